Context: an optimization exercise on an open-source flow, tuned for small area. The choices shown serve that exercise and are no tape-out recipe. RTL that was checked went through simulation tests only; none was proved equivalent to the original. Order is by start time. A run may have started before the one above it ended, and the first run may already hold edits. The series may have gaps, and a smaller design here may also do less where the tests do not look. Function not checked in runs 2 to 9, 13, 14 and 17 to 20: the RTL went through the layout flow alone. Power and IR drop assume default switching activity.

`flow/run.sh`:
```
#!/bin/bash
# synth_recipe.tcl (not shown) runs the flow's synth.tcl, then flattens the netlist and writes it again
# the make line also repeats each setting of config.mk as NAME=value (left out here)
make -C /OpenROAD-flow-scripts/flow DESIGN_CONFIG=/design/flow/config.mk WORK_HOME=/design/flow/orfs CLKGATE_MAP_FILE= SYNTH_SCRIPT=/design/flow/synth_recipe.tcl finish
```
`flow/config.mk`:
```
export PLATFORM = sky130hd
export DESIGN_NAME = am_sdr_1bit_rx
export DESIGN_NICKNAME = am_sdr_1bit_rx
export VERILOG_FILES = /design/flow/design.v
export SDC_FILE = /design/flow/constraint.sdc
export NUM_CORES = 4
export LEC_CHECK = 0
export CAP_MARGIN = 20
export CORE_MARGIN = 2
export CORE_UTILIZATION = 40
export SLEW_MARGIN = 20
```
`flow/constraint.sdc`:
```
create_clock -name core_clock -period 8.0 [get_ports {clk}]
set_input_delay 1.6000 -clock core_clock [delete_from_list [all_inputs] [get_ports {clk}]]
set_output_delay 1.6000 -clock core_clock [all_outputs]
set_load 0.01 [all_outputs]
```
`flow/design.v`:
```
module am_sdr_1bit_rx #(
  parameter int PHASE_W   = 24,
  parameter int CIC_ORDER = 3,
  parameter int DEC_LOG2  = 8,
  parameter int OUT_W     = 8
) (
  input  logic               clk,
  input  logic               rst_n,
  input  logic               rf_in,
  input  logic [PHASE_W-1:0] tune_word,
  input  logic               tune_load,
  input  logic               pwm_en,
  output logic [OUT_W-1:0]   mag_out,
  output logic               mag_valid,
  output logic               pwm_out
);
  localparam int N = CIC_ORDER;
  localparam int W = CIC_ORDER * DEC_LOG2 + 2;
  logic [PHASE_W-1:0]  phase, tune_reg;
  logic [DEC_LOG2-1:0] dec_cnt;
  logic [OUT_W-1:0]    pwm_cnt;
  logic [W-1:0] integ_i [N];
  logic [W-1:0] integ_q [N];
  logic [W-1:0] dly_i   [N];
  logic [W-1:0] dly_q   [N];
  logic [W-1:0] comb_i  [N];
  logic [W-1:0] comb_q  [N];
  logic [N-1:0] comb_vld;
  logic [W-2:0] abs_i, abs_q;
  logic         abs_vld;
  logic         lo_i, lo_q, pi, pq, tick;
  logic [W-1:0] x_i, x_q, neg_i, neg_q;
  logic [W-2:0] abs_next_i, abs_next_q, mx, mn, mag_sum;
  assign lo_i = phase[PHASE_W-1];
  assign lo_q = phase[PHASE_W-1] ^ phase[PHASE_W-2];
  assign pi   = rf_in ^ lo_i;
  assign pq   = rf_in ^ lo_q;
  assign x_i  = pi ? {W{1'b1}} : W'(1);
  assign x_q  = pq ? {W{1'b1}} : W'(1);
  assign tick = (dec_cnt == {DEC_LOG2{1'b1}});
  always_ff @(posedge clk or negedge rst_n) begin
    if (!rst_n) begin
      phase    <= '0;
      tune_reg <= '0;
      dec_cnt  <= '0;
      pwm_cnt  <= '0;
      pwm_out  <= 1'b0;
    end else begin
      phase   <= phase + tune_reg;
      if (tune_load) tune_reg <= tune_word;
      dec_cnt <= dec_cnt + DEC_LOG2'(1);
      pwm_cnt <= pwm_cnt + OUT_W'(1);
      pwm_out <= pwm_en & (pwm_cnt < mag_out);
    end
  end
  always_ff @(posedge clk or negedge rst_n) begin
    if (!rst_n) begin
      for (int k = 0; k < N; k++) begin
        integ_i[k] <= '0;
        integ_q[k] <= '0;
      end
    end else begin
      integ_i[0] <= integ_i[0] + x_i;
      integ_q[0] <= integ_q[0] + x_q;
      for (int k = 1; k < N; k++) begin
        integ_i[k] <= integ_i[k] + integ_i[k-1];
        integ_q[k] <= integ_q[k] + integ_q[k-1];
      end
    end
  end
  always_ff @(posedge clk or negedge rst_n) begin
    if (!rst_n) begin
      comb_vld <= '0;
      for (int k = 0; k < N; k++) begin
        dly_i[k]  <= '0;
        dly_q[k]  <= '0;
        comb_i[k] <= '0;
        comb_q[k] <= '0;
      end
    end else begin
      comb_vld[0] <= tick;
      for (int k = 1; k < N; k++) comb_vld[k] <= comb_vld[k-1];
      if (tick) begin
        comb_i[0] <= integ_i[N-1] - dly_i[0];
        comb_q[0] <= integ_q[N-1] - dly_q[0];
        dly_i[0]  <= integ_i[N-1];
        dly_q[0]  <= integ_q[N-1];
      end
      for (int k = 1; k < N; k++) begin
        if (comb_vld[k-1]) begin
          comb_i[k] <= comb_i[k-1] - dly_i[k];
          comb_q[k] <= comb_q[k-1] - dly_q[k];
          dly_i[k]  <= comb_i[k-1];
          dly_q[k]  <= comb_q[k-1];
        end
      end
    end
  end
  always_comb begin
    neg_i      = -comb_i[N-1];
    neg_q      = -comb_q[N-1];
    abs_next_i = comb_i[N-1][W-1] ? neg_i[W-2:0] : comb_i[N-1][W-2:0];
    abs_next_q = comb_q[N-1][W-1] ? neg_q[W-2:0] : comb_q[N-1][W-2:0];
    if (abs_i >= abs_q) begin
      mx = abs_i;
      mn = abs_q;
    end else begin
      mx = abs_q;
      mn = abs_i;
    end
    mag_sum = mx + (mn >> 1);
  end
  always_ff @(posedge clk or negedge rst_n) begin
    if (!rst_n) begin
      abs_i     <= '0;
      abs_q     <= '0;
      abs_vld   <= 1'b0;
      mag_out   <= '0;
      mag_valid <= 1'b0;
    end else begin
      abs_vld   <= comb_vld[N-1];
      if (comb_vld[N-1]) begin
        abs_i <= abs_next_i;
        abs_q <= abs_next_q;
      end
      mag_valid <= abs_vld;
      if (abs_vld) mag_out <= mag_sum[W-2 -: OUT_W];
    end
  end
endmodule
```
==> impl_metrics.tcl, run 1 <==
set metrics [dict create \
    htreeDepth 3 \
    dr.max_layer_used "met4" \
    hold_viol 0 \
    p_total_mw 14.8 \
    fin_cells 5249 \
    endpoint_kind "flip-flop" \
    die_h_um 308 \
    met1_length_um 36000 \
    routedWlPerCell_um 13.3 \
    cts_resized 0 \
    drt_iter0_markers 1405 \
    cts_tree "built" \
    drc 0 \
    antenna_found_initial 0 \
    power_density_nw_per_um2 359 \
    synthAdderAreaFrac 0.135 \
    synthTopCellsByArea "dfrtp_1, ha_1, xnor2_1" \
    fin_worst_skew_ns 0.0304 \
    grt_pass1_vias 25700 \
    ys_seq_area_frac 0.402 \
    avgSynthCellArea_um2 9.48 \
    synth_top_cell_by_area "dfrtp_1" \
    rsz0062_at_grt "no" \
    p_sw_frac 0.383 \
    cts_buffers 72 \
    die_w_um 308 \
    routabilityCongestion 0.825 \
    syn-instance-count 3913 \
    ys_async_sr_fraction 1.00 \
    grt_max_degree 162 \
    area_growth_pct 11.2 \
    critPathRequiredTime_ns 8.56 \
    nFillCells 8733 \
    hold_class "flip-flop to flip-flop" \
    drt_first_pass_iters 5 \
    synth.most_common_cell "dfrtp_1" \
    nNetsFinal 4374 \
    ios 39 \
    ys_seq_elements 596 \
    max_freq_mhz 178 \
    dr_total_vias 26400 \
    coreArea_um2 91800 \
    die_area_um2 95200 \
    placed_cell_area_um2 38900 \
    start_util 0.404 \
    ys_top_cells_by_count "dfrtp_1, nand2_1, ha_1" \
    cp_slowest_stage_delay_ns 0.90 \
    p_leak_nw 19.1 \
    fin_crit_sh 0.704 \
    ys_types 77 \
    wl_met2_um 30400 \
    design_area_um2 41300 \
    status "finished clean" \
    hpwl_um 51500 \
    via_per_inst 5.03 \
    cp_data_arrival_time_ns 6.19 \
    syn_area_um2 37100 \
    path_cells "ha_1, a21o_1, a211o_1, or3_1, a211oi_4, buf_4, mux2_2, ha_1, a21o_1, a41o_1, a21oi_1, o21ai_0, a221oi_1, nor2_1, a21oi_1, nand2_1, o21ai_1, o21a_1, mux2_2" \
    worst-setup-path-type "flip-flop to flip-flop" \
    dp.cells 5121 \
    cts-root-buf "clkbuf_16" \
    overflow 0 \
    dr_wl_met3_um 2040 \
    ir_worst_vdd_uv 186 \
    cts.sinks 596 \
    drive_gt1_frac 0.0746 \
    start_kind "flip-flop" \
    fin_util 0.449 \
    clock_latency_ns 0.62 \
    power_frac_seq 0.274 \
    clkTransAtPathRegs_ns 0.06 \
    grtUsageTotal 0.152 \
    ctsHoldBuffers 0 \
    ant_nets 0 \
    synth_top_area_share 0.402 \
    drt-total-wl_um 70000 \
    setup_tns_ns 0 \
    power_frac_clock 0.220 \
    muxShareOfSynthArea 0.0442 \
    final-max-slew-violation-count 0 \
    num_rows 111 \
    combPwrFrac 0.506 \
    finalSetupViolCount 0 \
    clk_path_buf_depth 3 \
    synth_xor_area_frac 0.0803 \
    power.internal_mw 9.15 \
    crit_buf_inv 1 \
    layout_min_cycle_time_ns 5.63 \
    port_buffers 38 \
    grt_pass1_wl_um 123000 \
    worstMarginPinSlew_ns 1.04 \
    synth_warnings 7 \
    cp_top_family "compound AO/OA/AOI/OAI gates" \
    maxCapViolCount 0 \
    post_cts_buffers 0 \
    synth-compound-area-share 0.174 \
    synth_comb_area_leader "compound AO/OA/AOI/OAI gates" \
    synth_edf_count 0 \
    critical_path.max_fanout 29 \
    yosys.area_share.simple 0.126 \
    cp_slowest_cell "a211oi_4" \
    synth_ff_type "dfrtp_1" \
    antenna_cells 0 \
    switching_power_mw 5.67 \
    relSlewSlack 0.304 \
]
placed cells by master (no fill, tap or decap), types with 10 or more instances in the layout:
cell,instances
a211o_1,13
a211oi_1,34
a21boi_0,16
a21o_1,109
a21oi_1,251
a31oi_1,21
and3_1,32
buf_4,12
clkbuf_1,23
clkbuf_16,73
clkbuf_8,13
clkdlybuf4s50_1,36
dfrtp_1,593
fa_1,13
ha_1,380
inv_1,274
mux2_2,135
mux2i_1,12
nand2_1,438
nand2b_1,42
nand3_1,79
nand4_1,27
nor2_1,215
nor2b_1,40
nor3_1,53
o211ai_1,17
o21a_1,62
o21ai_0,367
o21bai_1,23
o31ai_1,31
o41ai_1,13
or2_2,22
or3_1,29
or4_1,10
xnor2_1,219
xor2_1,119
per-stage QoR:
step	hold WS, ns	setup WS (ns)
after floorplan	0.352	1.55
after global placement	0.455	2.40
after detailed placement	0.458	2.35
after CTS	0.470	2.36
after global routing	0.491	1.93
final	0.470	2.37
per-layer routing:
layer  vias to the layer above  GRT usage
li1                      13900          -
met1                     12200      0.212
met2                       222      0.242
met3                        95     0.0228
met4                         0     0.0474
met5                         -          0
power by group through the flow:
stage / logic (mW) / registers, mW / clock network [mW]
2_1_floorplan: 6.32 / 3.95 / 0
3_3_place_gp: 7.41 / 4.11 / 0
3_5_place_dp: 7.50 / 4.11 / 0
4_1_cts: 7.54 / 4.07 / 3.38
5_1_grt: 8.60 / 4.13 / 3.49
6_report: 7.50 / 4.06 / 3.26
final timing paths:
| check | startpoint | end | slack [ns] | depth (start not counted) |
|---|---|---|---|---|
| min in group asynchronous | rst_n | tune_reg[7]$_DFFE_PN0P_ | 0.96 | 1 |
| max in group asynchronous | rst_n | integ_q[2][25]$_DFF_PN0_ | 5.65 | 2 |
| worst min register to register | dec_cnt[4]$_DFF_PN0_ | dec_cnt[4]$_DFF_PN0_ | 0.47 | 1 |
| worst min-delay path | dec_cnt[4]$_DFF_PN0_ | dec_cnt[4]$_DFF_PN0_ | 0.47 | 1 |
| worst max-delay path | abs_i[6]$_DFFE_PN0P_ | mag_out[4]$_DFFE_PN0P_ | 2.37 | 19 |
| worst max register to register | abs_i[6]$_DFFE_PN0P_ | mag_out[4]$_DFFE_PN0P_ | 2.37 | 19 |
cell type report:
| class | count | area, um^2 | area share |
|---|---|---|---|
| multi-input cells | 2953 | 20800 | 0.505 |
| flip-flops and latches | 596 | 14900 | 0.362 |
| clock buffers | 109 | 2090 | 0.0507 |
| well taps | 1243 | 1560 | 0.0377 |
| inverters | 275 | 1030 | 0.0250 |
| repair buffers | 54 | 551 | 0.0133 |
| clock inverters | 19 | 278 | 0.00673 |
kinds of logic (layout without fill, tap and decap cells):
logic type,after synthesis,after routing
xor gates and xnor gates,340,340
buffers and inverters,364,457
AOI/OAI and AO/OA,1048,1048
DFF,596,596
muxes,147,147
adders and majority gates,393,393
and+or+nand+nor,1025,1025
==> run 2, diff against run 1 <==
==> flow/design.v (replaced) <==
module am_sdr_1bit_rx #(
  parameter int PHASE_W   = 24,
  parameter int CIC_ORDER = 3,
  parameter int DEC_LOG2  = 8,
  parameter int OUT_W     = 8
) (
  input  logic               clk,
  input  logic               rst_n,
  input  logic               rf_in,
  input  logic [PHASE_W-1:0] tune_word,
  input  logic               tune_load,
  input  logic               pwm_en,
  output logic [OUT_W-1:0]   mag_out,
  output logic               mag_valid,
  output logic               pwm_out
);
  function automatic logic [26:0] rca(input logic [25:0] a, input logic [25:0] b,
                                      input logic ci);
    logic c;
    logic [26:0] r;
    c = ci;
    for (int i = 0; i < 26; i++) begin
      r[i] = a[i] ^ b[i] ^ c;
      c    = (a[i] & b[i]) | (c & (a[i] ^ b[i]));
    end
    r[26] = c;
    rca = r;
  endfunction
  logic [PHASE_W-1:0] phase, tune_reg;
  logic [7:0]         cnt;           
  logic               seen;          
  logic [7:0]         mag_pend;
  logic tick, ui, uq;
  logic [7:0] j;                     
  assign tick = (cnt == 8'd255);
  assign j    = cnt + 8'd1;
  assign ui   = ~(rf_in ^ phase[PHASE_W-1]);
  assign uq   = ~(rf_in ^ phase[PHASE_W-1] ^ phase[PHASE_W-2]);
  always_ff @(posedge clk or negedge rst_n) begin
    if (!rst_n) begin
      phase    <= '0;
      tune_reg <= '0;
      cnt      <= '0;
      pwm_out  <= 1'b0;
    end else begin
      phase   <= PHASE_W'(rca(26'(phase), 26'(tune_reg), 1'b0));
      if (tune_load) tune_reg <= tune_word;
      cnt     <= cnt + 8'd1;
      pwm_out <= pwm_en & (cnt < mag_out);
    end
  end
  logic [15:0] wa, wb, wc;
  always_ff @(posedge clk or negedge rst_n) begin
    if (!rst_n) begin
      wa <= 16'd32131;
      wb <= 16'd33402;
      wc <= 16'd3;
    end else if (cnt == 8'd254) begin
      wa <= 16'd32385;
      wb <= 16'd33150;
      wc <= 16'd1;
    end else begin
      wa <= 16'(rca(26'(wa), 26'(16'(j) - 16'd254), 1'b0));
      wb <= 16'(rca(26'(wb), 26'(16'd252 - {7'd0, j, 1'b0}), 1'b0));
      wc <= 16'(rca(26'(wc), 26'({8'd0, j} + 16'd2), 1'b0));
    end
  end
  logic [24:0] acc_ai, acc_aq;
  logic [23:0] acc_bi, acc_bq;
  logic [21:0] acc_ci, acc_cq;
  logic        lsb_a, lsb_b, lsb_c;
  always_ff @(posedge clk or negedge rst_n) begin
    if (!rst_n) begin
      acc_ai <= 25'd7023040; acc_aq <= 25'd7023040;
      acc_bi <= 24'd1431103; acc_bq <= 24'd1431103;
      acc_ci <= '0;          acc_cq <= '0;
      lsb_a  <= 1'b1; lsb_b <= 1'b0; lsb_c <= 1'b1;
    end else begin
      acc_ai <= 25'(rca(26'(tick ? {1'b0, acc_bi} : acc_ai), 26'(wa & {16{ui}}), 1'b0));
      acc_aq <= 25'(rca(26'(tick ? {1'b0, acc_bq} : acc_aq), 26'(wa & {16{uq}}), 1'b0));
      acc_bi <= 24'(rca(26'(tick ? {2'b0, acc_ci} : acc_bi), 26'(wb & {16{ui}}), 1'b0));
      acc_bq <= 24'(rca(26'(tick ? {2'b0, acc_cq} : acc_bq), 26'(wb & {16{uq}}), 1'b0));
      acc_ci <= 22'(rca(26'(tick ? 22'd0 : acc_ci), 26'(wc & {16{ui}}), 1'b0));
      acc_cq <= 22'(rca(26'(tick ? 22'd0 : acc_cq), 26'(wc & {16{uq}}), 1'b0));
      if (tick) begin
        lsb_a <= lsb_b;
        lsb_b <= lsb_c;
        lsb_c <= 1'b0;
      end
    end
  end
  logic        neg_i, neg_q;
  logic [29:0] s_i, s_q;
  assign neg_i = ~acc_ai[24] & ~acc_ai[23];
  assign neg_q = ~acc_aq[24] & ~acc_aq[23];
  assign s_i   = {{5{neg_i}}, acc_ai[24] | ~acc_ai[23], acc_ai[22:0], lsb_a};
  assign s_q   = {{5{neg_q}}, acc_aq[24] | ~acc_aq[23], acc_aq[22:0], lsb_a};
  logic [1:0] dsel;
  logic       d0;
  logic [9:0] t_i, t_q;
  assign dsel = cnt[1:0];
  assign d0   = (dsel == 2'd1);
  always_comb begin
    case (dsel)
      2'd1:    begin t_i = s_i[9:0];   t_q = s_q[9:0];   end
      2'd2:    begin t_i = s_i[18:9];  t_q = s_q[18:9];  end
      default: begin t_i = s_i[27:18]; t_q = s_q[27:18]; end
    endcase
  end
  logic       cab_i, cab_q, c1, c2, cge, s1_17, s2_17;    
  logic [9:0] a_i, a_q;
  logic [8:0] nq;
  logic [9:0] sum1, sum2, cmp;
  logic [10:0] inc_i, inc_q;
  always_comb begin
    inc_i = 11'(rca(26'(t_i ^ {10{neg_i}}), 26'd0, d0 ? neg_i : cab_i));
    inc_q = 11'(rca(26'(t_q ^ {10{neg_q}}), 26'd0, d0 ? neg_q : cab_q));
    inc_i[10] = inc_i[9] ^ t_i[9] ^ neg_i;
    inc_q[10] = inc_q[9] ^ t_q[9] ^ neg_q;
    a_i   = inc_i[9:0];
    a_q   = inc_q[9:0];
    sum1  = 10'(rca(26'(a_i[8:0]), 26'(a_q[9:1]), d0 ? 1'b0 : c1));
    sum2  = 10'(rca(26'(a_q[8:0]), 26'(a_i[9:1]), d0 ? 1'b0 : c2));
    nq    = ~a_q[8:0];
    cmp   = 10'(rca(26'(a_i[8:0]), 26'(nq), d0 ? 1'b1 : cge));
  end
  always_ff @(posedge clk) begin
    cab_i <= inc_i[10];
    cab_q <= inc_q[10];
    c1    <= sum1[9];
    c2    <= sum2[9];
    cge   <= cmp[9];
    s1_17 <= sum1[8];
    s2_17 <= sum2[8];
    if (tick) mag_pend <= cmp[9] ? {sum1[6:0], s1_17} : {sum2[6:0], s2_17};
  end
  always_ff @(posedge clk or negedge rst_n) begin
    if (!rst_n) begin
      seen      <= 1'b0;
      mag_out   <= '0;
      mag_valid <= 1'b0;
    end else begin
      if (tick) seen <= 1'b1;
      mag_valid <= seen & (cnt == 8'd3);
      if (seen & (cnt == 8'd3)) mag_out <= mag_pend;
    end
  end
endmodule
==> run 2 against run 1 <==
Now fails the layout checks on setup timing. Clock-buffer cell count shrank 60. Non-clock buffer count rose by 22. Synthesized area shrank 57%. Register-to-register slack got worse by 3.0 ns. Largest cell class unchanged.
==> impl_metrics.tcl, run 2 <==
set metrics [dict create \
    ant_nets 0 \
    synthTopCellsByArea "dfrtp_1, fa_1, dfstp_2" \
    ctsHoldBuffers 0 \
    rrSetupSlack_ns -0.62 \
    via_per_inst 4.76 \
    pre_cts_slack_ns -1.43 \
    max_freq_mhz 116 \
    rr_startpoint "tune_reg[0]$_DFFE_PN0P_" \
    rsz0062_at_grt "yes" \
    hpwl_um 24500 \
    ys_seq_area_frac 0.436 \
    seqCellArea_um2 6950 \
    grt_pass1_vias 10100 \
    violations "setup timing" \
    grt_max_degree 153 \
    die_h_um 204 \
    htreeDepth 1 \
    ir_worst_vdd_uv 187 \
    layout_commonest_cell "nand2_1" \
    antenna_found_initial 0 \
    synth.most_common_cell "nand2_1" \
    drt_first_pass_iters 4 \
    cts-root-buf "clkbuf_16" \
    layout_setup_ws_ns -0.616 \
    hold_viol 0 \
    ys_async_sr_fraction 0.945 \
    cts_buffers 31 \
    grtUsageTotal 0.170 \
    synth_edf_count 8 \
    startpoint "tune_reg[0]$_DFFE_PN0P_" \
    cp_data_arrival_time_ns 9.05 \
    nNetsFinal 1672 \
    num_rows 73 \
    clock_latency_ns 0.56 \
    syn_area_um2 15900 \
    ys_types 56 \
    critPathRequiredTime_ns 8.44 \
    area_growth_pct 19.5 \
    routedWlPerCell_um 17.1 \
    hold_class "flip-flop to flip-flop" \
    layout_min_cycle_time_ns 8.62 \
    port_buffers 38 \
    worstMarginPinSlew_ns 1.04 \
    synth_warnings 1 \
    fin_cells 1930 \
    reg_top3 "acc_ai: 25 flops, acc_aq: 25 flops" \
    relSlewSlack 0.304 \
    dp.cells 1869 \
    clkTransAtPathRegs_ns 0.06 \
    die_w_um 204 \
    drc 0 \
    ios 39 \
    fin_worst_skew_ns 0.0192 \
    start_util 0.403 \
    worst-setup-path-type "flip-flop to flip-flop" \
    cts.sinks 274 \
    dr_total_vias 9178 \
    maxCapViolCount 0 \
    routabilityCongestion 0.803 \
    drive_gt1_frac 0.275 \
    nFillCells 3590 \
    endpoint_kind "flip-flop" \
    drt-total-wl_um 32900 \
    clk_path_buf_depth 3 \
    synth_ff_type "dfrtp_1" \
    p_leak_nw 8.19 \
    overflow 0 \
    grt_pass1_wl_um 55300 \
    start_kind "flip-flop" \
    finalSetupViolCount 19 \
    power_density_nw_per_um2 345 \
    avgSynthCellArea_um2 12.1 \
    drt_iter0_markers 494 \
    ys_seq_elements 274 \
    syn-instance-count 1320 \
    cts_tree "built" \
    synth_top_area_share 0.300 \
    critical_path.max_fanout 2 \
    ys_top_cells_by_count "nand2_1, dfrtp_1, fa_1" \
    final-max-slew-violation-count 0 \
    coreArea_um2 39500 \
    fin_crit_sh 1.08 \
    worstHoldStart "lsb_a$_DFFE_PN1P_" \
    synth_top_cell_by_area "dfrtp_1" \
    die_area_um2 41400 \
    antenna_cells 0 \
    status "complete, but fails checks" \
    final_cell_mix "nand2_1, dfrtp_1, inv_1" \
    multi_input_area_um2 9090 \
]
run 2: cell types whose count changed after synthesis, moves of 150 or more:
cell,delta
ha_1,-282
a21oi_1,-241
nor2_1,-190
dfrtp_1,-405
xnor2_1,-177
o21ai_0,-346
fa_1,+150
nand2_1,-229
run 2: report_power, final:
| group | switching, mW | internal, mW |
|---|---|---|
| registers | 0.298 | 1.96 |
| clock network | 0.564 | 0.888 |
| logic | 1.52 | 1.33 |
| total | 2.39 | 4.17 |
run 2: layer usage:
metal  GRT usage  share of wire  up-vias
met5           0              0        -
met1       0.236           0.46     4738
li1            -              -     4287
met2       0.284           0.48      112
met3      0.0252          0.036       41
met4      0.0368          0.020        0
run 2: cell families after synthesis:
group                    share of synthesized area
AO/OA/AOI/OAI                               0.0317
XOR/XNOR                                    0.0301
adder cells (fa/ha/maj)                      0.282
buffers and inverters                       0.0514
flip-flops                                   0.436
multiplexers                                0.0591
other                                     0.000235
AND/OR/NAND/NOR                              0.110
run 2: cell type report:
type | instances | share of cell area
inverter | 152 | 0.0301
multi-input combinational | 847 | 0.477
clock buffer | 49 | 0.0490
tap | 525 | 0.0345
sequential | 274 | 0.365
timing repair buffer | 76 | 0.0382
clock inverter | 7 | 0.00591
run 2: path summary, 6_finish.rpt:
kind / to / cells after the start
min in group asynchronous: acc_bi[22]$_DFF_PN0_ / 1
hold reg to reg: lsb_a$_DFFE_PN1P_ / 2
max in group asynchronous: mag_out[5]$_DFFE_PN0P_ / 2
setup / recovery: phase[23]$_DFF_PN0_ / 25
hold / removal: lsb_a$_DFFE_PN1P_ / 2
setup reg to reg: phase[23]$_DFF_PN0_ / 25
run 2: repair_timing:
action / CTS / global route
endpoints found under the setup margin: 43 / 25
gates cloned: 0 / 0
setup buffers: 4 / 1
pin swaps: 1 / 0
resized for setup: 28 / 3
run 2: critical path, stage by stage (launching register included):
cell     delay, ns
dfrtp_1       0.38
ha_2          0.18
fa_2          0.33
fa_2          0.34
fa_2          0.34
fa_2          0.34
fa_2          0.34
fa_2          0.35
fa_2          0.35
fa_2          0.35
fa_2          0.35
fa_2          0.35
fa_2          0.35
fa_2          0.34
fa_2          0.35
fa_2          0.35
fa_2          0.35
fa_2          0.35
fa_2          0.36
fa_2          0.35
fa_2          0.35
fa_2          0.35
fa_2          0.35
fa_2          0.36
xnor2_2       0.14
xnor2_1       0.13
run 2: stage by stage:
step | instance area (um^2) | util | hold slack, ns | setup TNS [ns] | total power [mW]
final | 19000 | 0.481 | 0.471 | -2.99 | 6.56
after floorplan | 16700 | - | 0.415 | -6.86 | 4.23
after global routing | 19000 | 0.481 | 0.488 | -6.87 | 7.22
after detailed placement | 17800 | 0.450 | 0.462 | -48.33 | 5.07
after global placement | 17800 | 0.450 | 0.452 | -44.78 | 4.92
after CTS | 19000 | 0.481 | 0.475 | -3.08 | 6.69
==> run 3, diff against run 2 <==
==> flow/design.v (replaced) <==
module am_sdr_1bit_rx #(
  parameter int PHASE_W   = 24,
  parameter int CIC_ORDER = 3,
  parameter int DEC_LOG2  = 8,
  parameter int OUT_W     = 8
) (
  input  logic               clk,
  input  logic               rst_n,
  input  logic               rf_in,
  input  logic [PHASE_W-1:0] tune_word,
  input  logic               tune_load,
  input  logic               pwm_en,
  output logic [OUT_W-1:0]   mag_out,
  output logic               mag_valid,
  output logic               pwm_out
);
  function automatic logic [26:0] rca(input logic [25:0] a, input logic [25:0] b,
                                      input logic ci);
    logic c;
    logic [26:0] r;
    c = ci;
    for (int i = 0; i < 26; i++) begin
      r[i] = a[i] ^ b[i] ^ c;
      c    = (a[i] & b[i]) | (c & (a[i] ^ b[i]));
    end
    r[26] = c;
    rca = r;
  endfunction
  logic [11:0] ph_lo, ph_hi;         
  logic        ph_c;
  logic [PHASE_W-1:0] tune_reg;
  logic [7:0]  j;                    
  logic [12:0] ph_lo_n;
  logic [1:0]  lo;                   
  logic        tick, ui, uq;
  assign ph_lo_n = 13'(rca(26'(ph_lo), 26'(tune_reg[11:0]), 1'b0));
  assign lo      = ph_hi[11:10] + 2'(ph_c & (&ph_hi[9:0]));
  assign tick    = (j == 8'd0);
  assign ui      = ~(rf_in ^ lo[1]);
  assign uq      = ~(rf_in ^ lo[1] ^ lo[0]);
  always_ff @(posedge clk or negedge rst_n) begin
    if (!rst_n) begin
      ph_lo    <= '0;
      ph_hi    <= '0;
      ph_c     <= 1'b0;
      tune_reg <= '0;
      j        <= 8'd1;
      pwm_out  <= 1'b0;
    end else begin
      ph_lo   <= ph_lo_n[11:0];
      ph_c    <= ph_lo_n[12];
      ph_hi   <= 12'(rca(26'(ph_hi), 26'(tune_reg[23:12]), ph_c));
      if (tune_load) tune_reg <= tune_word;
      j       <= j + 8'd1;
      pwm_out <= pwm_en & (j != 8'd0) & ~(mag_out < j);
    end
  end
  logic [15:0] wc;
  logic [14:0] wa;
  logic [15:0] wb;
  logic [7:0]  wa_hi;
  logic [15:0] wb_half;
  always_ff @(posedge clk or negedge rst_n) begin
    if (!rst_n)
      wc <= 16'd3;
    else if (j == 8'd255)
      wc <= 16'd1;
    else
      wc <= 16'(rca(26'(wc), 26'({1'b0, j} + 9'd2), 1'b0));
  end
  always_comb begin
    wa_hi   = 8'(rca(26'(wc[14:7]), 26'(8'd253 - {j[6:0], 1'b0}), 1'b0));
    wa      = {wa_hi, wc[6:0]};
    wb_half = 16'(rca(26'(16'd16576 + {1'b0, j, 7'd0}), 26'(~wc), 1'b1));
    wb      = {wb_half[14:0], 1'b0};
  end
  logic [14:0] a_lo_i, a_lo_q;  logic [9:0] a_hi_i, a_hi_q;  logic a_c_i, a_c_q;
  logic [15:0] b_lo_i, b_lo_q;  logic [7:0] b_hi_i, b_hi_q;  logic b_c_i, b_c_q;
  logic [15:0] c_lo_i, c_lo_q;  logic [5:0] c_hi_i, c_hi_q;  logic c_c_i, c_c_q;
  logic        lsb_a, lsb_b, lsb_c;
  logic [15:0] na_i, na_q;
  logic [16:0] nb_i, nb_q, nc_i, nc_q;
  always_comb begin
    na_i = 16'(rca(26'(tick ? b_lo_i[14:0] : a_lo_i), 26'(wa & {15{ui}}), 1'b0));
    na_q = 16'(rca(26'(tick ? b_lo_q[14:0] : a_lo_q), 26'(wa & {15{uq}}), 1'b0));
    nb_i = 17'(rca(26'(tick ? c_lo_i : b_lo_i), 26'(wb & {16{ui}}), 1'b0));
    nb_q = 17'(rca(26'(tick ? c_lo_q : b_lo_q), 26'(wb & {16{uq}}), 1'b0));
    nc_i = 17'(rca(26'(tick ? 16'd0 : c_lo_i), 26'(wc & {16{ui}}), 1'b0));
    nc_q = 17'(rca(26'(tick ? 16'd0 : c_lo_q), 26'(wc & {16{uq}}), 1'b0));
  end
  always_ff @(posedge clk or negedge rst_n) begin
    if (!rst_n) begin
      a_lo_i <= 15'h29c0; a_lo_q <= 15'h29c0; a_hi_i <= 10'h0d6; a_hi_q <= 10'h0d6;
      b_lo_i <= 16'hd63f; b_lo_q <= 16'hd63f; b_hi_i <= 8'h15;   b_hi_q <= 8'h15;
      c_lo_i <= '0;       c_lo_q <= '0;       c_hi_i <= '0;      c_hi_q <= '0;
      a_c_i <= 1'b0; a_c_q <= 1'b0; b_c_i <= 1'b0; b_c_q <= 1'b0; c_c_i <= 1'b0; c_c_q <= 1'b0;
      lsb_a  <= 1'b1; lsb_b <= 1'b0; lsb_c <= 1'b1;
    end else begin
      a_lo_i <= na_i[14:0];  a_c_i <= na_i[15];
      a_lo_q <= na_q[14:0];  a_c_q <= na_q[15];
      b_lo_i <= nb_i[15:0];  b_c_i <= nb_i[16];
      b_lo_q <= nb_q[15:0];  b_c_q <= nb_q[16];
      c_lo_i <= nc_i[15:0];  c_c_i <= nc_i[16];
      c_lo_q <= nc_q[15:0];  c_c_q <= nc_q[16];
      a_hi_i <= tick ? {8'(rca(26'(b_hi_i), 26'd0, b_c_i)), b_lo_i[15]} : 10'(rca(26'(a_hi_i), 26'd0, a_c_i));
      a_hi_q <= tick ? {8'(rca(26'(b_hi_q), 26'd0, b_c_q)), b_lo_q[15]} : 10'(rca(26'(a_hi_q), 26'd0, a_c_q));
      b_hi_i <= tick ? 8'(rca(26'(c_hi_i), 26'd0, c_c_i)) : 8'(rca(26'(b_hi_i), 26'd0, b_c_i));
      b_hi_q <= tick ? 8'(rca(26'(c_hi_q), 26'd0, c_c_q)) : 8'(rca(26'(b_hi_q), 26'd0, b_c_q));
      c_hi_i <= tick ? 6'd0 : 6'(rca(26'(c_hi_i), 26'd0, c_c_i));
      c_hi_q <= tick ? 6'd0 : 6'(rca(26'(c_hi_q), 26'd0, c_c_q));
      if (tick) begin
        lsb_a <= lsb_b;
        lsb_b <= lsb_c;
        lsb_c <= 1'b0;
      end
    end
  end
  logic [24:0] acc_ai, acc_aq;
  logic        neg_i, neg_q;
  logic [29:0] s_i, s_q;
  assign acc_ai = {a_hi_i, a_lo_i};
  assign acc_aq = {a_hi_q, a_lo_q};
  assign neg_i  = ~acc_ai[24] & ~acc_ai[23];
  assign neg_q  = ~acc_aq[24] & ~acc_aq[23];
  assign s_i    = {{5{neg_i}}, acc_ai[24] | ~acc_ai[23], acc_ai[22:0], lsb_a};
  assign s_q    = {{5{neg_q}}, acc_aq[24] | ~acc_aq[23], acc_aq[22:0], lsb_a};
  logic       d0;
  logic [9:0] t_i, t_q;
  assign d0 = (j[1:0] == 2'd2);
  always_comb begin
    case (j[1:0])
      2'd2:    begin t_i = s_i[9:0];   t_q = s_q[9:0];   end
      2'd3:    begin t_i = s_i[18:9];  t_q = s_q[18:9];  end
      default: begin t_i = s_i[27:18]; t_q = s_q[27:18]; end
    endcase
  end
  logic        cab_i, cab_q, c1, c2, cge, s1_17, s2_17;    
  logic [7:0]  mag_pend;
  logic [9:0]  a_i, a_q;
  logic [8:0]  nq;
  logic [9:0]  sum1, sum2, cmp;
  logic [10:0] inc_i, inc_q;
  always_comb begin
    inc_i = 11'(rca(26'(t_i ^ {10{neg_i}}), 26'd0, d0 ? neg_i : cab_i));
    inc_q = 11'(rca(26'(t_q ^ {10{neg_q}}), 26'd0, d0 ? neg_q : cab_q));
    inc_i[10] = inc_i[9] ^ t_i[9] ^ neg_i;
    inc_q[10] = inc_q[9] ^ t_q[9] ^ neg_q;
    a_i   = inc_i[9:0];
    a_q   = inc_q[9:0];
    sum1  = 10'(rca(26'(a_i[8:0]), 26'(a_q[9:1]), d0 ? 1'b0 : c1));    
    sum2  = 10'(rca(26'(a_q[8:0]), 26'(a_i[9:1]), d0 ? 1'b0 : c2));    
    nq    = ~a_q[8:0];
    cmp   = 10'(rca(26'(a_i[8:0]), 26'(nq), d0 ? 1'b1 : cge));       
  end
  always_ff @(posedge clk) begin
    cab_i <= inc_i[10];
    cab_q <= inc_q[10];
    c1    <= sum1[9];
    c2    <= sum2[9];
    cge   <= cmp[9];
    s1_17 <= sum1[8];
    s2_17 <= sum2[8];
    if (tick) mag_pend <= cmp[9] ? {sum1[6:0], s1_17} : {sum2[6:0], s2_17};
  end
  logic seen;                        
  always_ff @(posedge clk or negedge rst_n) begin
    if (!rst_n) begin
      seen      <= 1'b0;
      mag_out   <= '0;
      mag_valid <= 1'b0;
    end else begin
      if (tick) seen <= 1'b1;
      mag_valid <= seen & (j == 8'd4);
      if (seen & (j == 8'd4)) mag_out <= mag_pend;
    end
  end
endmodule
==> run 3 against run 2 <==
Now clean on timing, DRC and antenna. Power fell by 13%. Worst setup slack improved by 0.84 ns. Via count fell by 6.4%. Clock skew fell by 0.0029 ns. Core utilization fell by 2.0 points. Register-to-register slack improved by 1.2 ns. Largest cell class unchanged. Synthesized area fell by 7.3%. Critical path depth rose by 2. Cell area fell by 12%. Clock power barely moved. Cell count fell by 7.6%. Maximum frequency rose by 11%. Largest power group unchanged.
==> impl_metrics.tcl, run 3 <==
set metrics [dict create \
    die_w_um 196 \
    coreArea_um2 36500 \
    setup_tns_ns 0 \
    drive_gt1_frac 0.159 \
    fin_crit_sh 0.972 \
    ctsHoldBuffers 0 \
    nFillCells 3344 \
    drt_iter0_markers 522 \
    clock_latency_ns 0.56 \
    cts.sinks 250 \
    layout_min_cycle_time_ns 7.78 \
    nNetsFinal 1570 \
    final-max-slew-violation-count 0 \
    critPathRequiredTime_ns 8.51 \
    port_buffers 38 \
    worstHoldStart "b_lo_i[0]$_DFFE_PN1P_" \
    clkTransAtPathRegs_ns 0.06 \
    multi_input_area_um2 7720 \
    finalSetupViolCount 0 \
    maxCapViolCount 0 \
    synth_edf_count 8 \
    antenna_cells 0 \
    startpoint "rf_in" \
    met3_usage 0.0237 \
    cts_buffers 30 \
    routabilityCongestion 0.870 \
    avgSynthCellArea_um2 11.9 \
    status "finished clean" \
    max_freq_mhz 129 \
    drt_first_pass_iters 4 \
    met1_usage 0.240 \
    critical_path.max_fanout 2 \
    ir_worst_vdd_uv 215 \
    syn-instance-count 1243 \
    cts_tree "built" \
    synth_warnings 1 \
    ys_async_sr_fraction 0.940 \
    power_density_nw_per_um2 340 \
    fin_worst_skew_ns 0.0163 \
    syn_area_um2 14800 \
    clk_path_buf_depth 3 \
    routedWlPerCell_um 17.2 \
    ys_seq_elements 250 \
    ys_types 48 \
    layout_setup_ws_ns 0.220 \
    area_growth_pct 14.1 \
    drc 0 \
    dr_total_vias 8589 \
    grt_pass1_wl_um 51500 \
    fin_util 0.461 \
    seqCellArea_um2 6330 \
    synth_top_cell_by_area "dfrtp_1" \
    worstMarginPinSlew_ns 1.04 \
    ant_nets 0 \
    synth_ff_type "dfrtp_1" \
    layout_commonest_cell "nand2_1" \
    p_leak_nw 8.22 \
    via_per_inst 4.82 \
    rr_startpoint "j[3]$_DFF_PN0_" \
    synth.most_common_cell "nand2_1" \
    post_cts_buffers 0 \
    hpwl_um 23300 \
    drt-total-wl_um 30700 \
    ys_top_cells_by_count "nand2_1, dfrtp_1, inv_1" \
    synth_top_area_share 0.308 \
    ys_seq_area_frac 0.428 \
    ios 39 \
    num_rows 70 \
    start_util 0.404 \
    hold_viol 0 \
    die_h_um 196 \
    overflow 0 \
    use_met2 0.284 \
    grt.busiest_layer "met2" \
    endpoint_kind "flip-flop" \
    worst-setup-path-type "primary input to flip-flop" \
    cp_data_arrival_time_ns 8.29 \
    htreeDepth 1 \
    synthTopCellsByArea "dfrtp_1, fa_1, dfstp_2" \
    start_kind "primary input" \
    relSlewSlack 0.306 \
    grt_max_degree 148 \
    rsz0062_at_grt "no" \
    pre_cts_slack_ns -0.725 \
    grt_pass1_vias 9380 \
    grtUsageTotal 0.172 \
    die_area_um2 38500 \
    largest_reg_flops 24 \
    hold_class "flip-flop to flip-flop" \
    final_cell_mix "nand2_1, dfrtp_1, inv_1" \
    antenna_found_initial 0 \
    cts-root-buf "clkbuf_16" \
]
-- run 3: changes by cell type in the layout (fill, tap and decap cells not counted), moves of 16 or more --
cell and change:
fa_2 -94, fa_1 +76, ha_1 +52, ha_4 -44
mux2_2 +21, mux2i_1 -21, and2_1 -20, inv_1 +16
inv_2 -16
-- run 3: worst paths after layout --
check / to / slack [ns] / cells after the start
worst max-delay path: c_lo_q[15]$_DFF_PN0_ / 0.22 / 27
worst min-delay path: b_lo_i[0]$_DFFE_PN1P_ / 0.46 / 2
worst max register to register: c_lo_i[15]$_DFF_PN0_ / 0.54 / 24
worst min register to register: b_lo_i[0]$_DFFE_PN1P_ / 0.46 / 2
max in group asynchronous: wc[11]$_DFF_PN0_ / 5.71 / 2
min in group asynchronous: c_hi_q[4]$_DFF_PN0_ / 1.03 / 1
-- run 3: layout make-up --
class                           count  share of cell area
Multi-Input combinational cell    797               0.458
Inverter                          150              0.0334
Timing Repair Buffer               62              0.0347
Sequential cell                   250               0.376
Tap cell                          468              0.0348
Clock buffer                       46              0.0541
Clock inverter                     10             0.00928
-- run 3: layer usage --
layer	vias to the layer above	routed length, um
met3	44	1060
met2	123	14700
met1	4368	14100
met5	-	0
li1	4054	-
met4	0	815
-- run 3: worst max-delay path, stage by stage --
cell and delay (ns):
dlygate4sd2_1 0.28, xnor2_4 0.25, xor2_2 0.23, xnor2_2 0.14, nor2_1 0.08, ha_1 0.21, fa_2 0.37, fa_1 0.39
inv_1 0.09, fa_1 0.17, inv_1 0.05, fa_2 0.36, fa_2 0.38, fa_1 0.42, fa_2 0.35, fa_2 0.34
fa_2 0.35, fa_2 0.35, fa_2 0.35, fa_1 0.36, inv_1 0.07, fa_1 0.15, inv_1 0.05, fa_1 0.36
inv_1 0.07, fa_1 0.40, inv_1 0.06
-- run 3: per-stage QoR --
step / instances / hold slack [ns] / power, mW / cell area (um^2)
floorplan: 1243 / 0.432 / 3.66 / 14800
global placement: 1727 / 0.451 / 4.21 / 15800
detailed placement: 1727 / 0.452 / 4.33 / 15800
CTS: 1783 / 0.462 / 5.81 / 16800
global route: 1783 / 0.487 / 6.28 / 16800
finish: 1783 / 0.460 / 5.72 / 16800
-- run 3: kinds of logic after synthesis --
family,share of synthesized area
AO/OA/AOI/OAI,0.0352
XOR/XNOR,0.0282
adder cells (fa/ha/maj),0.285
buffers and inverters,0.0540
flip-flops,0.428
multiplexers,0.0650
AND/OR/NAND/NOR,0.104
-- run 3: power breakdown --
part | internal [mW] | switching (mW)
registers | 1.83 | 0.285
logic | 0.980 | 1.18
clock network | 0.909 | 0.543
-- run 3: timing repair --
action                     4_1_cts  5_1_grt
resized for setup                1        5
pin swaps                        1        2
setup endpoints to repair        2        2
==> run 4, diff against run 3 <==
--- a/flow/design.v
+++ b/flow/design.v
@@ -74,15 +74,16 @@
     wb_half = 16'(rca(26'(16'd16576 + {1'b0, j, 7'd0}), 26'(~wc), 1'b1));
     wb      = {wb_half[14:0], 1'b0};
   end
-  logic [14:0] a_lo_i, a_lo_q;  logic [9:0] a_hi_i, a_hi_q;  logic a_c_i, a_c_q;
-  logic [15:0] b_lo_i, b_lo_q;  logic [7:0] b_hi_i, b_hi_q;  logic b_c_i, b_c_q;
-  logic [15:0] c_lo_i, c_lo_q;  logic [5:0] c_hi_i, c_hi_q;  logic c_c_i, c_c_q;
+  logic [15:0] a_lo_i, a_lo_q, b_lo_i, b_lo_q, c_lo_i, c_lo_q;
+  logic [8:0]  a_hi_i, a_hi_q;
+  logic [7:0]  b_hi_i, b_hi_q;
+  logic [5:0]  c_hi_i, c_hi_q;
+  logic        a_c_i, a_c_q, b_c_i, b_c_q, c_c_i, c_c_q;
   logic        lsb_a, lsb_b, lsb_c;
-  logic [15:0] na_i, na_q;
-  logic [16:0] nb_i, nb_q, nc_i, nc_q;
+  logic [16:0] na_i, na_q, nb_i, nb_q, nc_i, nc_q;
   always_comb begin
-    na_i = 16'(rca(26'(tick ? b_lo_i[14:0] : a_lo_i), 26'(wa & {15{ui}}), 1'b0));
-    na_q = 16'(rca(26'(tick ? b_lo_q[14:0] : a_lo_q), 26'(wa & {15{uq}}), 1'b0));
+    na_i = 17'(rca(26'(tick ? b_lo_i : a_lo_i), 26'(wa & {15{ui}}), 1'b0));
+    na_q = 17'(rca(26'(tick ? b_lo_q : a_lo_q), 26'(wa & {15{uq}}), 1'b0));
     nb_i = 17'(rca(26'(tick ? c_lo_i : b_lo_i), 26'(wb & {16{ui}}), 1'b0));
     nb_q = 17'(rca(26'(tick ? c_lo_q : b_lo_q), 26'(wb & {16{uq}}), 1'b0));
     nc_i = 17'(rca(26'(tick ? 16'd0 : c_lo_i), 26'(wc & {16{ui}}), 1'b0));
@@ -90,22 +91,22 @@
   end
   always_ff @(posedge clk or negedge rst_n) begin
     if (!rst_n) begin
-      a_lo_i <= 15'h29c0; a_lo_q <= 15'h29c0; a_hi_i <= 10'h0d6; a_hi_q <= 10'h0d6;
-      b_lo_i <= 16'hd63f; b_lo_q <= 16'hd63f; b_hi_i <= 8'h15;   b_hi_q <= 8'h15;
-      c_lo_i <= '0;       c_lo_q <= '0;       c_hi_i <= '0;      c_hi_q <= '0;
+      a_lo_i <= 16'h29c0; a_lo_q <= 16'h29c0; a_hi_i <= 9'h06b; a_hi_q <= 9'h06b;
+      b_lo_i <= 16'hd63f; b_lo_q <= 16'hd63f; b_hi_i <= 8'h15;  b_hi_q <= 8'h15;
+      c_lo_i <= '0;       c_lo_q <= '0;       c_hi_i <= '0;     c_hi_q <= '0;
       a_c_i <= 1'b0; a_c_q <= 1'b0; b_c_i <= 1'b0; b_c_q <= 1'b0; c_c_i <= 1'b0; c_c_q <= 1'b0;
       lsb_a  <= 1'b1; lsb_b <= 1'b0; lsb_c <= 1'b1;
     end else begin
-      a_lo_i <= na_i[14:0];  a_c_i <= na_i[15];
-      a_lo_q <= na_q[14:0];  a_c_q <= na_q[15];
+      a_lo_i <= na_i[15:0];  a_c_i <= na_i[16];
+      a_lo_q <= na_q[15:0];  a_c_q <= na_q[16];
       b_lo_i <= nb_i[15:0];  b_c_i <= nb_i[16];
       b_lo_q <= nb_q[15:0];  b_c_q <= nb_q[16];
       c_lo_i <= nc_i[15:0];  c_c_i <= nc_i[16];
       c_lo_q <= nc_q[15:0];  c_c_q <= nc_q[16];
-      a_hi_i <= tick ? {8'(rca(26'(b_hi_i), 26'd0, b_c_i)), b_lo_i[15]} : 10'(rca(26'(a_hi_i), 26'd0, a_c_i));
-      a_hi_q <= tick ? {8'(rca(26'(b_hi_q), 26'd0, b_c_q)), b_lo_q[15]} : 10'(rca(26'(a_hi_q), 26'd0, a_c_q));
-      b_hi_i <= tick ? 8'(rca(26'(c_hi_i), 26'd0, c_c_i)) : 8'(rca(26'(b_hi_i), 26'd0, b_c_i));
-      b_hi_q <= tick ? 8'(rca(26'(c_hi_q), 26'd0, c_c_q)) : 8'(rca(26'(b_hi_q), 26'd0, b_c_q));
+      a_hi_i <= 9'(rca(26'(tick ? {1'b0, b_hi_i} : a_hi_i), 26'd0, tick ? b_c_i : a_c_i));
+      a_hi_q <= 9'(rca(26'(tick ? {1'b0, b_hi_q} : a_hi_q), 26'd0, tick ? b_c_q : a_c_q));
+      b_hi_i <= 8'(rca(26'(tick ? {2'b0, c_hi_i} : b_hi_i), 26'd0, tick ? c_c_i : b_c_i));
+      b_hi_q <= 8'(rca(26'(tick ? {2'b0, c_hi_q} : b_hi_q), 26'd0, tick ? c_c_q : b_c_q));
       c_hi_i <= tick ? 6'd0 : 6'(rca(26'(c_hi_i), 26'd0, c_c_i));
       c_hi_q <= tick ? 6'd0 : 6'(rca(26'(c_hi_q), 26'd0, c_c_q));
       if (tick) begin
--- a/flow/config.mk
+++ b/flow/config.mk
@@ -8,4 +8,6 @@
 export CAP_MARGIN = 20
 export CORE_MARGIN = 2
 export CORE_UTILIZATION = 40
+export CTS_BUF_LIST = sky130_fd_sc_hd__clkbuf_2
+export CTS_CLUSTER_SIZE = 30
 export SLEW_MARGIN = 20
==> run 4 against run 3 <==
Critical path type unchanged. Synthesized area is 0.37% lower. Highest routed layer unchanged. Synthesized cell count up 3.2%. Worst setup slack better by 0.050 ns. Clock power decreased by about 30%. Clock-buffer cell count rose by 60. Clock skew rose by 0.078 ns. Global-route usage is 0.70 points higher. Cell count up 6.8%. Critical endpoint is now c_lo_i[15]$_DFF_PN0_. Hold slack improved by 0.00064 ns. First-iteration DRC count up 1.3%. Largest power group unchanged. Still clean. Combinational power is essentially flat.
==> impl_metrics.tcl, run 4 <==
set metrics [dict create \
    ir_worst_vdd_uv 152 \
    grtUsageTotal 0.179 \
    grt_pass1_wl_um 53200 \
    cts_tree "built" \
    cts.sinks 250 \
    fin_util 0.453 \
    startpoint "rf_in" \
    htreeDepth 3 \
    layout_min_cycle_time_ns 7.73 \
    port_buffers 38 \
    crit_end "c_lo_i[15]$_DFF_PN0_" \
    final_cell_mix "nand2_1, dfrtp_1, inv_1" \
    power.internal_mw 3.24 \
    ios 39 \
    worst-setup-path-type "primary input to flip-flop" \
    p_leak_nw 8.10 \
    timing.rr.end "c_lo_i[15]$_DFF_PN0_" \
    die_w_um 196 \
    layout_commonest_cell "nand2_1" \
    synth.most_common_cell "nand2_1" \
    clkTransAtPathRegs_ns 0.08 \
    coreArea_um2 36400 \
    drt-total-wl_um 31500 \
    synth_ff_type "dfrtp_1" \
    clock_latency_ns 0.95 \
    ctsHoldBuffers 0 \
    start_util 0.404 \
    drt_iter0_markers 529 \
    clk_path_buf_depth 3 \
    drc 0 \
    fin_cells 1905 \
    routedWlPerCell_um 16.5 \
    grt_max_degree 124 \
    dr_total_vias 9116 \
    final-max-slew-violation-count 0 \
    die_h_um 196 \
    largest_reg_flops 24 \
    max_freq_mhz 129 \
    combPwrFrac 0.409 \
    status "finished clean" \
    p_sw_frac 0.387 \
    switching_power_mw 2.05 \
    synthTopCellsByArea "dfrtp_1, fa_1, dfstp_2" \
    setup_tns_ns 0 \
    grt_pass1_vias 9958 \
    cts-root-buf "clkbuf_2" \
    rsz0062_at_grt "no" \
    num_rows 70 \
    synth_top_cell_by_area "dfrtp_1" \
    start_kind "primary input" \
    syn-instance-count 1283 \
    ys_types 44 \
    critical_path.max_fanout 4 \
    critPathRequiredTime_ns 8.85 \
    overflow 0 \
    hpwl_um 23300 \
    post_cts_buffers 0 \
    r2r.worst_path.cells 26 \
    avgSynthCellArea_um2 11.5 \
    relSlewSlack 0.336 \
    finalSetupViolCount 0 \
    fin_worst_skew_ns 0.0946 \
    area_growth_pct 12.2 \
    cts_buffers 73 \
    ys_seq_area_frac 0.430 \
    hold_class "flip-flop to flip-flop" \
    synth_edf_count 8 \
    maxCapViolCount 0 \
    hold_viol 0 \
    endpoint_kind "flip-flop" \
    rr_startpoint "j[1]$_DFF_PN0_" \
    cts_resized 0 \
    fin_crit_sh 0.966 \
    power_density_nw_per_um2 320 \
    cp_data_arrival_time_ns 8.58 \
    ys_async_sr_fraction 0.940 \
    drive_gt1_frac 0.181 \
    ant_nets 0 \
    worstMarginPinSlew_ns 0.996 \
    ys_top_cells_by_count "nand2_1, dfrtp_1, fa_1" \
    drt_first_pass_iters 6 \
    synth_warnings 1 \
    ys_seq_elements 250 \
    nNetsFinal 1650 \
    power_frac_seq 0.398 \
    die_area_um2 38300 \
    dp.cells 1769 \
    synth_top_area_share 0.309 \
    rrSetupSlack_ns 0.37 \
    routabilityCongestion 0.835 \
    antenna_found_initial 3 \
    via_per_inst 4.79 \
    syn_area_um2 14700 \
    power_frac_clock 0.194 \
]
-- run 4: cell count changes after synthesis, moves of 5 or more --
cell      previous run  this run
nand2_1            197       254
clkbuf_1            12        32
buf_2               27         8
nor2b_1             13         0
and2_1              60        72
mux2_2              47        37
inv_1              149       142
buf_1                1         6
ha_1               105       100
xor2_1               4         9
-- run 4: critical path: stages --
cell,delay [ns]
clkdlybuf4s50_1,0.44
xnor2_2,0.29
xnor2_2,0.21
buf_4,0.16
nor2_1,0.04
ha_1,0.20
fa_2,0.37
fa_2,0.37
fa_2,0.37
fa_2,0.37
fa_2,0.39
fa_1,0.41
fa_1,0.41
fa_2,0.36
fa_2,0.35
fa_2,0.34
fa_2,0.34
fa_1,0.36
inv_1,0.08
fa_1,0.17
inv_1,0.05
fa_1,0.34
inv_1,0.07
fa_1,0.41
inv_1,0.07
-- run 4: cell type report --
class / instances / area (um^2)
Antenna cell: 3 / 7.51
Clock buffer: 106 / 531
Clock inverter: 27 / 180
Fill cell: 3503 / 19900
Inverter: 143 / 538
Multi-Input combinational cell: 843 / 7730
Sequential cell: 250 / 6330
Tap cell: 468 / 586
Timing Repair Buffer: 65 / 612
-- run 4: cell families after synthesis --
family | after synthesis | share of synthesized area
and+or+nand+nor | 398 | 0.120
muxes | 72 | 0.0521
buffers and inverters | 190 | 0.0494
DFF | 250 | 0.430
adders and majority gates | 245 | 0.282
xor gates and xnor gates | 50 | 0.0303
AOI/OAI and AO/OA | 78 | 0.0365
-- run 4: worst min path at each step --
stage                                from                      to  slack (ns)  cells past startpoint
floorplan             c_lo_i[0]$_DFF_PN0_   b_lo_i[0]$_DFFE_PN1P_        0.43                      2
global placement      c_lo_i[0]$_DFF_PN0_   b_lo_i[0]$_DFFE_PN1P_        0.45                      2
detailed placement    c_lo_i[0]$_DFF_PN0_   b_lo_i[0]$_DFFE_PN1P_        0.45                      2
CTS                 mag_pend[6]$_DFFE_PP_  mag_out[6]$_DFFE_PN0P_        0.46                      1
global route        mag_pend[6]$_DFFE_PP_  mag_out[6]$_DFFE_PN0P_        0.46                      1
finish              b_lo_i[0]$_DFFE_PN1P_   b_lo_i[0]$_DFFE_PN1P_        0.46                      2
-- run 4: stage by stage --
step                total power [mW]  area [um^2]  hold slack, ns  setup slack, ns
detailed placement              4.31        15800           0.445           -0.713
global placement                4.17        15800           0.446           -0.600
global route                    5.87        16500           0.456          0.00862
finish                          5.29        16500           0.460            0.270
floorplan                       3.62        14800           0.432        -0.000337
CTS                             5.39        16500           0.455            0.311
-- run 4: power groups by stage --
stage	logic [mW]	clock network, mW	registers (mW)
after global routing	2.57	1.14	2.15
final	2.16	1.02	2.10
after CTS	2.21	1.07	2.11
after global placement	2.05	0	2.12
after floorplan	1.62	0	2.01
after detailed placement	2.19	0	2.13
-- run 4: layer usage --
metal / share of wire / global-route usage
met2: 0.47 / 0.282
met5: 0 / 0
met1: 0.45 / 0.243
met4: 0.028 / 0.0631
met3: 0.054 / 0.0413
==> run 5, diff against run 4 <==
--- a/flow/config.mk
+++ b/flow/config.mk
@@ -7,7 +7,6 @@
 export LEC_CHECK = 0
 export CAP_MARGIN = 20
 export CORE_MARGIN = 2
-export CORE_UTILIZATION = 40
-export CTS_BUF_LIST = sky130_fd_sc_hd__clkbuf_2
-export CTS_CLUSTER_SIZE = 30
+export CORE_UTILIZATION = 60
+export CTS_BUF_LIST = sky130_fd_sc_hd__clkbuf_4
 export SLEW_MARGIN = 20
==> run 5 against run 4 <==
Cell area rose by 0.76%. Worst setup slack got worse by 0.044 ns. Core utilization rose by 23 points. Sequential share of layout area shrank 0.29 points. Via count is 0.76% lower. Sequential power about the same. Still clean. Register-to-register slack better by 0.34 ns. Sequential cell count unchanged. Highest routed layer unchanged.
==> impl_metrics.tcl, run 5 <==
set metrics [dict create \
    setup_tns_ns 0 \
    ant_nets 0 \
    ir_worst_vdd_uv 168 \
    routedWlPerCell_um 17.3 \
    die_h_um 161 \
    timing.rr.end "c_lo_i[15]$_DFF_PN0_" \
    clock_latency_ns 0.67 \
    routabilityCongestion 0.838 \
    critical_path.max_fanout 4 \
    maxCapViolCount 0 \
    port_buffers 38 \
    num_rows 57 \
    ys_top_cells_by_count "nand2_1, dfrtp_1, fa_1" \
    hold_class "flip-flop to flip-flop" \
    cts_buffers 71 \
    seqCellArea_um2 6330 \
    met1_length_um 13300 \
    p_total_mw 5.52 \
    grt_max_degree 128 \
    rr_startpoint "j[1]$_DFF_PN0_" \
    critPathRequiredTime_ns 8.62 \
    worstHoldStart "b_lo_i[0]$_DFFE_PN1P_" \
    drt_iter0_markers 516 \
    die_w_um 161 \
    whs_path_depth 2 \
    avgSynthCellArea_um2 11.5 \
    start_util 0.609 \
    startpoint "rf_in" \
    cp_data_arrival_time_ns 8.39 \
    fin_worst_skew_ns 0.0361 \
    fin_util 0.688 \
    coreArea_um2 24200 \
    grt_pass1_wl_um 51100 \
    cts.sinks 250 \
    largest_reg_flops 24 \
    fin_cells 1758 \
    drt-total-wl_um 30400 \
    syn-instance-count 1283 \
    endpoint_kind "flip-flop" \
    synth_top_area_share 0.309 \
    clk_path_buf_depth 3 \
    r2r.worst_path.cells 26 \
    via_per_inst 5.15 \
    crit_end "c_lo_q[15]$_DFF_PN0_" \
    dr_wl_met3_um 933 \
    fin_crit_sh 0.972 \
    layout_min_cycle_time_ns 7.77 \
    synth.most_common_cell "nand2_1" \
    power_density_nw_per_um2 332 \
    dr.max_layer_used "met4" \
    dr_total_vias 9047 \
    drive_gt1_frac 0.192 \
    drt_first_pass_iters 5 \
    relSlewSlack 0.390 \
    rsz0062_at_grt "no" \
    ys_seq_elements 250 \
    synth_ff_type "dfrtp_1" \
    synth_edf_count 8 \
    ys_types 44 \
    area_growth_pct 13.0 \
    clkTransAtPathRegs_ns 0.06 \
    rrSetupSlack_ns 0.71 \
    grt_pass1_vias 9843 \
    die_area_um2 25800 \
    worst-setup-path-type "primary input to flip-flop" \
    worstMarginPinSlew_ns 0.911 \
    p_leak_nw 8.15 \
    antenna_found_initial 2 \
    synth_warnings 1 \
    dp.cells 1626 \
    ios 39 \
    multi_input_area_um2 7740 \
    synth_top_cell_by_area "dfrtp_1" \
    status "finished clean" \
    max_freq_mhz 129 \
    hpwl_um 22600 \
    nFillCells 1855 \
    synthTopCellsByArea "dfrtp_1, fa_1, dfstp_2" \
    grtUsageTotal 0.258 \
    hold_viol 0 \
    layout_commonest_cell "nand2_1" \
    start_kind "primary input" \
    ys_seq_area_frac 0.430 \
    overflow 0 \
    finalSetupViolCount 0 \
    cts-root-buf "clkbuf_4" \
    ys_async_sr_fraction 0.940 \
    wl_met2_um 15400 \
    syn_area_um2 14700 \
    nNetsFinal 1651 \
    cts_tree "built" \
    htreeDepth 3 \
    final_cell_mix "nand2_1, dfrtp_1, inv_1" \
    drc 0 \
    final-max-slew-violation-count 0 \
]
## run 5: per-stage QoR
step	worst slack, ns	area [um^2]	hold WS, ns
5_1_grt	0.00625	16600	0.461
3_5_place_dp	-0.646	15600	0.450
2_1_floorplan	-0.000337	14800	0.432
4_1_cts	0.0979	16600	0.440
3_3_place_gp	-0.541	15600	0.447
6_report	0.226	16600	0.456
## run 5: worst min-delay path by stage
stage,endpoint,slack [ns]
6_report,b_lo_i[0]$_DFFE_PN1P_,0.46
5_1_grt,b_lo_q[0]$_DFFE_PN1P_,0.46
4_1_cts,b_lo_q[0]$_DFFE_PN1P_,0.44
3_5_place_dp,b_lo_q[0]$_DFFE_PN1P_,0.45
3_3_place_gp,b_lo_i[0]$_DFFE_PN1P_,0.45
2_1_floorplan,b_lo_i[0]$_DFFE_PN1P_,0.43
## run 5: critical path: stages
cell	delay, ns
clkdlybuf4s50_1	0.44
xnor2_2	0.31
xnor2_2	0.17
xnor2_2	0.19
nand2_2	0.10
nor2_1	0.06
fa_2	0.37
fa_1	0.39
inv_1	0.09
fa_1	0.17
inv_1	0.05
fa_2	0.38
fa_2	0.37
fa_1	0.41
fa_1	0.39
fa_2	0.35
fa_2	0.34
fa_2	0.34
fa_2	0.35
fa_1	0.36
inv_1	0.08
fa_1	0.15
inv_1	0.05
fa_1	0.36
inv_1	0.08
fa_1	0.40
inv_1	0.06
## run 5: final cells by class
cell class                      instances  area share
Multi-Input combinational cell        843       0.465
Sequential cell                       250       0.380
Clock buffer                          115      0.0519
Timing Repair Buffer                   68      0.0372
Inverter                              143      0.0323
Tap cell                              324      0.0244
Clock inverter                         14     0.00835
Antenna cell                            1    0.000150
## run 5: what timing repair did
action | in CTS | in global routing
gates resized for setup | 0 | 5
hold buffers | 0 | 0
setup buffers | 0 | 2
hold endpoints to repair | 0 | 0
setup endpoints to repair | 0 | 2
## run 5: cells by family after synthesis
family / after synthesis / synth area share
simple gates: 398 / 0.120
buf+inv: 190 / 0.0494
flops: 250 / 0.430
mux: 72 / 0.0521
fa+ha+maj: 245 / 0.282
xor+xnor: 50 / 0.0303
compound gates: 78 / 0.0365
## run 5: power by group
part / switching [mW] / total, mW / leakage (nW) / internal [mW]
combinational: 1.18 / 2.13 / 4.67 / 0.958
sequential: 0.272 / 2.10 / 2.90 / 1.82
clock: 0.541 / 1.29 / 0.586 / 0.746
total: 1.99 / 5.52 / 8.15 / 3.53
## run 5: routing by layer
layer | global-route usage | up-vias
met1 | 0.346 | 4559
met3 | 0.0413 | 55
li1 | - | 4281
met5 | 0 | -
met4 | 0.0889 | 0
met2 | 0.432 | 152
==> run 6, diff against run 5 <==
--- a/flow/design.v
+++ b/flow/design.v
@@ -81,34 +81,41 @@
   logic        a_c_i, a_c_q, b_c_i, b_c_q, c_c_i, c_c_q;
   logic        lsb_a, lsb_b, lsb_c;
   logic [16:0] na_i, na_q, nb_i, nb_q, nc_i, nc_q;
+  logic first, c_clr;
+  assign c_clr = tick | first;
+  always_ff @(posedge clk or negedge rst_n) begin
+    if (!rst_n) first <= 1'b1;
+    else        first <= 1'b0;
+  end
+  always_ff @(posedge clk) begin
+    c_lo_i <= nc_i[15:0];  c_c_i <= nc_i[16];
+    c_lo_q <= nc_q[15:0];  c_c_q <= nc_q[16];
+    c_hi_i <= c_clr ? 6'd0 : 6'(rca(26'(c_hi_i), 26'd0, c_c_i));
+    c_hi_q <= c_clr ? 6'd0 : 6'(rca(26'(c_hi_q), 26'd0, c_c_q));
+  end
   always_comb begin
     na_i = 17'(rca(26'(tick ? b_lo_i : a_lo_i), 26'(wa & {15{ui}}), 1'b0));
     na_q = 17'(rca(26'(tick ? b_lo_q : a_lo_q), 26'(wa & {15{uq}}), 1'b0));
     nb_i = 17'(rca(26'(tick ? c_lo_i : b_lo_i), 26'(wb & {16{ui}}), 1'b0));
     nb_q = 17'(rca(26'(tick ? c_lo_q : b_lo_q), 26'(wb & {16{uq}}), 1'b0));
-    nc_i = 17'(rca(26'(tick ? 16'd0 : c_lo_i), 26'(wc & {16{ui}}), 1'b0));
-    nc_q = 17'(rca(26'(tick ? 16'd0 : c_lo_q), 26'(wc & {16{uq}}), 1'b0));
+    nc_i = 17'(rca(26'(c_clr ? 16'd0 : c_lo_i), 26'(wc & {16{ui}}), 1'b0));
+    nc_q = 17'(rca(26'(c_clr ? 16'd0 : c_lo_q), 26'(wc & {16{uq}}), 1'b0));
   end
   always_ff @(posedge clk or negedge rst_n) begin
     if (!rst_n) begin
       a_lo_i <= 16'h29c0; a_lo_q <= 16'h29c0; a_hi_i <= 9'h06b; a_hi_q <= 9'h06b;
       b_lo_i <= 16'hd63f; b_lo_q <= 16'hd63f; b_hi_i <= 8'h15;  b_hi_q <= 8'h15;
-      c_lo_i <= '0;       c_lo_q <= '0;       c_hi_i <= '0;     c_hi_q <= '0;
-      a_c_i <= 1'b0; a_c_q <= 1'b0; b_c_i <= 1'b0; b_c_q <= 1'b0; c_c_i <= 1'b0; c_c_q <= 1'b0;
+      a_c_i <= 1'b0; a_c_q <= 1'b0; b_c_i <= 1'b0; b_c_q <= 1'b0;
       lsb_a  <= 1'b1; lsb_b <= 1'b0; lsb_c <= 1'b1;
     end else begin
       a_lo_i <= na_i[15:0];  a_c_i <= na_i[16];
       a_lo_q <= na_q[15:0];  a_c_q <= na_q[16];
       b_lo_i <= nb_i[15:0];  b_c_i <= nb_i[16];
       b_lo_q <= nb_q[15:0];  b_c_q <= nb_q[16];
-      c_lo_i <= nc_i[15:0];  c_c_i <= nc_i[16];
-      c_lo_q <= nc_q[15:0];  c_c_q <= nc_q[16];
       a_hi_i <= 9'(rca(26'(tick ? {1'b0, b_hi_i} : a_hi_i), 26'd0, tick ? b_c_i : a_c_i));
       a_hi_q <= 9'(rca(26'(tick ? {1'b0, b_hi_q} : a_hi_q), 26'd0, tick ? b_c_q : a_c_q));
       b_hi_i <= 8'(rca(26'(tick ? {2'b0, c_hi_i} : b_hi_i), 26'd0, tick ? c_c_i : b_c_i));
       b_hi_q <= 8'(rca(26'(tick ? {2'b0, c_hi_q} : b_hi_q), 26'd0, tick ? c_c_q : b_c_q));
-      c_hi_i <= tick ? 6'd0 : 6'(rca(26'(c_hi_i), 26'd0, c_c_i));
-      c_hi_q <= tick ? 6'd0 : 6'(rca(26'(c_hi_q), 26'd0, c_c_q));
       if (tick) begin
         lsb_a <= lsb_b;
         lsb_b <= lsb_c;
@@ -164,13 +171,12 @@
     if (tick) mag_pend <= cmp[9] ? {sum1[6:0], s1_17} : {sum2[6:0], s2_17};
   end
   logic seen;                        
+  assign seen = ~lsb_c;              
   always_ff @(posedge clk or negedge rst_n) begin
     if (!rst_n) begin
-      seen      <= 1'b0;
       mag_out   <= '0;
       mag_valid <= 1'b0;
     end else begin
-      if (tick) seen <= 1'b1;
       mag_valid <= seen & (j == 8'd4);
       if (seen & (j == 8'd4)) mag_out <= mag_pend;
     end
--- a/flow/config.mk
+++ b/flow/config.mk
@@ -7,6 +7,8 @@
 export LEC_CHECK = 0
 export CAP_MARGIN = 20
 export CORE_MARGIN = 2
-export CORE_UTILIZATION = 60
-export CTS_BUF_LIST = sky130_fd_sc_hd__clkbuf_4
+export CORE_UTILIZATION = 40
+export CTS_BUF_LIST = sky130_fd_sc_hd__clkbuf_16
+export CTS_CLUSTER_DIAMETER = 60
+export CTS_CLUSTER_SIZE = 30
 export SLEW_MARGIN = 20
==> run 6 against run 5 <==
Power fell by 5.5%. Highest routed layer unchanged. Routed wire length barely moved. Still clean. Die area rose by 46%. Synthesized cell count fell by 2.5%. Largest power group is now sequential cells. First-iteration DRC count fell by 26%.
==> impl_metrics.tcl, run 6 <==
set metrics [dict create \
    drive_gt1_frac 0.157 \
    status "finished clean" \
    relSlewSlack 0.302 \
    worst-setup-path-type "primary input to flip-flop" \
    grt_max_degree 94 \
    ys_seq_elements 250 \
    ir_worst_vdd_uv 189 \
    overflow 0 \
    critical_path.max_fanout 3 \
    largest_reg_flops 24 \
    grt_pass1_wl_um 51000 \
    maxCapViolCount 0 \
    clock_latency_ns 0.55 \
    ys_async_sr_fraction 0.756 \
    clkTransAtPathRegs_ns 0.08 \
    fin_crit_sh 0.965 \
    switching_power_mw 1.96 \
    drt_iter0_markers 384 \
    routabilityCongestion 0.880 \
    ant_nets 0 \
    nNetsFinal 1570 \
    cp_data_arrival_time_ns 8.22 \
    synth_edf_count 8 \
    power_frac_clock 0.240 \
    ios 39 \
    port_buffers 38 \
    cts.sinks 250 \
    finalSetupViolCount 0 \
    critPathRequiredTime_ns 8.49 \
    endpoint_kind "flip-flop" \
    power_density_nw_per_um2 318 \
    synth_top_area_share 0.233 \
    via_per_inst 4.86 \
    synthTopCellsByArea "dfrtp_1, fa_1, dfstp_2" \
    cts_tree "built" \
    p_total_mw 5.21 \
    drc 0 \
    syn-instance-count 1251 \
    worstMarginPinSlew_ns 1.04 \
    grtUsageTotal 0.171 \
    antenna_cells 0 \
    layout_commonest_cell "nand2_1" \
    final_cell_mix "nand2_1, inv_1, dfrtp_1" \
    die_w_um 194 \
    final-max-slew-violation-count 0 \
    avgSynthCellArea_um2 11.6 \
    p_sw_frac 0.375 \
    grt_pass1_vias 9534 \
    drt-total-wl_um 30400 \
    hold_ws_ns 0.402 \
    syn_area_um2 14500 \
    hpwl_um 23100 \
    dr_total_vias 8627 \
    power_frac_seq 0.397 \
    layout_min_cycle_time_ns 7.72 \
    fin_worst_skew_ns 0.0234 \
    synth.most_common_cell "nand2_1" \
    combPwrFrac 0.363 \
    synth_ff_type "dfrtp_1" \
    antenna_found_initial 0 \
    synth_top_cell_by_area "dfrtp_1" \
    die_area_um2 37800 \
    drt_first_pass_iters 21 \
    htreeDepth 1 \
    power.internal_mw 3.26 \
    die_h_um 194 \
    ys_types 46 \
    p_leak_nw 7.78 \
    max_freq_mhz 129 \
    hold_viol 0 \
    area_growth_pct 13.2 \
    start_kind "primary input" \
    cts-root-buf "clkbuf_16" \
    coreArea_um2 35700 \
    start_util 0.407 \
    synth_warnings 1 \
    ys_seq_area_frac 0.421 \
    hold_class "flip-flop to flip-flop" \
    cts_buffers 25 \
    routedWlPerCell_um 17.1 \
    num_rows 69 \
    clk_path_buf_depth 3 \
    ys_top_cells_by_count "nand2_1, fa_1, inv_1" \
]
run 6: changes by cell type in the layout (fill, tap and decap cells not counted), moves of 5 or more:
cell,change
clkbuf_16,+25
dfxtp_1,+46
dfrtp_1,-47
clkbuf_4,-115
nand2_1,-42
inv_6,+6
clkinv_1,-8
mux2_2,+15
and2_1,-12
inv_8,+6
buf_4,-5
nor2b_1,+13
run 6: cell families (layout without fill, tap and decap cells):
family	Yosys count	count (layout)	share of synthesized area
DFF	250	250	0.421
AOI/OAI and AO/OA	73	73	0.0353
buffers and inverters	189	253	0.0505
and+or+nand+nor	356	356	0.110
adders and majority gates	245	245	0.287
xor gates and xnor gates	50	50	0.0323
other	1	1	0.000259
muxes	87	87	0.0646
run 6: power by group through the flow:
stage	Clock, mW	Sequential [mW]	Combinational (mW)
after global placement	0	2.09	1.83
after global routing	1.33	2.11	2.27
after floorplan	0	1.95	1.45
final	1.25	2.07	1.89
after CTS	1.29	2.07	1.95
after detailed placement	0	2.09	1.94
run 6: cell type report:
cell class,instances,area (um^2)
fill,3289,19200
multi-input combinational,812,7740
sequential,250,6100
clock buffer,25,626
timing repair buffer,63,578
tap,461,577
inverter,144,542
clock inverter,21,246
run 6: what timing repair did:
action | in CTS | in global routing
setup endpoints to repair | 1 | 1
hold buffers | 0 | 0
gates resized for setup | 1 | 5
pin swaps | 1 | 3
cloned | 0 | 0
setup buffers | 0 | 0
run 6: path summary, 6_finish.rpt:
check                      slack (ns)                       to              start  cells after the start
max reg2reg                      0.36       c_lo_i[15]$_DFF_P_     j[4]$_DFF_PN0_                     25
min in group asynchronous        1.00      b_hi_q[7]$_DFF_PN0_              rst_n                      1
min                              0.40    b_lo_i[0]$_DFFE_PN1P_  c_lo_i[0]$_DFF_P_                      2
min reg2reg                      0.40    b_lo_i[0]$_DFFE_PN1P_  c_lo_i[0]$_DFF_P_                      2
max                              0.28       c_lo_i[15]$_DFF_P_              rf_in                     24
max in group asynchronous        5.71  tune_reg[5]$_DFFE_PN0P_              rst_n                      2
run 6: routing by layer:
| metal | wire, um | global-route usage |
|---|---|---|
| met1 | 14000 | 0.230 |
| met5 | 0 | 0 |
| met3 | 905 | 0.0257 |
| met2 | 14600 | 0.285 |
| met4 | 901 | 0.0521 |
run 6: stage by stage:
stage	setup slack, ns	cells	utilization	setup TNS [ns]	instance area, um^2
finish	0.277	1776	0.460	0	16400
global route	-0.0300	1776	0.460	-0.0300	16400
CTS	0.175	1776	0.460	0	16400
detailed placement	-0.664	1730	0.435	-3.24	15500
global placement	-0.565	1730	0.435	-2.24	15500
floorplan	0.0289	1251	-	0	14600
run 6: critical path, cell delays in order:
cell and delay [ns]:
dlygate4sd2_1 0.29, xnor2_4 0.30, xnor2_4 0.18, nor2_1 0.09, ha_1 0.21, fa_2 0.37, fa_2 0.37, fa_2 0.37
fa_2 0.37, fa_2 0.37, fa_2 0.36, fa_2 0.34, fa_2 0.34, fa_2 0.35, fa_1 0.38, fa_1 0.38
fa_1 0.36, inv_1 0.08, fa_1 0.15, inv_1 0.05, fa_1 0.36, inv_1 0.07, fa_1 0.40, inv_1 0.06
==> run 7, diff against run 6 <==
--- a/flow/config.mk
+++ b/flow/config.mk
@@ -8,7 +8,7 @@
 export CAP_MARGIN = 20
 export CORE_MARGIN = 2
 export CORE_UTILIZATION = 40
-export CTS_BUF_LIST = sky130_fd_sc_hd__clkbuf_16
-export CTS_CLUSTER_DIAMETER = 60
-export CTS_CLUSTER_SIZE = 30
+export CTS_BUF_LIST = sky130_fd_sc_hd__clkbuf_8
+export CTS_CLUSTER_DIAMETER = 40
+export CTS_CLUSTER_SIZE = 15
 export SLEW_MARGIN = 20
==> run 7 against run 6 <==
Sequential power barely moved. Sequential cell count stayed put. Sequential share of layout area is 0.12 points lower.
==> impl_metrics.tcl, run 7 <==
set metrics [dict create \
    status "finished clean" \
    p_leak_nw 7.81 \
    clock_latency_ns 0.57 \
    critPathRequiredTime_ns 8.52 \
    critical_path.max_fanout 3 \
    hpwl_um 23100 \
    ctsHoldBuffers 0 \
    power_frac_seq 0.396 \
    grtUsageTotal 0.172 \
    largest_reg_flops 24 \
    cts_tree "built" \
    cts-root-buf "clkbuf_8" \
    clkTransAtPathRegs_ns 0.08 \
    design_area_um2 16500 \
    nNetsFinal 1585 \
    synth.most_common_cell "nand2_1" \
    ys_async_sr_fraction 0.756 \
    coreArea_um2 35700 \
    final_cell_mix "nand2_1, inv_1, dfrtp_1" \
    hold_viol 0 \
    routabilityCongestion 0.880 \
    synth-compound-area-share 0.0353 \
    ys_seq_area_frac 0.421 \
    num_rows 69 \
    worst-setup-path-type "primary input to flip-flop" \
    drt_first_pass_iters 22 \
    antenna_cells 0 \
    ys_types 46 \
    power_frac_clock 0.242 \
    power.internal_mw 3.29 \
    final-max-slew-violation-count 0 \
    clk_path_buf_depth 3 \
    routedWlPerCell_um 16.9 \
    endpoint_kind "flip-flop" \
    die_area_um2 37800 \
    grt_pass1_wl_um 51300 \
    synthAdderAreaFrac 0.287 \
    yosys.area_share.simple 0.110 \
    area_growth_pct 13.5 \
    cts.sinks 250 \
    htreeDepth 2 \
    syn-instance-count 1251 \
    die_h_um 194 \
    ir_worst_vdd_uv 146 \
    timing.rr.end "c_lo_i[15]$_DFF_P_" \
    layout_commonest_cell "nand2_1" \
    synth_top_cell_by_area "dfrtp_1" \
    grt_pass1_vias 9670 \
    grt_max_degree 94 \
    fin_worst_skew_ns 0.0235 \
    placed_cell_area_um2 15500 \
    cts_buffers 40 \
    whs_path_depth 2 \
    combPwrFrac 0.362 \
    start_kind "primary input" \
    synth_ff_type "dfrtp_1" \
    rsz0062_at_grt "no" \
    overflow 0 \
    start_util 0.407 \
    r2r.worst_path.cells 25 \
    rrSetupSlack_ns 0.47 \
    worstMarginPinSlew_ns 1.06 \
    synth_comb_area_leader "adder cells" \
    p_total_mw 5.23 \
    drive_gt1_frac 0.173 \
    syn_area_um2 14500 \
    worst_hold_path.endpoint "b_lo_i[0]$_DFFE_PN1P_" \
    ys_top_cells_by_count "nand2_1, fa_1, inv_1" \
    avgSynthCellArea_um2 11.6 \
    muxShareOfSynthArea 0.0646 \
    cp_data_arrival_time_ns 8.22 \
    drt_iter0_markers 335 \
    worstHoldStart "c_lo_i[0]$_DFF_P_" \
    finalSetupViolCount 0 \
    port_buffers 38 \
    relSlewSlack 0.292 \
    layout_min_cycle_time_ns 7.70 \
    p_sw_frac 0.370 \
    ios 39 \
    synth_top_area_share 0.233 \
    power_density_nw_per_um2 318 \
    ys_seq_elements 250 \
    fin_crit_sh 0.962 \
    max_freq_mhz 130 \
    nFillCells 3314 \
    hold_class "flip-flop to flip-flop" \
    via_per_inst 4.84 \
    drc 0 \
    synth_edf_count 8 \
    die_w_um 194 \
    switching_power_mw 1.94 \
    drt-total-wl_um 30500 \
    synth_warnings 1 \
    synthTopCellsByArea "dfrtp_1, fa_1, dfstp_2" \
    synth_xor_area_frac 0.0323 \
    maxCapViolCount 0 \
    rr_startpoint "j[4]$_DFF_PN0_" \
    dr_total_vias 8730 \
    ant_nets 0 \
    antenna_found_initial 0 \
]
==> run 7: changes by cell type in the layout (fill, tap and decap cells not counted), sizes merged <==
cell and change:
clkbuf +18, clkinv +2, inv -4, bufinv +4, clkinvlp +8
==> run 7: repair_timing <==
item                                    CTS  global route
pin swaps                                 1             3
hold endpoints to repair                  0             0
setup buffers                             0             0
resized for setup                         1             5
endpoints found under the setup margin    1             1
==> run 7: cell families after synthesis <==
kind of cell / after synthesis
and+or+nand+nor: 356
adders and majority gates: 245
AOI/OAI and AO/OA: 73
buffers and inverters: 189
muxes: 87
DFF: 250
xor gates and xnor gates: 50
other: 1
==> run 7: worst max path at each step <==
stage                      from                 end  slack [ns]  cells past startpoint
after detailed placement  rf_in  c_lo_q[15]$_DFF_P_       -0.66                     27
after global placement    rf_in  c_lo_q[15]$_DFF_P_       -0.56                     27
final                     rf_in  c_lo_i[15]$_DFF_P_        0.30                     24
after CTS                 rf_in  c_lo_q[15]$_DFF_P_        0.20                     27
after floorplan           rf_in  c_lo_i[15]$_DFF_P_        0.03                     24
after global routing      rf_in  c_lo_q[15]$_DFF_P_       0.007                     27
==> run 7: area by class of cell <==
class,count,area (um^2),area share
Sequential cell,250,6100,0.371
Timing Repair Buffer,63,578,0.0351
Clock inverter,31,333,0.0202
Clock buffer,43,592,0.0360
Inverter,144,542,0.0329
Multi-Input combinational cell,812,7740,0.470
Tap cell,461,577,0.0350
==> run 7: power by group through the flow <==
stage	Clock, mW	Combinational, mW	Sequential (mW)
6_report	1.27	1.89	2.07
5_1_grt	1.36	2.26	2.12
4_1_cts	1.30	1.95	2.07
3_5_place_dp	0	1.94	2.09
3_3_place_gp	0	1.83	2.09
2_1_floorplan	0	1.45	1.95
==> run 7: metal layers <==
layer / routed length, um / vias to the layer above / track usage / share of wire
li1: - / 4092 / - / -
met1: 13900 / 4425 / 0.231 / 0.46
met2: 14300 / 143 / 0.280 / 0.47
met3: 1300 / 70 / 0.0326 / 0.042
met4: 1050 / 0 / 0.0650 / 0.034
met5: 0 / - / 0 / 0
==> run 7: critical path: stages <==
cell           delay (ns)
dlygate4sd2_1        0.29
xnor2_4              0.30
xnor2_4              0.18
nor2_1               0.09
ha_1                 0.21
fa_2                 0.37
fa_2                 0.37
fa_2                 0.37
fa_2                 0.37
fa_2                 0.37
fa_2                 0.36
fa_2                 0.34
fa_2                 0.34
fa_2                 0.34
fa_1                 0.38
fa_1                 0.38
fa_1                 0.36
inv_1                0.07
fa_1                 0.15
inv_1                0.05
fa_1                 0.36
inv_1                0.07
fa_1                 0.40
inv_1                0.06
==> run 7: through the flow <==
stage                     hold WS (ns)  TNS [ns]  worst slack [ns]  instances  utilization
after floorplan                  0.374         0            0.0289       1251            -
after global placement           0.394     -2.24            -0.565       1730        0.435
after detailed placement         0.393     -3.24            -0.664       1730        0.435
after CTS                        0.405         0             0.202       1804        0.461
after global routing             0.413         0           0.00668       1804        0.462
final                            0.400         0             0.302       1804        0.462
==> run 8, diff against run 7 <==
--- a/flow/config.mk
+++ b/flow/config.mk
@@ -7,8 +7,8 @@
 export LEC_CHECK = 0
 export CAP_MARGIN = 20
 export CORE_MARGIN = 2
-export CORE_UTILIZATION = 40
-export CTS_BUF_LIST = sky130_fd_sc_hd__clkbuf_8
-export CTS_CLUSTER_DIAMETER = 40
-export CTS_CLUSTER_SIZE = 15
+export CORE_UTILIZATION = 70
+export CTS_BUF_LIST = sky130_fd_sc_hd__clkbuf_16
+export CTS_CLUSTER_DIAMETER = 80
+export CTS_CLUSTER_SIZE = 50
 export SLEW_MARGIN = 20
==> run 8 against run 7 <==
Largest cell class unchanged. Combinational power is 2% higher. Synthesized cell count stayed put. Still clean on timing, DRC and antenna. First-iteration DRC count is 20% higher. Clock power is 35% lower. Maximum frequency is 0.43% lower.
==> impl_metrics.tcl, run 8 <==
set metrics [dict create \
    htreeDepth 1 \
    critical_path.max_fanout 4 \
    endpoint_kind "flip-flop" \
    antenna_found_initial 0 \
    cts.sinks 250 \
    ios 39 \
    placed_cell_area_um2 15300 \
    syn_area_um2 14500 \
    layout_min_cycle_time_ns 7.73 \
    die_h_um 148 \
    final-max-slew-violation-count 0 \
    synthTopCellsByArea "dfrtp_1, fa_1, dfstp_2" \
    maxCapViolCount 0 \
    ys_types 46 \
    avgSynthCellArea_um2 11.6 \
    drc 0 \
    power_frac_clock 0.171 \
    synth.most_common_cell "nand2_1" \
    synth_top_area_share 0.233 \
    drive_gt1_frac 0.142 \
    area_growth_pct 8.82 \
    rsz0062_at_grt "no" \
    switching_power_mw 1.79 \
    power_density_nw_per_um2 305 \
    cts_tree "built" \
    grt_pass1_wl_um 49300 \
    synth_ff_type "dfrtp_1" \
    nFillCells 1350 \
    ir_worst_vdd_uv 175 \
    rrSetupSlack_ns 0.50 \
    p_sw_frac 0.373 \
    syn-instance-count 1251 \
    clock_latency_ns 0.50 \
    drt_first_pass_iters 4 \
    port_buffers 38 \
    clkTransAtPathRegs_ns 0.12 \
    critPathRequiredTime_ns 8.44 \
    die_w_um 148 \
    hpwl_um 22100 \
    routabilityCongestion 0.916 \
    max_freq_mhz 129 \
    relSlewSlack 0.415 \
    drt-total-wl_um 29000 \
    worst_hold_path.endpoint "b_lo_q[0]$_DFFE_PN1P_" \
    cp_data_arrival_time_ns 8.17 \
    p_leak_nw 7.59 \
    ys_seq_area_frac 0.421 \
    start_util 0.714 \
    design_area_um2 15800 \
    grt_pass1_vias 9477 \
    combPwrFrac 0.402 \
    fin_util 0.777 \
    pre_cts_slack_ns -0.719 \
    fin_crit_sh 0.966 \
    clk_path_buf_depth 3 \
    ys_seq_elements 250 \
    die_area_um2 21900 \
    ys_async_sr_fraction 0.756 \
    worstHoldStart "c_lo_q[0]$_DFF_P_" \
    ys_top_cells_by_count "nand2_1, fa_1, inv_1" \
    power_frac_seq 0.426 \
    finalSetupViolCount 0 \
    status "finished clean" \
    nNetsFinal 1559 \
    antenna_cells 0 \
    cp_slowest_cell "fa_1" \
    via_per_inst 5.52 \
    r2r.worst_path.cells 26 \
    fin_worst_skew_ns 0.0367 \
    start_kind "primary input" \
    hold_class "flip-flop to flip-flop" \
    cpMostUsedCell "fa_2" \
    worst-setup-path-type "primary input to flip-flop" \
    layout_setup_ws_ns 0.269 \
    hold_viol 0 \
    cts_buffers 14 \
    overflow 0 \
    drt_iter0_markers 402 \
    timing.rr.end "c_lo_i[15]$_DFF_P_" \
    cp_slowest_stage_delay_ns 0.41 \
    num_rows 52 \
    synth_edf_count 8 \
    rr_startpoint "ph_hi[7]$_DFF_PN0_" \
    whs_path_depth 2 \
    grtUsageTotal 0.294 \
    largest_reg_flops 24 \
    synth_warnings 1 \
    worstMarginPinSlew_ns 0.877 \
    grt_max_degree 112 \
    final_cell_mix "nand2_1, inv_1, dfrtp_1" \
    ant_nets 0 \
    cts-root-buf "clkbuf_16" \
    routedWlPerCell_um 18.6 \
    power.internal_mw 3.01 \
    coreArea_um2 20300 \
    multi_input_area_um2 7740 \
    dr_total_vias 8627 \
    layout_commonest_cell "nand2_1" \
    synth_top_cell_by_area "dfrtp_1" \
    seqCellArea_um2 6100 \
]
[run 8: cell types whose count changed in the layout (fill, tap and decap cells not counted), moves of 3 or more]
cell / previous run / this run
clkinvlp_4: 8 / 0
clkinv_2: 4 / 1
inv_6: 4 / 0
bufinv_16: 4 / 0
inv_8: 4 / 1
clkbuf_8: 44 / 1
clkbuf_16: 0 / 15
[run 8: layout make-up]
cell class / count / share of cell area
Timing Repair Buffer: 63 / 0.0369
Sequential cell: 250 / 0.387
Tap cell: 270 / 0.0214
Clock inverter: 9 / 0.00658
Inverter: 144 / 0.0343
Clock buffer: 15 / 0.0238
Multi-Input combinational cell: 812 / 0.490
[run 8: routing by layer]
layer	track usage	wire length [um]	part of all wire	vias up
met4	0.0929	1000	0.035	0
met5	0	0	0	-
li1	-	-	-	4023
met1	0.389	11900	0.41	4348
met2	0.515	15000	0.52	191
met3	0.0349	1140	0.039	65
[run 8: how the worst max path moves through the flow]
stage	slack (ns)	from	endpoint	cells after the start
floorplan	0.03	rf_in	c_lo_i[15]$_DFF_P_	24
global placement	-0.56	rf_in	c_lo_i[15]$_DFF_P_	25
detailed placement	-0.72	rf_in	c_lo_i[15]$_DFF_P_	25
CTS	0.02	rf_in	c_lo_i[15]$_DFF_P_	25
global route	0.06	rf_in	c_lo_i[15]$_DFF_P_	25
finish	0.27	rf_in	c_lo_i[15]$_DFF_P_	25
[run 8: cell families (layout without fill, tap and decap cells)]
kind of cell	count (synthesis)	after routing	share of synthesized area
AOI/OAI and AO/OA	73	73	0.0353
DFF	250	250	0.421
xor gates and xnor gates	50	50	0.0323
muxes	87	87	0.0646
buffers and inverters	189	231	0.0505
other	1	1	0.000259
and+or+nand+nor	356	356	0.110
adders and majority gates	245	245	0.287
[run 8: critical path: cells and delay by family]
| family | cells | cell delay, ns |
|---|---|---|
| buf+inv | 6 | 0.54 |
| xor+xnor | 2 | 0.43 |
| simple gates | 1 | 0.04 |
| fa+ha+maj | 16 | 5.54 |
[run 8: metrics by stage]
step	hold WS [ns]	TNS (ns)	power, mW	cells
floorplan	0.374	0	3.40	1251
detailed placement	0.396	-3.40	4.01	1538
finish	0.426	0	4.81	1563
global placement	0.391	-2.19	3.86	1538
CTS	0.414	0	4.86	1562
global route	0.433	0	5.27	1563
[run 8: repair_timing]
| item | in CTS | in global routing |
|---|---|---|
| gates resized for setup | 2 | 6 |
| endpoints found under the setup margin | 3 | 3 |
| pin swaps | 1 | 2 |
| setup buffers | 0 | 1 |
| hold buffers | 0 | 0 |
[run 8: power by group through the flow]
| stage | Sequential [mW] | Combinational, mW | Clock (mW) |
|---|---|---|---|
| after floorplan | 1.95 | 1.45 | 0 |
| after global placement | 2.06 | 1.80 | 0 |
| after detailed placement | 2.07 | 1.94 | 0 |
| after CTS | 2.05 | 1.97 | 0.844 |
| after global routing | 2.10 | 2.28 | 0.885 |
| final | 2.05 | 1.93 | 0.824 |
==> run 9, diff against run 8 <==
--- a/flow/config.mk
+++ b/flow/config.mk
@@ -8,7 +8,7 @@
 export CAP_MARGIN = 20
 export CORE_MARGIN = 2
 export CORE_UTILIZATION = 70
-export CTS_BUF_LIST = sky130_fd_sc_hd__clkbuf_16
-export CTS_CLUSTER_DIAMETER = 80
-export CTS_CLUSTER_SIZE = 50
+export CTS_BUF_LIST = sky130_fd_sc_hd__clkbuf_8
+export CTS_CLUSTER_DIAMETER = 50
+export CTS_CLUSTER_SIZE = 30
 export SLEW_MARGIN = 20
==> run 9 against run 8 <==
Still clean. Power grew 2.5%. Worst setup slack improved by 0.041 ns. Hold slack got worse by 0.0075 ns. Register-to-register slack better by 0.03 ns. Clock skew grew 0.023 ns. Synthesized area did not move. First-iteration DRC count is 11% higher. Sequential power hardly changed. Non-clock buffer count shrank 1. Clock-buffer cell count grew 16. Sequential share of layout area is 0.39 points lower. Critical path type unchanged. Largest power group unchanged. Highest routed layer unchanged.
==> impl_metrics.tcl, run 9 <==
set metrics [dict create \
    seqCellArea_um2 6100 \
    cts_tree "built" \
    synth_warnings 1 \
    worst-setup-path-type "primary input to flip-flop" \
    drive_gt1_frac 0.158 \
    drt_first_pass_iters 4 \
    ys_seq_area_frac 0.421 \
    fin_cells 1590 \
    area_growth_pct 9.92 \
    drc 0 \
    ys_types 46 \
    fin_crit_sh 0.961 \
    endpoint_kind "flip-flop" \
    synth_edf_count 8 \
    post_cts_buffers 0 \
    syn-instance-count 1251 \
    synth_top_cell_by_area "dfrtp_1" \
    fin_util 0.785 \
    pre_cts_slack_ns -0.719 \
    cts-root-buf "clkbuf_8" \
    routabilityCongestion 0.916 \
    port_buffers 38 \
    rr_startpoint "j[5]$_DFF_PN0_" \
    avgSynthCellArea_um2 11.6 \
    worstMarginPinSlew_ns 0.902 \
    die_w_um 148 \
    antenna_found_initial 0 \
    synth_ff_type "dfrtp_1" \
    startpoint "rf_in" \
    die_area_um2 21900 \
    nFillCells 1345 \
    multi_input_area_um2 7730 \
    dr_total_vias 8701 \
    largest_reg_flops 24 \
    clk_path_buf_depth 3 \
    power_density_nw_per_um2 309 \
    hold_viol 0 \
    syn_area_um2 14500 \
    cpMostUsedCell "fa_2" \
    critPathRequiredTime_ns 8.55 \
    fin_worst_skew_ns 0.0601 \
    ios 39 \
    start_util 0.714 \
    clock_latency_ns 0.61 \
    crit_end "c_lo_i[15]$_DFF_P_" \
    status "finished clean" \
    finalSetupViolCount 0 \
    antenna_cells 0 \
    ant_nets 0 \
    overflow 0 \
    ys_async_sr_fraction 0.756 \
    cp_data_arrival_time_ns 8.24 \
    maxCapViolCount 0 \
    drt-total-wl_um 29000 \
    nNetsFinal 1572 \
    htreeDepth 1 \
    synthTopCellsByArea "dfrtp_1, fa_1, dfstp_2" \
    routedWlPerCell_um 18.2 \
    p_leak_nw 7.68 \
    ir_worst_vdd_uv 204 \
    die_h_um 148 \
    clkTransAtPathRegs_ns 0.10 \
    dp.cells 1538 \
    grtUsageTotal 0.293 \
    synth_top_area_share 0.233 \
    rrSetupSlack_ns 0.53 \
    synth.most_common_cell "nand2_1" \
    relSlewSlack 0.398 \
    final-max-slew-violation-count 0 \
    timing.rr.end "c_lo_i[15]$_DFF_P_" \
    max_freq_mhz 130 \
    drt_iter0_markers 445 \
    critical_path.max_fanout 4 \
    via_per_inst 5.47 \
    cp_slowest_cell "fa_1" \
    start_kind "primary input" \
    hold_class "flip-flop to flip-flop" \
    cp_slowest_stage_delay_ns 0.41 \
    ys_seq_elements 250 \
    coreArea_um2 20300 \
    layout_min_cycle_time_ns 7.69 \
    hpwl_um 22100 \
    cts_buffers 28 \
    ys_top_cells_by_count "nand2_1, fa_1, inv_1" \
    grt_pass1_wl_um 49200 \
    layout_setup_ws_ns 0.310 \
    layout_commonest_cell "nand2_1" \
    r2r.worst_path.cells 25 \
    grt_pass1_vias 9566 \
    cts.sinks 250 \
    rsz0062_at_grt "no" \
    final_cell_mix "nand2_1, inv_1, dfrtp_1" \
    num_rows 52 \
    grt_max_degree 112 \
]
## run 9: cell families after synthesis
logic type      after synthesis  synth area share
simple gates                356             0.110
flops                       250             0.421
fa+ha+maj                   245             0.287
buf+inv                     189            0.0505
mux                          87            0.0646
compound gates               73            0.0353
xor+xnor                     50            0.0323
other cells                   1          0.000259
## run 9: repair_timing
action | 4_1_cts | 5_1_grt
gates resized for setup | 1 | 2
pin swaps | 0 | 1
hold buffers | 0 | 0
hold endpoints to repair | 0 | 0
endpoints found under the setup margin | 2 | 4
## run 9: report_power, final
group	internal (mW)	switching (mW)
sequential	1.78	0.274
combinational	0.863	1.05
clock	0.428	0.536
total	3.07	1.86
## run 9: final cells by class
cell class	instances	area share
clock inverter	21	0.0139
tap	270	0.0212
timing repair buffer	62	0.0363
inverter	144	0.0340
clock buffer	31	0.0268
multi-input combinational	812	0.485
sequential	250	0.383
## run 9: worst min-delay path by stage
stage / slack [ns] / startpoint / endpoint / cells after the start
detailed placement: 0.40 / c_lo_q[0]$_DFF_P_ / b_lo_q[0]$_DFFE_PN1P_ / 2
CTS: 0.42 / c_lo_q[0]$_DFF_P_ / b_lo_q[0]$_DFFE_PN1P_ / 2
floorplan: 0.37 / c_lo_i[0]$_DFF_P_ / b_lo_i[0]$_DFFE_PN1P_ / 2
global route: 0.44 / c_lo_q[0]$_DFF_P_ / b_lo_q[0]$_DFFE_PN1P_ / 2
finish: 0.42 / c_lo_i[0]$_DFF_P_ / b_lo_i[0]$_DFFE_PN1P_ / 2
global placement: 0.39 / c_lo_q[0]$_DFF_P_ / b_lo_q[0]$_DFFE_PN1P_ / 2
## run 9: layer usage
layer  vias up  track usage  routed length (um)
met1      4368        0.384               12100
met4         0       0.0995                 889
met3        63       0.0472                1170
met5         -            0                   0
met2       212        0.504               14800
li1       4058            -                   -
## run 9: worst max-delay path: cells and delay by family
kind          cells  cell delay (ns)
xor+xnor          2             0.48
simple gates      1             0.05
fa+ha+maj        16             5.53
buf+inv           6             0.59
## run 9: metrics by stage
step / total power [mW] / setup TNS (ns) / hold slack, ns / instance area (um^2)
floorplan: 3.40 / 0 / 0.374 / 14600
detailed placement: 4.01 / -3.40 / 0.396 / 15300
finish: 4.93 / 0 / 0.418 / 15900
global placement: 3.86 / -2.19 / 0.391 / 15300
CTS: 4.99 / 0 / 0.418 / 15900
global route: 5.39 / 0 / 0.440 / 15900
==> run 10, diff against run 9 <==
--- a/flow/design.v
+++ b/flow/design.v
@@ -21,7 +21,7 @@
     c = ci;
     for (int i = 0; i < 26; i++) begin
       r[i] = a[i] ^ b[i] ^ c;
-      c    = (a[i] & b[i]) | (c & (a[i] ^ b[i]));
+      c    = (a[i] & b[i]) | (a[i] & c) | (b[i] & c);
     end
     r[26] = c;
     rca = r;
--- a/flow/config.mk
+++ b/flow/config.mk
@@ -10,5 +10,5 @@
 export CORE_UTILIZATION = 70
 export CTS_BUF_LIST = sky130_fd_sc_hd__clkbuf_8
 export CTS_CLUSTER_DIAMETER = 50
-export CTS_CLUSTER_SIZE = 30
+export CTS_CLUSTER_SIZE = 25
 export SLEW_MARGIN = 20
==> run 10 against run 9 <==
Critical path depth increased by 1. Highest routed layer unchanged. Worst setup slack got worse by 0.15 ns. Critical endpoint is now c_lo_q[15]$_DFF_P_. Power increased by 0.30%. Still clean on timing, DRC and antenna. Sequential cell count unchanged. Critical path type unchanged. Synthesized area decreased by 1.3%. Die area decreased by 1.2%.
==> impl_metrics.tcl, run 10 <==
set metrics [dict create \
    status "finished clean" \
    muxShareOfSynthArea 0.0739 \
    layout_commonest_cell "nand2_1" \
    nFillCells 1272 \
    synth_edf_count 8 \
    port_buffers 38 \
    antenna_cells 0 \
    avgSynthCellArea_um2 12.1 \
    clock_latency_ns 0.57 \
    cts-root-buf "clkbuf_8" \
    cp_slowest_stage_delay_ns 0.42 \
    die_w_um 147 \
    ir_worst_vdd_uv 194 \
    clk_path_buf_depth 3 \
    cts_buffers 28 \
    setup_tns_ns 0 \
    drc 0 \
    drt_iter0_markers 579 \
    grtUsageTotal 0.287 \
    relSlewSlack 0.429 \
    synth_top_area_share 0.236 \
    rsz0062_at_grt "no" \
    ctsHoldBuffers 0 \
    fin_crit_sh 0.980 \
    rrSetupSlack_ns 0.35 \
    antenna_found_initial 0 \
    worst-setup-path-type "primary input to flip-flop" \
    hold_viol 0 \
    synthAdderAreaFrac 0.284 \
    p_leak_nw 7.58 \
    drt_first_pass_iters 5 \
    synth_top_cell_by_area "dfrtp_1" \
    overflow 0 \
    ys_seq_elements 250 \
    largest_reg_flops 24 \
    htreeDepth 1 \
    critical_path.max_fanout 10 \
    start_util 0.710 \
    multi_input_area_um2 7700 \
    num_rows 52 \
    synth.most_common_cell "nand2_1" \
    ys_seq_area_frac 0.426 \
    cp_slowest_cell "fa_1" \
    hold_class "flip-flop to flip-flop" \
    drt-total-wl_um 28500 \
    ys_async_sr_fraction 0.756 \
    cp_data_arrival_time_ns 8.35 \
    seqCellArea_um2 6100 \
    area_growth_pct 10.8 \
    finalSetupViolCount 0 \
    ios 39 \
    grt_pass1_wl_um 48100 \
    critPathRequiredTime_ns 8.51 \
    synth-compound-area-share 0.0372 \
    final-max-slew-violation-count 0 \
    drive_gt1_frac 0.188 \
    yosys.area_share.simple 0.109 \
    synth_xor_area_frac 0.0288 \
    syn-instance-count 1187 \
    cpMostUsedCell "fa_2" \
    synth_ff_type "dfrtp_1" \
    syn_area_um2 14300 \
    maxCapViolCount 0 \
    worstMarginPinSlew_ns 0.850 \
    dr_total_vias 8462 \
    clkTransAtPathRegs_ns 0.09 \
    synth_warnings 1 \
    final_cell_mix "nand2_1, dfrtp_1, fa_1" \
    synthTopCellsByArea "dfrtp_1, fa_1, dfstp_2" \
    endpoint_kind "flip-flop" \
    p_total_mw 4.94 \
    max_freq_mhz 128 \
    power_density_nw_per_um2 311 \
    synth_comb_area_leader "adder cells" \
    layout_min_cycle_time_ns 7.84 \
    cts_tree "built" \
    routabilityCongestion 0.827 \
    coreArea_um2 20200 \
    start_kind "primary input" \
    ys_types 50 \
    ant_nets 0 \
    die_area_um2 21600 \
    die_h_um 147 \
    nNetsFinal 1510 \
    ys_top_cells_by_count "nand2_1, fa_1, dfrtp_1" \
    fin_worst_skew_ns 0.0169 \
    grt_pass1_vias 9278 \
    via_per_inst 5.51 \
    routedWlPerCell_um 18.6 \
    hpwl_um 21600 \
    grt_max_degree 65 \
    cts.sinks 250 \
]
## run 10: cell types whose count changed after synthesis, sizes merged, moves of 6 or more
cell / previous run / this run
mux2i: 35 / 27
mux2: 52 / 70
nand2: 211 / 171
ha: 100 / 92
nor2: 38 / 32
inv: 144 / 111
and2: 60 / 72
a21oi: 17 / 11
## run 10: timing repair
item / in CTS / in global routing
cloned: 0 / 0
pin swaps: 0 / 2
setup buffers: 0 / 3
endpoints found under the setup margin: 2 / 1
resized for setup: 1 / 5
## run 10: worst max-delay path: cells and delay by family
kind | cells | cell delay (ns)
simple gates | 1 | 0.09
xor+xnor | 2 | 0.35
buf+inv | 8 | 0.97
fa+ha+maj | 15 | 5.34
## run 10: metrics by stage
stage | utilization | cells | area (um^2) | hold slack (ns) | worst slack, ns
finish | 0.787 | 1536 | 15900 | 0.425 | 0.162
global route | 0.787 | 1536 | 15900 | 0.435 | 0.00721
CTS | 0.785 | 1533 | 15800 | 0.428 | 0.116
detailed placement | 0.750 | 1481 | 15100 | 0.390 | -0.713
global placement | 0.750 | 1481 | 15100 | 0.384 | -0.572
floorplan | - | 1187 | 14400 | 0.374 | 0.00121
## run 10: layout make-up
class / count / area share
Multi-Input combinational cell: 785 / 0.485
Clock inverter: 20 / 0.0170
Inverter: 111 / 0.0263
Clock buffer: 32 / 0.0278
Timing Repair Buffer: 68 / 0.0381
Sequential cell: 250 / 0.384
Tap cell: 270 / 0.0213
## run 10: path summary, 6_finish.rpt
path	start	to	depth (start not counted)
worst max-delay path	rf_in	c_lo_q[15]$_DFF_P_	26
worst min-delay path	c_lo_i[0]$_DFF_P_	b_lo_i[0]$_DFFE_PN1P_	2
worst max register to register	j[1]$_DFF_PN0_	c_lo_i[15]$_DFF_P_	25
max in group asynchronous	rst_n	j[1]$_DFF_PN0_	2
min in group asynchronous	rst_n	ph_lo[1]$_DFF_PN0_	1
worst min register to register	c_lo_i[0]$_DFF_P_	b_lo_i[0]$_DFFE_PN1P_	2
## run 10: cell families (layout without fill, tap and decap cells)
logic type / after synthesis / in the layout
XOR/XNOR: 47 / 47
flip-flops: 250 / 250
multiplexers: 97 / 97
buffers and inverters: 152 / 231
AND/OR/NAND/NOR: 327 / 327
AO/OA/AOI/OAI: 75 / 75
other: 1 / 1
adder cells (fa/ha/maj): 238 / 238
## run 10: layer usage
metal | vias to the layer above | global-route usage | part of all wire
met4 | 0 | 0.0880 | 0.029
met1 | 4278 | 0.410 | 0.44
met3 | 54 | 0.0388 | 0.049
met2 | 201 | 0.468 | 0.49
li1 | 3929 | - | -
met5 | - | 0 | 0
## run 10: power breakdown
group          total [mW]  leakage (nW)  internal (mW)  switching (mW)
registers            2.05          2.70           1.77           0.275
logic                1.83          4.53          0.840           0.994
clock network        1.06         0.353          0.550           0.508
==> run 11, diff against run 10 <==
--- a/flow/config.mk
+++ b/flow/config.mk
@@ -7,8 +7,8 @@
 export LEC_CHECK = 0
 export CAP_MARGIN = 20
 export CORE_MARGIN = 2
-export CORE_UTILIZATION = 70
-export CTS_BUF_LIST = sky130_fd_sc_hd__clkbuf_8
-export CTS_CLUSTER_DIAMETER = 50
-export CTS_CLUSTER_SIZE = 25
+export CORE_UTILIZATION = 80
+export CTS_BUF_LIST = sky130_fd_sc_hd__clkbuf_16
+export CTS_CLUSTER_DIAMETER = 60
+export CTS_CLUSTER_SIZE = 35
 export SLEW_MARGIN = 20
==> run 11 against run 10 <==
Still clean. Die area decreased by 12%. Global-route usage increased by 9.8 points. Synthesized area unchanged. First-iteration DRC count increased by 24%. Combinational power increased by 15%. Hold slack got worse by 0.0037 ns. Core utilization increased by 11 points. Via count increased by 8.1%. Cell count decreased by 4.6%. Critical path depth decreased by 1. Critical endpoint is now c_lo_i[15]$_DFF_P_. Highest routed layer is now met5.
==> impl_metrics.tcl, run 11 <==
set metrics [dict create \
    worst_hold_path.endpoint "b_lo_q[0]$_DFFE_PN1P_" \
    ios 39 \
    fin_util 0.899 \
    grtUsageTotal 0.385 \
    layout_commonest_cell "nand2_1" \
    maxCapViolCount 0 \
    avgSynthCellArea_um2 12.1 \
    synth_ff_type "dfrtp_1" \
    coreArea_um2 17400 \
    layout_min_cycle_time_ns 7.89 \
    grt_pass1_wl_um 53400 \
    clkTransAtPathRegs_ns 0.10 \
    routedWlPerCell_um 23.2 \
    nNetsFinal 1496 \
    whs_path_depth 2 \
    ir_worst_vdd_uv 290 \
    antenna_cells 0 \
    status "finished clean" \
    num_rows 48 \
    die_h_um 138 \
    grt_max_degree 117 \
    cp_data_arrival_time_ns 8.34 \
    critPathRequiredTime_ns 8.45 \
    dr_total_vias 9145 \
    final_cell_mix "nand2_1, dfrtp_1, fa_1" \
    hold_viol 0 \
    synth_edf_count 8 \
    r2r.worst_path.cells 25 \
    hold_class "flip-flop to flip-flop" \
    largest_reg_flops 24 \
    die_w_um 138 \
    drt_iter0_markers 719 \
    cts-root-buf "clkbuf_16" \
    area_growth_pct 9.34 \
    nFillCells 697 \
    critical_path.max_fanout 5 \
    drc 0 \
    via_per_inst 6.24 \
    finalSetupViolCount 0 \
    dp.cells 1435 \
    fin_cells 1465 \
    drive_gt1_frac 0.173 \
    synthTopCellsByArea "dfrtp_1, fa_1, dfstp_2" \
    ys_top_cells_by_count "nand2_1, fa_1, dfrtp_1" \
    max_freq_mhz 127 \
    port_buffers 38 \
    ctsHoldBuffers 0 \
    endpoint_kind "flip-flop" \
    hpwl_um 23100 \
    syn-instance-count 1187 \
    rr_startpoint "j[1]$_DFF_PN0_" \
    clock_latency_ns 0.51 \
    fin_worst_skew_ns 0.0217 \
    grt_pass1_vias 9917 \
    power_density_nw_per_um2 328 \
    synth_warnings 1 \
    worst-setup-path-type "flip-flop to flip-flop" \
    cts_buffers 17 \
    cts_tree "built" \
    routabilityCongestion 0.905 \
    fin_crit_sh 0.986 \
    ys_seq_elements 250 \
    hold_ws_ns 0.421 \
    worstMarginPinSlew_ns 0.986 \
    multi_input_area_um2 7710 \
    antenna_found_initial 2 \
    drt-total-wl_um 34000 \
    start_util 0.822 \
    synth.most_common_cell "nand2_1" \
    start_kind "flip-flop" \
    p_leak_nw 7.51 \
    htreeDepth 1 \
    clk_path_buf_depth 3 \
    die_area_um2 19000 \
    ys_async_sr_fraction 0.756 \
    synth_top_area_share 0.236 \
    rrSetupSlack_ns 0.11 \
    placed_cell_area_um2 15100 \
    synth_top_cell_by_area "dfrtp_1" \
    relSlewSlack 0.343 \
    timing.rr.end "c_lo_i[15]$_DFF_P_" \
    ys_types 50 \
    cts.sinks 250 \
    overflow 0 \
    seqCellArea_um2 6100 \
    final-max-slew-violation-count 0 \
    ys_seq_area_frac 0.426 \
    worstHoldStart "c_lo_q[0]$_DFF_P_" \
    design_area_um2 15700 \
    syn_area_um2 14300 \
    ant_nets 0 \
    drt_first_pass_iters 5 \
]
run 11: cell counts after synthesis:
Identical to the previous run, type by type.
run 11: metal layers:
metal	track usage	vias to the layer above	wire, um
met1	0.474	4643	12200
met2	0.661	450	17300
met5	0	-	25
met4	0.181	4	1960
li1	-	3883	-
met3	0.0758	165	2530
run 11: repair_timing:
| item | CTS | global route |
|---|---|---|
| setup buffers | 0 | 1 |
| pin swaps | 2 | 1 |
| setup endpoints to repair | 4 | 5 |
| gates resized for setup | 2 | 8 |
run 11: worst max path at each step:
stage                         from            endpoint  slack (ns)  cells after the start
floorplan                    rf_in  c_lo_i[15]$_DFF_P_       0.001                     22
global route        j[1]$_DFF_PN0_  c_lo_q[15]$_DFF_P_       -0.04                     28
CTS                          rf_in  c_lo_i[15]$_DFF_P_        0.01                     21
global placement             rf_in  c_lo_i[15]$_DFF_P_       -0.55                     21
finish              j[1]$_DFF_PN0_  c_lo_i[15]$_DFF_P_        0.11                     25
detailed placement           rf_in  c_lo_q[15]$_DFF_P_       -0.71                     24
run 11: critical path, stage by stage (launching register included):
cell     delay (ns)
dfrtp_2        0.46
inv_2          0.11
ha_1           0.15
nor4b_4        0.22
nand4_1        0.29
inv_2          0.16
nor2_2         0.08
and2_1         0.17
ha_1           0.23
fa_2           0.37
fa_2           0.38
fa_2           0.37
fa_2           0.38
fa_2           0.38
fa_1           0.44
fa_1           0.40
fa_2           0.35
fa_1           0.38
fa_1           0.39
fa_1           0.39
fa_1           0.39
fa_1           0.39
fa_1           0.37
inv_1          0.09
fa_1           0.42
inv_1          0.07
run 11: final cells by class:
| cell class | count | area share |
|---|---|---|
| Clock buffer | 17 | 0.0272 |
| Tap cell | 225 | 0.0180 |
| Inverter | 111 | 0.0266 |
| Sequential cell | 250 | 0.390 |
| Multi-Input combinational cell | 785 | 0.493 |
| Timing Repair Buffer | 65 | 0.0371 |
| Clock inverter | 12 | 0.00887 |
run 11: stage by stage:
step / total power, mW / TNS, ns / setup WS (ns)
after floorplan: 3.34 / 0 / 0.00121
after global placement: 3.75 / -2.06 / -0.545
after detailed placement: 4.00 / -3.22 / -0.708
after CTS: 5.09 / 0 / 0.0140
after global routing: 5.44 / -0.0641 / -0.0409
final: 5.13 / 0 / 0.114
run 11: logic make-up (layout without fill, tap and decap cells):
family,count (synthesis),count (layout),synth area share
other,1,1,0.000262
adder cells (fa/ha/maj),238,238,0.284
XOR/XNOR,47,47,0.0288
flip-flops,250,250,0.426
buffers and inverters,152,205,0.0413
AO/OA/AOI/OAI,75,75,0.0372
multiplexers,97,97,0.0739
AND/OR/NAND/NOR,327,327,0.109
run 11: power breakdown:
| part | internal, mW | total [mW] | switching (mW) |
|---|---|---|---|
| Sequential | 1.77 | 2.09 | 0.311 |
| Clock | 0.445 | 0.931 | 0.486 |
| Combinational | 0.915 | 2.11 | 1.20 |
==> run 12, diff against run 11 <==
--- a/flow/design.v
+++ b/flow/design.v
@@ -30,12 +30,14 @@
   logic        ph_c;
   logic [PHASE_W-1:0] tune_reg;
   logic [7:0]  j;                    
+  logic [8:0]  jn;                   
   logic [12:0] ph_lo_n;
   logic [1:0]  lo;                   
   logic        tick, ui, uq;
   assign ph_lo_n = 13'(rca(26'(ph_lo), 26'(tune_reg[11:0]), 1'b0));
   assign lo      = ph_hi[11:10] + 2'(ph_c & (&ph_hi[9:0]));
   assign tick    = (j == 8'd0);
+  assign jn      = {1'b0, j} + 9'd1;
   assign ui      = ~(rf_in ^ lo[1]);
   assign uq      = ~(rf_in ^ lo[1] ^ lo[0]);
   always_ff @(posedge clk or negedge rst_n) begin
@@ -66,12 +68,12 @@
     else if (j == 8'd255)
       wc <= 16'd1;
     else
-      wc <= 16'(rca(26'(wc), 26'({1'b0, j} + 9'd2), 1'b0));
+      wc <= 16'(rca(26'(wc), 26'(jn), 1'b1));
   end
   always_comb begin
-    wa_hi   = 8'(rca(26'(wc[14:7]), 26'(8'd253 - {j[6:0], 1'b0}), 1'b0));
+    wa_hi   = 8'(rca(26'(wc[14:7]), 26'({~jn[6:0], 1'b1}), 1'b0));
     wa      = {wa_hi, wc[6:0]};
-    wb_half = 16'(rca(26'(16'd16576 + {1'b0, j, 7'd0}), 26'(~wc), 1'b1));
+    wb_half = 16'(rca(26'({jn[8] ^ jn[7], ~jn[7], jn[6:0], 7'b1000000}), 26'(16'(~wc)), 1'b1));
     wb      = {wb_half[14:0], 1'b0};
   end
   logic [15:0] a_lo_i, a_lo_q, b_lo_i, b_lo_q, c_lo_i, c_lo_q;
==> flow/flow/run.sh (new file) <==
#!/bin/bash
# The standard layout (standard.sh: the standard flow's synthesis and ORFS flow), with two changes:
# clock tree synthesis without dummy loads, and the smallest buffer on each port.
# make's output goes to flow_make.log; each ORFS step keeps its own log under orfs/logs/.
set -euo pipefail
bash standard.sh \
  "CTS_ARGS=-sink_clustering_enable -repair_clock_nets -sink_clustering_size 50 -sink_clustering_max_diameter 80 -buf_list sky130_fd_sc_hd__clkbuf_16 -dont_use_dummy_load" \
  "BUFFER_PORTS_ARGS=-buffer_cell sky130_fd_sc_hd__buf_1" \
  finish > flow_make.log 2>&1
==> flow/standard.sh (new file) <==
#!/bin/bash
# synth_recipe.tcl (not shown) runs the flow's synth.tcl, then flattens the netlist and writes it again
# the make line also repeats each setting of config.mk as NAME=value (left out here)
make -C /OpenROAD-flow-scripts/flow DESIGN_CONFIG=/design/flow/config.mk WORK_HOME=/design/flow/orfs CLKGATE_MAP_FILE= SYNTH_SCRIPT=/design/flow/synth_recipe.tcl "${@:-finish}"
--- a/flow/config.mk
+++ b/flow/config.mk
@@ -7,8 +7,8 @@
 export LEC_CHECK = 0
 export CAP_MARGIN = 20
 export CORE_MARGIN = 2
-export CORE_UTILIZATION = 80
+export CORE_UTILIZATION = 70
 export CTS_BUF_LIST = sky130_fd_sc_hd__clkbuf_16
-export CTS_CLUSTER_DIAMETER = 60
-export CTS_CLUSTER_SIZE = 35
+export CTS_CLUSTER_DIAMETER = 80
+export CTS_CLUSTER_SIZE = 50
 export SLEW_MARGIN = 20
removed: flow/run.sh
==> run 12 against run 11 <==
Highest routed layer is now met4. Sequential power fell by 3%. Cell area fell by 3.0%. Critical path depth did not move. Register-to-register slack improved by 0.49 ns. Clock skew rose by 0.0056 ns.
==> impl_metrics.tcl, run 12 <==
set metrics [dict create \
    start_kind "primary input" \
    final-max-slew-violation-count 0 \
    ys_seq_area_frac 0.429 \
    rsz0062_at_grt "no" \
    drt_first_pass_iters 5 \
    synth_edf_count 8 \
    syn-instance-count 1185 \
    grtUsageTotal 0.280 \
    p_sw_frac 0.364 \
    synth_top_area_share 0.238 \
    power_frac_clock 0.154 \
    ctsHoldBuffers 0 \
    htreeDepth 1 \
    antenna_found_initial 1 \
    fin_crit_sh 0.971 \
    rrSetupSlack_ns 0.60 \
    endpoint_kind "flip-flop" \
    hold_viol 0 \
    drive_gt1_frac 0.169 \
    startpoint "rf_in" \
    synth-compound-area-share 0.0367 \
    fin_worst_skew_ns 0.0273 \
    synth_ff_type "dfrtp_1" \
    routedWlPerCell_um 18.6 \
    layout_min_cycle_time_ns 7.77 \
    avgSynthCellArea_um2 12.0 \
    critical_path.max_fanout 2 \
    cts_tree "built" \
    whs_path_depth 2 \
    area_growth_pct 6.87 \
    combPwrFrac 0.402 \
    finalSetupViolCount 0 \
    cts-root-buf "clkbuf_16" \
    ys_async_sr_fraction 0.756 \
    coreArea_um2 20100 \
    drc 0 \
    hold_class "flip-flop to flip-flop" \
    p_leak_nw 7.34 \
    layout_commonest_cell "nand2_1" \
    worstMarginPinSlew_ns 0.885 \
    multi_input_area_um2 7590 \
    fin_cells 1491 \
    power_density_nw_per_um2 302 \
    start_util 0.707 \
    post_cts_buffers 0 \
    grt_max_degree 129 \
    synthTopCellsByArea "dfrtp_1, fa_1, dfstp_2" \
    synth_comb_area_leader "adder cells" \
    relSlewSlack 0.410 \
    ys_seq_elements 250 \
    synth_warnings 1 \
    cts.sinks 250 \
    seqCellArea_um2 6100 \
    clock_latency_ns 0.49 \
    synth_top_cell_by_area "dfrtp_1" \
    nFillCells 1350 \
    cp_data_arrival_time_ns 8.21 \
    pre_cts_slack_ns -0.281 \
    status "finished clean" \
    overflow 0 \
    timing.rr.end "c_lo_q[15]$_DFF_P_" \
    r2r.worst_path.cells 27 \
    rr_startpoint "ph_hi[2]$_DFF_PN0_" \
    drt_iter0_markers 442 \
    drt-total-wl_um 27800 \
    synth.most_common_cell "nand2_1" \
    die_h_um 146 \
    muxShareOfSynthArea 0.0744 \
    nNetsFinal 1487 \
    largest_reg_flops 24 \
    worstHoldStart "c_lo_i[0]$_DFF_P_" \
    maxCapViolCount 0 \
    cts_buffers 14 \
    cts_resized 0 \
    grt_pass1_wl_um 46300 \
    layout_setup_ws_ns 0.232 \
    setup_tns_ns 0 \
    via_per_inst 5.55 \
    switching_power_mw 1.67 \
    grt_pass1_vias 8868 \
    dr_total_vias 8271 \
    final_cell_mix "nand2_1, dfrtp_1, fa_1" \
    syn_area_um2 14200 \
    dp.cells 1476 \
    yosys.area_share.simple 0.106 \
    routabilityCongestion 0.873 \
    synth_xor_area_frac 0.0245 \
    ir_worst_vdd_uv 260 \
    hpwl_um 21500 \
    clkTransAtPathRegs_ns 0.10 \
    ios 39 \
    ys_types 53 \
    num_rows 52 \
    p_total_mw 4.58 \
    die_area_um2 21500 \
    synthAdderAreaFrac 0.285 \
    power_frac_seq 0.443 \
    critPathRequiredTime_ns 8.44 \
    ys_top_cells_by_count "nand2_1, fa_1, dfrtp_1" \
    worst-setup-path-type "primary input to flip-flop" \
    clk_path_buf_depth 3 \
    power.internal_mw 2.91 \
    die_w_um 146 \
    worst_hold_path.endpoint "b_lo_i[0]$_DFFE_PN1P_" \
    max_freq_mhz 129 \
    port_buffers 38 \
    ant_nets 0 \
]
[run 12: changes by cell type after synthesis, moves of 2 or more]
cell      before  now
and2b_1        5    1
xor2_1         6    4
nor2b_1       13   16
buf_2         13   15
clkbuf_1      25   23
nor4_2         0    2
a22oi_1        3    1
nor2_1        32   53
xnor2_1       41   32
and2_1        72   52
inv_1        110  119
nand2_1      171  173
[run 12: worst max-delay path by stage]
stage	cells past startpoint	end
after detailed placement	25	c_lo_q[15]$_DFF_P_
after CTS	25	c_lo_q[15]$_DFF_P_
after global placement	25	c_lo_q[15]$_DFF_P_
after global routing	25	c_lo_q[15]$_DFF_P_
final	25	c_lo_q[15]$_DFF_P_
after floorplan	25	c_lo_q[15]$_DFF_P_
[run 12: layout make-up]
class,count,share of cell area
antenna,1,0.000165
sequential,250,0.402
timing repair buffer,62,0.0232
tap,270,0.0222
inverter,120,0.0297
multi-input combinational,774,0.500
clock buffer,14,0.0231
[run 12: cells by family (layout without fill, tap and decap cells)]
kind of cell | after synthesis | count (layout)
buffers and inverters | 161 | 196
AO/OA/AOI/OAI | 74 | 74
flip-flops | 250 | 250
multiplexers | 97 | 97
AND/OR/NAND/NOR | 327 | 327
other | 1 | 2
XOR/XNOR | 38 | 38
adder cells (fa/ha/maj) | 237 | 237
[run 12: power groups by stage]
stage	Combinational [mW]	Sequential, mW	Clock (mW)
6_report	1.84	2.03	0.708
4_1_cts	1.87	2.04	0.728
3_5_place_dp	1.85	2.06	0
5_1_grt	2.16	2.07	0.766
3_3_place_gp	1.73	2.05	0
2_1_floorplan	1.41	1.95	0
[run 12: worst max-delay path, stage by stage]
cell and delay (ns):
buf_1 0.14, xnor2_4 0.29, xor2_4 0.21, xnor2_2 0.15
nor2_2 0.07, ha_2 0.19, fa_2 0.33, inv_2 0.06
fa_2 0.19, inv_1 0.05, fa_2 0.34, fa_2 0.35
fa_2 0.35, fa_2 0.36, fa_2 0.38, fa_2 0.41
fa_2 0.39, fa_2 0.36, fa_2 0.38, fa_2 0.38
fa_2 0.37, fa_2 0.34, inv_2 0.06, fa_1 0.39
inv_1 0.07
[run 12: metal layers]
metal	track usage	vias to the layer above	wire length (um)
met2	0.465	170	13400
met3	0.0281	56	877
met4	0.105	0	1250
met5	0	-	0
met1	0.391	4192	12200
li1	-	3853	-
[run 12: stage by stage]
| stage | instance area (um^2) | utilization | hold WS, ns |
|---|---|---|---|
| finish | 15200 | 0.755 | 0.419 |
| global route | 15200 | 0.755 | 0.461 |
| CTS | 15200 | 0.755 | 0.421 |
| detailed placement | 14800 | 0.738 | 0.417 |
| global placement | 14800 | 0.738 | 0.414 |
| floorplan | 14300 | - | 0.374 |
==> run 13, diff against run 12 <==
--- a/flow/design.v
+++ b/flow/design.v
@@ -135,42 +135,43 @@
   assign s_i    = {{5{neg_i}}, acc_ai[24] | ~acc_ai[23], acc_ai[22:0], lsb_a};
   assign s_q    = {{5{neg_q}}, acc_aq[24] | ~acc_aq[23], acc_aq[22:0], lsb_a};
   logic       d0;
-  logic [9:0] t_i, t_q;
+  logic [8:0] t_i, t_q;
   assign d0 = (j[1:0] == 2'd2);
   always_comb begin
     case (j[1:0])
-      2'd2:    begin t_i = s_i[9:0];   t_q = s_q[9:0];   end
-      2'd3:    begin t_i = s_i[18:9];  t_q = s_q[18:9];  end
-      default: begin t_i = s_i[27:18]; t_q = s_q[27:18]; end
+      2'd2:    begin t_i = s_i[8:0];   t_q = s_q[8:0];   end
+      2'd3:    begin t_i = s_i[17:9];  t_q = s_q[17:9];  end
+      default: begin t_i = s_i[26:18]; t_q = s_q[26:18]; end
     endcase
   end
-  logic        cab_i, cab_q, c1, c2, cge, s1_17, s2_17;    
+  logic        cab_i, cab_q, c1, c2, cge, mp_i, mp_q;      
   logic [7:0]  mag_pend;
-  logic [9:0]  a_i, a_q;
-  logic [8:0]  nq;
-  logic [9:0]  sum1, sum2, cmp;
-  logic [10:0] inc_i, inc_q;
+  logic [8:0]  m_i, m_q, hm_i, hm_q, nq;
+  logic        pi_, pq_;
+  logic [9:0]  inc_i, inc_q, sum1, sum2, cmp;
   always_comb begin
-    inc_i = 11'(rca(26'(t_i ^ {10{neg_i}}), 26'd0, d0 ? neg_i : cab_i));
-    inc_q = 11'(rca(26'(t_q ^ {10{neg_q}}), 26'd0, d0 ? neg_q : cab_q));
-    inc_i[10] = inc_i[9] ^ t_i[9] ^ neg_i;
-    inc_q[10] = inc_q[9] ^ t_q[9] ^ neg_q;
-    a_i   = inc_i[9:0];
-    a_q   = inc_q[9:0];
-    sum1  = 10'(rca(26'(a_i[8:0]), 26'(a_q[9:1]), d0 ? 1'b0 : c1));    
-    sum2  = 10'(rca(26'(a_q[8:0]), 26'(a_i[9:1]), d0 ? 1'b0 : c2));    
-    nq    = ~a_q[8:0];
-    cmp   = 10'(rca(26'(a_i[8:0]), 26'(nq), d0 ? 1'b1 : cge));       
+    inc_i = 10'(rca(26'(t_i ^ {9{neg_i}}), 26'd0, d0 ? neg_i : cab_i));
+    inc_q = 10'(rca(26'(t_q ^ {9{neg_q}}), 26'd0, d0 ? neg_q : cab_q));
+    m_i   = inc_i[8:0];
+    m_q   = inc_q[8:0];
+    pi_   = d0 ? 1'b0 : mp_i;
+    pq_   = d0 ? 1'b0 : mp_q;
+    hm_i  = {m_i[8:1], m_i[0] & ~d0};
+    hm_q  = {m_q[8:1], m_q[0] & ~d0};
+    sum1  = 10'(rca(26'({m_i[7:0], pi_}), 26'(hm_q), d0 ? 1'b0 : c1));    
+    sum2  = 10'(rca(26'({m_q[7:0], pq_}), 26'(hm_i), d0 ? 1'b0 : c2));    
+    nq    = ~m_q;
+    cmp   = 10'(rca(26'(m_i), 26'(nq), d0 ? 1'b1 : cge));                 
   end
   always_ff @(posedge clk) begin
-    cab_i <= inc_i[10];
-    cab_q <= inc_q[10];
+    cab_i <= inc_i[9];
+    cab_q <= inc_q[9];
+    mp_i  <= m_i[8];
+    mp_q  <= m_q[8];
     c1    <= sum1[9];
     c2    <= sum2[9];
     cge   <= cmp[9];
-    s1_17 <= sum1[8];
-    s2_17 <= sum2[8];
-    if (tick) mag_pend <= cmp[9] ? {sum1[6:0], s1_17} : {sum2[6:0], s2_17};
+    if (tick) mag_pend <= cmp[9] ? sum1[7:0] : sum2[7:0];
   end
   logic seen;                        
   assign seen = ~lsb_c;              
==> flow/flow/run.sh (replaced) <==
#!/bin/bash
# The standard layout (standard.sh: the standard flow's synthesis and ORFS flow), with two changes:
# clock tree synthesis without dummy loads, and the smallest buffer on each port.
# make's output goes to flow_make.log; each ORFS step keeps its own log under orfs/logs/.
set -euo pipefail
bash standard.sh \
  "CTS_ARGS=-sink_clustering_enable -repair_clock_nets -sink_clustering_size 40 -sink_clustering_max_diameter 60 -buf_list sky130_fd_sc_hd__clkbuf_16 -dont_use_dummy_load" \
  "BUFFER_PORTS_ARGS=-buffer_cell sky130_fd_sc_hd__buf_1" \
  finish > flow_make.log 2>&1
==> flow/config.mk (replaced) <==
export PLATFORM = sky130hd
export DESIGN_NAME = am_sdr_1bit_rx
export DESIGN_NICKNAME = am_sdr_1bit_rx
export VERILOG_FILES = /design/flow/design.v
export SDC_FILE = /design/flow/constraint.sdc
export NUM_CORES = 4
export LEC_CHECK = 0
export ABC_AREA = 1
export CAP_MARGIN = 0
export CORE_MARGIN = 2
export CORE_UTILIZATION = 70
export CTS_BUF_LIST = sky130_fd_sc_hd__clkbuf_16
export CTS_CLUSTER_DIAMETER = 60
export CTS_CLUSTER_SIZE = 40
export SLEW_MARGIN = 0
==> run 13 against run 12 <==
Critical path depth shrank 3. Critical path type unchanged. Die area shrank 0.15%. Still clean on timing, DRC and antenna. Synthesized cell count grew 15%. Sequential share of layout area grew 0.18 points. Highest routed layer unchanged. Core utilization shrank 0.086 points. Worst setup slack gained 0.17 ns. Power grew 3.2%. Cell count grew 11%. Non-clock buffer count shrank 6. Clock power grew 19%.
==> impl_metrics.tcl, run 13 <==
set metrics [dict create \
    cts_resized 0 \
    cts-root-buf "clkbuf_16" \
    via_per_inst 5.31 \
    rr_startpoint "j[0]$_DFF_PN1_" \
    synth.most_common_cell "nand2_1" \
    design_area_um2 15100 \
    fin_worst_skew_ns 0.0315 \
    ys_async_sr_fraction 0.756 \
    antenna_cells 0 \
    synth_top_cell_by_area "dfrtp_1" \
    syn-instance-count 1360 \
    coreArea_um2 20000 \
    status "finished clean" \
    port_buffers 38 \
    start_kind "primary input" \
    p_total_mw 4.73 \
    drc 0 \
    grt_pass1_wl_um 48200 \
    worstMarginPinSlew_ns 0.922 \
    cp_data_arrival_time_ns 8.04 \
    finalSetupViolCount 0 \
    antenna_found_initial 0 \
    clock_latency_ns 0.51 \
    ant_nets 0 \
    worst-path-stages 22 \
    avgSynthCellArea_um2 10.4 \
    cp_slowest_cell "fa_1" \
    htreeDepth 1 \
    clkTransAtPathRegs_ns 0.08 \
    worstHoldStart "mag_pend[0]$_DFFE_PP_" \
    critical_path.max_fanout 6 \
    fin_cells 1661 \
    layout_min_cycle_time_ns 7.59 \
    synth_ff_type "dfrtp_1" \
    worst-setup-path-type "primary input to flip-flop" \
    ios 39 \
    ctsHoldBuffers 0 \
    worst_hold_path.endpoint "mag_out[0]$_DFFE_PN0P_" \
    overflow 0 \
    synthTopCellsByArea "dfrtp_1, fa_1, dfstp_2" \
    whs_path_depth 2 \
    multi_input_area_um2 7040 \
    layout_commonest_cell "nand2_1" \
    cp_slowest_stage_delay_ns 0.42 \
    path_cells "buf_1, or2_1, nand2_4, nor2_1, ha_1, fa_1, fa_2, fa_2, fa_2, fa_2, fa_2, fa_2, fa_2, fa_2, fa_2, fa_2, fa_2, fa_2, fa_1, inv_1, fa_1, inv_1" \
    rrSetupSlack_ns 0.53 \
    p_leak_nw 7.32 \
    dp.cells 1642 \
    hold_viol 0 \
    power_density_nw_per_um2 313 \
    clk_path_buf_depth 3 \
    seqCellArea_um2 6100 \
    ys_types 42 \
    dr_total_vias 8825 \
    grt_pass1_vias 9390 \
    cpMostUsedCell "fa_2" \
    die_area_um2 21400 \
    synth_edf_count 8 \
    ys_seq_area_frac 0.430 \
    ys_top_cells_by_count "nand2_1, inv_1, fa_1" \
    cts.sinks 250 \
    final-max-slew-violation-count 0 \
    hold_class "flip-flop to flip-flop" \
    drive_gt1_frac 0.119 \
    grtUsageTotal 0.289 \
    timing.rr.end "c_lo_i[15]$_DFF_P_" \
    ys_seq_elements 250 \
    drt-total-wl_um 28800 \
    drt_iter0_markers 627 \
    drt_first_pass_iters 5 \
    start_util 0.708 \
    endpoint_kind "flip-flop" \
    max_freq_mhz 132 \
    syn_area_um2 14200 \
    placed_cell_area_um2 14600 \
    largest_reg_flops 24 \
    rsz0062_at_grt "no" \
    grt_max_degree 75 \
    hpwl_um 22100 \
    cts_buffers 19 \
    post_cts_buffers 0 \
    area_growth_pct 6.57 \
    relSlewSlack 0.385 \
    routedWlPerCell_um 17.3 \
    cts_tree "built" \
    critPathRequiredTime_ns 8.44 \
    final_cell_mix "nand2_1, inv_1, dfrtp_1" \
    cp_top_family "adder cells" \
    maxCapViolCount 0 \
    num_rows 52 \
    crit_buf_inv 3 \
    fin_crit_sh 0.949 \
    synth_warnings 1 \
    r2r.worst_path.cells 27 \
    synth_top_area_share 0.238 \
    nFillCells 1479 \
    die_h_um 146 \
    fin_util 0.754 \
    die_w_um 146 \
    routabilityCongestion 0.914 \
    ir_worst_vdd_uv 231 \
    nNetsFinal 1658 \
]
## run 13: changes by cell type after synthesis, moves of 8 or more
cell     change
xnor2_1     -21
nor2b_1     -16
nand3_1     +11
mux2i_1     -25
nand2_1     +64
mux2_2      -47
nor2_1      +68
inv_2       +12
and2_1      -51
xor2_1      +17
o21ai_0     +89
a21o_1       -8
inv_1      +103
a22o_1      -15
## run 13: logic make-up (layout without fill, tap and decap cells)
kind of cell               count (synthesis)  count (layout)  share of synthesized area
and+or+nand+nor                          397             397                      0.114
buffers and inverters                    281             312                     0.0788
DFF                                      250             250                      0.430
adders and majority gates                238             238                      0.286
AOI/OAI and AO/OA                        135             135                     0.0493
xor gates and xnor gates                  33              33                     0.0217
muxes                                     25              25                     0.0196
other                                      1               1                   0.000264
## run 13: stage by stage
stage | worst slack, ns | TNS [ns] | hold WS [ns]
6_report | 0.405 | 0 | 0.438
4_1_cts | 0.394 | 0 | 0.447
2_1_floorplan | 0.0243 | 0 | 0.414
5_1_grt | 0.207 | 0 | 0.479
3_5_place_dp | -0.110 | -0.202 | 0.437
3_3_place_gp | 0.0123 | 0 | 0.433
## run 13: layer usage
metal  wire [um]  global-route usage  vias up
li1            -                   -     4192
met1       12600               0.420     4370
met2       13700               0.465      210
met3        1490              0.0434       53
met4         958              0.0854        0
met5           0                   0        -
## run 13: worst max path at each step
stage / end / from / slack [ns]
3_5_place_dp: c_lo_i[15]$_DFF_P_ / rf_in / -0.11
5_1_grt: c_lo_q[15]$_DFF_P_ / rf_in / 0.21
6_report: c_lo_i[15]$_DFF_P_ / rf_in / 0.41
4_1_cts: c_lo_i[15]$_DFF_P_ / rf_in / 0.39
2_1_floorplan: c_lo_q[15]$_DFF_P_ / rf_in / 0.02
3_3_place_gp: c_lo_i[15]$_DFF_P_ / rf_in / 0.01
## run 13: final cells by class
| class | instances | share of cell area |
|---|---|---|
| multi-input cells | 829 | 0.465 |
| inverters | 237 | 0.0588 |
| repair buffers | 56 | 0.0186 |
| clock buffers | 19 | 0.0314 |
| flip-flops and latches | 250 | 0.403 |
| well taps | 270 | 0.0223 |
## run 13: tightest hold or removal path: cells and delay by family (launching register included)
family           cells  cell delay (ns)
flip-flops           1             0.32
AND/OR/NAND/NOR      2             0.10
## run 13: power breakdown
part           leakage (nW)  internal (mW)  switching [mW]  total (mW)
logic                  4.39          0.764            1.16        1.92
clock network         0.234          0.421           0.421       0.842
registers              2.70           1.77           0.194        1.97
total                  7.32           2.96            1.77        4.73
==> run 14, diff against run 13 <==
==> flow/flow/run.sh (replaced) <==
#!/bin/bash
# The standard layout (standard.sh: the standard flow's synthesis and ORFS flow), with two changes:
# clock tree synthesis without dummy loads, and the smallest buffer on each port.
# make's output goes to flow_make.log; each ORFS step keeps its own log under orfs/logs/.
set -euo pipefail
bash standard.sh \
  "CTS_ARGS=-sink_clustering_enable -repair_clock_nets -sink_clustering_size 45 -sink_clustering_max_diameter 70 -buf_list sky130_fd_sc_hd__clkbuf_16 -dont_use_dummy_load" \
  "BUFFER_PORTS_ARGS=-buffer_cell sky130_fd_sc_hd__buf_1" \
  finish > flow_make.log 2>&1
--- a/flow/config.mk
+++ b/flow/config.mk
@@ -9,7 +9,4 @@
 export CAP_MARGIN = 0
 export CORE_MARGIN = 2
 export CORE_UTILIZATION = 70
-export CTS_BUF_LIST = sky130_fd_sc_hd__clkbuf_16
-export CTS_CLUSTER_DIAMETER = 60
-export CTS_CLUSTER_SIZE = 40
-export SLEW_MARGIN = 0
+export SLEW_MARGIN = 20
==> run 14 against run 13 <==
Via count decreased by 0.92%. Clock-buffer cell count is 4 lower. Critical path depth is the same. Power decreased by 2.4%. Global-route usage is 0.18 points lower. Register-to-register slack gained 0.02 ns. Non-clock buffer count is the same.
==> impl_metrics.tcl, run 14 <==
set metrics [dict create \
    post_cts_buffers 0 \
    relSlewSlack 0.378 \
    clk_path_buf_depth 3 \
    routabilityCongestion 0.914 \
    synth_top_cell_by_area "dfrtp_1" \
    start_kind "primary input" \
    r2r.worst_path.cells 27 \
    p_leak_nw 7.27 \
    coreArea_um2 20000 \
    fin_worst_skew_ns 0.0483 \
    power_frac_seq 0.425 \
    maxCapViolCount 0 \
    max_freq_mhz 131 \
    switching_power_mw 1.75 \
    ys_top_cells_by_count "nand2_1, inv_1, fa_1" \
    final_cell_mix "nand2_1, inv_1, dfrtp_1" \
    hold_viol 0 \
    start_util 0.708 \
    final-max-slew-violation-count 0 \
    die_area_um2 21400 \
    rsz0062_at_grt "no" \
    synthTopCellsByArea "dfrtp_1, fa_1, dfstp_2" \
    antenna_cells 0 \
    grt_max_degree 75 \
    drt_iter0_markers 605 \
    ir_worst_vdd_uv 350 \
    ant_nets 0 \
    endpoint_kind "flip-flop" \
    htreeDepth 1 \
    die_h_um 146 \
    synth.most_common_cell "nand2_1" \
    synth_warnings 1 \
    hold_class "flip-flop to flip-flop" \
    nNetsFinal 1654 \
    ys_types 42 \
    largest_reg_flops 24 \
    clock_latency_ns 0.50 \
    syn_area_um2 14200 \
    cpMostUsedCell "fa_2" \
    drc 0 \
    cp_top_family "adder cells" \
    startpoint "rf_in" \
    cts_buffers 15 \
    cp_data_arrival_time_ns 8.05 \
    num_rows 52 \
    drt-total-wl_um 28500 \
    die_w_um 146 \
    clkTransAtPathRegs_ns 0.09 \
    critical_path.max_fanout 6 \
    design_area_um2 15000 \
    cts.sinks 250 \
    grtUsageTotal 0.288 \
    synth_edf_count 8 \
    drive_gt1_frac 0.117 \
    synth_ff_type "dfrtp_1" \
    finalSetupViolCount 0 \
    cts_tree "built" \
    timing.rr.end "c_lo_i[15]$_DFF_P_" \
    rr_startpoint "j[0]$_DFF_PN1_" \
    crit_buf_inv 3 \
    routedWlPerCell_um 17.2 \
    overflow 0 \
    critPathRequiredTime_ns 8.43 \
    fin_crit_sh 0.953 \
    ys_seq_area_frac 0.430 \
    avgSynthCellArea_um2 10.4 \
    worst-path-stages 22 \
    drt_first_pass_iters 6 \
    worstMarginPinSlew_ns 0.932 \
    port_buffers 38 \
    cp_slowest_cell "fa_1" \
    grt_pass1_vias 9322 \
    layout_commonest_cell "nand2_1" \
    hold_ws_ns 0.440 \
    via_per_inst 5.28 \
    cp_slowest_stage_delay_ns 0.42 \
    ctsHoldBuffers 0 \
    ys_seq_elements 250 \
    hpwl_um 22100 \
    placed_cell_area_um2 14600 \
    dr_total_vias 8744 \
    status "finished clean" \
    area_growth_pct 5.87 \
    power_density_nw_per_um2 308 \
    p_sw_frac 0.378 \
    synth_top_area_share 0.238 \
    grt_pass1_wl_um 47900 \
    cts_resized 0 \
    cts-root-buf "clkbuf_16" \
    worst-setup-path-type "primary input to flip-flop" \
    ys_async_sr_fraction 0.756 \
    power.internal_mw 2.87 \
    power_frac_clock 0.159 \
    rrSetupSlack_ns 0.55 \
    syn-instance-count 1360 \
    crit_end "c_lo_i[15]$_DFF_P_" \
    ios 39 \
    combPwrFrac 0.416 \
    layout_min_cycle_time_ns 7.62 \
    antenna_found_initial 0 \
    path_cells "buf_1, or2_1, nand2_4, nor2_1, ha_1, fa_1, fa_2, fa_2, fa_2, fa_2, fa_2, fa_2, fa_2, fa_2, fa_2, fa_2, fa_2, fa_2, fa_1, inv_1, fa_1, inv_1" \
]
-- run 14: worst min-delay path, delay by kind of cell (launching register included) --
family	cells	cell delay (ns)
flops	1	0.30
compound gates	1	0.08
buf+inv	1	0.05
-- run 14: logic make-up (layout without fill, tap and decap cells) --
group           after synthesis  count (layout)  synth area share
compound gates              135             135            0.0493
xor+xnor                     33              33            0.0217
fa+ha+maj                   238             238             0.286
buf+inv                     281             308            0.0788
flops                       250             250             0.430
mux                          25              25            0.0196
other cells                   1               1          0.000264
simple gates                397             397             0.114
-- run 14: routing by layer --
layer  track usage  vias to the layer above  wire (um)
met3        0.0472                       49       1520
met5             0                        -          0
met1         0.416                     4313      12500
met4        0.0796                        0        841
met2         0.463                      205      13600
li1              -                     4177          -
-- run 14: layout make-up --
class | count | area [um^2]
Multi-Input combinational cell | 829 | 7040
Fill cell | 1492 | 5020
Sequential cell | 250 | 6100
Timing Repair Buffer | 56 | 282
Inverter | 237 | 890
Tap cell | 270 | 338
Clock buffer | 15 | 375
-- run 14: through the flow --
step / total power, mW / utilization / TNS (ns) / worst slack [ns] / cells
detailed placement: 3.90 / 0.731 / -0.202 / -0.110 / 1642
finish: 4.62 / 0.749 / 0 / 0.378 / 1657
global placement: 3.76 / 0.731 / 0 / 0.0123 / 1642
CTS: 4.65 / 0.749 / 0 / 0.386 / 1657
global route: 5.05 / 0.749 / 0 / 0.205 / 1657
floorplan: 3.34 / - / 0 / 0.0243 / 1360
-- run 14: power by group through the flow --
stage | clock [mW] | combinational [mW] | sequential (mW)
2_1_floorplan | 0 | 1.42 | 1.92
3_3_place_gp | 0 | 1.79 | 1.98
3_5_place_dp | 0 | 1.91 | 1.99
4_1_cts | 0.746 | 1.94 | 1.96
5_1_grt | 0.790 | 2.26 | 2.01
6_report | 0.735 | 1.92 | 1.96
-- run 14: how the worst min path moves through the flow --
stage	endpoint	depth (start not counted)	startpoint	slack (ns)
6_report	b_lo_i[0]$_DFFE_PN1P_	2	c_lo_i[0]$_DFF_P_	0.44
5_1_grt	mag_out[1]$_DFFE_PN0P_	2	mag_pend[1]$_DFFE_PP_	0.47
4_1_cts	b_lo_i[0]$_DFFE_PN1P_	2	c_lo_i[0]$_DFF_P_	0.45
3_5_place_dp	b_lo_i[0]$_DFFE_PN1P_	2	c_lo_i[0]$_DFF_P_	0.44
3_3_place_gp	b_lo_i[0]$_DFFE_PN1P_	2	c_lo_i[0]$_DFF_P_	0.43
2_1_floorplan	b_lo_i[0]$_DFFE_PN1P_	2	c_lo_i[0]$_DFF_P_	0.41
==> run 15, diff against run 14 <==
--- a/flow/design.v
+++ b/flow/design.v
@@ -81,14 +81,13 @@
   logic [7:0]  b_hi_i, b_hi_q;
   logic [5:0]  c_hi_i, c_hi_q;
   logic        a_c_i, a_c_q, b_c_i, b_c_q, c_c_i, c_c_q;
-  logic        lsb_a, lsb_b, lsb_c;
+  logic [1:0]  n_dec;
+  logic        lsb_a;
+  assign lsb_a = ~n_dec[0];
   logic [16:0] na_i, na_q, nb_i, nb_q, nc_i, nc_q;
   logic first, c_clr;
+  assign first = (j == 8'd1) & (n_dec == 2'd0);
   assign c_clr = tick | first;
-  always_ff @(posedge clk or negedge rst_n) begin
-    if (!rst_n) first <= 1'b1;
-    else        first <= 1'b0;
-  end
   always_ff @(posedge clk) begin
     c_lo_i <= nc_i[15:0];  c_c_i <= nc_i[16];
     c_lo_q <= nc_q[15:0];  c_c_q <= nc_q[16];
@@ -108,7 +107,7 @@
       a_lo_i <= 16'h29c0; a_lo_q <= 16'h29c0; a_hi_i <= 9'h06b; a_hi_q <= 9'h06b;
       b_lo_i <= 16'hd63f; b_lo_q <= 16'hd63f; b_hi_i <= 8'h15;  b_hi_q <= 8'h15;
       a_c_i <= 1'b0; a_c_q <= 1'b0; b_c_i <= 1'b0; b_c_q <= 1'b0;
-      lsb_a  <= 1'b1; lsb_b <= 1'b0; lsb_c <= 1'b1;
+      n_dec  <= 2'd0;
     end else begin
       a_lo_i <= na_i[15:0];  a_c_i <= na_i[16];
       a_lo_q <= na_q[15:0];  a_c_q <= na_q[16];
@@ -118,11 +117,7 @@
       a_hi_q <= 9'(rca(26'(tick ? {1'b0, b_hi_q} : a_hi_q), 26'd0, tick ? b_c_q : a_c_q));
       b_hi_i <= 8'(rca(26'(tick ? {2'b0, c_hi_i} : b_hi_i), 26'd0, tick ? c_c_i : b_c_i));
       b_hi_q <= 8'(rca(26'(tick ? {2'b0, c_hi_q} : b_hi_q), 26'd0, tick ? c_c_q : b_c_q));
-      if (tick) begin
-        lsb_a <= lsb_b;
-        lsb_b <= lsb_c;
-        lsb_c <= 1'b0;
-      end
+      if (tick && n_dec != 2'd3) n_dec <= n_dec + 2'd1;
     end
   end
   logic [24:0] acc_ai, acc_aq;
@@ -174,7 +169,7 @@
     if (tick) mag_pend <= cmp[9] ? sum1[7:0] : sum2[7:0];
   end
   logic seen;                        
-  assign seen = ~lsb_c;              
+  assign seen = (n_dec != 2'd0);
   always_ff @(posedge clk or negedge rst_n) begin
     if (!rst_n) begin
       mag_out   <= '0;
==> flow/flow/run.sh (replaced) <==
#!/bin/bash
# The standard layout (standard.sh: the standard flow's synthesis and ORFS flow), with two changes:
# clock tree synthesis without dummy loads, and the smallest buffer on each port.
# make's output goes to flow_make.log; each ORFS step keeps its own log under orfs/logs/.
set -euo pipefail
bash standard.sh \
  "CTS_ARGS=-sink_clustering_enable -repair_clock_nets -sink_clustering_size 30 -sink_clustering_max_diameter 50 -buf_list {sky130_fd_sc_hd__clkbuf_8 sky130_fd_sc_hd__clkbuf_16} -dont_use_dummy_load" \
  "BUFFER_PORTS_ARGS=-buffer_cell sky130_fd_sc_hd__buf_1" \
  finish > flow_make.log 2>&1
==> run 15 against run 14 <==
Via count rose by 2.5%. Clock power is 37% higher. First-iteration DRC count is 11% lower. Sequential cell count is 2 lower.
==> impl_metrics.tcl, run 15 <==
set metrics [dict create \
    antenna_found_initial 0 \
    hold_ws_ns 0.440 \
    cts_buffers 26 \
    worst-setup-path-type "primary input to flip-flop" \
    worstHoldStart "c_lo_q[0]$_DFF_P_" \
    synth_top_area_share 0.241 \
    syn_area_um2 14100 \
    p_leak_nw 7.40 \
    ir_worst_vdd_uv 262 \
    cp_data_arrival_time_ns 8.05 \
    combPwrFrac 0.412 \
    die_area_um2 21300 \
    hold_class "flip-flop to flip-flop" \
    htreeDepth 1 \
    cts-root-buf "clkbuf_16" \
    overflow 0 \
    synth_ff_type "dfrtp_1" \
    fin_util 0.777 \
    synth_edf_count 8 \
    fin_crit_sh 0.948 \
    fin_worst_skew_ns 0.0349 \
    final_cell_mix "inv_1, nand2_1, dfrtp_1" \
    crit_buf_inv 3 \
    clkTransAtPathRegs_ns 0.07 \
    synthTopCellsByArea "dfrtp_1, fa_1, dfstp_2" \
    dr_total_vias 8959 \
    ys_types 41 \
    drt_iter0_markers 540 \
    drive_gt1_frac 0.121 \
    relSlewSlack 0.380 \
    routabilityCongestion 0.879 \
    drt-total-wl_um 29000 \
    cts_resized 0 \
    ys_seq_area_frac 0.428 \
    final-max-slew-violation-count 0 \
    ys_top_cells_by_count "inv_1, nand2_1, fa_1" \
    p_total_mw 5.13 \
    ctsHoldBuffers 0 \
    largest_reg_flops 24 \
    synth.most_common_cell "inv_1" \
    cp_slowest_stage_delay_ns 0.41 \
    p_sw_frac 0.373 \
    critPathRequiredTime_ns 8.47 \
    endpoint_kind "flip-flop" \
    cp_slowest_cell "fa_1" \
    layout_commonest_cell "inv_1" \
    switching_power_mw 1.92 \
    layout_min_cycle_time_ns 7.58 \
    via_per_inst 5.40 \
    hpwl_um 21900 \
    syn-instance-count 1351 \
    cts.sinks 248 \
    port_buffers 38 \
    hold_viol 0 \
    ant_nets 0 \
    fin_cells 1659 \
    die_w_um 146 \
    synth_warnings 1 \
    power_frac_clock 0.196 \
    ys_seq_elements 248 \
    status "finished clean" \
    synth_top_cell_by_area "dfrtp_1" \
    power.internal_mw 3.22 \
    max_freq_mhz 132 \
    rr_startpoint "ph_hi[1]$_DFF_PN0_" \
    nNetsFinal 1664 \
    ys_async_sr_fraction 0.754 \
    worstMarginPinSlew_ns 0.930 \
    grtUsageTotal 0.297 \
    grt_pass1_vias 9605 \
    clock_latency_ns 0.53 \
    clk_path_buf_depth 3 \
    routedWlPerCell_um 17.5 \
    drc 0 \
    drt_first_pass_iters 5 \
    antenna_cells 0 \
    path_cells "buf_1, or2_1, nand2_2, nor2_1, ha_2, fa_2, fa_2, fa_2, fa_2, fa_2, fa_2, fa_2, fa_2, fa_2, fa_2, fa_2, fa_2, fa_2, fa_1, inv_1, fa_1, inv_1" \
    ios 39 \
    grt_max_degree 120 \
    cpMostUsedCell "fa_2" \
    power_frac_seq 0.392 \
    cp_top_family "adder cells" \
    start_util 0.718 \
    power_density_nw_per_um2 336 \
    critical_path.max_fanout 3 \
    grt_pass1_wl_um 49700 \
    dp.cells 1633 \
    maxCapViolCount 0 \
    finalSetupViolCount 0 \
    rsz0062_at_grt "no" \
    coreArea_um2 19700 \
    startpoint "rf_in" \
    cts_tree "built" \
    area_growth_pct 8.25 \
    num_rows 51 \
    start_kind "primary input" \
    die_h_um 146 \
    avgSynthCellArea_um2 10.4 \
    post_cts_buffers 0 \
]
## run 15: metrics by stage
| step | worst slack [ns] | instance area [um^2] | setup TNS, ns |
|---|---|---|---|
| global placement | -0.0621 | 14600 | -0.0621 |
| CTS | 0.409 | 15300 | 0 |
| finish | 0.420 | 15300 | 0 |
| floorplan | 0.00587 | 14200 | 0 |
| detailed placement | -0.131 | 14600 | -0.193 |
| global route | 0.256 | 15300 | 0 |
## run 15: worst paths after layout
kind	end	slack [ns]	cells past startpoint
max in group asynchronous	wc[9]$_DFF_PN0_	5.61	2
setup / recovery	c_lo_i[15]$_DFF_P_	0.42	22
hold reg to reg	b_lo_q[0]$_DFFE_PN1P_	0.44	2
min in group asynchronous	tune_reg[3]$_DFFE_PN0P_	1.22	1
setup reg to reg	c_lo_i[15]$_DFF_P_	0.56	25
hold / removal	b_lo_q[0]$_DFFE_PN1P_	0.44	2
## run 15: worst register-to-register path, stage by stage, from the launching register on
cell and delay, ns:
dfrtp_1 0.39, nand4_1 0.15, nor3_1 0.21, ha_1 0.20
xnor2_1 0.09, or2_1 0.22, nand2_2 0.14, nor2_1 0.08
ha_2 0.19, fa_2 0.35, fa_2 0.36, fa_2 0.38
fa_2 0.36, fa_2 0.37, fa_2 0.36, fa_2 0.40
fa_2 0.36, fa_2 0.40, fa_2 0.36, fa_2 0.40
fa_2 0.34, fa_2 0.35, fa_1 0.41, inv_1 0.09
fa_1 0.39, inv_1 0.06
## run 15: routing by layer
metal	share of wire	GRT usage	wire [um]
met2	0.47	0.470	13700
met4	0.034	0.0947	988
met1	0.43	0.432	12500
met3	0.063	0.0486	1830
met5	0	0	0
## run 15: cell families (layout without fill, tap and decap cells)
family                   count (synthesis)  in the layout  share of synthesized area
adder cells (fa/ha/maj)                240            240                      0.290
flip-flops                             248            248                      0.428
XOR/XNOR                                32             32                     0.0212
AO/OA/AOI/OAI                          138            138                     0.0519
multiplexers                            29             29                     0.0225
AND/OR/NAND/NOR                        377            377                      0.108
buffers and inverters                  287            330                     0.0785
## run 15: area by class of cell
| class | instances | area (um^2) |
|---|---|---|
| inverter | 247 | 927 |
| fill | 1324 | 4380 |
| clock buffer | 26 | 651 |
| timing repair buffer | 57 | 302 |
| tap | 265 | 332 |
| sequential | 248 | 6040 |
| multi-input combinational | 816 | 7020 |
## run 15: power groups by stage
stage	Sequential (mW)	Clock [mW]	Combinational (mW)
after floorplan	1.95	0	1.54
after global placement	2.02	0	1.94
after detailed placement	2.03	0	2.08
after CTS	2.01	1.03	2.13
after global routing	2.06	1.08	2.51
final	2.01	1.01	2.12
==> run 16, diff against run 15 <==
==> flow/flow/run.sh (replaced) <==
#!/bin/bash
# The standard layout (standard.sh: the standard flow's synthesis and ORFS flow), with two changes:
# clock tree synthesis without dummy loads, and the smallest buffer on each port.
# make's output goes to flow_make.log; each ORFS step keeps its own log under orfs/logs/.
set -euo pipefail
bash standard.sh \
  "CTS_ARGS=-sink_clustering_enable -repair_clock_nets -sink_clustering_size 45 -sink_clustering_max_diameter 70 -buf_list sky130_fd_sc_hd__clkbuf_16 -dont_use_dummy_load" \
  "BUFFER_PORTS_ARGS=-buffer_cell sky130_fd_sc_hd__buf_1" \
  finish > flow_make.log 2>&1
==> run 16 against run 15 <==
Still clean on timing, DRC and antenna. Hold slack improved by 0.019 ns. Die area is the same. Combinational power about the same. Clock skew up 0.0026 ns. Worst setup slack got worse by 0.028 ns. Core utilization decreased by 1.4 points. Power shrank 6.1%. Non-clock buffer count is the same. Cell area shrank 1.8%. Register-to-register slack better by 0.03 ns. Maximum frequency is 0.37% lower.
==> impl_metrics.tcl, run 16 <==
set metrics [dict create \
    hold_viol 0 \
    syn-instance-count 1351 \
    power_frac_seq 0.416 \
    hpwl_um 21900 \
    worstMarginPinSlew_ns 0.933 \
    die_w_um 146 \
    worst-setup-path-type "primary input to flip-flop" \
    nNetsFinal 1653 \
    ios 39 \
    routedWlPerCell_um 17.1 \
    combPwrFrac 0.433 \
    grt_pass1_wl_um 48500 \
    clk_path_buf_depth 3 \
    syn_area_um2 14100 \
    cts.sinks 248 \
    ys_async_sr_fraction 0.754 \
    clock_latency_ns 0.49 \
    grtUsageTotal 0.290 \
    coreArea_um2 19700 \
    via_per_inst 5.37 \
    worst_hold_path.endpoint "b_lo_q[0]$_DFFE_PN1P_" \
    p_leak_nw 7.26 \
    relSlewSlack 0.378 \
    overflow 0 \
    power.internal_mw 2.98 \
    critPathRequiredTime_ns 8.44 \
    drive_gt1_frac 0.114 \
    maxCapViolCount 0 \
    rrSetupSlack_ns 0.59 \
    placed_cell_area_um2 14600 \
    num_rows 51 \
    ys_seq_area_frac 0.428 \
    layout_commonest_cell "inv_1" \
    final-max-slew-violation-count 0 \
    fin_cells 1648 \
    hold_class "flip-flop to flip-flop" \
    pre_cts_slack_ns -0.131 \
    endpoint_kind "flip-flop" \
    muxShareOfSynthArea 0.0225 \
    whs_path_depth 2 \
    largest_reg_flops 24 \
    p_sw_frac 0.383 \
    layout_setup_ws_ns 0.392 \
    die_h_um 146 \
    fin_crit_sh 0.951 \
    startpoint "rf_in" \
    drt_first_pass_iters 5 \
    power_frac_clock 0.151 \
    synthAdderAreaFrac 0.290 \
    fin_worst_skew_ns 0.0375 \
    worstHoldStart "c_lo_q[0]$_DFF_P_" \
    cts_resized 0 \
    synth.most_common_cell "inv_1" \
    routabilityCongestion 0.879 \
    r2r.worst_path.cells 27 \
    synth_warnings 1 \
    ctsHoldBuffers 0 \
    grt_pass1_vias 9363 \
    power_density_nw_per_um2 321 \
    antenna_found_initial 0 \
    clkTransAtPathRegs_ns 0.09 \
    design_area_um2 15000 \
    synthTopCellsByArea "dfrtp_1, fa_1, dfstp_2" \
    finalSetupViolCount 0 \
    cp_data_arrival_time_ns 8.04 \
    synth_edf_count 8 \
    rsz0062_at_grt "no" \
    cts_buffers 15 \
    cts-root-buf "clkbuf_16" \
    ant_nets 0 \
    start_kind "primary input" \
    critical_path.max_fanout 3 \
    layout_min_cycle_time_ns 7.61 \
    grt_max_degree 120 \
    synth_comb_area_leader "adder cells" \
    area_growth_pct 6.30 \
    hold_ws_ns 0.459 \
    nFillCells 1359 \
    ys_seq_elements 248 \
    avgSynthCellArea_um2 10.4 \
    dr_total_vias 8854 \
    cts_tree "built" \
    synth_top_area_share 0.241 \
    synth_ff_type "dfrtp_1" \
    drt-total-wl_um 28100 \
    port_buffers 38 \
    max_freq_mhz 131 \
    rr_startpoint "j[0]$_DFF_PN1_" \
    synth-compound-area-share 0.0519 \
    ys_top_cells_by_count "inv_1, nand2_1, fa_1" \
    synth_xor_area_frac 0.0212 \
    post_cts_buffers 0 \
    drt_iter0_markers 529 \
    drc 0 \
    die_area_um2 21300 \
    synth_top_cell_by_area "dfrtp_1" \
    ys_types 41 \
    final_cell_mix "inv_1, nand2_1, dfrtp_1" \
    start_util 0.718 \
    timing.rr.end "c_lo_q[15]$_DFF_P_" \
    antenna_cells 0 \
    ir_worst_vdd_uv 278 \
    yosys.area_share.simple 0.108 \
    switching_power_mw 1.85 \
    htreeDepth 1 \
    status "finished clean" \
    dp.cells 1633 \
]
[run 16: changes by cell type in the layout (fill, tap and decap cells not counted)]
cell and delta:
clkbuf_16 -11
[run 16: cells by family after synthesis]
| kind of cell | count (synthesis) |
|---|---|
| compound gates | 138 |
| fa+ha+maj | 240 |
| simple gates | 377 |
| buf+inv | 287 |
| xor+xnor | 32 |
| flops | 248 |
| mux | 29 |
[run 16: metal layers]
metal,global-route usage,routed length (um)
met4,0.0947,983
met1,0.436,12600
met5,0,0
met3,0.0398,1590
met2,0.448,13000
[run 16: through the flow]
stage                util  setup TNS [ns]  total power, mW
detailed placement  0.744          -0.193             4.11
global route        0.763               0             5.34
floorplan               -               0             3.49
finish              0.763               0             4.82
global placement    0.744         -0.0621             3.96
CTS                 0.763               0             4.86
[run 16: final cells by class]
cell class	count	area, um^2	area share
clock buffers	15	375	0.0250
flip-flops and latches	248	6040	0.403
repair buffers	57	302	0.0201
inverters	247	927	0.0618
multi-input cells	816	7020	0.468
well taps	265	332	0.0221
[run 16: how the worst max path moves through the flow]
stage	to	slack [ns]	cells after the start
floorplan	c_lo_i[15]$_DFF_P_	0.006	22
finish	c_lo_i[15]$_DFF_P_	0.39	22
global route	c_lo_q[15]$_DFF_P_	0.23	26
global placement	c_lo_i[15]$_DFF_P_	-0.06	22
detailed placement	c_lo_i[15]$_DFF_P_	-0.13	22
CTS	c_lo_i[15]$_DFF_P_	0.39	22
[run 16: power groups by stage]
stage	Clock (mW)	Sequential, mW	Combinational (mW)
2_1_floorplan	0	1.95	1.54
3_3_place_gp	0	2.02	1.94
3_5_place_dp	0	2.03	2.08
4_1_cts	0.746	2.01	2.11
5_1_grt	0.797	2.05	2.49
6_report	0.728	2.01	2.09
[run 16: critical path, stage by stage]
cell and delay [ns]:
buf_1 0.09, or2_1 0.24, nand2_2 0.14, nor2_1 0.08, ha_2 0.19, fa_2 0.35, fa_2 0.36, fa_2 0.38
fa_2 0.36, fa_2 0.36, fa_2 0.36, fa_2 0.40, fa_2 0.36, fa_2 0.40, fa_2 0.35, fa_2 0.39
fa_2 0.34, fa_2 0.35, fa_1 0.41, inv_1 0.09, fa_1 0.39, inv_1 0.06
==> run 17, diff against run 16 <==
--- a/flow/design.v
+++ b/flow/design.v
@@ -36,10 +36,19 @@
   logic        tick, ui, uq;
   assign ph_lo_n = 13'(rca(26'(ph_lo), 26'(tune_reg[11:0]), 1'b0));
   assign lo      = ph_hi[11:10] + 2'(ph_c & (&ph_hi[9:0]));
-  assign tick    = (j == 8'd0);
   assign jn      = {1'b0, j} + 9'd1;
   assign ui      = ~(rf_in ^ lo[1]);
   assign uq      = ~(rf_in ^ lo[1] ^ lo[0]);
+  logic c_clr;
+  always_ff @(posedge clk or negedge rst_n) begin
+    if (!rst_n) begin
+      tick  <= 1'b0;
+      c_clr <= 1'b1;
+    end else begin
+      tick  <= (j == 8'd255);
+      c_clr <= (j == 8'd255);
+    end
+  end
   always_ff @(posedge clk or negedge rst_n) begin
     if (!rst_n) begin
       ph_lo    <= '0;
@@ -85,9 +94,6 @@
   logic        lsb_a;
   assign lsb_a = ~n_dec[0];
   logic [16:0] na_i, na_q, nb_i, nb_q, nc_i, nc_q;
-  logic first, c_clr;
-  assign first = (j == 8'd1) & (n_dec == 2'd0);
-  assign c_clr = tick | first;
   always_ff @(posedge clk) begin
     c_lo_i <= nc_i[15:0];  c_c_i <= nc_i[16];
     c_lo_q <= nc_q[15:0];  c_c_q <= nc_q[16];
==> run 17 against run 16 <==
Via count grew 0.58%. Clock-buffer cell count unchanged. First-iteration DRC count grew 11%. Routed wire length is 1.9% higher. Still clean on timing, DRC and antenna. Hold slack lost 0.025 ns. Combinational power fell by 3%. Critical path depth unchanged. Highest routed layer unchanged. Cell area shrank 0.25%. Critical endpoint unchanged.
==> impl_metrics.tcl, run 17 <==
set metrics [dict create \
    final_cell_mix "nand2_1, inv_1, dfrtp_1" \
    cts_tree "built" \
    synth_top_area_share 0.243 \
    timing.rr.end "c_lo_i[15]$_DFF_P_" \
    ys_top_cells_by_count "nand2_1, inv_1, fa_1" \
    cp_slowest_cell "fa_1" \
    endpoint_kind "flip-flop" \
    fin_crit_sh 0.956 \
    critical_path.max_fanout 3 \
    crit_buf_inv 3 \
    area_growth_pct 6.02 \
    ys_seq_elements 250 \
    drt-total-wl_um 28700 \
    overflow 0 \
    worst-path-stages 22 \
    rsz0062_at_grt "no" \
    post_cts_buffers 0 \
    grt_max_degree 78 \
    antenna_found_initial 1 \
    hold_viol 0 \
    cts-root-buf "clkbuf_16" \
    ant_nets 0 \
    dr_total_vias 8905 \
    clk_path_buf_depth 3 \
    cts_resized 0 \
    layout_commonest_cell "nand2_1" \
    num_rows 51 \
    drt_first_pass_iters 5 \
    die_area_um2 21300 \
    synth_warnings 1 \
    rrSetupSlack_ns 0.51 \
    hold_class "flip-flop to flip-flop" \
    cts_buffers 15 \
    relSlewSlack 0.367 \
    routabilityCongestion 0.910 \
    critPathRequiredTime_ns 8.43 \
    grt_pass1_vias 9425 \
    ios 39 \
    drt_iter0_markers 587 \
    hpwl_um 22400 \
    die_w_um 146 \
    synth.most_common_cell "nand2_1" \
    worst-setup-path-type "primary input to flip-flop" \
    cp_top_family "adder cells" \
    whs_path_depth 2 \
    placed_cell_area_um2 14600 \
    ys_async_sr_fraction 0.756 \
    fin_util 0.761 \
    die_h_um 146 \
    grtUsageTotal 0.291 \
    cp_slowest_stage_delay_ns 0.43 \
    coreArea_um2 19700 \
    final-max-slew-violation-count 0 \
    power_density_nw_per_um2 322 \
    clkTransAtPathRegs_ns 0.08 \
    setup_tns_ns 0 \
    ir_worst_vdd_uv 260 \
    maxCapViolCount 0 \
    synth_ff_type "dfrtp_1" \
    synthTopCellsByArea "dfrtp_1, fa_1, dfstp_2" \
    finalSetupViolCount 0 \
    largest_reg_flops 24 \
    nNetsFinal 1651 \
    crit_end "c_lo_i[15]$_DFF_P_" \
    layout_min_cycle_time_ns 7.65 \
    fin_worst_skew_ns 0.0352 \
    routedWlPerCell_um 17.4 \
    fin_cells 1648 \
    avgSynthCellArea_um2 10.4 \
    ctsHoldBuffers 0 \
    start_util 0.718 \
    ys_types 40 \
    cts.sinks 250 \
    status "finished clean" \
    clock_latency_ns 0.49 \
    dp.cells 1632 \
    design_area_um2 15000 \
    drc 0 \
    grt_pass1_wl_um 48500 \
    path_cells "buf_1, or2_4, nand2_8, nor2_1, ha_1, fa_2, fa_2, fa_2, fa_2, fa_2, fa_1, fa_1, fa_1, fa_2, fa_2, fa_2, fa_2, fa_2, fa_1, inv_1, fa_1, inv_1" \
    synth_top_cell_by_area "dfrtp_1" \
    startpoint "rf_in" \
    start_kind "primary input" \
    p_leak_nw 7.29 \
    via_per_inst 5.40 \
    htreeDepth 1 \
    worstMarginPinSlew_ns 0.949 \
    cpMostUsedCell "fa_2" \
    synth_edf_count 8 \
    r2r.worst_path.cells 25 \
    drive_gt1_frac 0.105 \
    syn-instance-count 1354 \
    syn_area_um2 14100 \
    port_buffers 38 \
    ys_seq_area_frac 0.432 \
    max_freq_mhz 131 \
    cp_data_arrival_time_ns 8.08 \
    rr_startpoint "ph_hi[9]$_DFF_PN0_" \
    hold_ws_ns 0.434 \
]
==> run 17: changes by cell type after synthesis, sizes merged, moves of 2 or more <==
cell    previous run  this run
buf               20         9
clkbuf            20        31
inv              245       235
mux2i              7         3
nand2            221       233
nor2             129       137
o21ai            100       103
o221ai             5         7
o22ai             10         4
==> run 17: how the worst min path moves through the flow <==
| stage | startpoint | slack (ns) | end |
|---|---|---|---|
| floorplan | c_lo_i[0]$_DFF_P_ | 0.40 | b_lo_i[0]$_DFFE_PN1P_ |
| global placement | c_lo_q[0]$_DFF_P_ | 0.41 | b_lo_q[0]$_DFFE_PN1P_ |
| detailed placement | c_lo_q[0]$_DFF_P_ | 0.43 | b_lo_q[0]$_DFFE_PN1P_ |
| CTS | mag_pend[2]$_DFFE_PP_ | 0.44 | mag_out[2]$_DFFE_PN0P_ |
| global route | mag_pend[0]$_DFFE_PP_ | 0.47 | mag_out[0]$_DFFE_PN0P_ |
| finish | mag_pend[2]$_DFFE_PP_ | 0.43 | mag_out[2]$_DFFE_PN0P_ |
==> run 17: cells by family after synthesis <==
| logic type | count (synthesis) | share of synthesized area |
|---|---|---|
| AO/OA/AOI/OAI | 135 | 0.0504 |
| XOR/XNOR | 32 | 0.0212 |
| adder cells (fa/ha/maj) | 239 | 0.289 |
| buffers and inverters | 276 | 0.0752 |
| flip-flops | 250 | 0.432 |
| multiplexers | 24 | 0.0189 |
| AND/OR/NAND/NOR | 398 | 0.114 |
==> run 17: layout make-up <==
| class | count | area, um^2 |
|---|---|---|
| diodes | 1 | 2.50 |
| clock buffers | 15 | 375 |
| fillers | 1407 | 4690 |
| inverters | 236 | 888 |
| multi-input cells | 828 | 7010 |
| flip-flops and latches | 250 | 6100 |
| well taps | 265 | 332 |
| repair buffers | 53 | 259 |
==> run 17: per-layer routing <==
metal / vias up / wire (um) / track usage
met2: 251 / 13900 / 0.481
met1: 4413 / 12200 / 0.416
met4: 0 / 684 / 0.0670
li1: 4192 / - / -
met3: 49 / 1850 / 0.0464
met5: - / 0 / 0
==> run 17: where the power goes <==
part	internal (mW)	switching, mW	leakage, nW
Sequential	1.83	0.227	2.73
Combinational	0.810	1.22	4.38
Clock	0.336	0.399	0.185
Total	2.97	1.85	7.29
==> run 17: tightest hold or removal path, cell delays in order (launching register included) <==
cell	delay, ns
edfxtp_1	0.32
nand2_1	0.05
nand2_1	0.05
==> run 17: metrics by stage <==
| step | power [mW] | setup slack (ns) |
|---|---|---|
| final | 4.82 | 0.353 |
| after global routing | 5.30 | 0.113 |
| after CTS | 4.87 | 0.357 |
| after detailed placement | 4.11 | -0.125 |
| after global placement | 3.94 | -0.0799 |
| after floorplan | 3.48 | 0.0121 |
==> run 18, diff against run 17 <==
--- a/flow/config.mk
+++ b/flow/config.mk
@@ -8,5 +8,5 @@
 export ABC_AREA = 1
 export CAP_MARGIN = 0
 export CORE_MARGIN = 2
-export CORE_UTILIZATION = 70
+export CORE_UTILIZATION = 60
 export SLEW_MARGIN = 20
==> run 18 against run 17 <==
Worst setup slack got worse by 0.019 ns. Clock-buffer cell count is 2 higher. Die area grew 16%. Clock skew rose by 0.0085 ns. Synthesized cell count is the same. Highest routed layer unchanged. Via count is 3.1% lower. Non-clock buffer count unchanged. Hold slack lost 0.0033 ns. Sequential power about the same. Critical endpoint unchanged.
==> impl_metrics.tcl, run 18 <==
set metrics [dict create \
    routedWlPerCell_um 17.0 \
    avgSynthCellArea_um2 10.4 \
    clock_latency_ns 0.51 \
    power_density_nw_per_um2 323 \
    pre_cts_slack_ns -0.167 \
    cts_resized 0 \
    drt_first_pass_iters 5 \
    start_kind "primary input" \
    status "finished clean" \
    hold_ws_ns 0.430 \
    ys_async_sr_fraction 0.756 \
    cts_tree "built" \
    drt-total-wl_um 29000 \
    cp_slowest_cell "fa_1" \
    clk_path_buf_depth 3 \
    ant_nets 0 \
    ys_seq_area_frac 0.432 \
    synthAdderAreaFrac 0.289 \
    start_util 0.607 \
    ys_top_cells_by_count "nand2_1, inv_1, fa_1" \
    cts_buffers 17 \
    cts.sinks 250 \
    critPathRequiredTime_ns 8.45 \
    num_rows 56 \
    synth.most_common_cell "nand2_1" \
    synth_top_area_share 0.243 \
    endpoint_kind "flip-flop" \
    coreArea_um2 23300 \
    via_per_inst 5.07 \
    ir_worst_vdd_uv 213 \
    clkTransAtPathRegs_ns 0.09 \
    overflow 0 \
    dr_total_vias 8633 \
    synth_top_cell_by_area "dfrtp_1" \
    rsz0062_at_grt "no" \
    synth-compound-area-share 0.0504 \
    htreeDepth 1 \
    critical_path.max_fanout 3 \
    crit_buf_inv 3 \
    ios 39 \
    ctsHoldBuffers 0 \
    cp_data_arrival_time_ns 8.12 \
    hpwl_um 22600 \
    syn_area_um2 14100 \
    synth_xor_area_frac 0.0212 \
    area_growth_pct 6.92 \
    drt_iter0_markers 552 \
    antenna_found_initial 0 \
    hold_class "flip-flop to flip-flop" \
    routabilityCongestion 0.863 \
    p_leak_nw 7.32 \
    final-max-slew-violation-count 0 \
    p_total_mw 4.87 \
    layout_setup_ws_ns 0.334 \
    cpMostUsedCell "fa_2" \
    max_freq_mhz 130 \
    synth_edf_count 8 \
    finalSetupViolCount 0 \
    hold_viol 0 \
    die_h_um 157 \
    largest_reg_flops 24 \
    cts-root-buf "clkbuf_16" \
    synth_ff_type "dfrtp_1" \
    relSlewSlack 0.454 \
    worstMarginPinSlew_ns 0.819 \
    final_cell_mix "nand2_1, inv_1, dfrtp_1" \
    die_area_um2 24800 \
    nNetsFinal 1653 \
    synth_comb_area_leader "adder cells" \
    grt_pass1_wl_um 48000 \
    drive_gt1_frac 0.106 \
    maxCapViolCount 0 \
    fin_util 0.649 \
    grtUsageTotal 0.255 \
    muxShareOfSynthArea 0.0189 \
    antenna_cells 0 \
    worst-setup-path-type "primary input to flip-flop" \
    post_cts_buffers 0 \
    fin_crit_sh 0.958 \
    layout_commonest_cell "nand2_1" \
    cp_top_family "adder cells" \
    drc 0 \
    nFillCells 1942 \
    syn-instance-count 1354 \
    fin_worst_skew_ns 0.0436 \
    cp_slowest_stage_delay_ns 0.41 \
    yosys.area_share.simple 0.114 \
    layout_min_cycle_time_ns 7.67 \
    grt_max_degree 132 \
    port_buffers 38 \
    grt_pass1_vias 8925 \
    ys_types 40 \
    path_cells "buf_1, or2_4, nand2_8, nor2_1, ha_1, fa_2, fa_2, fa_2, fa_2, fa_2, fa_1, fa_1, fa_1, fa_2, fa_2, fa_2, fa_2, fa_2, fa_1, inv_1, fa_1, inv_1" \
    synthTopCellsByArea "dfrtp_1, fa_1, dfstp_2" \
    ys_seq_elements 250 \
    synth_warnings 1 \
    die_w_um 157 \
]
run 18: cell counts after synthesis:
No cell type changed its count.
run 18: where the power goes:
| part | total, mW | internal, mW | switching [mW] |
|---|---|---|---|
| Sequential | 2.04 | 1.82 | 0.212 |
| Combinational | 2.04 | 0.818 | 1.23 |
| Clock | 0.792 | 0.379 | 0.414 |
| Total | 4.87 | 3.02 | 1.85 |
run 18: area by class of cell:
cell class              instances  area, um^2  area share
multi-input cells             828        7010       0.464
flip-flops and latches        250        6100       0.404
inverters                     236         888      0.0589
clock buffers                  17         425      0.0282
well taps                     319         399      0.0264
repair buffers                 53         272      0.0180
run 18: final timing paths:
check                                         from  slack (ns)  cells after the start               endpoint
max in group asynchronous                    rst_n        5.52                      2         tick$_DFF_PN0_
worst min-delay path             c_lo_i[0]$_DFF_P_        0.43                      2  b_lo_i[0]$_DFFE_PN1P_
worst min register to register   c_lo_i[0]$_DFF_P_        0.43                      2  b_lo_i[0]$_DFFE_PN1P_
min in group asynchronous                    rst_n        1.21                      1    b_hi_i[1]$_DFF_PN0_
worst max register to register  ph_hi[2]$_DFF_PN0_        0.51                     25     c_lo_i[15]$_DFF_P_
worst max-delay path                         rf_in        0.33                     22     c_lo_i[15]$_DFF_P_
run 18: cell families (layout without fill, tap and decap cells):
| family | count (synthesis) | count (layout) |
|---|---|---|
| AO/OA/AOI/OAI | 135 | 135 |
| multiplexers | 24 | 24 |
| AND/OR/NAND/NOR | 398 | 398 |
| flip-flops | 250 | 250 |
| adder cells (fa/ha/maj) | 239 | 239 |
| buffers and inverters | 276 | 306 |
| XOR/XNOR | 32 | 32 |
run 18: worst reg2reg max path: stages (launching register included):
cell and delay, ns:
dfrtp_1 0.40, nand4_1 0.11, nor3_1 0.20, ha_1 0.20, xnor2_1 0.15, nand2_1 0.18, nand2_8 0.14, nor2_1 0.08
ha_1 0.22, fa_2 0.37, fa_2 0.37, fa_2 0.38, fa_2 0.38, fa_2 0.37, fa_1 0.41, fa_1 0.39
fa_1 0.40, fa_2 0.36, fa_2 0.34, fa_2 0.35, fa_2 0.34, fa_2 0.35, fa_1 0.37, inv_1 0.09
fa_1 0.40, inv_1 0.07
run 18: routing by layer:
layer	global-route usage	share of wire	routed length [um]
met2	0.397	0.46	13300
met4	0.0597	0.025	724
met1	0.389	0.48	13800
met3	0.0281	0.038	1110
met5	0	0	0
run 18: metrics by stage:
step,instances,TNS [ns],area [um^2]
after floorplan,1354,0,14200
after global placement,1686,-0.146,14700
after detailed placement,1686,-0.393,14700
after CTS,1703,0,15100
after global routing,1703,0,15100
final,1703,0,15100
==> run 19, diff against run 18 <==
--- a/flow/config.mk
+++ b/flow/config.mk
@@ -8,5 +8,5 @@
 export ABC_AREA = 1
 export CAP_MARGIN = 0
 export CORE_MARGIN = 2
-export CORE_UTILIZATION = 60
+export CORE_UTILIZATION = 80
 export SLEW_MARGIN = 20
==> run 19 against run 18 <==
Synthesized area is the same. Routed wire length increased by 5.5%. Combinational power rose by 3%. Via count is 6.5% higher. Cell count shrank 5.6%. Global-route usage grew 10 points. Critical path type unchanged.
==> impl_metrics.tcl, run 19 <==
set metrics [dict create \
    die_h_um 137 \
    ant_nets 0 \
    maxCapViolCount 0 \
    drc 0 \
    cts.sinks 250 \
    ctsHoldBuffers 0 \
    port_buffers 38 \
    routabilityCongestion 0.908 \
    cp_data_arrival_time_ns 8.25 \
    cp_slowest_stage_delay_ns 0.42 \
    drt-total-wl_um 30600 \
    cts_buffers 15 \
    fin_cells 1608 \
    endpoint_kind "flip-flop" \
    layout_min_cycle_time_ns 7.81 \
    critical_path.max_fanout 3 \
    largest_reg_flops 24 \
    switching_power_mw 1.89 \
    die_area_um2 18700 \
    hpwl_um 23100 \
    grtUsageTotal 0.355 \
    antenna_cells 0 \
    fin_worst_skew_ns 0.0312 \
    design_area_um2 14900 \
    syn-instance-count 1354 \
    combPwrFrac 0.431 \
    hold_viol 0 \
    whs_path_depth 2 \
    synth_top_area_share 0.243 \
    drt_first_pass_iters 6 \
    num_rows 48 \
    p_leak_nw 7.30 \
    clock_latency_ns 0.49 \
    via_per_inst 5.72 \
    routedWlPerCell_um 19.0 \
    clk_path_buf_depth 3 \
    ios 39 \
    ys_seq_elements 250 \
    placed_cell_area_um2 14500 \
    hold_class "flip-flop to flip-flop" \
    synth.most_common_cell "nand2_1" \
    post_cts_buffers 0 \
    power_frac_seq 0.419 \
    cts-root-buf "clkbuf_16" \
    antenna_found_initial 1 \
    setup_tns_ns 0 \
    synth_warnings 1 \
    worstMarginPinSlew_ns 1.00 \
    power_frac_clock 0.150 \
    cts_tree "built" \
    start_util 0.816 \
    synth_top_cell_by_area "dfrtp_1" \
    fin_crit_sh 0.976 \
    ys_seq_area_frac 0.432 \
    nFillCells 897 \
    cts_resized 0 \
    finalSetupViolCount 0 \
    dr_total_vias 9193 \
    rsz0062_at_grt "no" \
    relSlewSlack 0.333 \
    clkTransAtPathRegs_ns 0.09 \
    grt_pass1_vias 9858 \
    critPathRequiredTime_ns 8.44 \
    cp_slowest_cell "fa_1" \
    syn_area_um2 14100 \
    area_growth_pct 5.73 \
    cpMostUsedCell "fa_2" \
    worst-setup-path-type "primary input to flip-flop" \
    htreeDepth 1 \
    drive_gt1_frac 0.106 \
    ir_worst_vdd_uv 265 \
    grt_pass1_wl_um 49900 \
    max_freq_mhz 128 \
    ys_top_cells_by_count "nand2_1, inv_1, fa_1" \
    start_kind "primary input" \
    p_sw_frac 0.387 \
    grt_max_degree 80 \
    synth_edf_count 8 \
    overflow 0 \
    final_cell_mix "nand2_1, inv_1, dfrtp_1" \
    drt_iter0_markers 840 \
    die_w_um 137 \
    power.internal_mw 2.99 \
    nNetsFinal 1652 \
    coreArea_um2 17300 \
    avgSynthCellArea_um2 10.4 \
    synthTopCellsByArea "dfrtp_1, fa_1, dfstp_2" \
    path_cells "buf_1, or2_4, nand2_8, nor2_1, ha_1, fa_2, fa_2, fa_2, fa_2, fa_2, fa_1, fa_1, fa_1, fa_2, fa_2, fa_2, fa_2, fa_2, fa_1, inv_1, fa_1, inv_1" \
    r2r.worst_path.cells 25 \
    synth_ff_type "dfrtp_1" \
    ys_types 40 \
    status "finished clean" \
    power_density_nw_per_um2 326 \
    layout_commonest_cell "nand2_1" \
    dp.cells 1593 \
    final-max-slew-violation-count 0 \
    ys_async_sr_fraction 0.756 \
]
## run 19: final timing paths
check / startpoint / endpoint / slack [ns]
hold / removal: mag_pend[1]$_DFFE_PP_ / mag_out[1]$_DFFE_PN0P_ / 0.47
setup / recovery: rf_in / c_lo_i[15]$_DFF_P_ / 0.19
max in group asynchronous: rst_n / tick$_DFF_PN0_ / 5.50
setup reg to reg: ph_hi[7]$_DFF_PN0_ / c_lo_i[15]$_DFF_P_ / 0.37
min in group asynchronous: rst_n / b_hi_q[7]$_DFF_PN0_ / 1.23
hold reg to reg: mag_pend[1]$_DFFE_PP_ / mag_out[1]$_DFFE_PN0P_ / 0.47
## run 19: routing by layer
layer	wire [um]	vias to the layer above	global-route usage
met5	11	-	0
met4	1210	2	0.129
met3	2340	86	0.0611
met2	15200	378	0.596
met1	11800	4537	0.476
li1	-	4190	-
## run 19: critical path, delay by kind of cell
family / cells / cell delay [ns]
adder cells (fa/ha/maj): 16 / 5.93
buffers and inverters: 3 / 0.26
AND/OR/NAND/NOR: 3 / 0.47
## run 19: layout make-up
| type | instances | area [um^2] | area share |
|---|---|---|---|
| Tap cell | 225 | 282 | 0.0189 |
| Sequential cell | 250 | 6100 | 0.409 |
| Clock buffer | 15 | 375 | 0.0252 |
| Multi-Input combinational cell | 828 | 7010 | 0.470 |
| Timing Repair Buffer | 54 | 270 | 0.0181 |
| Inverter | 236 | 888 | 0.0595 |
## run 19: power by group through the flow
stage,registers [mW],logic (mW),clock network [mW]
detailed placement,2.06,2.05,0
floorplan,1.98,1.50,0
CTS,2.04,2.11,0.741
global placement,2.04,1.86,0
global route,2.09,2.44,0.778
finish,2.04,2.10,0.732
## run 19: stage by stage
step | util | worst slack (ns) | total power [mW] | hold slack (ns)
6_report | 0.863 | 0.190 | 4.87 | 0.469
5_1_grt | 0.863 | 0.0150 | 5.30 | 0.477
4_1_cts | 0.863 | 0.206 | 4.89 | 0.463
3_5_place_dp | 0.841 | -0.253 | 4.11 | 0.444
3_3_place_gp | 0.841 | -0.0551 | 3.90 | 0.412
2_1_floorplan | - | 0.0121 | 3.48 | 0.399
## run 19: cell families (layout without fill, tap and decap cells)
group,after synthesis,count (layout),synth area share
compound gates,135,135,0.0504
xor+xnor,32,32,0.0212
fa+ha+maj,239,239,0.289
buf+inv,276,305,0.0752
flops,250,250,0.432
mux,24,24,0.0189
simple gates,398,398,0.114
==> run 20, diff against run 19 <==
==> flow/flow/run.sh (replaced) <==
#!/bin/bash
# The standard layout (standard.sh: the standard flow's synthesis and ORFS flow), with two changes:
# clock tree synthesis without dummy loads, and the smallest buffer on each port.
# make's output goes to flow_make.log; each ORFS step keeps its own log under orfs/logs/.
set -euo pipefail
bash standard.sh \
  "CTS_ARGS=-sink_clustering_enable -repair_clock_nets -sink_clustering_size 20 -sink_clustering_max_diameter 40 -buf_list sky130_fd_sc_hd__clkbuf_8 -dont_use_dummy_load" \
  "BUFFER_PORTS_ARGS=-buffer_cell sky130_fd_sc_hd__buf_1" \
  finish > flow_make.log 2>&1
--- a/flow/config.mk
+++ b/flow/config.mk
@@ -8,5 +8,5 @@
 export ABC_AREA = 1
 export CAP_MARGIN = 0
 export CORE_MARGIN = 2
-export CORE_UTILIZATION = 80
+export CORE_UTILIZATION = 70
 export SLEW_MARGIN = 20
==> run 20 against run 19 <==
Critical endpoint unchanged. Cell count rose by 3.9%. Critical path type unchanged. Largest cell class unchanged. Non-clock buffer count decreased by 1. Clock power increased by 17%. Combinational power is 3% lower. Clock skew rose by 0.020 ns.
==> impl_metrics.tcl, run 20 <==
set metrics [dict create \
    status "finished clean" \
    drc 0 \
    hpwl_um 22400 \
    power_density_nw_per_um2 327 \
    htreeDepth 2 \
    maxCapViolCount 0 \
    power_frac_seq 0.416 \
    final_cell_mix "nand2_1, inv_1, dfrtp_1" \
    design_area_um2 15100 \
    post_cts_buffers 0 \
    clk_path_buf_depth 3 \
    drt_first_pass_iters 5 \
    dp.cells 1632 \
    ir_worst_vdd_uv 221 \
    nFillCells 1419 \
    drive_gt1_frac 0.120 \
    critical_path.max_fanout 3 \
    whs_path_depth 2 \
    grt_pass1_wl_um 49100 \
    routabilityCongestion 0.910 \
    r2r.worst_path.cells 25 \
    syn_area_um2 14100 \
    cpMostUsedCell "fa_2" \
    synth_warnings 1 \
    die_w_um 146 \
    power_frac_clock 0.173 \
    cp_slowest_cell "fa_1" \
    p_total_mw 4.94 \
    p_leak_nw 7.38 \
    switching_power_mw 1.88 \
    cts.sinks 250 \
    grtUsageTotal 0.296 \
    antenna_cells 0 \
    fin_util 0.769 \
    combPwrFrac 0.410 \
    ys_seq_area_frac 0.432 \
    ant_nets 0 \
    layout_min_cycle_time_ns 7.59 \
    crit_buf_inv 3 \
    antenna_found_initial 1 \
    overflow 0 \
    clock_latency_ns 0.54 \
    endpoint_kind "flip-flop" \
    fin_cells 1670 \
    cp_slowest_stage_delay_ns 0.43 \
    layout_commonest_cell "nand2_1" \
    hold_class "flip-flop to flip-flop" \
    seqCellArea_um2 6100 \
    cts_buffers 38 \
    yosys.area_share.simple 0.114 \
    ios 39 \
    ys_top_cells_by_count "nand2_1, inv_1, fa_1" \
    synth_top_cell_by_area "dfrtp_1" \
    fin_worst_skew_ns 0.0511 \
    die_h_um 146 \
    pre_cts_slack_ns -0.125 \
    routedWlPerCell_um 17.3 \
    hold_viol 0 \
    synth-compound-area-share 0.0504 \
    cp_top_family "adder cells" \
    multi_input_area_um2 7010 \
    worstMarginPinSlew_ns 0.959 \
    nNetsFinal 1674 \
    ctsHoldBuffers 0 \
    layout_setup_ws_ns 0.406 \
    via_per_inst 5.39 \
    synth_ff_type "dfrtp_1" \
    coreArea_um2 19700 \
    synth.most_common_cell "nand2_1" \
    rsz0062_at_grt "no" \
    largest_reg_flops 24 \
    dr_total_vias 9007 \
    critPathRequiredTime_ns 8.48 \
    cts_tree "built" \
    avgSynthCellArea_um2 10.4 \
    p_sw_frac 0.381 \
    grt_max_degree 78 \
    power.internal_mw 3.06 \
    setup_tns_ns 0 \
    start_kind "primary input" \
    cts-root-buf "clkbuf_8" \
    relSlewSlack 0.361 \
    synth_comb_area_leader "adder cells" \
    ys_types 40 \
    clkTransAtPathRegs_ns 0.07 \
    max_freq_mhz 132 \
    cts_resized 0 \
    cp_data_arrival_time_ns 8.07 \
    start_util 0.718 \
    worst-path-stages 22 \
    placed_cell_area_um2 14600 \
    drt_iter0_markers 662 \
    synth_xor_area_frac 0.0212 \
    hold_ws_ns 0.443 \
    port_buffers 38 \
    path_cells "buf_1, or2_4, nand2_8, nor2_1, ha_1, fa_2, fa_2, fa_2, fa_2, fa_2, fa_1, fa_1, fa_1, fa_2, fa_2, fa_2, fa_2, fa_2, fa_1, inv_1, fa_1, inv_1" \
    grt_pass1_vias 9665 \
    ys_async_sr_fraction 0.756 \
    die_area_um2 21300 \
    drt-total-wl_um 29000 \
    ys_seq_elements 250 \
    synth_edf_count 8 \
    area_growth_pct 7.05 \
    fin_crit_sh 0.949 \
    synthAdderAreaFrac 0.289 \
    num_rows 51 \
    muxShareOfSynthArea 0.0189 \
    worst-setup-path-type "primary input to flip-flop" \
    syn-instance-count 1354 \
    final-max-slew-violation-count 0 \
    synth_top_area_share 0.243 \
    finalSetupViolCount 0 \
    synthTopCellsByArea "dfrtp_1, fa_1, dfstp_2" \
]
[run 20: changes by cell type in the layout (fill, tap and decap cells not counted), sizes merged]
cell | previous run | this run
clkbuf | 16 | 39
buf | 53 | 52
inv | 235 | 234
clkinv | 1 | 2
[run 20: layer usage]
| layer | up-vias | global-route usage | routed length, um |
|---|---|---|---|
| met5 | - | 0 | 14 |
| met4 | 2 | 0.0874 | 737 |
| met3 | 51 | 0.0530 | 1820 |
| met2 | 285 | 0.481 | 14000 |
| met1 | 4434 | 0.419 | 12400 |
| li1 | 4235 | - | - |
[run 20: final timing paths]
kind	start	to	slack, ns
min in group asynchronous	rst_n	a_lo_q[4]$_DFF_PN0_	1.17
worst min register to register	c_lo_q[0]$_DFF_P_	b_lo_q[0]$_DFFE_PN1P_	0.44
max in group asynchronous	rst_n	pwm_out$_DFF_PN0_	5.36
worst max-delay path	rf_in	c_lo_i[15]$_DFF_P_	0.41
worst min-delay path	c_lo_q[0]$_DFF_P_	b_lo_q[0]$_DFFE_PN1P_	0.44
worst max register to register	ph_hi[8]$_DFF_PN0_	c_lo_i[15]$_DFF_P_	0.50
[run 20: worst min-delay path: stages (launching register included)]
cell	delay [ns]
dfxtp_1	0.31
inv_1	0.06
o21ai_0	0.07
[run 20: cells by family after synthesis]
| family | Yosys count |
|---|---|
| buffers and inverters | 276 |
| flip-flops | 250 |
| AND/OR/NAND/NOR | 398 |
| XOR/XNOR | 32 |
| AO/OA/AOI/OAI | 135 |
| multiplexers | 24 |
| adder cells (fa/ha/maj) | 239 |
[run 20: layout make-up]
cell class	instances	area share
tap	265	0.0219
inverter	236	0.0588
timing repair buffer	53	0.0171
clock buffer	38	0.0346
multi-input combinational	828	0.464
sequential	250	0.404
[run 20: power by group through the flow]
stage | logic (mW) | clock network, mW | registers [mW]
final | 2.03 | 0.858 | 2.06
after global routing | 2.41 | 0.929 | 2.10
after CTS | 2.07 | 0.875 | 2.06
after detailed placement | 2.04 | 0 | 2.07
after global placement | 1.88 | 0 | 2.06
after floorplan | 1.50 | 0 | 1.98
==> run 21, diff against run 20 <==
--- a/flow/design.v
+++ b/flow/design.v
@@ -33,7 +33,7 @@
   logic [8:0]  jn;                   
   logic [12:0] ph_lo_n;
   logic [1:0]  lo;                   
-  logic        tick, ui, uq;
+  logic        tick, ui, uq, ui_r, uq_r;
   assign ph_lo_n = 13'(rca(26'(ph_lo), 26'(tune_reg[11:0]), 1'b0));
   assign lo      = ph_hi[11:10] + 2'(ph_c & (&ph_hi[9:0]));
   assign jn      = {1'b0, j} + 9'd1;
@@ -44,9 +44,13 @@
     if (!rst_n) begin
       tick  <= 1'b0;
       c_clr <= 1'b1;
+      ui_r  <= 1'b0;
+      uq_r  <= 1'b0;
     end else begin
       tick  <= (j == 8'd255);
       c_clr <= (j == 8'd255);
+      ui_r  <= ui;
+      uq_r  <= uq;
     end
   end
   always_ff @(posedge clk or negedge rst_n) begin
@@ -55,15 +59,15 @@
       ph_hi    <= '0;
       ph_c     <= 1'b0;
       tune_reg <= '0;
-      j        <= 8'd1;
+      j        <= 8'd0;
       pwm_out  <= 1'b0;
     end else begin
       ph_lo   <= ph_lo_n[11:0];
       ph_c    <= ph_lo_n[12];
       ph_hi   <= 12'(rca(26'(ph_hi), 26'(tune_reg[23:12]), ph_c));
       if (tune_load) tune_reg <= tune_word;
-      j       <= j + 8'd1;
-      pwm_out <= pwm_en & (j != 8'd0) & ~(mag_out < j);
+      j       <= jn[7:0];
+      pwm_out <= pwm_en & (j < mag_out);
     end
   end
   logic [15:0] wc;
@@ -73,7 +77,7 @@
   logic [15:0] wb_half;
   always_ff @(posedge clk or negedge rst_n) begin
     if (!rst_n)
-      wc <= 16'd3;
+      wc <= 16'd1;
     else if (j == 8'd255)
       wc <= 16'd1;
     else
@@ -101,12 +105,12 @@
     c_hi_q <= c_clr ? 6'd0 : 6'(rca(26'(c_hi_q), 26'd0, c_c_q));
   end
   always_comb begin
-    na_i = 17'(rca(26'(tick ? b_lo_i : a_lo_i), 26'(wa & {15{ui}}), 1'b0));
-    na_q = 17'(rca(26'(tick ? b_lo_q : a_lo_q), 26'(wa & {15{uq}}), 1'b0));
-    nb_i = 17'(rca(26'(tick ? c_lo_i : b_lo_i), 26'(wb & {16{ui}}), 1'b0));
-    nb_q = 17'(rca(26'(tick ? c_lo_q : b_lo_q), 26'(wb & {16{uq}}), 1'b0));
-    nc_i = 17'(rca(26'(c_clr ? 16'd0 : c_lo_i), 26'(wc & {16{ui}}), 1'b0));
-    nc_q = 17'(rca(26'(c_clr ? 16'd0 : c_lo_q), 26'(wc & {16{uq}}), 1'b0));
+    na_i = 17'(rca(26'(tick ? b_lo_i : a_lo_i), 26'(wa & {15{ui_r}}), 1'b0));
+    na_q = 17'(rca(26'(tick ? b_lo_q : a_lo_q), 26'(wa & {15{uq_r}}), 1'b0));
+    nb_i = 17'(rca(26'(tick ? c_lo_i : b_lo_i), 26'(wb & {16{ui_r}}), 1'b0));
+    nb_q = 17'(rca(26'(tick ? c_lo_q : b_lo_q), 26'(wb & {16{uq_r}}), 1'b0));
+    nc_i = 17'(rca(26'(c_clr ? 16'd0 : c_lo_i), 26'(wc & {16{ui_r}}), 1'b0));
+    nc_q = 17'(rca(26'(c_clr ? 16'd0 : c_lo_q), 26'(wc & {16{uq_r}}), 1'b0));
   end
   always_ff @(posedge clk or negedge rst_n) begin
     if (!rst_n) begin
@@ -181,8 +185,8 @@
       mag_out   <= '0;
       mag_valid <= 1'b0;
     end else begin
-      mag_valid <= seen & (j == 8'd4);
-      if (seen & (j == 8'd4)) mag_out <= mag_pend;
+      mag_valid <= seen & (j == 8'd3);
+      if (seen & (j == 8'd3)) mag_out <= mag_pend;
     end
   end
 endmodule
==> flow/flow/run.sh (replaced) <==
#!/bin/bash
# The standard layout (standard.sh: the standard flow's synthesis and ORFS flow), with two changes:
# clock tree synthesis without dummy loads, and the smallest buffer on each port.
# make's output goes to flow_make.log; each ORFS step keeps its own log under orfs/logs/.
set -euo pipefail
bash standard.sh \
  "CTS_ARGS=-sink_clustering_enable -repair_clock_nets -sink_clustering_size 45 -sink_clustering_max_diameter 70 -buf_list sky130_fd_sc_hd__clkbuf_16 -dont_use_dummy_load" \
  "BUFFER_PORTS_ARGS=-buffer_cell sky130_fd_sc_hd__buf_1" \
  finish > flow_make.log 2>&1
--- a/flow/config.mk
+++ b/flow/config.mk
@@ -5,7 +5,6 @@
 export SDC_FILE = /design/flow/constraint.sdc
 export NUM_CORES = 4
 export LEC_CHECK = 0
-export ABC_AREA = 1
 export CAP_MARGIN = 0
 export CORE_MARGIN = 2
 export CORE_UTILIZATION = 70
==> run 21 against run 20 <==
Maximum frequency is 4.8% higher. Still clean. Die area is 0.34% lower. Largest cell class unchanged. Sequential cell count is 2 higher. Clock power is 15% lower. Clock-buffer cell count is 23 lower. Power is 9.0% lower. Cell area is 1.4% lower. Hold slack better by 0.015 ns.
==> impl_metrics.tcl, run 21 <==
set metrics [dict create \
    status "finished clean" \
    critical_path.max_fanout 15 \
    layout_commonest_cell "fa_1" \
    overflow 0 \
    cts_buffers 15 \
    avgSynthCellArea_um2 13.4 \
    die_area_um2 21200 \
    p_leak_nw 6.70 \
    layout_min_cycle_time_ns 7.25 \
    cts_tree "built" \
    fin_worst_skew_ns 0.0552 \
    ios 39 \
    design_area_um2 14900 \
    die_h_um 146 \
    routedWlPerCell_um 19.1 \
    grt_pass1_wl_um 43900 \
    power_density_nw_per_um2 302 \
    ir_worst_vdd_uv 269 \
    synth_top_cell_by_area "dfrtp_1" \
    synth_edf_count 8 \
    start_kind "flip-flop" \
    multi_input_area_um2 7460 \
    largest_reg_flops 24 \
    antenna_found_initial 2 \
    worst-setup-path-type "flip-flop to flip-flop" \
    ant_nets 0 \
    cts_resized 0 \
    coreArea_um2 19600 \
    start_util 0.718 \
    hold_class "flip-flop to flip-flop" \
    synth_ff_type "dfrtp_1" \
    final-max-slew-violation-count 0 \
    nNetsFinal 1345 \
    ys_types 44 \
    finalSetupViolCount 0 \
    fin_util 0.761 \
    drc 0 \
    area_growth_pct 5.97 \
    drive_gt1_frac 0.194 \
    htreeDepth 1 \
    seqCellArea_um2 6150 \
    post_cts_buffers 0 \
    max_freq_mhz 138 \
    cts.sinks 252 \
    fin_crit_sh 0.906 \
    cts-root-buf "clkbuf_16" \
    ys_async_sr_fraction 0.758 \
    via_per_inst 5.56 \
    rsz0062_at_grt "no" \
    clk_path_buf_depth 3 \
    ys_seq_area_frac 0.437 \
    syn-instance-count 1047 \
    drt_first_pass_iters 4 \
    hold_viol 0 \
    port_buffers 38 \
    antenna_cells 0 \
    die_w_um 146 \
    synthTopCellsByArea "dfrtp_1, fa_1, mux2_2" \
    num_rows 51 \
    nFillCells 1308 \
    grt_pass1_vias 8246 \
    drt_iter0_markers 409 \
    syn_area_um2 14100 \
    endpoint_kind "flip-flop" \
    ctsHoldBuffers 0 \
    synth.most_common_cell "fa_1" \
    cp_data_arrival_time_ns 7.69 \
    grt_max_degree 167 \
    relSlewSlack 0.371 \
    ys_top_cells_by_count "fa_1, dfrtp_1, mux2_2" \
    routabilityCongestion 0.844 \
    maxCapViolCount 0 \
    final_cell_mix "fa_1, dfrtp_1, mux2_2" \
    hpwl_um 19800 \
    ys_seq_elements 252 \
    grtUsageTotal 0.263 \
    dr_total_vias 7463 \
    setup_tns_ns 0 \
    drt-total-wl_um 25700 \
    clock_latency_ns 0.50 \
    placed_cell_area_um2 14500 \
    critPathRequiredTime_ns 8.44 \
    synth_warnings 1 \
    worstMarginPinSlew_ns 0.941 \
    clkTransAtPathRegs_ns 0.12 \
    synth_top_area_share 0.251 \
]
run 21: changes by cell type after synthesis, sizes merged, moves of 77 or more:
cell	before	now
nor2	137	11
mux2	21	123
nand2	233	27
o21ai	103	12
inv	235	86
nor2b	0	77
run 21: worst paths after layout:
check,start,end,slack (ns),cells past startpoint
min in group asynchronous,rst_n,tune_reg[1]$_DFFE_PN0P_,1.05,1
max in group asynchronous,rst_n,tick$_DFF_PN0_,5.68,2
setup / recovery,c_clr$_DFF_PN1_,c_lo_q[15]$_DFF_P_,0.75,21
setup reg to reg,c_clr$_DFF_PN1_,c_lo_q[15]$_DFF_P_,0.75,21
hold / removal,mag_pend[7]$_DFFE_PP_,mag_out[7]$_DFFE_PN0P_,0.46,2
hold reg to reg,mag_pend[7]$_DFFE_PP_,mag_out[7]$_DFFE_PN0P_,0.46,2
run 21: metal layers:
metal  up-vias  share of wire  track usage
met5         -              0            0
met4         0          0.020       0.0529
met3        36          0.049       0.0423
met2       122           0.50        0.438
met1      3829           0.44        0.374
li1       3476              -            -
run 21: worst max-delay path, stage by stage, from the launching register on:
cell,delay [ns]
dfstp_2,0.53
buf_4,0.21
nor2b_1,0.09
fa_1,0.41
inv_1,0.08
fa_1,0.16
inv_1,0.05
fa_1,0.41
fa_1,0.42
fa_1,0.43
fa_1,0.42
fa_1,0.40
fa_1,0.40
fa_1,0.42
fa_1,0.47
fa_1,0.47
fa_1,0.46
fa_1,0.46
fa_1,0.42
inv_1,0.09
fa_1,0.38
inv_1,0.06
run 21: where the power goes:
group / internal (mW) / switching [mW] / total (mW)
registers: 1.81 / 0.275 / 2.09
clock network: 0.336 / 0.396 / 0.732
logic: 0.833 / 0.847 / 1.68
run 21: logic make-up after synthesis:
| group | Yosys count | synth area share |
|---|---|---|
| compound gates | 65 | 0.0316 |
| mux | 131 | 0.104 |
| simple gates | 200 | 0.0823 |
| buf+inv | 124 | 0.0331 |
| xor+xnor | 35 | 0.0218 |
| flops | 252 | 0.437 |
| fa+ha+maj | 240 | 0.290 |
run 21: final cells by class:
cell class / instances / area share
Clock buffer: 15 / 0.0252
Timing Repair Buffer: 53 / 0.0182
Tap cell: 265 / 0.0222
Inverter: 86 / 0.0217
Multi-Input combinational cell: 671 / 0.500
Sequential cell: 252 / 0.412
run 21: per-stage QoR:
step | total power, mW | hold WS (ns) | worst slack (ns) | cells
final | 4.50 | 0.457 | 0.753 | 1342
after global routing | 4.90 | 0.499 | 0.462 | 1342
after CTS | 4.57 | 0.457 | 0.705 | 1342
after detailed placement | 3.82 | 0.437 | 0.692 | 1327
after global placement | 3.68 | 0.428 | 0.797 | 1327
after floorplan | 3.29 | 0.415 | 0.622 | 1047
==> run 22, diff against run 21 <==
--- a/flow/config.mk
+++ b/flow/config.mk
@@ -5,6 +5,7 @@
 export SDC_FILE = /design/flow/constraint.sdc
 export NUM_CORES = 4
 export LEC_CHECK = 0
+export ABC_AREA = 1
 export CAP_MARGIN = 0
 export CORE_MARGIN = 2
 export CORE_UTILIZATION = 70
==> run 22 against run 21 <==
Critical path type unchanged. Cell area decreased by 0.27%. Largest cell class unchanged. Synthesized area increased by 0.17%. First-iteration DRC count up 46%. Power grew 2.8%.
==> impl_metrics.tcl, run 22 <==
set metrics [dict create \
    via_per_inst 5.33 \
    ios 39 \
    num_rows 51 \
    dr_total_vias 8694 \
    nFillCells 1417 \
    setup_tns_ns 0 \
    layout_commonest_cell "nand2_1" \
    ir_worst_vdd_uv 282 \
    hpwl_um 21700 \
    hold_ws_ns 0.442 \
    synth_top_area_share 0.250 \
    synthAdderAreaFrac 0.289 \
    grt_max_degree 73 \
    relSlewSlack 0.385 \
    avgSynthCellArea_um2 10.5 \
    syn-instance-count 1341 \
    cts.sinks 252 \
    endpoint_kind "flip-flop" \
    port_buffers 38 \
    whs_path_depth 2 \
    die_area_um2 21300 \
    cts-root-buf "clkbuf_16" \
    synth_xor_area_frac 0.0230 \
    cts_tree "built" \
    synth_top_cell_by_area "dfrtp_1" \
    seqCellArea_um2 6150 \
    r2r.worst_path.cells 22 \
    power_density_nw_per_um2 311 \
    grt_pass1_vias 9365 \
    critPathRequiredTime_ns 8.44 \
    worst_hold_path.endpoint "b_lo_i[0]$_DFFE_PN1P_" \
    maxCapViolCount 0 \
    fin_util 0.759 \
    worst-setup-path-type "flip-flop to flip-flop" \
    synth-compound-area-share 0.0512 \
    clock_latency_ns 0.50 \
    cts_resized 0 \
    critical_path.max_fanout 39 \
    yosys.area_share.simple 0.107 \
    syn_area_um2 14100 \
    finalSetupViolCount 0 \
    drt_first_pass_iters 4 \
    clk_path_buf_depth 3 \
    ys_top_cells_by_count "nand2_1, inv_1, fa_1" \
    cp_data_arrival_time_ns 7.70 \
    coreArea_um2 19600 \
    multi_input_area_um2 6890 \
    max_freq_mhz 138 \
    worstMarginPinSlew_ns 0.922 \
    ys_seq_elements 252 \
    die_w_um 146 \
    ant_nets 0 \
    start_util 0.719 \
    rr_startpoint "c_clr$_DFF_PN1_" \
    synth_ff_type "dfrtp_1" \
    synthTopCellsByArea "dfrtp_1, fa_1, dfstp_2" \
    synth.most_common_cell "nand2_1" \
    p_leak_nw 7.47 \
    synth_warnings 1 \
    drt_iter0_markers 596 \
    drc 0 \
    htreeDepth 1 \
    status "finished clean" \
    fin_crit_sh 0.907 \
    drive_gt1_frac 0.0864 \
    layout_min_cycle_time_ns 7.26 \
    rrSetupSlack_ns 0.74 \
    antenna_found_initial 0 \
    overflow 0 \
    largest_reg_flops 24 \
    grt_pass1_wl_um 48300 \
    synth_edf_count 8 \
    drt-total-wl_um 28500 \
    hold_class "flip-flop to flip-flop" \
    hold_viol 0 \
    start_kind "flip-flop" \
    synth_comb_area_leader "adder cells" \
    clkTransAtPathRegs_ns 0.09 \
    ctsHoldBuffers 0 \
    final_cell_mix "nand2_1, inv_1, fa_1" \
    rsz0062_at_grt "no" \
    muxShareOfSynthArea 0.0190 \
    worstHoldStart "c_lo_i[0]$_DFF_P_" \
    area_growth_pct 5.51 \
    die_h_um 146 \
    routabilityCongestion 0.896 \
    routedWlPerCell_um 17.5 \
    ys_seq_area_frac 0.436 \
    ys_types 41 \
    fin_worst_skew_ns 0.0341 \
    ys_async_sr_fraction 0.758 \
    timing.rr.end "c_lo_i[15]$_DFF_P_" \
    post_cts_buffers 0 \
    cts_buffers 15 \
    final-max-slew-violation-count 0 \
    grtUsageTotal 0.290 \
    nNetsFinal 1633 \
    antenna_cells 0 \
]
## run 22: report_power, final
part,switching (mW),internal (mW)
combinational,1.11,0.708
sequential,0.226,1.84
clock,0.405,0.337
## run 22: routing by layer
layer	vias to the layer above	track usage	routed length (um)
li1	4133	-	-
met1	4296	0.425	12800
met2	210	0.459	13300
met3	55	0.0439	1440
met4	0	0.0902	1020
met5	-	0	0
## run 22: final cells by class
cell class,count,area share
clock buffers,15,0.0253
inverters,236,0.0596
multi-input cells,812,0.463
flip-flops and latches,252,0.414
well taps,265,0.0223
repair buffers,50,0.0159
## run 22: per-stage QoR
stage / total power [mW] / area (um^2) / setup slack (ns) / cells
3_5_place_dp: 3.91 / 14500 / 0.697 / 1615
2_1_floorplan: 3.33 / 14100 / 0.530 / 1341
3_3_place_gp: 3.78 / 14500 / 0.800 / 1615
5_1_grt: 5.08 / 14900 / 0.425 / 1630
4_1_cts: 4.67 / 14900 / 0.688 / 1630
6_report: 4.62 / 14900 / 0.742 / 1630
## run 22: cells by family after synthesis
family	count (synthesis)
mux	24
xor+xnor	37
compound gates	137
fa+ha+maj	239
buf+inv	277
flops	252
simple gates	375
## run 22: worst max-delay path, stage by stage (launching register included)
cell	delay (ns)
dfstp_2	0.56
buf_4	0.39
nor2_1	0.11
ha_1	0.21
fa_1	0.38
inv_1	0.08
fa_1	0.16
inv_1	0.05
fa_1	0.38
fa_1	0.40
fa_1	0.42
fa_1	0.42
fa_1	0.40
fa_1	0.40
fa_1	0.39
fa_1	0.39
fa_1	0.39
fa_1	0.39
fa_1	0.39
fa_1	0.36
inv_1	0.09
fa_1	0.41
inv_1	0.05
## run 22: worst max path at each step
stage / startpoint / end / slack, ns / depth (start not counted)
2_1_floorplan: c_clr$_DFF_PN1_ / c_lo_q[15]$_DFF_P_ / 0.53 / 23
3_3_place_gp: c_clr$_DFF_PN1_ / c_lo_q[15]$_DFF_P_ / 0.80 / 21
3_5_place_dp: c_clr$_DFF_PN1_ / c_lo_q[15]$_DFF_P_ / 0.70 / 21
4_1_cts: c_clr$_DFF_PN1_ / c_lo_q[15]$_DFF_P_ / 0.69 / 21
5_1_grt: c_clr$_DFF_PN1_ / c_lo_q[15]$_DFF_P_ / 0.43 / 21
6_report: c_clr$_DFF_PN1_ / c_lo_i[15]$_DFF_P_ / 0.74 / 22
==> run 23, diff against run 22 <==
--- a/flow/design.v
+++ b/flow/design.v
@@ -34,9 +34,11 @@
   logic [12:0] ph_lo_n;
   logic [1:0]  lo;                   
   logic        tick, ui, uq, ui_r, uq_r;
+  logic        j255;
   assign ph_lo_n = 13'(rca(26'(ph_lo), 26'(tune_reg[11:0]), 1'b0));
   assign lo      = ph_hi[11:10] + 2'(ph_c & (&ph_hi[9:0]));
   assign jn      = {1'b0, j} + 9'd1;
+  assign j255    = (j == 8'd255);
   assign ui      = ~(rf_in ^ lo[1]);
   assign uq      = ~(rf_in ^ lo[1] ^ lo[0]);
   logic c_clr;
@@ -47,8 +49,8 @@
       ui_r  <= 1'b0;
       uq_r  <= 1'b0;
     end else begin
-      tick  <= (j == 8'd255);
-      c_clr <= (j == 8'd255);
+      tick  <= j255;
+      c_clr <= j255;
       ui_r  <= ui;
       uq_r  <= uq;
     end
@@ -71,17 +73,19 @@
     end
   end
   logic [15:0] wc;
+  logic [14:0] wc_r;                 
+  assign wc   = {j255, wc_r};
   logic [14:0] wa;
   logic [15:0] wb;
   logic [7:0]  wa_hi;
   logic [15:0] wb_half;
   always_ff @(posedge clk or negedge rst_n) begin
     if (!rst_n)
-      wc <= 16'd1;
-    else if (j == 8'd255)
-      wc <= 16'd1;
+      wc_r <= 15'd1;
+    else if (j255)
+      wc_r <= 15'd1;
     else
-      wc <= 16'(rca(26'(wc), 26'(jn), 1'b1));
+      wc_r <= 15'(rca(26'(wc_r), 26'(jn), 1'b1));
   end
   always_comb begin
     wa_hi   = 8'(rca(26'(wc[14:7]), 26'({~jn[6:0], 1'b1}), 1'b0));
@@ -90,7 +94,7 @@
     wb      = {wb_half[14:0], 1'b0};
   end
   logic [15:0] a_lo_i, a_lo_q, b_lo_i, b_lo_q, c_lo_i, c_lo_q;
-  logic [8:0]  a_hi_i, a_hi_q;
+  logic [7:0]  a_hi_i, a_hi_q;
   logic [7:0]  b_hi_i, b_hi_q;
   logic [5:0]  c_hi_i, c_hi_q;
   logic        a_c_i, a_c_q, b_c_i, b_c_q, c_c_i, c_c_q;
@@ -114,7 +118,7 @@
   end
   always_ff @(posedge clk or negedge rst_n) begin
     if (!rst_n) begin
-      a_lo_i <= 16'h29c0; a_lo_q <= 16'h29c0; a_hi_i <= 9'h06b; a_hi_q <= 9'h06b;
+      a_lo_i <= 16'h29c0; a_lo_q <= 16'h29c0; a_hi_i <= 8'h6b;  a_hi_q <= 8'h6b;
       b_lo_i <= 16'hd63f; b_lo_q <= 16'hd63f; b_hi_i <= 8'h15;  b_hi_q <= 8'h15;
       a_c_i <= 1'b0; a_c_q <= 1'b0; b_c_i <= 1'b0; b_c_q <= 1'b0;
       n_dec  <= 2'd0;
@@ -123,22 +127,22 @@
       a_lo_q <= na_q[15:0];  a_c_q <= na_q[16];
       b_lo_i <= nb_i[15:0];  b_c_i <= nb_i[16];
       b_lo_q <= nb_q[15:0];  b_c_q <= nb_q[16];
-      a_hi_i <= 9'(rca(26'(tick ? {1'b0, b_hi_i} : a_hi_i), 26'd0, tick ? b_c_i : a_c_i));
-      a_hi_q <= 9'(rca(26'(tick ? {1'b0, b_hi_q} : a_hi_q), 26'd0, tick ? b_c_q : a_c_q));
+      a_hi_i <= 8'(rca(26'(tick ? b_hi_i : a_hi_i), 26'd0, tick ? b_c_i : a_c_i));
+      a_hi_q <= 8'(rca(26'(tick ? b_hi_q : a_hi_q), 26'd0, tick ? b_c_q : a_c_q));
       b_hi_i <= 8'(rca(26'(tick ? {2'b0, c_hi_i} : b_hi_i), 26'd0, tick ? c_c_i : b_c_i));
       b_hi_q <= 8'(rca(26'(tick ? {2'b0, c_hi_q} : b_hi_q), 26'd0, tick ? c_c_q : b_c_q));
       if (tick && n_dec != 2'd3) n_dec <= n_dec + 2'd1;
     end
   end
-  logic [24:0] acc_ai, acc_aq;
+  logic [23:0] acc_ai, acc_aq;
   logic        neg_i, neg_q;
   logic [29:0] s_i, s_q;
   assign acc_ai = {a_hi_i, a_lo_i};
   assign acc_aq = {a_hi_q, a_lo_q};
-  assign neg_i  = ~acc_ai[24] & ~acc_ai[23];
-  assign neg_q  = ~acc_aq[24] & ~acc_aq[23];
-  assign s_i    = {{5{neg_i}}, acc_ai[24] | ~acc_ai[23], acc_ai[22:0], lsb_a};
-  assign s_q    = {{5{neg_q}}, acc_aq[24] | ~acc_aq[23], acc_aq[22:0], lsb_a};
+  assign neg_i  = ~(acc_ai[23] ^ (a_c_i & (&acc_ai[22:16])));
+  assign neg_q  = ~(acc_aq[23] ^ (a_c_q & (&acc_aq[22:16])));
+  assign s_i    = {{6{neg_i}}, acc_ai[22:0], lsb_a};
+  assign s_q    = {{6{neg_q}}, acc_aq[22:0], lsb_a};
   logic       d0;
   logic [8:0] t_i, t_q;
   assign d0 = (j[1:0] == 2'd2);
==> flow/flow/run.sh (replaced) <==
#!/bin/bash
# The standard layout (standard.sh: the standard flow's synthesis and ORFS flow), with two changes:
# clock tree synthesis without dummy loads, and the smallest buffer on each port.
# make's output goes to flow_make.log; each ORFS step keeps its own log under orfs/logs/.
set -euo pipefail
bash standard.sh \
  "CTS_ARGS=-sink_clustering_enable -repair_clock_nets -sink_clustering_size 48 -sink_clustering_max_diameter 75 -buf_list sky130_fd_sc_hd__clkbuf_16 -dont_use_dummy_load" \
  "BUFFER_PORTS_ARGS=-buffer_cell sky130_fd_sc_hd__buf_1" \
  finish > flow_make.log 2>&1
==> run 23 against run 22 <==
Sequential power about the same. Core utilization down 0.12 points. Critical endpoint is now c_lo_q[15]$_DFF_P_. Clock skew is 0.024 ns higher.
==> impl_metrics.tcl, run 23 <==
set metrics [dict create \
    rsz0062_at_grt "no" \
    layout_min_cycle_time_ns 7.45 \
    syn-instance-count 1353 \
    post_cts_buffers 0 \
    die_h_um 146 \
    start_util 0.717 \
    cts_resized 0 \
    ctsHoldBuffers 0 \
    die_w_um 146 \
    hpwl_um 21100 \
    synth_top_area_share 0.246 \
    num_rows 51 \
    path_cells "nor2_1, ha_1, fa_1, inv_1, fa_1, inv_1, fa_1, fa_1, fa_1, fa_1, fa_1, fa_1, fa_1, fa_1, fa_1, fa_1, fa_1, fa_1, inv_1, fa_1, inv_1" \
    synth_edf_count 8 \
    clkTransAtPathRegs_ns 0.11 \
    drc 0 \
    antenna_cells 0 \
    cp_slowest_cell "dfstp_2" \
    cpMostUsedCell "fa_1" \
    fin_crit_sh 0.931 \
    startpoint "c_clr$_DFF_PN1_" \
    avgSynthCellArea_um2 10.4 \
    finalSetupViolCount 0 \
    critical_path.max_fanout 3 \
    clock_latency_ns 0.50 \
    final-max-slew-violation-count 0 \
    cts_buffers 15 \
    drt_first_pass_iters 5 \
    via_per_inst 5.34 \
    ir_worst_vdd_uv 243 \
    rr_startpoint "c_clr$_DFF_PN1_" \
    fin_util 0.758 \
    layout_commonest_cell "nand2_1" \
    endpoint_kind "flip-flop" \
    cp_data_arrival_time_ns 7.86 \
    nNetsFinal 1640 \
    ios 39 \
    r2r.worst_path.cells 21 \
    ant_nets 0 \
    synth_comb_area_leader "adder cells" \
    port_buffers 38 \
    timing.rr.end "c_lo_q[15]$_DFF_P_" \
    grt_max_degree 189 \
    ys_top_cells_by_count "nand2_1, inv_1, fa_1" \
    status "finished clean" \
    grtUsageTotal 0.283 \
    hold_class "flip-flop to flip-flop" \
    power_density_nw_per_um2 310 \
    htreeDepth 1 \
    dr_total_vias 8751 \
    crit_end "c_lo_q[15]$_DFF_P_" \
    synth.most_common_cell "nand2_1" \
    worst-setup-path-type "flip-flop to flip-flop" \
    synth_warnings 1 \
    cts.sinks 249 \
    drt-total-wl_um 27800 \
    synth_top_cell_by_area "dfrtp_1" \
    syn_area_um2 14000 \
    grt_pass1_wl_um 47300 \
    muxShareOfSynthArea 0.0198 \
    grt_pass1_vias 9123 \
    critPathRequiredTime_ns 8.41 \
    cp_slowest_stage_delay_ns 0.55 \
    final_cell_mix "nand2_1, inv_1, fa_1" \
    p_leak_nw 7.49 \
    yosys.area_share.simple 0.111 \
    overflow 0 \
    rrSetupSlack_ns 0.55 \
    routedWlPerCell_um 17.0 \
    fin_worst_skew_ns 0.0577 \
    hold_viol 0 \
    coreArea_um2 19600 \
    routabilityCongestion 0.836 \
    antenna_found_initial 0 \
    area_growth_pct 5.65 \
    max_freq_mhz 134 \
    worstMarginPinSlew_ns 0.594 \
    ys_async_sr_fraction 0.755 \
    synthTopCellsByArea "dfrtp_1, fa_1, dfstp_2" \
    ys_seq_elements 249 \
    synth_xor_area_frac 0.0211 \
    ys_types 40 \
    synth-compound-area-share 0.0506 \
    drt_iter0_markers 547 \
    synth_ff_type "dfrtp_1" \
    setup_tns_ns 0 \
    cts_tree "built" \
    drive_gt1_frac 0.0873 \
    largest_reg_flops 24 \
    relSlewSlack 0.604 \
    ys_seq_area_frac 0.432 \
    synthAdderAreaFrac 0.287 \
    cts-root-buf "clkbuf_16" \
    start_kind "flip-flop" \
    die_area_um2 21200 \
    clk_path_buf_depth 3 \
    maxCapViolCount 0 \
]
run 23: final cells by class:
cell class | instances | area, um^2
multi-input cells | 818 | 6880
flip-flops and latches | 249 | 6070
fillers | 1367 | 4750
inverters | 242 | 908
clock buffers | 15 | 375
well taps | 265 | 332
repair buffers | 51 | 277
run 23: through the flow:
step | total power, mW | area (um^2) | hold WS, ns | setup slack, ns | instances
6_report | 4.60 | 14800 | 0.453 | 0.554 | 1640
5_1_grt | 5.07 | 14800 | 0.476 | 0.223 | 1640
4_1_cts | 4.64 | 14800 | 0.452 | 0.494 | 1639
3_5_place_dp | 3.90 | 14400 | 0.427 | 0.540 | 1624
3_3_place_gp | 3.76 | 14400 | 0.423 | 0.632 | 1624
2_1_floorplan | 3.32 | 14000 | 0.399 | 0.343 | 1353
run 23: cells by family after synthesis:
logic type | after synthesis
simple gates | 389
buf+inv | 286
flops | 249
fa+ha+maj | 236
compound gates | 135
xor+xnor | 33
mux | 25
run 23: worst min path at each step:
| stage | start | end | cells past startpoint |
|---|---|---|---|
| 3_3_place_gp | c_lo_q[0]$_DFF_P_ | b_lo_q[0]$_DFFE_PN1P_ | 2 |
| 2_1_floorplan | c_lo_i[0]$_DFF_P_ | b_lo_i[0]$_DFFE_PN1P_ | 2 |
| 5_1_grt | c_lo_q[0]$_DFF_P_ | b_lo_q[0]$_DFFE_PN1P_ | 2 |
| 4_1_cts | c_lo_i[0]$_DFF_P_ | b_lo_i[0]$_DFFE_PN1P_ | 2 |
| 6_report | c_lo_i[0]$_DFF_P_ | b_lo_i[0]$_DFFE_PN1P_ | 2 |
| 3_5_place_dp | c_lo_q[0]$_DFF_P_ | b_lo_q[0]$_DFFE_PN1P_ | 2 |
run 23: metal layers:
metal,track usage,vias up,routed length (um)
met4,0.0873,0,1010
met2,0.449,227,13000
met5,0,-,0
met1,0.421,4321,12400
met3,0.0307,42,1380
li1,-,4161,-
run 23: power by group:
part           leakage (nW)  total (mW)  internal (mW)  switching (mW)
registers              2.71        2.05           1.83           0.225
clock network         0.185       0.734          0.336           0.398
logic                  4.59        1.82          0.718            1.10
total                  7.49        4.60           2.88            1.72
run 23: critical path: cells and delay by family, from the launching register on:
| family | cells | cell delay [ns] |
|---|---|---|
| buffers and inverters | 4 | 0.28 |
| and+or+nand+nor | 1 | 0.05 |
| adders and majority gates | 16 | 6.51 |
| DFF | 1 | 0.55 |
==> run 24, diff against run 23 <==
==> flow/flow/run.sh (replaced) <==
#!/bin/bash
# The standard layout (standard.sh: the standard flow's synthesis and ORFS flow), with two changes:
# clock tree synthesis without dummy loads, and the smallest buffer on each port.
# make's output goes to flow_make.log; each ORFS step keeps its own log under orfs/logs/.
set -euo pipefail
bash standard.sh \
  "CTS_ARGS=-sink_clustering_enable -repair_clock_nets -sink_clustering_size 45 -sink_clustering_max_diameter 70 -buf_list sky130_fd_sc_hd__clkbuf_16 -dont_use_dummy_load" \
  "BUFFER_PORTS_ARGS=-buffer_cell sky130_fd_sc_hd__buf_1" \
  finish > flow_make.log 2>&1
==> run 24 against run 23 <==
First-iteration DRC count increased by 0.73%. Hold slack got worse by 0.020 ns. Largest cell class unchanged. Sequential share of layout area increased by 0.076 points. Still clean on timing, DRC and antenna. Synthesized area unchanged. Clock skew decreased by 0.018 ns. Maximum frequency decreased by 0.11%. Combinational power about the same. Global-route usage about the same. Synthesized cell count unchanged. Routed wire length increased by 0.72%. Cell area decreased by 0.19%. Non-clock buffer count decreased by 1.
==> impl_metrics.tcl, run 24 <==
set metrics [dict create \
    htreeDepth 1 \
    port_buffers 38 \
    cp_slowest_cell "dfstp_2" \
    grt_pass1_vias 9082 \
    synth_top_cell_by_area "dfrtp_1" \
    final_cell_mix "nand2_1, inv_1, fa_1" \
    crit_buf_inv 4 \
    clkTransAtPathRegs_ns 0.08 \
    start_util 0.717 \
    synth_top_area_share 0.246 \
    drt_iter0_markers 551 \
    setup_tns_ns 0 \
    status "finished clean" \
    hold_ws_ns 0.432 \
    ant_nets 0 \
    grt_pass1_wl_um 47300 \
    die_area_um2 21200 \
    synth.most_common_cell "nand2_1" \
    routabilityCongestion 0.836 \
    synthTopCellsByArea "dfrtp_1, fa_1, dfstp_2" \
    drt-total-wl_um 28000 \
    fin_cells 1639 \
    rr_startpoint "c_clr$_DFF_PN1_" \
    ys_seq_area_frac 0.432 \
    path_cells "nor2_1, ha_1, fa_1, inv_1, fa_1, inv_1, fa_1, fa_1, fa_1, fa_1, fa_1, fa_1, fa_1, fa_1, fa_1, fa_1, fa_1, fa_1, inv_1, fa_1, inv_1" \
    area_growth_pct 5.45 \
    worstHoldStart "c_lo_q[0]$_DFF_P_" \
    fin_util 0.756 \
    cts_tree "built" \
    final-max-slew-violation-count 0 \
    post_cts_buffers 0 \
    synth_edf_count 8 \
    cts_buffers 15 \
    antenna_found_initial 0 \
    syn_area_um2 14000 \
    drc 0 \
    layout_setup_ws_ns 0.546 \
    maxCapViolCount 0 \
    die_h_um 146 \
    cts.sinks 249 \
    p_leak_nw 7.48 \
    worst-setup-path-type "flip-flop to flip-flop" \
    coreArea_um2 19600 \
    clock_latency_ns 0.50 \
    critical_path.max_fanout 3 \
    hold_viol 0 \
    pre_cts_slack_ns 0.540 \
    num_rows 51 \
    endpoint_kind "flip-flop" \
    drt_first_pass_iters 6 \
    clk_path_buf_depth 3 \
    fin_crit_sh 0.932 \
    cp_data_arrival_time_ns 7.90 \
    cts-root-buf "clkbuf_16" \
    ys_types 40 \
    critPathRequiredTime_ns 8.44 \
    ys_top_cells_by_count "nand2_1, inv_1, fa_1" \
    overflow 0 \
    ios 39 \
    relSlewSlack 0.330 \
    syn-instance-count 1353 \
    worstMarginPinSlew_ns 1.00 \
    r2r.worst_path.cells 21 \
    cpMostUsedCell "fa_1" \
    nNetsFinal 1639 \
    via_per_inst 5.34 \
    synth_ff_type "dfrtp_1" \
    antenna_cells 0 \
    fin_worst_skew_ns 0.0394 \
    cp_slowest_stage_delay_ns 0.54 \
    nFillCells 1364 \
    drive_gt1_frac 0.0866 \
    max_freq_mhz 134 \
    cts_resized 0 \
    hpwl_um 21100 \
    dr_total_vias 8749 \
    dp.cells 1624 \
    power_density_nw_per_um2 311 \
    layout_commonest_cell "nand2_1" \
    largest_reg_flops 24 \
    synth_warnings 1 \
    layout_min_cycle_time_ns 7.45 \
    rrSetupSlack_ns 0.55 \
    rsz0062_at_grt "no" \
    worst_hold_path.endpoint "b_lo_q[0]$_DFFE_PN1P_" \
    ctsHoldBuffers 0 \
    ir_worst_vdd_uv 281 \
    grtUsageTotal 0.283 \
    grt_max_degree 189 \
    ys_seq_elements 249 \
    finalSetupViolCount 0 \
    routedWlPerCell_um 17.1 \
    whs_path_depth 2 \
    start_kind "flip-flop" \
    cp_top_family "adder cells" \
    die_w_um 146 \
    timing.rr.end "c_lo_q[15]$_DFF_P_" \
    avgSynthCellArea_um2 10.4 \
    hold_class "flip-flop to flip-flop" \
    ys_async_sr_fraction 0.755 \
]
-- run 24: cell counts after synthesis --
No cell type changed its count.
-- run 24: layer usage --
metal  up-vias  global-route usage  wire (um)
met4         0              0.0794        790
met3        43              0.0339       1680
met2       254               0.452      13200
met5         -                   0          0
met1      4294               0.420      12300
li1       4158                   -          -
-- run 24: cell families after synthesis --
logic type      share of synthesized area
compound gates                     0.0506
xor+xnor                           0.0211
fa+ha+maj                           0.287
buf+inv                            0.0785
flops                               0.432
mux                                0.0198
simple gates                        0.111
-- run 24: area by class of cell --
cell class                      instances  area, um^2  share of cell area
Clock buffer                           15         375              0.0253
Inverter                              242         908              0.0613
Sequential cell                       249        6070               0.410
Timing Repair Buffer                   50         249              0.0168
Tap cell                              265         332              0.0224
Multi-Input combinational cell        818        6880               0.464
-- run 24: worst min-delay path, delay by kind of cell, from the launching register on --
kind | cells | cell delay [ns]
buffers and inverters | 1 | 0.06
flip-flops | 1 | 0.30
AO/OA/AOI/OAI | 1 | 0.07
-- run 24: worst max path at each step --
stage	slack (ns)	cells past startpoint	to	startpoint
2_1_floorplan	0.34	23	c_lo_q[15]$_DFF_P_	c_clr$_DFF_PN1_
3_3_place_gp	0.63	21	c_lo_q[15]$_DFF_P_	c_clr$_DFF_PN1_
3_5_place_dp	0.54	21	c_lo_q[15]$_DFF_P_	c_clr$_DFF_PN1_
4_1_cts	0.49	21	c_lo_q[15]$_DFF_P_	c_clr$_DFF_PN1_
5_1_grt	0.28	20	c_lo_q[15]$_DFF_P_	c_clr$_DFF_PN1_
6_report	0.55	21	c_lo_q[15]$_DFF_P_	c_clr$_DFF_PN1_
-- run 24: stage by stage --
stage               cell area, um^2  power [mW]
floorplan                     14000        3.32
global placement              14400        3.76
detailed placement            14400        3.90
CTS                           14800        4.65
global route                  14800        5.07
finish                        14800        4.61
-- run 24: power by group --
part | internal (mW) | switching [mW] | leakage (nW) | total, mW
Clock | 0.336 | 0.402 | 0.185 | 0.738
Combinational | 0.716 | 1.10 | 4.58 | 1.82
Sequential | 1.83 | 0.226 | 2.71 | 2.05
==> run 25, diff against run 24 <==
==> flow/flow/run.sh (replaced) <==
#!/bin/bash
# The standard layout (standard.sh: the standard flow's synthesis and ORFS flow), with two changes:
# clock tree synthesis without dummy loads, and the smallest buffer on each port.
# make's output goes to flow_make.log; each ORFS step keeps its own log under orfs/logs/.
set -euo pipefail
bash standard.sh \
  "CTS_ARGS=-sink_clustering_enable -repair_clock_nets -sink_clustering_size 45 -sink_clustering_max_diameter 70 -buf_list sky130_fd_sc_hd__clkbuf_16 -root_buf sky130_fd_sc_hd__clkbuf_4 -dont_use_dummy_load" \
  "BUFFER_PORTS_ARGS=-buffer_cell sky130_fd_sc_hd__buf_1" \
  finish > flow_make.log 2>&1
==> run 25 against run 24 <==
Still clean on timing, DRC and antenna. Clock power decreased by 9.1%. Power is 1.7% lower. Sequential cell count stayed put. Synthesized area stayed put. Core utilization decreased by 0.26 points. Combinational power is essentially flat. Register-to-register slack is essentially flat. Cell area is 0.34% lower. Synthesized cell count is the same. Clock skew grew 0.0011 ns. Critical path depth unchanged. Cell count hardly changed. Critical path type unchanged. Largest power group unchanged.
==> impl_metrics.tcl, run 25 <==
set metrics [dict create \
    worst-setup-path-type "flip-flop to flip-flop" \
    cts_buffers 15 \
    finalSetupViolCount 0 \
    overflow 0 \
    synth_top_cell_by_area "dfrtp_1" \
    dr_total_vias 8750 \
    cp_data_arrival_time_ns 8.06 \
    fin_cells 1640 \
    endpoint_kind "flip-flop" \
    nNetsFinal 1639 \
    synth.most_common_cell "nand2_1" \
    grtUsageTotal 0.281 \
    dp.cells 1624 \
    critPathRequiredTime_ns 8.61 \
    largest_reg_flops 24 \
    rsz0062_at_grt "no" \
    p_leak_nw 7.45 \
    syn_area_um2 14000 \
    die_h_um 146 \
    hold_class "flip-flop to flip-flop" \
    syn-instance-count 1353 \
    synth_ff_type "dfrtp_1" \
    maxCapViolCount 0 \
    layout_commonest_cell "nand2_1" \
    critical_path.max_fanout 3 \
    drc 0 \
    grt_pass1_wl_um 47000 \
    pre_cts_slack_ns 0.540 \
    ys_seq_elements 249 \
    clkTransAtPathRegs_ns 0.08 \
    num_rows 51 \
    fin_crit_sh 0.931 \
    via_per_inst 5.34 \
    start_util 0.717 \
    design_area_um2 14800 \
    grt_pass1_vias 9078 \
    drive_gt1_frac 0.0866 \
    power_density_nw_per_um2 307 \
    routabilityCongestion 0.836 \
    die_area_um2 21200 \
    cts_tree "built" \
    cts.sinks 249 \
    synth_top_area_share 0.246 \
    ys_async_sr_fraction 0.755 \
    drt_first_pass_iters 5 \
    ant_nets 0 \
    synth_edf_count 8 \
    ctsHoldBuffers 0 \
    ios 39 \
    cts_resized 0 \
    synthTopCellsByArea "dfrtp_1, fa_1, dfstp_2" \
    antenna_found_initial 1 \
    coreArea_um2 19600 \
    layout_min_cycle_time_ns 7.45 \
    drt_iter0_markers 540 \
    start_kind "flip-flop" \
    post_cts_buffers 0 \
    setup_tns_ns 0 \
    htreeDepth 1 \
    hpwl_um 21100 \
    layout_setup_ws_ns 0.553 \
    cts-root-buf "clkbuf_4" \
    port_buffers 38 \
    ys_seq_area_frac 0.432 \
    ir_worst_vdd_uv 276 \
    synth_warnings 1 \
    worstMarginPinSlew_ns 0.992 \
    final-max-slew-violation-count 0 \
    status "finished clean" \
    routedWlPerCell_um 16.9 \
    placed_cell_area_um2 14400 \
    area_growth_pct 5.09 \
    fin_worst_skew_ns 0.0405 \
    p_total_mw 4.53 \
    drt-total-wl_um 27700 \
    clock_latency_ns 0.67 \
    ys_top_cells_by_count "nand2_1, inv_1, fa_1" \
    die_w_um 146 \
    max_freq_mhz 134 \
    relSlewSlack 0.339 \
    ys_types 40 \
    final_cell_mix "nand2_1, inv_1, fa_1" \
    nFillCells 1379 \
    grt_max_degree 189 \
    hold_viol 0 \
    clk_path_buf_depth 3 \
    avgSynthCellArea_um2 10.4 \
]
## run 25: changes by cell type in the layout (fill, tap and decap cells not counted)
cell,before,now
clkbuf_16,15,12
clkbuf_4,1,4
diode_2,0,1
## run 25: final timing paths
kind	to	start	slack [ns]	cells after the start
max reg2reg	c_lo_q[15]$_DFF_P_	c_clr$_DFF_PN1_	0.55	21
max in group asynchronous	tick$_DFF_PN0_	rst_n	6.03	2
min reg2reg	b_lo_q[0]$_DFFE_PN1P_	c_lo_q[0]$_DFF_P_	0.43	2
min in group asynchronous	tune_reg[1]$_DFFE_PN0P_	rst_n	1.16	2
min	b_lo_q[0]$_DFFE_PN1P_	c_lo_q[0]$_DFF_P_	0.43	2
max	c_lo_q[15]$_DFF_P_	c_clr$_DFF_PN1_	0.55	21
## run 25: cell type report
type | instances | area, um^2 | share of cell area
Clock buffer | 15 | 323 | 0.0219
Antenna cell | 1 | 2.50 | 0.000169
Tap cell | 265 | 332 | 0.0225
Multi-Input combinational cell | 818 | 6880 | 0.466
Sequential cell | 249 | 6070 | 0.411
Inverter | 242 | 908 | 0.0615
Timing Repair Buffer | 50 | 249 | 0.0169
## run 25: logic make-up (layout without fill, tap and decap cells)
| kind of cell | count (synthesis) | after routing | synth area share |
|---|---|---|---|
| other cells | 0 | 1 | 0 |
| compound gates | 135 | 135 | 0.0506 |
| flops | 249 | 249 | 0.432 |
| simple gates | 389 | 389 | 0.111 |
| fa+ha+maj | 236 | 236 | 0.287 |
| xor+xnor | 33 | 33 | 0.0211 |
| buf+inv | 286 | 307 | 0.0785 |
| mux | 25 | 25 | 0.0198 |
## run 25: report_power, final
group	switching (mW)	total, mW	internal, mW
clock network	0.390	0.671	0.281
registers	0.225	2.05	1.83
logic	1.09	1.81	0.714
total	1.71	4.53	2.82
## run 25: per-layer routing
layer  GRT usage  part of all wire
met1       0.418              0.44
met2       0.449              0.47
met5           0                 0
met3      0.0310             0.055
met4      0.0794             0.032
## run 25: critical path, cell delays in order (launching register included)
cell and delay [ns]:
dfstp_2 0.54, nor2_1 0.05, ha_1 0.22, fa_1 0.41, inv_1 0.09, fa_1 0.16, inv_1 0.05, fa_1 0.42
fa_1 0.43, fa_1 0.43, fa_1 0.44, fa_1 0.44, fa_1 0.47, fa_1 0.46, fa_1 0.47, fa_1 0.47
fa_1 0.46, fa_1 0.46, fa_1 0.43, inv_1 0.09, fa_1 0.38, inv_1 0.06
## run 25: stage by stage
step	hold slack, ns	utilization
2_1_floorplan	0.399	-
5_1_grt	0.458	0.754
6_report	0.434	0.754
4_1_cts	0.439	0.754
3_3_place_gp	0.423	0.737
3_5_place_dp	0.427	0.737
==> run 26, diff against run 25 <==
==> flow/flow/run.sh (replaced) <==
#!/bin/bash
# The standard layout (standard.sh: the standard flow's synthesis and ORFS flow), with two changes:
# clock tree synthesis without dummy loads, and the smallest buffer on each port.
# make's output goes to flow_make.log; each ORFS step keeps its own log under orfs/logs/.
set -euo pipefail
bash standard.sh \
  "CTS_ARGS=-sink_clustering_enable -repair_clock_nets -sink_clustering_size 45 -sink_clustering_max_diameter 70 -buf_list {sky130_fd_sc_hd__clkbuf_4 sky130_fd_sc_hd__clkbuf_16} -root_buf sky130_fd_sc_hd__clkbuf_4 -dont_use_dummy_load" \
  "BUFFER_PORTS_ARGS=-buffer_cell sky130_fd_sc_hd__buf_1" \
  finish > flow_make.log 2>&1
==> run 26 against run 25 <==
Still clean. Critical endpoint unchanged. Power did not move. Cell count did not move. Synthesized area did not move. Core utilization did not move. Die area did not move. Register-to-register slack barely moved. Cell area did not move. Critical path depth did not move. Synthesized cell count did not move.
==> impl_metrics.tcl, run 26 <==
set metrics [dict create \
    synth_ff_type "dfrtp_1" \
    cts-root-buf "clkbuf_4" \
    avgSynthCellArea_um2 10.4 \
    ys_seq_area_frac 0.432 \
    final-max-slew-violation-count 0 \
    cp_slowest_stage_delay_ns 0.54 \
    clkTransAtPathRegs_ns 0.08 \
    drt-total-wl_um 27700 \
    hold_viol 0 \
    max_freq_mhz 134 \
    ant_nets 0 \
    ys_top_cells_by_count "nand2_1, inv_1, fa_1" \
    endpoint_kind "flip-flop" \
    synth_edf_count 8 \
    cts_buffers 15 \
    grt_pass1_vias 9078 \
    via_per_inst 5.34 \
    synth_warnings 1 \
    cpMostUsedCell "fa_1" \
    antenna_found_initial 1 \
    cts.sinks 249 \
    port_buffers 38 \
    nFillCells 1379 \
    htreeDepth 1 \
    drt_first_pass_iters 5 \
    routedWlPerCell_um 16.9 \
    rsz0062_at_grt "no" \
    drt_iter0_markers 540 \
    maxCapViolCount 0 \
    synthTopCellsByArea "dfrtp_1, fa_1, dfstp_2" \
    power_density_nw_per_um2 307 \
    crit_buf_inv 4 \
    hpwl_um 21100 \
    die_area_um2 21200 \
    worst-setup-path-type "flip-flop to flip-flop" \
    fin_util 0.754 \
    critical_path.max_fanout 3 \
    ios 39 \
    nNetsFinal 1639 \
    setup_tns_ns 0 \
    clk_path_buf_depth 3 \
    num_rows 51 \
    p_leak_nw 7.45 \
    die_h_um 146 \
    synth_top_cell_by_area "dfrtp_1" \
    path_cells "nor2_1, ha_1, fa_1, inv_1, fa_1, inv_1, fa_1, fa_1, fa_1, fa_1, fa_1, fa_1, fa_1, fa_1, fa_1, fa_1, fa_1, fa_1, inv_1, fa_1, inv_1" \
    grt_max_degree 189 \
    hold_class "flip-flop to flip-flop" \
    grtUsageTotal 0.281 \
    whs_path_depth 2 \
    syn-instance-count 1353 \
    grt_pass1_wl_um 47000 \
    routabilityCongestion 0.836 \
    relSlewSlack 0.339 \
    post_cts_buffers 0 \
    seqCellArea_um2 6070 \
    final_cell_mix "nand2_1, inv_1, fa_1" \
    start_kind "flip-flop" \
    fin_worst_skew_ns 0.0405 \
    finalSetupViolCount 0 \
    start_util 0.717 \
    clock_latency_ns 0.67 \
    synth_top_area_share 0.246 \
    drc 0 \
    largest_reg_flops 24 \
    ys_async_sr_fraction 0.755 \
    cp_top_family "adder cells" \
    cp_data_arrival_time_ns 8.06 \
    ys_seq_elements 249 \
    coreArea_um2 19600 \
    die_w_um 146 \
    cts_resized 0 \
    overflow 0 \
    dr_total_vias 8750 \
    status "finished clean" \
    worst-path-stages 21 \
    drive_gt1_frac 0.0866 \
    worstMarginPinSlew_ns 0.992 \
    layout_min_cycle_time_ns 7.45 \
    layout_commonest_cell "nand2_1" \
    multi_input_area_um2 6880 \
    cp_slowest_cell "dfstp_2" \
    critPathRequiredTime_ns 8.61 \
    r2r.worst_path.cells 21 \
    ctsHoldBuffers 0 \
    synth.most_common_cell "nand2_1" \
    cts_tree "built" \
    area_growth_pct 5.09 \
    fin_crit_sh 0.931 \
    ys_types 40 \
    syn_area_um2 14000 \
    ir_worst_vdd_uv 276 \
]
==> run 26: cell counts in the layout (fill, tap and decap cells not counted) <==
No cell type changed its count.
==> run 26: layer usage <==
metal  wire [um]  up-vias  GRT usage
met2       13100      246      0.449
li1            -     4166          -
met4         877        0     0.0794
met1       12300     4290      0.418
met3        1530       48     0.0310
met5           0        -          0
==> run 26: worst min-delay path: cells and delay by family, from the launching register on <==
family          cells  cell delay [ns]
flops               1             0.30
compound gates      1             0.07
buf+inv             1             0.06
==> run 26: kinds of logic (layout without fill, tap and decap cells) <==
logic type               Yosys count  after routing  synth area share
multiplexers                      25             25            0.0198
buffers and inverters            286            307            0.0785
adder cells (fa/ha/maj)          236            236             0.287
AO/OA/AOI/OAI                    135            135            0.0506
flip-flops                       249            249             0.432
AND/OR/NAND/NOR                  389            389             0.111
other                              0              1                 0
XOR/XNOR                          33             33            0.0211
==> run 26: cell type report <==
type | count | area share
Clock buffer | 15 | 0.0219
Inverter | 242 | 0.0615
Multi-Input combinational cell | 818 | 0.466
Antenna cell | 1 | 0.000169
Tap cell | 265 | 0.0225
Timing Repair Buffer | 50 | 0.0169
Sequential cell | 249 | 0.411
==> run 26: where the power goes <==
part / internal [mW] / switching (mW)
combinational: 0.714 / 1.09
sequential: 1.83 / 0.225
clock: 0.281 / 0.390
==> run 26: final timing paths <==
check                                               end  slack, ns               from
worst max-delay path                 c_lo_q[15]$_DFF_P_       0.55    c_clr$_DFF_PN1_
worst min-delay path              b_lo_q[0]$_DFFE_PN1P_       0.43  c_lo_q[0]$_DFF_P_
worst max register to register       c_lo_q[15]$_DFF_P_       0.55    c_clr$_DFF_PN1_
worst min register to register    b_lo_q[0]$_DFFE_PN1P_       0.43  c_lo_q[0]$_DFF_P_
max in group asynchronous                tick$_DFF_PN0_       6.03              rst_n
min in group asynchronous       tune_reg[1]$_DFFE_PN0P_       1.16              rst_n
==> run 26: metrics by stage <==
stage          power [mW]  cells  hold slack [ns]  setup slack (ns)  instance area [um^2]
2_1_floorplan        3.32   1353            0.399             0.343                 14000
3_5_place_dp         3.90   1624            0.427             0.540                 14400
4_1_cts              4.58   1639            0.439             0.487                 14800
3_3_place_gp         3.76   1624            0.423             0.632                 14400
6_report             4.53   1640            0.434             0.553                 14800
5_1_grt              5.00   1640            0.458             0.271                 14800
==> run 27, diff against run 26 <==
==> flow/flow/run.sh (replaced) <==
#!/bin/bash
# The standard layout (standard.sh: the standard flow's synthesis and the ORFS flow) with a different
# clock tree and port buffers: clock tree synthesis clusters at most 45 flip-flops within
# 70 um under each clkbuf_16, uses a clkbuf_4 at the root and inserts no dummy loads; every
# port gets a buf_1 buffer.
# make's output goes to flow_make.log; each ORFS step keeps its own log under orfs/logs/.
set -euo pipefail
bash standard.sh \
  "CTS_ARGS=-sink_clustering_enable -repair_clock_nets -sink_clustering_size 45 -sink_clustering_max_diameter 70 -buf_list sky130_fd_sc_hd__clkbuf_16 -root_buf sky130_fd_sc_hd__clkbuf_4 -dont_use_dummy_load" \
  "BUFFER_PORTS_ARGS=-buffer_cell sky130_fd_sc_hd__buf_1" \
  finish > flow_make.log 2>&1
==> run 27 against run 26 <==
Critical path depth did not move. Hold slack unchanged. Synthesized area stayed put. Combinational power hardly changed. Sequential share of layout area unchanged. Cell count stayed put. Maximum frequency is the same. Die area unchanged. Core utilization did not move. Clock power barely moved. Worst setup slack is the same. Sequential cell count unchanged.
==> impl_metrics.tcl, run 27 <==
set metrics [dict create \
    status "finished clean" \
    fin_crit_sh 0.931 \
    coreArea_um2 19600 \
    layout_commonest_cell "nand2_1" \
    design_area_um2 14800 \
    cp_slowest_stage_delay_ns 0.54 \
    clock_latency_ns 0.67 \
    power.internal_mw 2.82 \
    setup_tns_ns 0 \
    pre_cts_slack_ns 0.540 \
    rrSetupSlack_ns 0.55 \
    grtUsageTotal 0.281 \
    drt_first_pass_iters 5 \
    overflow 0 \
    drt-total-wl_um 27700 \
    cts-root-buf "clkbuf_4" \
    start_kind "flip-flop" \
    ys_seq_area_frac 0.432 \
    max_freq_mhz 134 \
    p_leak_nw 7.45 \
    cts_resized 0 \
    die_w_um 146 \
    worstHoldStart "c_lo_q[0]$_DFF_P_" \
    grt_max_degree 189 \
    power_density_nw_per_um2 307 \
    clk_path_buf_depth 3 \
    switching_power_mw 1.71 \
    cp_slowest_cell "dfstp_2" \
    synth_warnings 1 \
    ir_worst_vdd_uv 276 \
    whs_path_depth 2 \
    final-max-slew-violation-count 0 \
    ctsHoldBuffers 0 \
    final_cell_mix "nand2_1, inv_1, fa_1" \
    synth_edf_count 8 \
    endpoint_kind "flip-flop" \
    cp_data_arrival_time_ns 8.06 \
    avgSynthCellArea_um2 10.4 \
    cts.sinks 249 \
    ys_async_sr_fraction 0.755 \
    antenna_found_initial 1 \
    worstMarginPinSlew_ns 0.992 \
    power_frac_clock 0.148 \
    area_growth_pct 5.09 \
    path_cells "nor2_1, ha_1, fa_1, inv_1, fa_1, inv_1, fa_1, fa_1, fa_1, fa_1, fa_1, fa_1, fa_1, fa_1, fa_1, fa_1, fa_1, fa_1, inv_1, fa_1, inv_1" \
    relSlewSlack 0.339 \
    htreeDepth 1 \
    cts_buffers 15 \
    rsz0062_at_grt "no" \
    ys_seq_elements 249 \
    synth_top_cell_by_area "dfrtp_1" \
    layout_min_cycle_time_ns 7.45 \
    num_rows 51 \
    start_util 0.717 \
    routabilityCongestion 0.836 \
    critical_path.max_fanout 3 \
    hold_class "flip-flop to flip-flop" \
    rr_startpoint "c_clr$_DFF_PN1_" \
    ios 39 \
    largest_reg_flops 24 \
    ys_types 40 \
    routedWlPerCell_um 16.9 \
    post_cts_buffers 0 \
    synth.most_common_cell "nand2_1" \
    p_sw_frac 0.377 \
    syn_area_um2 14000 \
    worst-setup-path-type "flip-flop to flip-flop" \
    via_per_inst 5.34 \
    ant_nets 0 \
    fin_worst_skew_ns 0.0405 \
    drc 0 \
    die_area_um2 21200 \
    placed_cell_area_um2 14400 \
    syn-instance-count 1353 \
    fin_util 0.754 \
    grt_pass1_wl_um 47000 \
    port_buffers 38 \
    combPwrFrac 0.399 \
    power_frac_seq 0.453 \
    hpwl_um 21100 \
    finalSetupViolCount 0 \
    timing.rr.end "c_lo_q[15]$_DFF_P_" \
    die_h_um 146 \
    dr_total_vias 8750 \
    worst_hold_path.endpoint "b_lo_q[0]$_DFFE_PN1P_" \
    ys_top_cells_by_count "nand2_1, inv_1, fa_1" \
    maxCapViolCount 0 \
    hold_viol 0 \
    drt_iter0_markers 540 \
    synth_top_area_share 0.246 \
    cpMostUsedCell "fa_1" \
    drive_gt1_frac 0.0866 \
    critPathRequiredTime_ns 8.61 \
    layout_setup_ws_ns 0.553 \
    clkTransAtPathRegs_ns 0.08 \
    synth_ff_type "dfrtp_1" \
    cts_tree "built" \
    nFillCells 1379 \
    nNetsFinal 1639 \
    grt_pass1_vias 9078 \
    r2r.worst_path.cells 21 \
    synthTopCellsByArea "dfrtp_1, fa_1, dfstp_2" \
]
-- run 27: cell counts after synthesis --
Identical to the previous run, type by type.
-- run 27: through the flow --
stage                     cells  power (mW)  hold WS (ns)
after global placement     1624        3.76         0.423
final                      1640        4.53         0.434
after CTS                  1639        4.58         0.439
after floorplan            1353        3.32         0.399
after global routing       1640        5.00         0.458
after detailed placement   1624        3.90         0.427
-- run 27: final cells by class --
type	count	area, um^2	share of cell area
flip-flops and latches	249	6070	0.411
repair buffers	50	249	0.0169
diodes	1	2.50	0.000169
well taps	265	332	0.0225
multi-input cells	818	6880	0.466
clock buffers	15	323	0.0219
inverters	242	908	0.0615
-- run 27: critical path: cells and delay by family (launching register included) --
| kind | cells | cell delay [ns] |
|---|---|---|
| DFF | 1 | 0.54 |
| and+or+nand+nor | 1 | 0.05 |
| adders and majority gates | 16 | 6.55 |
| buffers and inverters | 4 | 0.29 |
-- run 27: layer usage --
metal / GRT usage / part of all wire / wire length (um) / vias up
met3: 0.0310 / 0.055 / 1530 / 48
met4: 0.0794 / 0.032 / 877 / 0
li1: - / - / - / 4166
met5: 0 / 0 / 0 / -
met2: 0.449 / 0.47 / 13100 / 246
met1: 0.418 / 0.44 / 12300 / 4290
-- run 27: logic make-up (layout without fill, tap and decap cells) --
family,after synthesis,in the layout,share of synthesized area
AND/OR/NAND/NOR,389,389,0.111
buffers and inverters,286,307,0.0785
multiplexers,25,25,0.0198
adder cells (fa/ha/maj),236,236,0.287
XOR/XNOR,33,33,0.0211
flip-flops,249,249,0.432
other,0,1,0
AO/OA/AOI/OAI,135,135,0.0506
-- run 27: how the worst max path moves through the flow --
stage	startpoint	end	slack [ns]
4_1_cts	c_clr$_DFF_PN1_	c_lo_q[15]$_DFF_P_	0.49
5_1_grt	c_clr$_DFF_PN1_	c_lo_q[15]$_DFF_P_	0.27
6_report	c_clr$_DFF_PN1_	c_lo_q[15]$_DFF_P_	0.55
2_1_floorplan	c_clr$_DFF_PN1_	c_lo_q[15]$_DFF_P_	0.34
3_3_place_gp	c_clr$_DFF_PN1_	c_lo_q[15]$_DFF_P_	0.63
3_5_place_dp	c_clr$_DFF_PN1_	c_lo_q[15]$_DFF_P_	0.54
-- run 27: power groups by stage --
stage	registers, mW	clock network, mW	logic, mW
3_3_place_gp	2.07	0	1.70
5_1_grt	2.11	0.729	2.16
4_1_cts	2.05	0.687	1.84
2_1_floorplan	2.00	0	1.33
3_5_place_dp	2.08	0	1.82
6_report	2.05	0.671	1.81

==> afterwards: timing with drivers on the ports <==
The results above use ideal ports. As a check the final layouts listed here were re-extracted and re-timed, cells and wires unchanged. Step 1, drivers: a clkbuf_16 drives clk and a buf_2 each remaining input, both assumed. Step 2 adds t to the input delays and takes it off the output delays; t is the mean of the earliest and latest rising clock arrival at the registers after step 1. Input paths then give back, and output paths get back, about the clock's delay inside the block. a / b / c = ideal ports / drivers / drivers and shift; a / b = the first two.
run	t, ns	setup WS [ns]	worst hold slack (ns)	clock arrival spread, ns	cell pins on the clock port's net
run 1	0.671	2.367 / 2.367 / 2.348	0.470 / 0.470 / 0.470	0.032 / 0.033	1
run 2	0.603	-0.616 / -0.616 / -0.814	0.471 / 0.471 / 0.471	0.019 / 0.020	1
run 3	0.603	0.220 / 0.251 / -0.353	0.460 / 0.460 / 0.460	0.019 / 0.019	1
run 4	0.947	0.270 / 0.275 / -0.672	0.460 / 0.460 / 0.460	0.097 / 0.096	1
run 5	0.701	0.226 / 0.249 / -0.452	0.456 / 0.456 / 0.456	0.038 / 0.039	1
run 6	0.591	0.277 / 0.303 / -0.289	0.402 / 0.402 / 0.402	0.023 / 0.023	1
run 7	0.607	0.302 / 0.322 / -0.285	0.400 / 0.400 / 0.400	0.024 / 0.024	1
run 8	0.538	0.269 / 0.299 / -0.238	0.426 / 0.426 / 0.426	0.037 / 0.037	1
run 9	0.626	0.310 / 0.340 / -0.286	0.418 / 0.418 / 0.418	0.060 / 0.060	1
run 10	0.607	0.162 / 0.184 / -0.423	0.425 / 0.425 / 0.425	0.017 / 0.017	1
run 11	0.546	0.114 / 0.114 / -0.361	0.421 / 0.421 / 0.421	0.023 / 0.023	1
run 12	0.530	0.232 / 0.255 / -0.275	0.419 / 0.419 / 0.419	0.030 / 0.030	1
run 13	0.544	0.405 / 0.425 / -0.120	0.438 / 0.438 / 0.438	0.037 / 0.037	1
run 14	0.530	0.378 / 0.400 / -0.130	0.440 / 0.440 / 0.440	0.049 / 0.049	1
run 15	0.562	0.420 / 0.439 / -0.124	0.440 / 0.440 / 0.440	0.038 / 0.037	1
run 16	0.522	0.392 / 0.414 / -0.109	0.459 / 0.459 / 0.459	0.039 / 0.039	1
run 17	0.524	0.353 / 0.373 / -0.151	0.434 / 0.434 / 0.434	0.038 / 0.038	1
run 18	0.534	0.334 / 0.358 / -0.176	0.430 / 0.430 / 0.430	0.044 / 0.044	1
run 19	0.519	0.190 / 0.212 / -0.307	0.469 / 0.469 / 0.469	0.032 / 0.032	1
run 20	0.553	0.406 / 0.420 / -0.134	0.443 / 0.443 / 0.443	0.051 / 0.051	1
run 21	0.522	0.753 / 0.753 / 0.753	0.457 / 0.457 / 0.457	0.057 / 0.057	1
run 22	0.530	0.742 / 0.742 / 0.742	0.442 / 0.442 / 0.442	0.035 / 0.035	1
run 23	0.522	0.554 / 0.554 / 0.554	0.453 / 0.453 / 0.453	0.057 / 0.058	1
run 24	0.526	0.546 / 0.546 / 0.546	0.432 / 0.432 / 0.432	0.041 / 0.041	1
run 25	0.690	0.553 / 0.553 / 0.553	0.434 / 0.434 / 0.434	0.043 / 0.043	1
run 26	0.690	0.553 / 0.553 / 0.553	0.434 / 0.434 / 0.434	0.043 / 0.043	1
run 27	0.690	0.553 / 0.553 / 0.553	0.434 / 0.434 / 0.434	0.043 / 0.043	1
With both steps, setup timing fails in 18 of these runs, where it was met with ideal ports. The setup slack of run 4, which loses most, moves by +0.005 ns with the drivers and by -0.942 ns with both steps.
